What follows belongs to an exercise in optimizing a design on an open flow for small area and few clock cycles per item; a production flow would make more cautious choices. RTL that was checked went through simulation tests only; none was proved equivalent to the original. Order is by start time. A run may have started before the one above it ended, and the first run may already hold edits. Not every run is shown, and edits may drop behaviour that the tests do not exercise. Function not checked in runs 5, 6, 8 and 10: the RTL went through the layout flow alone. Power and IR drop assume default switching activity.

### flow/design.v
package grr_pkg;
    localparam int CFG_W = 5;
    localparam int DATA_W = 32;
    typedef struct packed {
        logic bank;    
        logic rev;     
        logic fin;     
    } grp_flags_t;
endpackage
module grr_front #(
    parameter int MAX_GROUP = 16
) (
    input  logic                          clk,
    input  logic                          rst_n,
    input  logic                          cfg_we,
    input  logic [grr_pkg::CFG_W-1:0]     cfg_wdata,
    input  logic                          in_valid,
    output logic                          in_stall,
    input  logic [grr_pkg::DATA_W-1:0]    value,
    input  logic                          last,
    output logic                          wr_en,
    output logic [$clog2(MAX_GROUP):0]    wr_addr,
    output logic [grr_pkg::DATA_W-1:0]    wr_data,
    output logic                          push,
    output grr_pkg::grp_flags_t           push_flags,
    output logic [$clog2(MAX_GROUP+1)-1:0] push_cnt,
    input  logic                          free_valid,
    input  logic                          free_bank
);
    localparam int AW   = $clog2(MAX_GROUP);
    localparam int CW   = $clog2(MAX_GROUP + 1);
    localparam int CMPW = (CW > grr_pkg::CFG_W) ? CW : grr_pkg::CFG_W;
    logic [grr_pkg::CFG_W-1:0] group_size_reg;
    logic [CW-1:0]    fill_reg, fill_next;
    logic             bank_reg, bank_next;
    logic [1:0]       busy_reg, busy_next;
    logic [CW-1:0]    cnt_inc;
    logic             accept;
    logic             size_hit;
    logic             close;
    assign in_stall = busy_reg[bank_reg];
    assign accept   = in_valid && !in_stall;
    assign cnt_inc  = fill_reg + CW'(1);
    assign size_hit = (CMPW'(cnt_inc) >= CMPW'(group_size_reg)) || (cnt_inc == CW'(MAX_GROUP));
    assign close    = size_hit || last;
    assign wr_en   = accept;
    assign wr_addr = {bank_reg, fill_reg[AW-1:0]};
    assign wr_data = value;
    assign push            = accept && close;
    assign push_flags.bank = bank_reg;
    assign push_flags.rev  = size_hit;
    assign push_flags.fin  = last;
    assign push_cnt        = cnt_inc;
    always_comb
    begin
        fill_next = fill_reg;
        bank_next = bank_reg;
        busy_next = busy_reg;
        if (free_valid)
        begin
            busy_next[free_bank] = 1'b0;
        end
        if (accept)
        begin
            if (close)
            begin
                fill_next           = '0;
                bank_next           = !bank_reg;
                busy_next[bank_reg] = 1'b1;
            end
            else
            begin
                fill_next = cnt_inc;
            end
        end
    end
    always_ff @(posedge clk or negedge rst_n)
    begin
        if (!rst_n)
        begin
            group_size_reg <= 5'd1;
            fill_reg       <= '0;
            bank_reg       <= 1'b0;
            busy_reg       <= '0;
        end
        else
        begin
            if (cfg_we)
            begin
                group_size_reg <= cfg_wdata;
            end
            fill_reg <= fill_next;
            bank_reg <= bank_next;
            busy_reg <= busy_next;
        end
    end
endmodule
module grr_queue #(
    parameter int DW = 8
) (
    input  logic          clk,
    input  logic          rst_n,
    input  logic          push,
    input  logic [DW-1:0] din,
    input  logic          pop,
    output logic          not_empty,
    output logic [DW-1:0] dout
);
    logic [DW-1:0] entry_reg [2];
    logic          wptr_reg, wptr_next;
    logic          rptr_reg, rptr_next;
    logic [1:0]    cnt_reg, cnt_next;
    logic          do_push;
    logic          do_pop;
    assign not_empty = (cnt_reg != 2'd0);
    assign dout      = entry_reg[rptr_reg];
    assign do_push   = push && (cnt_reg != 2'd2);
    assign do_pop    = pop && not_empty;
    always_comb
    begin
        wptr_next = do_push ? !wptr_reg : wptr_reg;
        rptr_next = do_pop ? !rptr_reg : rptr_reg;
        cnt_next  = cnt_reg;
        if (do_push && !do_pop)
        begin
            cnt_next = cnt_reg + 2'd1;
        end
        else if (!do_push && do_pop)
        begin
            cnt_next = cnt_reg - 2'd1;
        end
    end
    always_ff @(posedge clk or negedge rst_n)
    begin
        if (!rst_n)
        begin
            wptr_reg <= 1'b0;
            rptr_reg <= 1'b0;
            cnt_reg  <= 2'd0;
        end
        else
        begin
            wptr_reg <= wptr_next;
            rptr_reg <= rptr_next;
            cnt_reg  <= cnt_next;
        end
    end
    always_ff @(posedge clk)
    begin
        if (do_push)
        begin
            entry_reg[wptr_reg] <= din;
        end
    end
endmodule
module grr_back #(
    parameter int MAX_GROUP = 16
) (
    input  logic                           clk,
    input  logic                           rst_n,
    input  logic                           wr_en,
    input  logic [$clog2(MAX_GROUP):0]     wr_addr,
    input  logic [grr_pkg::DATA_W-1:0]     wr_data,
    input  logic                           q_valid,
    input  grr_pkg::grp_flags_t            q_flags,
    input  logic [$clog2(MAX_GROUP+1)-1:0] q_cnt,
    output logic                           q_pop,
    output logic                           free_valid,
    output logic                           free_bank,
    output logic                           out_valid,
    input  logic                           out_stall,
    output logic [grr_pkg::DATA_W-1:0]     value_res,
    output logic                           run_last,
    output logic                           stream_end
);
    localparam int AW    = $clog2(MAX_GROUP);
    localparam int CW    = $clog2(MAX_GROUP + 1);
    localparam int DEPTH = 2 << AW;
    logic [grr_pkg::DATA_W-1:0] mem [DEPTH];
    logic [CW-1:0]     k_reg, k_next;
    logic [CW-1:0]     idx;
    logic              k_last;
    logic              issue;
    logic              move;
    logic              rd_valid_reg, rd_valid_next;
    logic [grr_pkg::DATA_W-1:0] rd_data_reg;
    logic              rd_last_reg;
    logic              rd_end_reg;
    logic              out_valid_reg, out_valid_next;
    logic [grr_pkg::DATA_W-1:0] out_data_reg;
    logic              out_last_reg;
    logic              out_end_reg;
    assign move  = rd_valid_reg && (!out_valid_reg || !out_stall);
    assign issue = q_valid && (!rd_valid_reg || move);
    assign k_last = (k_reg == q_cnt - CW'(1));
    assign idx    = q_flags.rev ? (q_cnt - CW'(1) - k_reg) : k_reg;
    assign q_pop      = issue && k_last;
    assign free_valid = q_pop;
    assign free_bank  = q_flags.bank;
    always_comb
    begin
        k_next = k_reg;
        if (issue)
        begin
            k_next = k_last ? '0 : k_reg + CW'(1);
        end
        rd_valid_next  = issue || (rd_valid_reg && !move);
        out_valid_next = move || (out_valid_reg && out_stall);
    end
    always_ff @(posedge clk or negedge rst_n)
    begin
        if (!rst_n)
        begin
            k_reg         <= '0;
            rd_valid_reg  <= 1'b0;
            out_valid_reg <= 1'b0;
        end
        else
        begin
            k_reg         <= k_next;
            rd_valid_reg  <= rd_valid_next;
            out_valid_reg <= out_valid_next;
        end
    end
    always_ff @(posedge clk)
    begin
        if (wr_en)
        begin
            mem[wr_addr] <= wr_data;
        end
    end
    always_ff @(posedge clk)
    begin
        if (issue)
        begin
            rd_data_reg <= mem[{q_flags.bank, idx[AW-1:0]}];
            rd_last_reg <= k_last;
            rd_end_reg  <= k_last && q_flags.fin;
        end
    end
    always_ff @(posedge clk)
    begin
        if (move)
        begin
            out_data_reg <= rd_data_reg;
            out_last_reg <= rd_last_reg;
            out_end_reg  <= rd_end_reg;
        end
    end
    assign out_valid  = out_valid_reg;
    assign value_res  = out_data_reg;
    assign run_last   = out_last_reg;
    assign stream_end = out_end_reg;
endmodule
module group_reversal_reorder #(
    parameter int MAX_GROUP = 16
) (
    input  logic                       clk,
    input  logic                       rst_n,
    input  logic                       cfg_we,
    input  logic [grr_pkg::CFG_W-1:0]  cfg_wdata,
    input  logic                       in_valid,
    output logic                       in_stall,
    input  logic signed [31:0]         value,
    input  logic                       last,
    output logic                       out_valid,
    input  logic                       out_stall,
    output logic signed [31:0]         value_res,
    output logic                       run_last,
    output logic                       stream_end
);
    localparam int AW = $clog2(MAX_GROUP);
    localparam int CW = $clog2(MAX_GROUP + 1);
    localparam int FW = 3;   
    localparam int QW = FW + CW;
    logic              wr_en;
    logic [AW:0]       wr_addr;
    logic [grr_pkg::DATA_W-1:0] wr_data;
    logic              push;
    grr_pkg::grp_flags_t        push_flags;
    logic [CW-1:0]     push_cnt;
    logic              q_valid;
    logic              q_pop;
    logic [QW-1:0]     q_dout;
    grr_pkg::grp_flags_t        q_flags;
    logic [CW-1:0]     q_cnt;
    logic              free_valid;
    logic              free_bank;
    logic [grr_pkg::DATA_W-1:0] res_data;
    grr_front #(
        .MAX_GROUP (MAX_GROUP)
    ) u_front (
        .clk        (clk),
        .rst_n      (rst_n),
        .cfg_we     (cfg_we),
        .cfg_wdata  (cfg_wdata),
        .in_valid   (in_valid),
        .in_stall   (in_stall),
        .value      (value),
        .last       (last),
        .wr_en      (wr_en),
        .wr_addr    (wr_addr),
        .wr_data    (wr_data),
        .push       (push),
        .push_flags (push_flags),
        .push_cnt   (push_cnt),
        .free_valid (free_valid),
        .free_bank  (free_bank)
    );
    grr_queue #(
        .DW (QW)
    ) u_queue (
        .clk       (clk),
        .rst_n     (rst_n),
        .push      (push),
        .din       ({push_flags, push_cnt}),
        .pop       (q_pop),
        .not_empty (q_valid),
        .dout      (q_dout)
    );
    assign q_flags = q_dout[QW-1:CW];
    assign q_cnt   = q_dout[CW-1:0];
    grr_back #(
        .MAX_GROUP (MAX_GROUP)
    ) u_back (
        .clk        (clk),
        .rst_n      (rst_n),
        .wr_en      (wr_en),
        .wr_addr    (wr_addr),
        .wr_data    (wr_data),
        .q_valid    (q_valid),
        .q_flags    (q_flags),
        .q_cnt      (q_cnt),
        .q_pop      (q_pop),
        .free_valid (free_valid),
        .free_bank  (free_bank),
        .out_valid  (out_valid),
        .out_stall  (out_stall),
        .value_res  (res_data),
        .run_last   (run_last),
        .stream_end (stream_end)
    );
    assign value_res = res_data;
endmodule
### flow/run.sh
#!/bin/bash
# synth_recipe.tcl (not shown) runs the flow's synth.tcl, then flattens the netlist and writes it again
# the make line also repeats each setting of config.mk as NAME=value (left out here)
make -C /OpenROAD-flow-scripts/flow DESIGN_CONFIG=/design/flow/config.mk WORK_HOME=/design/flow/orfs CLKGATE_MAP_FILE= SYNTH_SCRIPT=/design/flow/synth_recipe.tcl finish
### flow/config.mk
export PLATFORM = sky130hd
export DESIGN_NAME = group_reversal_reorder
export DESIGN_NICKNAME = group_reversal_reorder
export VERILOG_FILES = /design/flow/design.v
export SDC_FILE = /design/flow/constraint.sdc
export NUM_CORES = 4
export LEC_CHECK = 0
export CAP_MARGIN = 20
export CORE_MARGIN = 2
export CORE_UTILIZATION = 45
export PLACE_DENSITY = 0.6
export SLEW_MARGIN = 20
### flow/constraint.sdc
create_clock -name core_clock -period 5.0 [get_ports {clk}]
set_input_delay 1.0000 -clock core_clock [delete_from_list [all_inputs] [get_ports {clk}]]
set_output_delay 1.0000 -clock core_clock [all_outputs]
set_load 0.01 [all_outputs]
==> results.json, run 1 <==
{
  "cts_tree": "done",
  "htree_levels": 3,
  "async_flop_share_pct": 2.12,
  "cts.sinks": 1132,
  "drc": 0,
  "synth-edff-count": 1108,
  "fp.dieArea_um2": 104000,
  "synth_top_cell_area_share_pct": 72.8,
  "post_cts_resized": 0,
  "wirelength_um": 124000,
  "cp.required_ns": 5.44,
  "power.total_mw": 35.6,
  "synth_seq_cells": 1132,
  "clk_pin_slew_ns": 0.06,
  "crit_chain": "mux2i_1, inv_1, ha_1, fa_1, xnor2_1, mux2_8, buf_12, buf_12, mux2i_1, o22ai_1, a211oi_1, nand3_1, o21a_1",
  "r2r-start": "u_queue.rptr_reg$_DFFE_PN0P_",
  "row_count": 116,
  "setup-violations-final": 0,
  "grt_pass1_wl_um": 179000,
  "clk_latency_ns": 0.69,
  "synthFlopType": "edfxtp_1",
  "critical-path-slowest-cell": "mux2_8",
  "core-area_um2": 100000,
  "status": "no timing/DRC/antenna violations",
  "yosysMostFrequentCell": "edfxtp_1",
  "hold_class": "in -> async",
  "syn_inst": 2578,
  "drv_slew": 0,
  "finalClockSkew_ns": 0.0188,
  "layout.nets": 2775,
  "io_buffer_count": 78,
  "drive_gt1_share_pct": 15.8,
  "hpwl_um": 68500,
  "largest_reg_flops": 1024,
  "maxSlewHeadroom_pct": 24.8,
  "crit_type": "reg -> reg",
  "critPathMaxFanout": 41,
  "gr-total-overflow": 0,
  "holdWs_ns": 0.309,
  "seq_area_frac_synth_pct": 74.2,
  "syn_area_um2": 45700,
  "cts_setup_buffers": 0,
  "timing.setup.tns_ns": 0,
  "clk_path_buf_depth": 3,
  "synth_compound_area_share_pct": 6.59,
  "crit_path_start_kind": "register",
  "yosysWarningCount": 3,
  "hold_viol_final": 0,
  "max-cap-violations": 0,
  "yosys.area_share.simple_pct": 2.91,
  "cts.hold.buffers_added": 0,
  "end_kind": "register",
  "worstMarginPinSlew_ns": 1.12,
  "via_count": 25304,
  "yosys.cell_types.count": 53,
  "cts_buffers": 114,
  "areaGrowthSynthToFinish_pct": 14.5,
  "grtUsageTotal_pct": 23.8,
  "drt-pass1-iter-count": 6,
  "die_w_um": 323,
  "yosys.area_share.xor_xnor_pct": 0.364,
  "synthMuxAreaShare_pct": 13.5,
  "initialDrtViolationCount": 2889,
  "synthAdderAreaFrac_pct": 0.455,
  "fmax_mhz": 234,
  "cp.arrival_ns": 4.72,
  "wire_per_inst_um": 29.7,
  "avgSynthCellArea_um2": 17.7,
  "finalCritPeriodShare_pct": 85.6,
  "synthTopCellsByArea": "edfxtp_1 73%, mux2i_1 8.5%, mux4_2 4.7%, o22ai_1 1.3%, dfrtp_1 1.3%",
  "io_pins": 79,
  "antenna_left": 0,
  "viasPerCell": 6.07,
  "synth.largest_area_cell": "edfxtp_1",
  "min_period_ns": 4.28,
  "cpPeakStageDelay_ns": 0.59,
  "cts_root_buf": "clkbuf_16",
  "critPathTopFamily": "multiplexers",
  "initial_core_util_pct": 45.5,
  "nFillCells": 7953,
  "place_congestion": 0.782,
  "seq_area_um2": 33900,
  "ys_top_cells_by_count": "1108 x edfxtp_1, 389 x mux2i_1, 103 x nand2_1",
  "critPathBufInv": 3,
  "max-vdd-ir-drop_uv": 621,
  "rsz0062_at_grt": "no",
  "die_h_um": 323,
  "grt_max_degree": 65,
  "grt_pass1_vias": 25836,
  "antenna_found_initial": 2,
  "multi_input_area_um2": 11200,
  "power.density_nw_per_um2": 680,
  "synth_comb_area_leader": "multiplexers",
  "p_leak_nw": 17.3,
  "final_core_util_pct": 52.2,
  "startpoint": "u_queue.rptr_reg$_DFFE_PN0P_"
}
==> kinds of logic (layout without fill, tap and decap cells) <==
logic type	Yosys count	in the layout
muxes	492	492
other	0	1
AOI/OAI and AO/OA	449	449
adders and majority gates	16	16
DFF	1132	1132
and+or+nand+nor	286	286
xor gates and xnor gates	19	19
buffers and inverters	184	414
==> report_power, final <==
part | total (mW) | leakage, nW | internal (mW) | switching (mW)
logic | 15.6 | 5.16 | 6.37 | 9.27
clock network | 8.40 | 1.81 | 4.88 | 3.52
registers | 11.5 | 10.3 | 11.2 | 0.293
==> cell usage in the layout, fill, tap and decap left out, types with 32 or more instances in the layout <==
cell             instances
a32oi_1                 32
nor2_4                  37
a31oi_1                 35
mux2i_1                385
edfxtp_1              1108
a221oi_1                32
nand3_1                 71
o21ai_0                 53
buf_4                   89
o22ai_1                 95
clkbuf_16              120
a21oi_1                 35
clkdlybuf4s50_1         58
mux4_2                  96
nand2_1                102
nand2b_1                35
a22oi_1                 63
==> layout make-up <==
class                      instances  area share (%)
inverter                          19           0.136
tap                             1357            3.25
timing repair buffer             187            3.34
sequential                      1132            64.8
clock inverter                    59           0.966
multi-input combinational       1262            21.5
clock buffer                     149            6.04
antenna                            1         0.00478
==> worst paths after layout <==
kind / cells past startpoint / to / slack [ns]
max: 13 / u_back.rd_data_reg[13]$_DFFE_PP_ / 0.72
max reg2reg: 13 / u_back.rd_data_reg[13]$_DFFE_PP_ / 0.72
min reg2reg: 0 / u_back.out_data_reg[31]$_DFFE_PP_ / 0.42
min in group core_clock: 0 / u_back.out_data_reg[31]$_DFFE_PP_ / 0.42
min: 1 / u_back.out_valid_reg$_DFF_PN0_ / 0.31
max in group asynchronous: 1 / u_back.k_reg[0]$_DFFE_PN0P_ / 4.28
==> routing by layer <==
layer | track usage, % | wire length, um | vias up
met5 | 0 | 23 | -
met4 | 7.73 | 3590 | 4
met3 | 3.75 | 9090 | 241
met2 | 39.8 | 60500 | 1108
met1 | 31.9 | 50600 | 13221
li1 | - | - | 10730
==> per-stage QoR <==
step / cell area (um^2) / instances / setup WS (ns)
2_1_floorplan: 45700 / 2578 / 1.03
3_3_place_gp: 48700 / 3955 / 0.787
3_5_place_dp: 48700 / 3957 / 0.721
4_1_cts: 52400 / 4165 / 0.705
5_1_grt: 52300 / 4165 / 0.461
6_report: 52300 / 4166 / 0.720
==> worst register-to-register path, cell delays in order (launching register included) <==
cell and delay, ns:
dfrtp_1 0.54, mux2i_1 0.32, inv_1 0.09, ha_1 0.22, fa_1 0.41, xnor2_1 0.35, mux2_8 0.59, buf_12 0.32
buf_12 0.22, mux2i_1 0.23, o22ai_1 0.13, a211oi_1 0.36, nand3_1 0.14, o21a_1 0.13
Testbench counts, summed over its fixed seeds: cycles 53,133, words 41,157.
==> run 2, diff against run 1 <==
==> flow/design.v (replaced) <==
package grr_pkg;
    localparam int CFG_W = 5;
    localparam int DATA_W = 32;
    typedef struct packed {
        logic bank;    
        logic rev;     
        logic fin;     
    } grp_flags_t;
endpackage
module group_reversal_reorder #(
    parameter int MAX_GROUP = 16
) (
    input  logic                       clk,
    input  logic                       rst_n,
    input  logic                       cfg_we,
    input  logic [grr_pkg::CFG_W-1:0]  cfg_wdata,
    input  logic                       in_valid,
    output logic                       in_stall,
    input  logic signed [31:0]         value,
    input  logic                       last,
    output logic                       out_valid,
    input  logic                       out_stall,
    output logic signed [31:0]         value_res,
    output logic                       run_last,
    output logic                       stream_end
);
    localparam int AW = $clog2(MAX_GROUP);
    localparam int CW = $clog2(MAX_GROUP + 1);
    localparam int CMPW = (CW > grr_pkg::CFG_W) ? CW : grr_pkg::CFG_W;
    logic [grr_pkg::DATA_W-1:0] mem [MAX_GROUP];
    logic [MAX_GROUP-1:0]       full_reg;
    logic [grr_pkg::CFG_W-1:0]  size_reg;
    logic [AW-1:0]  wptr_reg;
    logic           wdir_reg;       
    logic [AW-1:0]  wcnt_reg;       
    logic [AW-1:0]  gstart_reg;     
    logic           cvalid_reg;
    logic [AW-1:0]  rptr_reg;
    logic           rdir_reg;
    logic [CW-1:0]  rcnt_reg;       
    logic           rfin_reg;
    logic           nvalid_reg;
    logic [AW-1:0]  nstart_reg;
    logic           ndir_reg;
    logic [CW-1:0]  ncnt_reg;
    logic           nfin_reg;
    logic           take;
    logic           rdone;
    logic           accept;
    logic           size_hit;
    logic           close;
    logic           slot_busy;
    logic           q_block;
    logic [AW-1:0]  wnext;
    logic [AW-1:0]  d_start;
    logic           d_dir;
    logic [CW-1:0]  d_cnt;
    assign take  = cvalid_reg && !out_stall;
    assign rdone = take && (rcnt_reg == CW'(1));
    assign size_hit = (CMPW'({1'b0, wcnt_reg} + CW'(1)) >= CMPW'(size_reg))
                   || (wcnt_reg == AW'(MAX_GROUP - 1));
    assign close    = size_hit || last;
    assign slot_busy = full_reg[wptr_reg] && !(take && (rptr_reg == wptr_reg));
    assign q_block   = close && nvalid_reg && !rdone;
    assign in_stall  = slot_busy || q_block;
    assign accept    = in_valid && !in_stall;
    assign wnext = wdir_reg ? (wptr_reg - AW'(1)) : (wptr_reg + AW'(1));
    assign d_start = size_hit ? wptr_reg : ((wcnt_reg == '0) ? wptr_reg : gstart_reg);
    assign d_dir   = size_hit ? !wdir_reg : wdir_reg;
    assign d_cnt   = CW'(wcnt_reg) + CW'(1);
    always_ff @(posedge clk or negedge rst_n)
    begin
        if (!rst_n)
        begin
            size_reg   <= 5'd1;
            full_reg   <= '0;
            wptr_reg   <= '0;
            wdir_reg   <= 1'b0;
            wcnt_reg   <= '0;
            gstart_reg <= '0;
            cvalid_reg <= 1'b0;
            rptr_reg   <= '0;
            rdir_reg   <= 1'b0;
            rcnt_reg   <= '0;
            rfin_reg   <= 1'b0;
            nvalid_reg <= 1'b0;
            nstart_reg <= '0;
            ndir_reg   <= 1'b0;
            ncnt_reg   <= '0;
            nfin_reg   <= 1'b0;
        end
        else
        begin
            if (cfg_we)
            begin
                size_reg <= cfg_wdata;
            end
            if (take)
            begin
                full_reg[rptr_reg] <= 1'b0;
                rptr_reg <= rdir_reg ? (rptr_reg - AW'(1)) : (rptr_reg + AW'(1));
                rcnt_reg <= rcnt_reg - CW'(1);
            end
            if (!cvalid_reg || rdone)
            begin
                if (nvalid_reg)
                begin
                    cvalid_reg <= 1'b1;
                    rptr_reg   <= nstart_reg;
                    rdir_reg   <= ndir_reg;
                    rcnt_reg   <= ncnt_reg;
                    rfin_reg   <= nfin_reg;
                    nvalid_reg <= 1'b0;
                end
                else if (accept && close)
                begin
                    cvalid_reg <= 1'b1;
                    rptr_reg   <= d_start;
                    rdir_reg   <= d_dir;
                    rcnt_reg   <= d_cnt;
                    rfin_reg   <= last;
                end
                else
                begin
                    cvalid_reg <= 1'b0;
                end
            end
            if (accept && close && (nvalid_reg || (cvalid_reg && !rdone)))
            begin
                nvalid_reg <= 1'b1;
                nstart_reg <= d_start;
                ndir_reg   <= d_dir;
                ncnt_reg   <= d_cnt;
                nfin_reg   <= last;
            end
            if (accept)
            begin
                full_reg[wptr_reg] <= 1'b1;
                if (wcnt_reg == '0)
                begin
                    gstart_reg <= wptr_reg;
                end
                if (close)
                begin
                    wcnt_reg <= '0;
                    if (size_hit)
                    begin
                        wdir_reg <= !wdir_reg;
                    end
                    else
                    begin
                        wptr_reg <= wnext;
                    end
                end
                else
                begin
                    wcnt_reg <= wcnt_reg + AW'(1);
                    wptr_reg <= wnext;
                end
            end
        end
    end
    always_ff @(posedge clk)
    begin
        if (accept)
        begin
            mem[wptr_reg] <= value;
        end
    end
    assign out_valid  = cvalid_reg;
    assign value_res  = mem[rptr_reg];
    assign run_last   = (rcnt_reg == CW'(1));
    assign stream_end = (rcnt_reg == CW'(1)) && rfin_reg;
endmodule
==> run 2 against run 1 <==
Compared with the run above:
- power is 57% lower
- sequential cell count is 562 lower
- wire length decreased by 62%
- sequential power shrank 46%
- area after synthesis decreased by 50%
- sequential share of layout area decreased by 1.5 points
- first-iteration DRC count fell by 71%
- largest power group is now sequential cells
- highest routed layer is now met4
==> results.json, run 2 <==
{
  "antenna_left": 0,
  "syn_area_um2": 22900,
  "htree_levels": 2,
  "row_count": 82,
  "clk_latency_ns": 0.62,
  "avgSynthCellArea_um2": 20.7,
  "end_kind": "primary output",
  "critPathBufInv": 2,
  "reg2reg_slack_ns": 1.32,
  "io_pins": 79,
  "hold_viol_final": 0,
  "ys_top_cells_by_count": "512 x edfxtp_1, 162 x mux4_2, 57 x dfrtp_1",
  "synth_top_cell_area_share_pct": 67.2,
  "via_count": 10873,
  "cp.required_ns": 4.00,
  "gr-total-overflow": 0,
  "synthTopCellsByArea": "edfxtp_1 67%, mux4_2 16%, dfrtp_1 6.2%, ha_1 1.2%, mux2i_1 0.74%",
  "hpwl_um": 28600,
  "cts_buffers": 57,
  "p_leak_nw": 8.75,
  "crit_chain": "buf_12, mux4_2, mux4_2, clkdlybuf4s50_1",
  "layout.nets": 1295,
  "cpMostUsedCell": "mux4_2",
  "finalClockSkew_ns": 0.0129,
  "clk_path_buf_depth": 3,
  "final_cell_mix": "512 x edfxtp_1, 162 x mux4_2, 77 x clkdlybuf4s50_1, 58 x clkbuf_16, 53 x dfrtp_1",
  "startpoint": "rptr_reg[0]$_DFF_PN0_",
  "final_common_cell": "edfxtp_1",
  "grt_pass1_vias": 11511,
  "worstMarginPinSlew_ns": 0.888,
  "rsz0062_at_grt": "no",
  "clk_pin_slew_ns": 0.06,
  "areaGrowthSynthToFinish_pct": 16.4,
  "cts.sinks": 570,
  "power.density_nw_per_um2": 571,
  "yosys.cell_types.count": 62,
  "drive_gt1_share_pct": 25.3,
  "antenna_found_initial": 0,
  "nFillCells": 3917,
  "wire_per_inst_um": 24.1,
  "io_buffer_count": 78,
  "hold_class": "reg -> reg",
  "yosysWarningCount": 1,
  "min_from": "gstart_reg[2]$_DFFE_PN0N_",
  "wirelength_um": 47000,
  "post_cts_resized": 0,
  "timing.setup.tns_ns": 0,
  "seq_area_frac_synth_pct": 73.5,
  "cts.hold.buffers_added": 0,
  "crit_path_start_kind": "register",
  "holdWs_ns": 0.484,
  "min_period_ns": 4.44,
  "die_w_um": 230,
  "largest_reg_flops": 512,
  "drc": 0,
  "cts_tree": "done",
  "drv_slew": 0,
  "fp.dieArea_um2": 52700,
  "synthFlopType": "edfxtp_1",
  "initialDrtViolationCount": 842,
  "synth.largest_area_cell": "edfxtp_1",
  "maxSlewHeadroom_pct": 40.8,
  "grtUsageTotal_pct": 18.4,
  "critical-path-slowest-cell": "dfrtp_4",
  "critPathTopFamily": "multiplexers",
  "cts_root_buf": "clkbuf_16",
  "grt_pass1_wl_um": 72700,
  "setup-violations-final": 0,
  "grt_max_degree": 62,
  "cpPeakStageDelay_ns": 0.86,
  "yosysMostFrequentCell": "edfxtp_1",
  "finalCritPeriodShare_pct": 88.7,
  "core-area_um2": 50200,
  "viasPerCell": 5.58,
  "r2r-start": "wcnt_reg[0]$_DFFE_PN0N_",
  "max-vdd-ir-drop_uv": 301,
  "max-cap-violations": 0,
  "syn_inst": 1105,
  "crit_type": "reg -> out",
  "die_h_um": 230,
  "cts_setup_buffers": 0,
  "power.total_mw": 15.2,
  "synth-edff-count": 512,
  "async_flop_share_pct": 10.2,
  "status": "no timing/DRC/antenna violations",
  "diodes": 0,
  "cp.arrival_ns": 3.44,
  "synth_seq_cells": 570,
  "critPathMaxFanout": 34,
  "final_area_um2": 26600,
  "post_dp_cell_area_um2": 24800,
  "fmax_mhz": 225,
  "drt-pass1-iter-count": 4,
  "place_congestion": 0.787,
  "initial_core_util_pct": 45.6
}
run 2: worst paths after layout:
| path | to | cells past startpoint |
|---|---|---|
| worst max-delay path | value_res[15] | 4 |
| worst min-delay path | gstart_reg[2]$_DFFE_PN0N_ | 1 |
| worst max register to register | mem[1][14]$_DFFE_PP_ | 12 |
| worst min register to register | gstart_reg[2]$_DFFE_PN0N_ | 1 |
| max in group asynchronous | rptr_reg[3]$_DFF_PN0_ | 2 |
| min in group asynchronous | cvalid_reg$_DFFE_PN0N_ | 2 |
run 2: layer usage:
layer	GRT usage (%)	wire length [um]
met5	0	0
met4	5.30	941
met3	2.99	2120
met2	30.1	23300
met1	25.8	20700
run 2: per-stage QoR:
step                      cells  utilization, %  worst slack [ns]
after global routing       1947            53.1             0.394
after global placement     1841            49.3              1.07
after detailed placement   1841            49.3              1.07
after floorplan            1105               -            0.0392
final                      1947            53.1             0.564
after CTS                  1947            53.1             0.452
run 2: final cells by class:
type,count,area (um^2),share of cell area (%)
Clock inverter,36,372,1.40
Multi-Input combinational cell,451,5810,21.8
Timing Repair Buffer,120,1170,4.38
Tap cell,672,841,3.16
Inverter,28,105,0.395
Sequential cell,570,16800,63.2
Clock buffer,70,1500,5.62
run 2: cells by family (layout without fill, tap and decap cells):
group	count (synthesis)	count (layout)	share of synthesized area, %
mux	194	194	17.5
compound gates	83	83	2.44
xor+xnor	23	23	0.880
buf+inv	84	254	1.53
fa+ha+maj	24	24	1.38
flops	570	570	73.5
simple gates	127	127	2.70
run 2: where the power goes:
group / switching [mW] / internal [mW] / total (mW) / leakage (nW)
Clock: 1.77 / 2.49 / 4.25 / 0.917
Combinational: 2.23 / 2.54 / 4.77 / 2.51
Sequential: 0.543 / 5.63 / 6.18 / 5.31
Total: 4.54 / 10.7 / 15.2 / 8.75
Testbench counts for the RTL of run 2, summed over its fixed seeds: cycles 49,763, words 41,157.
==> run 3, diff against run 2 <==
==> flow/design.v (replaced) <==
package grr_pkg;
    localparam int CFG_W = 5;
    localparam int DATA_W = 32;
    typedef struct packed {
        logic bank;    
        logic rev;     
        logic fin;     
    } grp_flags_t;
endpackage
module group_reversal_reorder #(
    parameter int MAX_GROUP = 16
) (
    input  logic                       clk,
    input  logic                       rst_n,
    input  logic                       cfg_we,
    input  logic [grr_pkg::CFG_W-1:0]  cfg_wdata,
    input  logic                       in_valid,
    output logic                       in_stall,
    input  logic signed [31:0]         value,
    input  logic                       last,
    output logic                       out_valid,
    input  logic                       out_stall,
    output logic signed [31:0]         value_res,
    output logic                       run_last,
    output logic                       stream_end
);
    localparam int AW = $clog2(MAX_GROUP);
    localparam int CW = $clog2(MAX_GROUP + 1);
    localparam int CMPW = (CW > grr_pkg::CFG_W) ? CW : grr_pkg::CFG_W;
    logic [grr_pkg::DATA_W-1:0] mem [MAX_GROUP];
    logic [grr_pkg::CFG_W-1:0]  size_reg;
    logic [AW-1:0]  wptr_reg;
    logic           wdir_reg;       
    logic [AW-1:0]  wcnt_reg;       
    logic           cvalid_reg;
    logic [AW-1:0]  rptr_reg;
    logic           rdir_reg;
    logic [CW-1:0]  rcnt_reg;       
    logic           rfin_reg;
    logic           nvalid_reg;
    logic [AW-1:0]  nstart_reg;
    logic           ndir_reg;
    logic [CW-1:0]  ncnt_reg;
    logic           nfin_reg;
    logic           take;
    logic           rdone;
    logic           accept;
    logic           size_hit;
    logic           close;
    logic [AW-1:0]  cdist;
    logic [AW-1:0]  ndist;
    logic           cbusy;
    logic           nbusy;
    logic           q_block;
    logic [AW-1:0]  wnext;
    logic [AW-1:0]  d_start;
    logic           d_dir;
    logic [CW-1:0]  d_cnt;
    assign take  = cvalid_reg && !out_stall;
    assign rdone = take && (rcnt_reg == CW'(1));
    assign size_hit = (CMPW'({1'b0, wcnt_reg} + CW'(1)) >= CMPW'(size_reg))
                   || (wcnt_reg == AW'(MAX_GROUP - 1));
    assign close    = size_hit || last;
    assign cdist = rdir_reg ? (rptr_reg - wptr_reg) : (wptr_reg - rptr_reg);
    assign ndist = ndir_reg ? (nstart_reg - wptr_reg) : (wptr_reg - nstart_reg);
    assign cbusy = cvalid_reg && (CW'(cdist) < rcnt_reg) && !(take && (cdist == '0));
    assign nbusy = nvalid_reg && (CW'(ndist) < ncnt_reg);
    assign q_block  = close && nvalid_reg && !rdone;
    assign in_stall = cbusy || nbusy || q_block;
    assign accept   = in_valid && !in_stall;
    assign wnext = wdir_reg ? (wptr_reg - AW'(1)) : (wptr_reg + AW'(1));
    assign d_start = size_hit ? wptr_reg
                   : (wdir_reg ? (wptr_reg + wcnt_reg) : (wptr_reg - wcnt_reg));
    assign d_dir   = size_hit ? !wdir_reg : wdir_reg;
    assign d_cnt   = CW'(wcnt_reg) + CW'(1);
    always_ff @(posedge clk or negedge rst_n)
    begin
        if (!rst_n)
        begin
            size_reg   <= 5'd1;
            wptr_reg   <= '0;
            wdir_reg   <= 1'b0;
            wcnt_reg   <= '0;
            cvalid_reg <= 1'b0;
            nvalid_reg <= 1'b0;
        end
        else
        begin
            if (cfg_we)
            begin
                size_reg <= cfg_wdata;
            end
            if (!cvalid_reg || rdone)
            begin
                cvalid_reg <= nvalid_reg || (accept && close);
            end
            if (accept && close && (nvalid_reg || (cvalid_reg && !rdone)))
            begin
                nvalid_reg <= 1'b1;
            end
            else if (!cvalid_reg || rdone)
            begin
                nvalid_reg <= 1'b0;
            end
            if (accept)
            begin
                if (close)
                begin
                    wcnt_reg <= '0;
                    if (size_hit)
                    begin
                        wdir_reg <= !wdir_reg;
                    end
                    else
                    begin
                        wptr_reg <= wnext;
                    end
                end
                else
                begin
                    wcnt_reg <= wcnt_reg + AW'(1);
                    wptr_reg <= wnext;
                end
            end
        end
    end
    always_ff @(posedge clk)
    begin
        if (!cvalid_reg || rdone)
        begin
            if (nvalid_reg)
            begin
                rptr_reg <= nstart_reg;
                rdir_reg <= ndir_reg;
                rcnt_reg <= ncnt_reg;
                rfin_reg <= nfin_reg;
            end
            else
            begin
                rptr_reg <= d_start;
                rdir_reg <= d_dir;
                rcnt_reg <= d_cnt;
                rfin_reg <= last;
            end
        end
        else if (take)
        begin
            rptr_reg <= rdir_reg ? (rptr_reg - AW'(1)) : (rptr_reg + AW'(1));
            rcnt_reg <= rcnt_reg - CW'(1);
        end
        if (accept && close)
        begin
            nstart_reg <= d_start;
            ndir_reg   <= d_dir;
            ncnt_reg   <= d_cnt;
            nfin_reg   <= last;
        end
    end
    always_ff @(posedge clk)
    begin
        if (accept)
        begin
            mem[wptr_reg] <= value;
        end
    end
    always_comb
    begin
        value_res = '0;
        for (int i = 0; i < MAX_GROUP; i++)
        begin
            value_res = value_res | (mem[i] & {grr_pkg::DATA_W{rptr_reg == AW'(i)}});
        end
    end
    assign out_valid  = cvalid_reg;
    assign run_last   = (rcnt_reg == CW'(1));
    assign stream_end = (rcnt_reg == CW'(1)) && rfin_reg;
endmodule
==> flow/flow/run.sh (new file) <==
#!/bin/bash
# Layout flow: the standard ORFS flow (standard.sh, unchanged synthesis), with two
# changes passed as ORFS variables:
#  - port buffers use the smallest buffer cell (every input and output still gets one);
#  - clock tree synthesis uses large clock buffers over large sink clusters and no dummy loads.
# make's full output goes to flow_make.log; each ORFS step keeps its own log under orfs/logs/.
set -euo pipefail
export BUFFER_PORTS_ARGS="-buffer_cell sky130_fd_sc_hd__buf_1"
export CTS_ARGS="-sink_clustering_enable -repair_clock_nets -dont_use_dummy_load -buf_list sky130_fd_sc_hd__clkbuf_16 -sink_clustering_size 30 -sink_clustering_max_diameter 60"
bash standard.sh finish > flow_make.log 2>&1
==> flow/standard.sh (new file) <==
#!/bin/bash
# synth_recipe.tcl (not shown) runs the flow's synth.tcl, then flattens the netlist and writes it again
# the make line also repeats each setting of config.mk as NAME=value (left out here)
make -C /OpenROAD-flow-scripts/flow DESIGN_CONFIG=/design/flow/config.mk WORK_HOME=/design/flow/orfs CLKGATE_MAP_FILE= SYNTH_SCRIPT=/design/flow/synth_recipe.tcl "${@:-finish}"
==> flow/config.mk (replaced) <==
export PLATFORM = sky130hd
export DESIGN_NAME = group_reversal_reorder
export DESIGN_NICKNAME = group_reversal_reorder
export VERILOG_FILES = /design/flow/design.v
export SDC_FILE = /design/flow/constraint.sdc
export NUM_CORES = 4
export LEC_CHECK = 0
export CAP_MARGIN = 0
export CORE_MARGIN = 2
export CORE_UTILIZATION = 70
export PLACE_DENSITY = 0.8
export SLEW_MARGIN = 0
removed: flow/run.sh
==> run 3 against run 2 <==
Compared with the run above:
- power fell by 22%
- fmax is 9.2% lower
- worst setup slack worse by 0.45 ns
- cell count decreased by 6.1%
- area after synthesis decreased by 5.2%
- clock skew rose by 0.052 ns
- via count rose by 22%
- register-to-register slack worse by 0.69 ns
- first-iteration DRC count grew to 2.9 times the previous value
- synthesized cell count rose by 20%
- critical path type unchanged
- non-clock buffer count rose by 27
- sequential power shrank 12%
- largest power group unchanged
==> results.json, run 3 <==
{
  "die_h_um": 180,
  "cp.arrival_ns": 3.88,
  "avgSynthCellArea_um2": 16.3,
  "clk_path_buf_depth": 3,
  "grt_pass1_wl_um": 81900,
  "rr_worst_depth": 14,
  "syn_inst": 1329,
  "fin_ws_ns": 0.117,
  "diodes": 0,
  "initial_core_util_pct": 70.9,
  "htree_levels": 2,
  "row_count": 64,
  "via_count": 13273,
  "cts_buffers": 35,
  "final_cell_mix": "534 x edfxtp_1, 97 x a22oi_1, 78 x buf_1, 73 x nand2_1, 63 x buf_4",
  "io_buffer_count": 78,
  "drive_gt1_share_pct": 9.92,
  "syn_area_um2": 21700,
  "largest_reg_flops": 512,
  "p_int_mw": 7.85,
  "synth-edff-count": 534,
  "viasPerCell": 7.26,
  "finalClockSkew_ns": 0.0644,
  "final_area_um2": 23800,
  "p_leak_nw": 7.81,
  "synthTopCellsByArea": "edfxtp_1 74%, a22oi_1 3.4%, ha_1 2.1%, dfrtp_1 1.7%, mux2i_1 1.7%",
  "cts.sinks": 550,
  "layout.nets": 1520,
  "finalNonFillerCells": 1828,
  "grt_use_met3_pct": 6.37,
  "drv_slew": 0,
  "hold_viol_final": 0,
  "core-area_um2": 30600,
  "drt-pass1-iter-count": 6,
  "max-vdd-ir-drop_uv": 324,
  "initialDrtViolationCount": 2406,
  "timing.setup.tns_ns": 0,
  "pwr-share-clk_pct": 22.1,
  "maxSlewHeadroom_pct": 12.1,
  "grt.met1_usage_pct": 47.2,
  "cpPeakStageDelay_ns": 1.09,
  "grt_max_degree": 59,
  "power.density_nw_per_um2": 497,
  "status": "no timing/DRC/antenna violations",
  "hold_class": "reg -> reg",
  "worstMarginPinSlew_ns": 1.32,
  "die_w_um": 180,
  "max-cap-violations": 0,
  "hpwl_um": 33300,
  "wire_per_inst_um": 30.3,
  "areaGrowthSynthToFinish_pct": 9.50,
  "yosysMostFrequentCell": "edfxtp_1",
  "io_pins": 79,
  "whs_path_depth": 2,
  "busiest_layer": "met2",
  "antenna_left": 0,
  "critPathMaxFanout": 23,
  "cts_setup_buffers": 0,
  "crit_chain": "ha_1, and3_1, buf_4, a22oi_1, nand3_1, a21oi_1, nand4_1, buf_1",
  "post_cts_resized": 0,
  "critical-path-slowest-cell": "ha_1",
  "crit_type": "reg -> out",
  "synth_top_cell_area_share_pct": 73.9,
  "final_common_cell": "edfxtp_1",
  "fmax_mhz": 205,
  "synthFlopType": "edfxtp_1",
  "yosysWarningCount": 1,
  "synth.largest_area_cell": "edfxtp_1",
  "place_congestion": 0.889,
  "drc": 0,
  "clk_latency_ns": 0.55,
  "seq_area_frac_synth_pct": 75.7,
  "fp.dieArea_um2": 32400,
  "min_period_ns": 4.88,
  "clk_pin_slew_ns": 0.05,
  "cts_root_buf": "clkbuf_16",
  "wirelength_um": 55400,
  "dp_slack_ns": 0.726,
  "switching_power_mw": 3.97,
  "antenna_found_initial": 0,
  "grtUsageTotal_pct": 34.3,
  "setup-violations-final": 0,
  "end_kind": "primary output",
  "async_flop_share_pct": 2.91,
  "power.total_mw": 11.8,
  "comb_power_share_pct": 32.1,
  "sw_frac_of_total_pct": 33.6,
  "gr-total-overflow": 0,
  "cts.hold.buffers_added": 0,
  "grt_pass1_vias": 13236,
  "cp.required_ns": 4.00,
  "p_seq_share_pct": 45.8,
  "place_inst": 1793,
  "cts_tree": "done",
  "synth_seq_cells": 550,
  "yosys.cell_types.count": 62,
  "crit_path_start_kind": "register",
  "post_dp_cell_area_um2": 22900,
  "ys_top_cells_by_count": "534 x edfxtp_1, 97 x a22oi_1, 73 x nand2_1",
  "rsz0062_at_grt": "no",
  "finalCritPeriodShare_pct": 97.7,
  "registers.top_by_ff_count": "mem",
  "met2_usage_pct": 55.1
}
==> run 3: cell count changes in the layout (fill, tap and decap cells not counted), moves of 23 or more <==
cell             delta
a222oi_1           +28
a22oi_1            +96
buf_1              +78
buf_4              +27
clkbuf_16          -23
clkdlybuf4s50_1    -77
dfrtp_1            -38
mux4_2            -162
nand2_1            +33
nand4_1            +25
==> run 3: layout make-up <==
type	instances	area (um^2)
clock buffers	35	876
fillers	1705	6830
inverters	36	135
multi-input cells	664	4930
flip-flops and latches	550	16400
well taps	396	495
repair buffers	147	886
==> run 3: kinds of logic (layout without fill, tap and decap cells) <==
group | Yosys count | after routing | share of synthesized area, %
adders and majority gates | 43 | 43 | 2.69
DFF | 550 | 550 | 75.7
AOI/OAI and AO/OA | 331 | 331 | 11.3
muxes | 50 | 50 | 2.40
and+or+nand+nor | 216 | 216 | 4.88
xor gates and xnor gates | 24 | 24 | 0.969
buffers and inverters | 115 | 218 | 2.06
==> run 3: final timing paths <==
check / to / startpoint / slack, ns
worst max register to register: mem[13][13]$_DFFE_PP_ / rptr_reg[1]$_DFFE_PP_ / 0.63
max in group asynchronous: wptr_reg[2]$_DFFE_PN0P_ / rst_n / 3.79
min in group asynchronous: wptr_reg[3]$_DFFE_PN0P_ / rst_n / 0.58
worst max-delay path: value_res[12] / rptr_reg[1]$_DFFE_PP_ / 0.12
worst min register to register: size_reg[1]$_DFFE_PN0P_ / size_reg[1]$_DFFE_PN0P_ / 0.54
worst min-delay path: size_reg[1]$_DFFE_PN0P_ / size_reg[1]$_DFFE_PN0P_ / 0.54
==> run 3: layer usage <==
layer	wire [um]	share of wire, %
met2	26600	48
met5	0	0
met1	19100	35
met4	2410	4.3
met3	7280	13
==> run 3: critical path: cells and delay by family, from the launching register on <==
family / cells / cell delay (ns)
AOI/OAI and AO/OA: 2 / 0.24
adders and majority gates: 1 / 1.09
buffers and inverters: 2 / 0.55
DFF: 1 / 0.49
and+or+nand+nor: 3 / 0.97
==> run 3: metrics by stage <==
step | util, % | hold slack [ns]
floorplan | - | 0.500
global placement | 74.8 | 0.522
detailed placement | 74.8 | 0.537
CTS | 77.7 | 0.550
global route | 77.7 | 0.575
finish | 77.7 | 0.542
==> run 3: power by group through the flow <==
stage	clock network, mW	logic [mW]	registers (mW)
detailed placement	0	3.68	5.51
global placement	0	3.60	5.50
global route	2.76	4.05	5.43
finish	2.61	3.80	5.41
CTS	2.61	3.73	5.41
floorplan	0	2.34	5.47
Testbench counts for the RTL of run 3, summed over its fixed seeds: cycles 49,763, words 41,157.
==> run 4, diff against run 3 <==
==> flow/run.sh (new file) <==
#!/bin/bash
# synth_recipe.tcl (not shown) runs the flow's synth.tcl, then flattens the netlist and writes it again
# the make line also repeats each setting of config.mk as NAME=value (left out here)
make -C /OpenROAD-flow-scripts/flow DESIGN_CONFIG=/design/flow/config.mk WORK_HOME=/design/flow/orfs CLKGATE_MAP_FILE= SYNTH_SCRIPT=/design/flow/synth_recipe.tcl finish
==> flow/config.mk (replaced) <==
export PLATFORM = sky130hd
export DESIGN_NAME = group_reversal_reorder
export DESIGN_NICKNAME = group_reversal_reorder
export VERILOG_FILES = /design/flow/design.v
export SDC_FILE = /design/flow/constraint.sdc
export NUM_CORES = 4
export LEC_CHECK = 0
export CAP_MARGIN = 20
export CORE_MARGIN = 2
export CORE_UTILIZATION = 45
export CTS_BUF_LIST = sky130_fd_sc_hd__clkbuf_8
export CTS_CLUSTER_DIAMETER = 60
export CTS_CLUSTER_SIZE = 20
export PLACE_DENSITY = 0.6
export SLEW_MARGIN = 20
removed: flow/flow/run.sh
removed: flow/standard.sh
==> run 4 against run 3 <==
Compared with the run above:
- still clean on timing, DRC and antenna
- die area grew 54%
- combinational power grew about 10%
- clock power shrank about 10%
- area after synthesis is the same
- worst hold slack gained 0.012 ns
- worst setup slack gained 0.053 ns
- sequential share of layout area shrank 2.3 points
- synthesized cell count is the same
- clock-buffer cell count grew 4
- power grew 1.0%
- critical endpoint is now value_res[15]
- largest cell class unchanged
- largest power group unchanged
- highest routed layer unchanged
==> results.json, run 4 <==
{
  "clk_path_buf_depth": 3,
  "registers.top_by_ff_count": "mem",
  "syn_inst": 1329,
  "fp.dieArea_um2": 50000,
  "synthTopCellsByArea": "edfxtp_1 74%, a22oi_1 3.4%, ha_1 2.1%, dfrtp_1 1.7%, mux2i_1 1.7%",
  "cts_root_buf": "clkbuf_8",
  "die_w_um": 224,
  "grt_pass1_vias": 12849,
  "p_int_mw": 7.88,
  "drv_slew": 0,
  "startpoint": "rptr_reg[1]$_DFFE_PP_",
  "drt-pass1-iter-count": 7,
  "gr-total-overflow": 0,
  "multi_input_area_um2": 4930,
  "finalClockSkew_ns": 0.0402,
  "status": "no timing/DRC/antenna violations",
  "p_seq_share_pct": 45.3,
  "synthFlopType": "edfxtp_1",
  "initialDrtViolationCount": 1515,
  "crit_type": "reg -> out",
  "crit_path_start_kind": "register",
  "largest_reg_flops": 512,
  "wire_per_inst_um": 27.7,
  "io_buffer_count": 78,
  "core-area_um2": 47600,
  "synth_seq_cells": 550,
  "holdWs_ns": 0.554,
  "synth-edff-count": 534,
  "ys_top_cells_by_count": "534 x edfxtp_1, 97 x a22oi_1, 73 x nand2_1",
  "cpPeakStageDelay_ns": 0.77,
  "drc": 0,
  "htree_levels": 2,
  "drive_gt1_share_pct": 12.2,
  "antenna_found_initial": 2,
  "switching_power_mw": 4.07,
  "fmax_mhz": 207,
  "io_pins": 79,
  "cts.hold.buffers_added": 0,
  "layout.nets": 1536,
  "critPathMaxFanout": 26,
  "synth_top_cell_area_share_pct": 73.9,
  "nFillCells": 3918,
  "r2r-end": "mem[11][9]$_DFFE_PP_",
  "min_to": "rfin_reg$_DFFE_PN_",
  "reg2reg_slack_ns": 0.80,
  "sw_frac_of_total_pct": 34.1,
  "cp.required_ns": 4.00,
  "finalCritPeriodShare_pct": 96.6,
  "seq_area_frac_synth_pct": 75.7,
  "yosys.cell_types.count": 62,
  "hold_class": "reg -> reg",
  "rr_worst_depth": 14,
  "areaGrowthSynthToFinish_pct": 13.3,
  "yosysWarningCount": 1,
  "seq_area_um2": 16400,
  "syn_area_um2": 21700,
  "min_period_ns": 4.83,
  "place_congestion": 0.796,
  "grtUsageTotal_pct": 23.4,
  "power.density_nw_per_um2": 486,
  "clk_pin_slew_ns": 0.11,
  "cts.sinks": 550,
  "initial_core_util_pct": 45.5,
  "comb_power_share_pct": 35.0,
  "grt_pass1_wl_um": 85000,
  "wirelength_um": 57800,
  "max-vdd-ir-drop_uv": 224,
  "hold_viol_final": 0,
  "pwr-share-clk_pct": 19.6,
  "setup-violations-final": 0,
  "die_h_um": 224,
  "end_kind": "primary output",
  "antenna_left": 0,
  "cp.arrival_ns": 3.83,
  "avgSynthCellArea_um2": 16.3,
  "final_cell_mix": "534 x edfxtp_1, 97 x a22oi_1, 77 x clkdlybuf4s50_1, 73 x nand2_1, 69 x buf_4",
  "worstMarginPinSlew_ns": 1.08,
  "crit_chain": "inv_1, ha_1, buf_4, nor2b_1, a32oi_1, o221a_1, nand4_1, clkdlybuf4s50_1",
  "row_count": 80,
  "cts_buffers": 38,
  "whs_path_depth": 2,
  "viasPerCell": 6.07,
  "hpwl_um": 34500,
  "rsz0062_at_grt": "no",
  "fin_ws_ns": 0.170,
  "clk_latency_ns": 0.64,
  "cts_tree": "done",
  "min_from": "nfin_reg$_DFFE_PP_",
  "critical-path-slowest-cell": "nor2b_1",
  "yosysMostFrequentCell": "edfxtp_1",
  "synth.largest_area_cell": "edfxtp_1",
  "via_count": 12666,
  "max-cap-violations": 0,
  "async_flop_share_pct": 2.91,
  "final_common_cell": "edfxtp_1",
  "grt_max_degree": 46,
  "dp_slack_ns": 0.524,
  "p_leak_nw": 8.05,
  "r2r-start": "wptr_reg[0]$_DFFE_PN0P_",
  "maxSlewHeadroom_pct": 27.6
}
[run 4: per-layer routing]
metal  vias up  track usage (%)  wire length [um]
met1      6480             32.4             24400
met3        90             3.40              4160
met4         0             6.97              1460
met5         -                0                 0
met2       526             38.6             27700
li1       5570                -                 -
[run 4: cell families after synthesis]
family / share of synthesized area, %
AOI/OAI and AO/OA: 11.3
xor gates and xnor gates: 0.969
adders and majority gates: 2.69
buffers and inverters: 2.06
DFF: 75.7
muxes: 2.40
and+or+nand+nor: 4.88
[run 4: power by group through the flow]
stage	combinational, mW	sequential (mW)	clock, mW
CTS	4.15	5.43	2.40
global route	4.56	5.44	2.54
detailed placement	4.13	5.53	0
global placement	4.10	5.53	0
floorplan	2.34	5.47	0
finish	4.19	5.41	2.34
[run 4: area by class of cell]
cell class,count,area share [%]
inverters,36,0.560
clock inverters,21,0.814
flip-flops and latches,550,66.9
repair buffers,160,6.35
diodes,1,0.0102
multi-input cells,664,20.1
well taps,615,3.13
clock buffers,39,2.18
[run 4: how the worst max path moves through the flow]
stage,end,slack (ns),cells after the start
after global placement,in_stall,0.52,13
final,value_res[15],0.17,8
after global routing,value_res[2],0.08,9
after detailed placement,in_stall,0.52,13
after floorplan,mem[8][0]$_DFFE_PP_,-0.71,16
after CTS,in_stall,0.006,13
[run 4: worst max-delay path: cells and delay by family, from the launching register on]
| family | cells | cell delay [ns] |
|---|---|---|
| adders and majority gates | 1 | 0.22 |
| buffers and inverters | 3 | 1.18 |
| and+or+nand+nor | 2 | 0.91 |
| AOI/OAI and AO/OA | 2 | 0.43 |
| DFF | 1 | 0.45 |
[run 4: what timing repair did]
action                                  CTS  global route
endpoints found under the setup margin    1             2
cloned                                    0             0
setup buffers                             0            10
resized for setup                         2             3
[run 4: metrics by stage]
stage / TNS (ns) / area [um^2] / cells / power, mW / util (%)
after floorplan: -45.40 / 21700 / 1329 / 7.81 / -
after global placement: 0 / 23800 / 2015 / 9.63 / 49.9
after detailed placement: 0 / 23800 / 2015 / 9.66 / 49.9
after CTS: 0 / 24500 / 2075 / 12.0 / 51.4
after global routing: 0 / 24600 / 2086 / 12.5 / 51.6
final: 0 / 24600 / 2086 / 11.9 / 51.6
==> run 5, diff against run 4 <==
--- a/flow/design.v
+++ b/flow/design.v
@@ -26,9 +26,9 @@
 );
     localparam int AW = $clog2(MAX_GROUP);
     localparam int CW = $clog2(MAX_GROUP + 1);
-    localparam int CMPW = (CW > grr_pkg::CFG_W) ? CW : grr_pkg::CFG_W;
     logic [grr_pkg::DATA_W-1:0] mem [MAX_GROUP];
-    logic [grr_pkg::CFG_W-1:0]  size_reg;
+    logic [AW-1:0]              szm1_reg;
+    logic [AW-1:0]              szm1_new;
     logic [AW-1:0]  wptr_reg;
     logic           wdir_reg;       
     logic [AW-1:0]  wcnt_reg;       
@@ -58,8 +58,10 @@
     logic [CW-1:0]  d_cnt;
     assign take  = cvalid_reg && !out_stall;
     assign rdone = take && (rcnt_reg == CW'(1));
-    assign size_hit = (CMPW'({1'b0, wcnt_reg} + CW'(1)) >= CMPW'(size_reg))
-                   || (wcnt_reg == AW'(MAX_GROUP - 1));
+    assign szm1_new = (cfg_wdata == '0) ? '0
+                    : (cfg_wdata > grr_pkg::CFG_W'(MAX_GROUP)) ? AW'(MAX_GROUP - 1)
+                    : AW'(cfg_wdata - grr_pkg::CFG_W'(1));
+    assign size_hit = (wcnt_reg >= szm1_reg);
     assign close    = size_hit || last;
     assign cdist = rdir_reg ? (rptr_reg - wptr_reg) : (wptr_reg - rptr_reg);
     assign ndist = ndir_reg ? (nstart_reg - wptr_reg) : (wptr_reg - nstart_reg);
@@ -77,7 +79,7 @@
     begin
         if (!rst_n)
         begin
-            size_reg   <= 5'd1;
+            szm1_reg   <= '0;
             wptr_reg   <= '0;
             wdir_reg   <= 1'b0;
             wcnt_reg   <= '0;
@@ -88,7 +90,7 @@
         begin
             if (cfg_we)
             begin
-                size_reg <= cfg_wdata;
+                szm1_reg <= szm1_new;
             end
             if (!cvalid_reg || rdone)
             begin
@@ -107,7 +109,7 @@
                 if (close)
                 begin
                     wcnt_reg <= '0;
-                    if (size_hit)
+                    if (size_hit && (szm1_reg >= AW'(MAX_GROUP / 2)))
                     begin
                         wdir_reg <= !wdir_reg;
                     end
==> flow/flow/run.sh (new file) <==
#!/bin/bash
# Layout flow: the standard ORFS flow (standard.sh, unchanged synthesis), with two
# changes passed as ORFS variables:
#  - port buffers use the smallest buffer cell (every input and output still gets one);
#  - clock tree synthesis uses large clock buffers over large sink clusters and no dummy loads.
# make's full output goes to flow_make.log; each ORFS step keeps its own log under orfs/logs/.
set -euo pipefail
export BUFFER_PORTS_ARGS="-buffer_cell sky130_fd_sc_hd__buf_1"
export CTS_ARGS="-sink_clustering_enable -repair_clock_nets -dont_use_dummy_load -buf_list sky130_fd_sc_hd__clkbuf_8 -sink_clustering_size 16 -sink_clustering_max_diameter 50"
bash standard.sh finish > flow_make.log 2>&1
==> flow/standard.sh (new file) <==
#!/bin/bash
# synth_recipe.tcl (not shown) runs the flow's synth.tcl, then flattens the netlist and writes it again
# the make line also repeats each setting of config.mk as NAME=value (left out here)
make -C /OpenROAD-flow-scripts/flow DESIGN_CONFIG=/design/flow/config.mk WORK_HOME=/design/flow/orfs CLKGATE_MAP_FILE= SYNTH_SCRIPT=/design/flow/synth_recipe.tcl "${@:-finish}"
==> flow/config.mk (replaced) <==
export PLATFORM = sky130hd
export DESIGN_NAME = group_reversal_reorder
export DESIGN_NICKNAME = group_reversal_reorder
export VERILOG_FILES = /design/flow/design.v
export SDC_FILE = /design/flow/constraint.sdc
export NUM_CORES = 4
export LEC_CHECK = 0
export CAP_MARGIN = 0
export CORE_MARGIN = 2
export CORE_UTILIZATION = 70
export PLACE_DENSITY = 0.8
export SETUP_SLACK_MARGIN = 0.1
export SLEW_MARGIN = 0
removed: flow/run.sh
==> run 5 against run 4 <==
Compared with the run above:
- largest power group unchanged
- still clean
- sequential cell count fell by 1
- via count rose by 3.0%
- sequential power barely moved
- wire length fell by 6.7%
- highest routed layer unchanged
==> results.json, run 5 <==
{
  "io_pins": 79,
  "wirelength_um": 53900,
  "multi_input_area_um2": 4970,
  "initialDrtViolationCount": 2096,
  "io_buffer_count": 78,
  "worstMarginPinSlew_ns": 0.974,
  "p_seq_share_pct": 50.4,
  "cp.depth": 13,
  "hold_class": "reg -> reg",
  "clk_path_buf_depth": 3,
  "wire_per_inst_um": 29.8,
  "grt_pass1_wl_um": 79700,
  "cp.arrival_ns": 3.71,
  "p_leak_nw": 7.67,
  "die_w_um": 180,
  "async_flop_share_pct": 2.73,
  "diodes": 0,
  "yosysMostFrequentCell": "edfxtp_1",
  "drt-pass1-iter-count": 6,
  "cts.hold.buffers_added": 0,
  "maxSlewHeadroom_pct": 35.0,
  "critical-path-slowest-cell": "a2111oi_0",
  "nFillCells": 1729,
  "htree_levels": 2,
  "row_count": 64,
  "dp_slack_ns": 0.355,
  "crit_path_start_kind": "register",
  "place_congestion": 0.865,
  "seq_area_um2": 16400,
  "antenna_found_initial": 0,
  "drive_gt1_share_pct": 11.8,
  "rsz0062_at_grt": "no",
  "timing.setup.tns_ns": 0,
  "yosys.cell_types.count": 57,
  "layout.nets": 1500,
  "final_cell_mix": "534 x edfxtp_1, 78 x a22oi_1, 78 x buf_1, 66 x buf_4, 46 x nand2_1",
  "cts_tree": "done",
  "clk_latency_ns": 0.60,
  "seq_area_frac_synth_pct": 76.1,
  "ys_top_cells_by_count": "534 x edfxtp_1, 78 x a22oi_1, 59 x clkbuf_1",
  "clk_pin_slew_ns": 0.09,
  "syn_area_um2": 21600,
  "cpMostUsedCell": "ha_1",
  "synthFlopType": "edfxtp_1",
  "via_count": 13049,
  "rr_worst_depth": 15,
  "cts_buffers": 44,
  "syn_inst": 1287,
  "sw_frac_of_total_pct": 32.9,
  "drc": 0,
  "max-cap-violations": 0,
  "synthTopCellsByArea": "edfxtp_1 74%, a22oi_1 2.7%, ha_1 2.1%, dfrtp_1 1.7%, a221oi_1 1.7%",
  "fmax_mhz": 212,
  "status": "no timing/DRC/antenna violations",
  "max-vdd-ir-drop_uv": 303,
  "finalCritPeriodShare_pct": 94.2,
  "critPathMaxFanout": 14,
  "fin_ws_ns": 0.292,
  "crit_type": "reg -> out",
  "cp.required_ns": 4.00,
  "power.total_mw": 10.7,
  "die_h_um": 180,
  "comb_power_share_pct": 29.9,
  "largest_reg_flops": 512,
  "grtUsageTotal_pct": 33.4,
  "cpPeakStageDelay_ns": 0.43,
  "yosysWarningCount": 1,
  "pwr-share-clk_pct": 19.7,
  "whs_path_depth": 1,
  "final_core_util_pct": 77.0,
  "cts.sinks": 549,
  "finalClockSkew_ns": 0.0663,
  "hpwl_um": 32900,
  "switching_power_mw": 3.51,
  "critPathTopFamily": "adder cells",
  "end_kind": "primary output",
  "p_int_mw": 7.16,
  "critPathBufInv": 4,
  "synth-edff-count": 534,
  "core-area_um2": 30500,
  "synth_seq_cells": 549,
  "cts_root_buf": "clkbuf_8",
  "antenna_left": 0,
  "drv_slew": 0,
  "synth_top_cell_area_share_pct": 74.3,
  "final_common_cell": "edfxtp_1",
  "viasPerCell": 7.22,
  "crit_chain": "buf_4, ha_1, inv_1, fa_1, mux2_2, ha_1, nand2_1, a21oi_1, a2111oi_0, o41a_1, a21oi_4, inv_6, buf_1",
  "initial_core_util_pct": 70.7,
  "synth.largest_area_cell": "edfxtp_1",
  "hold_viol_final": 0,
  "grt_max_degree": 55,
  "fp.dieArea_um2": 32200,
  "avgSynthCellArea_um2": 16.8,
  "gr-total-overflow": 0,
  "setup-violations-final": 0,
  "areaGrowthSynthToFinish_pct": 8.84,
  "power.density_nw_per_um2": 455,
  "grt_pass1_vias": 12863,
  "min_period_ns": 4.71
}
[run 5: changes by cell type in the layout (fill, tap and decap cells not counted), sizes merged, moves of 6 or more]
cell and change:
clkdlybuf4s50 -77, buf +65, nand2 -27, o21ai -21
a221oi +20, a22oi -19, nor4 +11, mux2 +9
clkinv -7, o22ai +7, inv -6
[run 5: routing by layer]
| layer | track usage [%] | routed length (um) |
|---|---|---|
| met4 | 11.5 | 1870 |
| met5 | 0 | 0 |
| met2 | 53.1 | 25600 |
| met1 | 48.2 | 20000 |
| met3 | 5.67 | 6470 |
[run 5: worst register-to-register path, stage by stage, from the launching register on]
cell and delay (ns):
dfrtp_1 0.36, buf_4 0.30, ha_1 0.20, inv_1 0.06
fa_1 0.42, mux2_2 0.28, ha_1 0.27, nand2_1 0.05
a21oi_1 0.12, a2111oi_0 0.09, o41a_1 0.42, a21oi_4 0.20
inv_6 0.12, buf_4 0.22, nor4_4 0.25, buf_4 0.54
[run 5: power by group through the flow]
stage	Combinational [mW]	Clock (mW)	Sequential, mW
after floorplan	1.92	0	5.45
after global placement	2.98	0	5.48
after detailed placement	3.07	0	5.49
after CTS	3.08	2.10	5.39
after global routing	3.42	2.26	5.40
final	3.20	2.10	5.38
[run 5: metrics by stage]
step	hold slack (ns)	cell area, um^2	instances
2_1_floorplan	0.487	21600	1287
3_3_place_gp	0.506	22800	1758
3_5_place_dp	0.505	22800	1758
4_1_cts	0.520	23400	1802
5_1_grt	0.528	23500	1808
6_report	0.514	23500	1808
[run 5: final cells by class]
| cell class | instances | area share, % |
|---|---|---|
| inverters | 39 | 0.661 |
| flip-flops and latches | 549 | 69.9 |
| well taps | 396 | 2.11 |
| multi-input cells | 633 | 21.2 |
| repair buffers | 147 | 3.61 |
| clock buffers | 44 | 2.58 |
[run 5: cells by family after synthesis]
group / Yosys count / synth area share (%)
AND/OR/NAND/NOR: 186 / 4.31
multiplexers: 59 / 2.87
adder cells (fa/ha/maj): 45 / 2.80
flip-flops: 549 / 76.1
XOR/XNOR: 24 / 0.974
AO/OA/AOI/OAI: 319 / 11.2
buffers and inverters: 105 / 1.83
[run 5: repair_timing]
| item | 4_1_cts | 5_1_grt |
|---|---|---|
| setup endpoints to repair | 1 | 1 |
| endpoints found under the hold margin | 0 | 0 |
| resized for setup | 1 | 4 |
| setup buffers | 0 | 6 |
[run 5: worst paths after layout]
kind | from | end | slack, ns
max in group asynchronous | rst_n | wptr_reg[1]$_DFFE_PN0P_ | 3.77
worst min register to register | szm1_reg[0]$_DFFE_PN0P_ | szm1_reg[0]$_DFFE_PN0P_ | 0.51
worst max-delay path | wptr_reg[0]$_DFFE_PN0P_ | in_stall | 0.29
worst max register to register | wptr_reg[0]$_DFFE_PN0P_ | mem[8][19]$_DFFE_PP_ | 0.71
worst min-delay path | szm1_reg[0]$_DFFE_PN0P_ | szm1_reg[0]$_DFFE_PN0P_ | 0.51
min in group asynchronous | rst_n | wptr_reg[0]$_DFFE_PN0P_ | 0.56
==> run 6, diff against run 5 <==
--- a/flow/flow/run.sh
+++ b/flow/flow/run.sh
@@ -6,5 +6,5 @@
 # make's full output goes to flow_make.log; each ORFS step keeps its own log under orfs/logs/.
 set -euo pipefail
 export BUFFER_PORTS_ARGS="-buffer_cell sky130_fd_sc_hd__buf_1"
-export CTS_ARGS="-sink_clustering_enable -repair_clock_nets -dont_use_dummy_load -buf_list sky130_fd_sc_hd__clkbuf_8 -sink_clustering_size 16 -sink_clustering_max_diameter 50"
+export CTS_ARGS="-sink_clustering_enable -repair_clock_nets -dont_use_dummy_load -buf_list sky130_fd_sc_hd__clkbuf_16 -sink_clustering_size 30 -sink_clustering_max_diameter 60"
 bash standard.sh finish > flow_make.log 2>&1
==> run 6 against run 5 <==
Compared with the run above:
- still clean on timing, DRC and antenna
- clock skew rose by 0.0086 ns
- combinational power barely moved
- clock-buffer cell count is 10 lower
- worst hold slack gained 0.0032 ns
- sequential power about the same
- sequential share of layout area is 0.69 points lower
- synthesized cell count unchanged
- worst setup slack got worse by 0.0017 ns
- non-clock buffer count shrank 1
- critical path type unchanged
==> results.json, run 6 <==
{
  "clk_latency_ns": 0.54,
  "core-area_um2": 30500,
  "min_period_ns": 4.71,
  "wl_met1_um": 19700,
  "p_leak_nw": 7.77,
  "status": "no timing/DRC/antenna violations",
  "sw_frac_of_total_pct": 32.1,
  "setup-violations-final": 0,
  "maxSlewHeadroom_pct": 31.4,
  "critPathMaxFanout": 14,
  "pwr-share-clk_pct": 22.9,
  "drive_gt1_share_pct": 11.1,
  "finalCritPeriodShare_pct": 94.2,
  "row_count": 64,
  "comb_power_share_pct": 28.8,
  "grtUsageTotal_pct": 34.1,
  "drt-pass1-iter-count": 6,
  "finalClockSkew_ns": 0.0748,
  "yosys.cell_types.count": 57,
  "synth_seq_cells": 549,
  "drc": 0,
  "hpwl_um": 32900,
  "finalNonFillerCells": 1797,
  "fmax_mhz": 212,
  "viasPerCell": 7.27,
  "post_dp_cell_area_um2": 22800,
  "final_core_util_pct": 77.7,
  "reg2reg_slack_ns": 0.59,
  "cts_buffers": 34,
  "r2r-end": "mem[8][28]$_DFFE_PP_",
  "synthFlopType": "edfxtp_1",
  "wl_met3_um": 6860,
  "cp.required_ns": 4.00,
  "ys_top_cells_by_count": "534 x edfxtp_1, 78 x a22oi_1, 59 x clkbuf_1",
  "io_pins": 79,
  "largest_reg_flops": 512,
  "synth-edff-count": 534,
  "htree_levels": 2,
  "via_count": 13058,
  "synthTopCellsByArea": "edfxtp_1 74%, a22oi_1 2.7%, ha_1 2.1%, dfrtp_1 1.7%, a221oi_1 1.7%",
  "grt_pass1_wl_um": 81100,
  "antenna_found_initial": 0,
  "grt_pass1_vias": 12808,
  "fp.dieArea_um2": 32200,
  "r2r-start": "wptr_reg[0]$_DFFE_PN0P_",
  "cts.hold.buffers_added": 0,
  "seq_area_frac_synth_pct": 76.1,
  "yosysWarningCount": 1,
  "p_seq_share_pct": 48.3,
  "cts_tree": "done",
  "switching_power_mw": 3.58,
  "place_congestion": 0.865,
  "clk_path_buf_depth": 3,
  "wire_per_inst_um": 30.5,
  "areaGrowthSynthToFinish_pct": 9.93,
  "final_cell_mix": "534 x edfxtp_1, 78 x a22oi_1, 78 x buf_1, 65 x buf_4, 46 x nand2_1",
  "wirelength_um": 54900,
  "diodes": 0,
  "power.density_nw_per_um2": 470,
  "met2WireLength_um": 26400,
  "hold_class": "reg -> reg",
  "max-vdd-ir-drop_uv": 369,
  "cts_root_buf": "clkbuf_16",
  "clk_pin_slew_ns": 0.09,
  "syn_inst": 1287,
  "grt_max_degree": 55,
  "end_kind": "primary output",
  "rr_worst_depth": 15,
  "final_area_um2": 23700,
  "initial_core_util_pct": 70.7,
  "worstMarginPinSlew_ns": 1.03,
  "avgSynthCellArea_um2": 16.8,
  "cts.sinks": 549,
  "antenna_left": 0,
  "p_int_mw": 7.58,
  "hold_viol_final": 0,
  "initialDrtViolationCount": 2095,
  "crit_path_start_kind": "register",
  "yosysMostFrequentCell": "edfxtp_1",
  "layout.nets": 1489,
  "min_to": "szm1_reg[0]$_DFFE_PN0P_",
  "top_layer_used": "met4",
  "syn_area_um2": 21600,
  "min_from": "szm1_reg[0]$_DFFE_PN0P_",
  "rsz0062_at_grt": "no",
  "async_flop_share_pct": 2.73,
  "final_common_cell": "edfxtp_1",
  "max-cap-violations": 0,
  "cp.arrival_ns": 3.71,
  "die_h_um": 180,
  "crit_type": "reg -> out",
  "io_buffer_count": 78,
  "whs_path_depth": 1,
  "drv_slew": 0,
  "gr-total-overflow": 0,
  "synth.largest_area_cell": "edfxtp_1",
  "die_w_um": 180,
  "place_inst": 1758,
  "synth_top_cell_area_share_pct": 74.3
}
==> run 6: changes by cell type in the layout (fill, tap and decap cells not counted) <==
cell,previous run,this run
clkbuf_8,44,0
clkbuf_16,0,34
inv_6,1,0
inv_4,0,1
buf_4,66,65
==> run 6: logic make-up after synthesis <==
logic type / share of synthesized area, %
adders and majority gates: 2.80
xor gates and xnor gates: 0.974
buffers and inverters: 1.83
AOI/OAI and AO/OA: 11.2
DFF: 76.1
muxes: 2.87
and+or+nand+nor: 4.31
==> run 6: cell type report <==
| type | instances | area (um^2) |
|---|---|---|
| timing repair buffer | 146 | 841 |
| sequential | 549 | 16400 |
| tap | 396 | 495 |
| fill | 1665 | 6790 |
| clock buffer | 34 | 851 |
| inverter | 39 | 153 |
| multi-input combinational | 633 | 4970 |
==> run 6: power by group through the flow <==
stage          sequential [mW]  combinational, mW  clock (mW)
4_1_cts                   5.39               3.10        2.55
6_report                  5.38               3.21        2.56
2_1_floorplan             5.45               1.92           0
3_3_place_gp              5.48               2.98           0
3_5_place_dp              5.49               3.07           0
5_1_grt                   5.40               3.43        2.71
==> run 6: worst max path at each step <==
stage                             from              endpoint  slack [ns]  cells after the start
2_1_floorplan    rptr_reg[2]$_DFFE_PP_   mem[6][0]$_DFFE_PP_       -0.45                     16
3_3_place_gp   wptr_reg[1]$_DFFE_PN0P_   mem[4][1]$_DFFE_PP_        0.59                     13
3_5_place_dp   wptr_reg[1]$_DFFE_PN0P_  mem[4][12]$_DFFE_PP_        0.36                     15
4_1_cts        wptr_reg[0]$_DFFE_PN0P_              in_stall        0.20                     13
5_1_grt        wptr_reg[0]$_DFFE_PN0P_              in_stall        0.13                     13
6_report       wptr_reg[0]$_DFFE_PN0P_              in_stall        0.29                     13
==> run 6: stage by stage <==
| stage | setup WS [ns] | hold slack, ns | setup TNS (ns) | power (mW) |
|---|---|---|---|---|
| after detailed placement | 0.355 | 0.505 | 0 | 8.56 |
| final | 0.290 | 0.517 | 0 | 11.2 |
| after floorplan | -0.447 | 0.487 | -135.72 | 7.36 |
| after global placement | 0.589 | 0.506 | 0 | 8.46 |
| after CTS | 0.201 | 0.522 | 0 | 11.0 |
| after global routing | 0.132 | 0.530 | 0 | 11.5 |
==> run 6: routing by layer <==
metal / track usage (%) / up-vias
met5: 0 / -
met4: 11.6 / 0
met3: 6.20 / 152
met2: 54.5 / 1015
met1: 48.5 / 6476
li1: - / 5415
==> run 6: critical path: stages (launching register included) <==
cell and delay (ns):
dfrtp_1 0.36, buf_4 0.30, ha_1 0.20, inv_1 0.06, fa_1 0.43, mux2_2 0.27
ha_1 0.27, nand2_1 0.05, a21oi_1 0.12, a2111oi_0 0.08, o41a_1 0.42, a21oi_4 0.27
inv_4 0.17, buf_1 0.18
==> run 6: timing repair <==
action	CTS	global route
setup endpoints to repair	1	1
gates cloned	0	0
gates resized for setup	1	3
setup buffers	0	5
==> run 7, diff against run 6 <==
==> flow/design.v (replaced) <==
package grr_pkg;
    localparam int CFG_W = 5;
    localparam int DATA_W = 32;
    typedef struct packed {
        logic bank;    
        logic rev;     
        logic fin;     
    } grp_flags_t;
endpackage
module grr_sel8 (
    input  logic [7:0] sel,
    input  logic [7:0] d,
    output logic       y
);
    assign y = |(sel & d);
endmodule
module grr_or2 (
    input  logic a,
    input  logic b,
    output logic y
);
    assign y = a || b;
endmodule
module group_reversal_reorder #(
    parameter int MAX_GROUP = 16
) (
    input  logic                       clk,
    input  logic                       rst_n,
    input  logic                       cfg_we,
    input  logic [grr_pkg::CFG_W-1:0]  cfg_wdata,
    input  logic                       in_valid,
    output logic                       in_stall,
    input  logic signed [31:0]         value,
    input  logic                       last,
    output logic                       out_valid,
    input  logic                       out_stall,
    output logic signed [31:0]         value_res,
    output logic                       run_last,
    output logic                       stream_end
);
    localparam int AW = $clog2(MAX_GROUP);
    logic [grr_pkg::DATA_W-1:0] mem [MAX_GROUP];
    logic [AW-1:0]  szm1_reg;
    logic [AW-1:0]  szm1_new;
    logic [AW-1:0]  wpos_reg;
    logic           wdir_reg;
    logic [AW-1:0]  wcnt_reg;       
    logic [AW-1:0]  wslot;
    logic           cvalid_reg;
    logic [AW-1:0]  rpos_reg;
    logic           rdir_reg;
    logic [AW-1:0]  rcnt_reg;       
    logic           rfin_reg;
    logic [AW-1:0]  rslot;
    logic           nvalid_reg;
    logic [AW-1:0]  npos_reg;
    logic           ndir_reg;
    logic [AW-1:0]  ncnt_reg;       
    logic           nfin_reg;
    logic           take;
    logic           rdone;
    logic           accept;
    logic           size_hit;
    logic           close;
    logic           flip;
    logic [AW-1:0]  cdist;
    logic [AW-1:0]  ndist;
    logic           cbusy;
    logic           nbusy;
    logic           q_block;
    logic [AW-1:0]  d_pos;
    logic           d_dir;
    assign wslot = wpos_reg ^ {AW{wdir_reg}};
    assign rslot = rpos_reg ^ {AW{rdir_reg}};
    assign take  = cvalid_reg && !out_stall;
    assign rdone = take && (rcnt_reg == '0);
    assign szm1_new = (cfg_wdata == '0) ? '0
                    : (cfg_wdata > grr_pkg::CFG_W'(MAX_GROUP)) ? AW'(MAX_GROUP - 1)
                    : AW'(cfg_wdata - grr_pkg::CFG_W'(1));
    assign size_hit = (wcnt_reg >= szm1_reg);
    assign close    = size_hit || last;
    assign flip = size_hit && (szm1_reg >= AW'(MAX_GROUP / 2));
    assign cdist = (wpos_reg ^ {AW{wdir_reg ^ rdir_reg}}) - rpos_reg;
    assign ndist = (wpos_reg ^ {AW{wdir_reg ^ ndir_reg}}) - npos_reg;
    assign cbusy = cvalid_reg && (cdist <= rcnt_reg) && !(take && (cdist == '0));
    assign nbusy = nvalid_reg && (ndist <= ncnt_reg);
    assign q_block  = close && nvalid_reg && !rdone;
    assign in_stall = cbusy || nbusy || q_block;
    assign accept   = in_valid && !in_stall;
    assign d_pos = size_hit ? ~wpos_reg : (wpos_reg - wcnt_reg);
    assign d_dir = size_hit ? !wdir_reg : wdir_reg;
    always_ff @(posedge clk or negedge rst_n)
    begin
        if (!rst_n)
        begin
            szm1_reg   <= '0;
            wpos_reg   <= '0;
            wdir_reg   <= 1'b0;
            wcnt_reg   <= '0;
            cvalid_reg <= 1'b0;
            nvalid_reg <= 1'b0;
        end
        else
        begin
            if (cfg_we)
            begin
                szm1_reg <= szm1_new;
            end
            if (!cvalid_reg || rdone)
            begin
                cvalid_reg <= nvalid_reg || (accept && close);
            end
            if (accept && close && (nvalid_reg || (cvalid_reg && !rdone)))
            begin
                nvalid_reg <= 1'b1;
            end
            else if (!cvalid_reg || rdone)
            begin
                nvalid_reg <= 1'b0;
            end
            if (accept)
            begin
                wcnt_reg <= close ? '0 : (wcnt_reg + AW'(1));
                if (close && flip)
                begin
                    wpos_reg <= ~wpos_reg;
                    wdir_reg <= !wdir_reg;
                end
                else
                begin
                    wpos_reg <= wpos_reg + AW'(1);
                end
            end
        end
    end
    always_ff @(posedge clk)
    begin
        if (!cvalid_reg || rdone)
        begin
            if (nvalid_reg)
            begin
                rpos_reg <= npos_reg;
                rdir_reg <= ndir_reg;
                rcnt_reg <= ncnt_reg;
                rfin_reg <= nfin_reg;
            end
            else
            begin
                rpos_reg <= d_pos;
                rdir_reg <= d_dir;
                rcnt_reg <= wcnt_reg;
                rfin_reg <= last;
            end
        end
        else if (take)
        begin
            rpos_reg <= rpos_reg + AW'(1);
            rcnt_reg <= rcnt_reg - AW'(1);
        end
        if (accept && close)
        begin
            npos_reg <= d_pos;
            ndir_reg <= d_dir;
            ncnt_reg <= wcnt_reg;
            nfin_reg <= last;
        end
    end
    always_ff @(posedge clk)
    begin
        if (accept)
        begin
            mem[wslot] <= value;
        end
    end
    logic [MAX_GROUP-1:0] rsel;
    always_comb
    begin
        for (int i = 0; i < MAX_GROUP; i++)
        begin
            rsel[i] = (rslot == AW'(i));
        end
    end
    for (genvar b = 0; b < grr_pkg::DATA_W; b++)
    begin : g_rd
        logic [MAX_GROUP-1:0] col;
        logic [1:0]           half;
        for (genvar i = 0; i < MAX_GROUP; i++)
        begin : g_col
            assign col[i] = mem[i][b];
        end
        grr_sel8 u_lo (.sel (rsel[7:0]),  .d (col[7:0]),  .y (half[0]));
        grr_sel8 u_hi (.sel (rsel[15:8]), .d (col[15:8]), .y (half[1]));
        grr_or2  u_or (.a (half[0]), .b (half[1]), .y (value_res[b]));
    end
    assign out_valid  = cvalid_reg;
    assign run_last   = (rcnt_reg == '0);
    assign stream_end = (rcnt_reg == '0) && rfin_reg;
endmodule
==> flow/run.sh (new file) <==
#!/bin/bash
# synth_recipe.tcl (not shown) runs the flow's synth.tcl, then flattens the netlist and writes it again
# the make line also repeats each setting of config.mk as NAME=value (left out here)
make -C /OpenROAD-flow-scripts/flow DESIGN_CONFIG=/design/flow/config.mk WORK_HOME=/design/flow/orfs CLKGATE_MAP_FILE= SYNTH_SCRIPT=/design/flow/synth_recipe.tcl finish
==> flow/config.mk (replaced) <==
export PLATFORM = sky130hd
export DESIGN_NAME = group_reversal_reorder
export DESIGN_NICKNAME = group_reversal_reorder
export VERILOG_FILES = /design/flow/design.v
export SDC_FILE = /design/flow/constraint.sdc
export NUM_CORES = 4
export LEC_CHECK = 0
export CAP_MARGIN = 20
export CORE_MARGIN = 2
export CORE_UTILIZATION = 45
export CTS_BUF_LIST = sky130_fd_sc_hd__clkbuf_8
export CTS_CLUSTER_DIAMETER = 60
export CTS_CLUSTER_SIZE = 20
export PLACE_DENSITY = 0.6
export SLEW_MARGIN = 20
export SYNTH_HIERARCHICAL = 1
export SYNTH_MINIMUM_KEEP_SIZE = 0
removed: flow/flow/run.sh
removed: flow/standard.sh
==> run 7 against run 6 <==
Compared with the run above:
- global-route usage decreased by 13 points
- core utilization decreased by 25 points
- worst hold slack improved by 0.012 ns
- cell count increased by 10%
- non-clock buffer count decreased by 9
- critical path depth decreased by 5
- die area increased by 49%
==> results.json, run 7 <==
{
  "viasPerCell": 6.04,
  "finalNonFillerCells": 1977,
  "cts_root_buf": "clkbuf_8",
  "min_period_ns": 4.89,
  "clk_path_buf_depth": 3,
  "cts.hold.buffers_added": 0,
  "synth_top_cell_area_share_pct": 76.5,
  "hold_viol_final": 0,
  "yosysWarningCount": 7,
  "whs_path_depth": 1,
  "clk_pin_slew_ns": 0.10,
  "yosysMostFrequentCell": "edfxtp_1",
  "areaGrowthSynthToFinish_pct": 15.5,
  "htree_levels": 2,
  "grt_pass1_vias": 11841,
  "yosys.cell_types.count": 58,
  "min_from": "szm1_reg[0]$_DFFE_PN0P_",
  "async_flop_share_pct": 2.74,
  "diodes": 0,
  "r2r-end": "mem[11][14]$_DFFE_PP_",
  "drv_slew": 0,
  "r2r-start": "rdir_reg$_DFFE_PN_",
  "max-vdd-ir-drop_uv": 547,
  "io_buffer_count": 78,
  "cts_buffers": 38,
  "grtUsageTotal_pct": 20.9,
  "die_w_um": 219,
  "grt_max_degree": 33,
  "clk_latency_ns": 0.66,
  "synthFlopType": "edfxtp_1",
  "die_h_um": 219,
  "seq_area_frac_synth_pct": 78.3,
  "drc": 0,
  "dp_slack_ns": 0.461,
  "fmax_mhz": 204,
  "rr_worst_depth": 16,
  "cts.sinks": 547,
  "nFillCells": 3598,
  "wire_per_inst_um": 25.5,
  "hpwl_um": 29000,
  "hold_class": "reg -> reg",
  "fin_ws_ns": 0.106,
  "cp.required_ns": 4.00,
  "io_pins": 79,
  "antenna_found_initial": 2,
  "grt_pass1_wl_um": 74100,
  "rsz0062_at_grt": "yes",
  "status": "no timing/DRC/antenna violations",
  "synth.largest_area_cell": "edfxtp_1",
  "registers.top_by_ff_count": "mem",
  "finalClockSkew_ns": 0.0594,
  "final_cell_mix": "532 x edfxtp_1, 272 x a22oi_1, 78 x clkdlybuf4s50_1, 65 x nand4_1, 46 x buf_4",
  "place_congestion": 0.765,
  "p_leak_nw": 7.47,
  "critPathMaxFanout": 20,
  "place_inst": 1908,
  "crit_type": "reg -> out",
  "worstMarginPinSlew_ns": 0.901,
  "synthTopCellsByArea": "edfxtp_1 76%, a22oi_1 9.8%, nand4_1 1.9%, dfrtp_1 1.8%, ha_1 1.6%",
  "reg2reg_slack_ns": 1.02,
  "holdWs_ns": 0.530,
  "initial_core_util_pct": 45.8,
  "syn_area_um2": 20900,
  "synth_seq_cells": 547,
  "drive_gt1_share_pct": 12.2,
  "end_kind": "primary output",
  "gr-total-overflow": 0,
  "via_count": 11944,
  "syn_inst": 1194,
  "max-cap-violations": 0,
  "antenna_left": 0,
  "largest_reg_flops": 512,
  "power.total_mw": 14.9,
  "cts_tree": "done",
  "drt-pass1-iter-count": 5,
  "core-area_um2": 45600,
  "final_common_cell": "edfxtp_1",
  "synth-edff-count": 532,
  "setup-violations-final": 0,
  "row_count": 78,
  "crit_path_start_kind": "register",
  "finalCritPeriodShare_pct": 97.9,
  "avgSynthCellArea_um2": 17.5,
  "min_to": "szm1_reg[0]$_DFFE_PN0P_",
  "ys_top_cells_by_count": "532 x edfxtp_1, 272 x a22oi_1, 65 x nand4_1",
  "initialDrtViolationCount": 1234,
  "maxSlewHeadroom_pct": 40.0,
  "wirelength_um": 50500,
  "fp.dieArea_um2": 48200,
  "cp.arrival_ns": 3.89,
  "layout.nets": 1431,
  "power.density_nw_per_um2": 618
}
## run 7: cells by family after synthesis
group / count (synthesis) / synth area share (%)
xor gates and xnor gates: 27 / 1.17
buffers and inverters: 45 / 0.862
and+or+nand+nor: 194 / 5.28
adders and majority gates: 32 / 1.99
muxes: 10 / 0.497
AOI/OAI and AO/OA: 339 / 11.9
DFF: 547 / 78.3
## run 7: through the flow
step                cell area (um^2)  TNS [ns]  util (%)
detailed placement             23200         0      51.0
floorplan                      20900         0         -
CTS                            24000         0      52.7
finish                         24100         0      52.9
global route                   24100    -0.569      52.9
global placement               23200         0      51.0
## run 7: where the power goes
part / internal, mW / switching [mW] / total (mW)
Sequential: 5.76 / 0.295 / 6.06
Combinational: 2.70 / 3.80 / 6.51
Clock: 0.876 / 1.47 / 2.35
## run 7: area by class of cell
cell class / instances / area [um^2] / share of cell area, %
well taps: 600 / 751 / 3.11
clock inverters: 19 / 209 / 0.866
inverters: 31 / 116 / 0.482
repair buffers: 137 / 1390 / 5.75
clock buffers: 39 / 537 / 2.22
flip-flops and latches: 547 / 16400 / 67.8
multi-input cells: 604 / 4770 / 19.8
## run 7: layer usage
layer | GRT usage, % | up-vias | part of all wire [%] | wire, um
met5 | 0 | - | 0.048 | 24
met4 | 4.93 | 4 | 2.2 | 1090
met3 | 3.77 | 68 | 6.3 | 3200
met2 | 34.6 | 353 | 48 | 24200
met1 | 29.0 | 6201 | 43 | 21900
li1 | - | 5318 | - | -
## run 7: how the worst max path moves through the flow
stage	cells past startpoint	slack [ns]	start	end
after floorplan	13	0.39	wdir_reg$_DFFE_PN0P_	mem[8][0]$_DFFE_PP_
after global placement	12	0.56	wdir_reg$_DFFE_PN0P_	in_stall
after detailed placement	12	0.46	wdir_reg$_DFFE_PN0P_	in_stall
after CTS	12	0.04	wdir_reg$_DFFE_PN0P_	in_stall
after global routing	8	-0.08	rpos_reg[1]$_DFFE_PP_	value_res[20]
final	8	0.11	rpos_reg[1]$_DFFE_PP_	value_res[12]
## run 7: critical path, stage by stage (launching register included)
cell and delay [ns]:
edfxtp_1 0.54, inv_1 0.20, nand3_1 0.46, o22ai_4 0.85, buf_4 0.32, a22oi_1 0.08
nand4_1 0.09, or2_1 0.16, clkdlybuf4s50_1 0.56
## run 7: repair_timing
action	CTS	global route
gates cloned	0	2
hold endpoints to repair	0	0
gates resized for setup	3	8
setup buffers	4	5
pin swaps	1	4
setup endpoints to repair	1	11
## run 7: Yosys stat by module (local to each module, per instance)
| module | times used | cell area [um^2] | cells | flops+latches |
|---|---|---|---|---|
| group_reversal_reorder | 1 | 18400 | 842 | 547 |
| grr_or2 | 32 | 6.26 | 1 | 0 |
| grr_sel8 | 64 | 36.3 | 5 | 0 |
Testbench counts for the RTL of run 7, summed over its fixed seeds: cycles 49,519, words 41,157.
==> run 8, diff against run 7 <==
--- a/flow/design.v
+++ b/flow/design.v
@@ -20,6 +20,40 @@
     output logic y
 );
     assign y = a || b;
+endmodule
+module grr_dec16 (
+    input  logic [3:0]  x,
+    input  logic        en,
+    output logic [15:0] y
+);
+    logic [3:0] lo_n;
+    logic [3:0] hi_n;
+    grr_pre4 u_lo (.x (x[1:0]), .en (en),   .y_n (lo_n));
+    grr_pre4 u_hi (.x (x[3:2]), .en (1'b1), .y_n (hi_n));
+    for (genvar i = 0; i < 16; i++)
+    begin : g_out
+        grr_nor2 u_nor (.a (lo_n[i % 4]), .b (hi_n[i / 4]), .y (y[i]));
+    end
+endmodule
+module grr_pre4 (
+    input  logic [1:0] x,
+    input  logic       en,
+    output logic [3:0] y_n
+);
+    always_comb
+    begin
+        for (int k = 0; k < 4; k++)
+        begin
+            y_n[k] = !(en && (x == 2'(k)));
+        end
+    end
+endmodule
+module grr_nor2 (
+    input  logic a,
+    input  logic b,
+    output logic y
+);
+    assign y = !(a || b);
 endmodule
 module group_reversal_reorder #(
     parameter int MAX_GROUP = 16
@@ -165,21 +199,20 @@
             nfin_reg <= last;
         end
     end
+    logic [MAX_GROUP-1:0] wsel;
+    grr_dec16 u_wdec (.x (wslot), .en (accept), .y (wsel));
     always_ff @(posedge clk)
     begin
-        if (accept)
-        begin
-            mem[wslot] <= value;
+        for (int i = 0; i < MAX_GROUP; i++)
+        begin
+            if (wsel[i])
+            begin
+                mem[i] <= value;
+            end
         end
     end
     logic [MAX_GROUP-1:0] rsel;
-    always_comb
-    begin
-        for (int i = 0; i < MAX_GROUP; i++)
-        begin
-            rsel[i] = (rslot == AW'(i));
-        end
-    end
+    grr_dec16 u_rdec (.x (rslot), .en (1'b1), .y (rsel));
     for (genvar b = 0; b < grr_pkg::DATA_W; b++)
     begin : g_rd
         logic [MAX_GROUP-1:0] col;
==> flow/flow/run.sh (new file) <==
#!/bin/bash
# Layout flow: the standard ORFS flow (standard.sh, unchanged synthesis), with two
# changes passed as ORFS variables:
#  - port buffers use the smallest buffer cell (every input and output still gets one);
#  - clock tree synthesis uses large clock buffers over large sink clusters and no dummy loads.
# make's full output goes to flow_make.log; each ORFS step keeps its own log under orfs/logs/.
set -euo pipefail
export BUFFER_PORTS_ARGS="-buffer_cell sky130_fd_sc_hd__buf_1"
export CTS_ARGS="-sink_clustering_enable -repair_clock_nets -dont_use_dummy_load -buf_list sky130_fd_sc_hd__clkbuf_8 -sink_clustering_size 16 -sink_clustering_max_diameter 50"
bash standard.sh finish > flow_make.log 2>&1
==> flow/standard.sh (new file) <==
#!/bin/bash
# synth_recipe.tcl (not shown) runs the flow's synth.tcl, then flattens the netlist and writes it again
# the make line also repeats each setting of config.mk as NAME=value (left out here)
make -C /OpenROAD-flow-scripts/flow DESIGN_CONFIG=/design/flow/config.mk WORK_HOME=/design/flow/orfs CLKGATE_MAP_FILE= SYNTH_SCRIPT=/design/flow/synth_recipe.tcl "${@:-finish}"
==> flow/config.mk (replaced) <==
export PLATFORM = sky130hd
export DESIGN_NAME = group_reversal_reorder
export DESIGN_NICKNAME = group_reversal_reorder
export VERILOG_FILES = /design/flow/design.v
export SDC_FILE = /design/flow/constraint.sdc
export NUM_CORES = 4
export LEC_CHECK = 0
export CAP_MARGIN = 0
export CORE_MARGIN = 2
export CORE_UTILIZATION = 70
export PLACE_DENSITY = 0.8
export SETUP_SLACK_MARGIN = 0.1
export SLEW_MARGIN = 0
export SYNTH_HIERARCHICAL = 1
export SYNTH_MINIMUM_KEEP_SIZE = 0
removed: flow/run.sh
==> run 8 against run 7 <==
Compared with the run above:
- still clean
- first-iteration DRC count up 8.2%
- cell count is 13% lower
- clock skew grew 0.0012 ns
- clock power shrank 14%
- final area fell by 5.4%
==> results.json, run 8 <==
{
  "final_common_cell": "edfxtp_1",
  "synth.largest_area_cell": "edfxtp_1",
  "layout.nets": 1409,
  "critPathTopFamily": "compound AO/OA/AOI/OAI gates",
  "hold_viol_final": 0,
  "largest_reg_flops": 512,
  "crit_chain": "xnor2_1, xnor2_1, ha_1, a21oi_1, o21ai_0, xnor2_1, ha_1, nand2_1, o21bai_1, o2bb2ai_1, o211a_4, or2_2, buf_1",
  "worstMarginPinSlew_ns": 0.998,
  "switching_power_mw": 3.96,
  "p_int_mw": 7.75,
  "place_congestion": 0.849,
  "antenna_found_initial": 2,
  "cpMostUsedCell": "xnor2_1",
  "grt_max_degree": 33,
  "gr-total-overflow": 0,
  "final_cell_mix": "532 x edfxtp_1, 256 x a22oi_1, 78 x buf_1, 65 x nand4_1, 43 x clkbuf_8",
  "drt-pass1-iter-count": 5,
  "initial_core_util_pct": 70.6,
  "power.total_mw": 11.7,
  "clk_path_buf_depth": 3,
  "synthFlopType": "edfxtp_1",
  "place_inst": 1682,
  "io_pins": 79,
  "yosysWarningCount": 10,
  "cts_root_buf": "clkbuf_8",
  "crit_type": "reg -> out",
  "end_kind": "primary output",
  "synth_top_cell_area_share_pct": 77.0,
  "syn_inst": 1170,
  "avgSynthCellArea_um2": 17.7,
  "critPathBufInv": 1,
  "finalCritPeriodShare_pct": 94.5,
  "sw_frac_of_total_pct": 33.8,
  "power.density_nw_per_um2": 513,
  "grtUsageTotal_pct": 30.2,
  "finalClockSkew_ns": 0.0606,
  "p_leak_nw": 7.14,
  "setup-violations-final": 0,
  "grt_pass1_vias": 11712,
  "ys_top_cells_by_count": "532 x edfxtp_1, 256 x a22oi_1, 65 x nand4_1",
  "core-area_um2": 29400,
  "cp.required_ns": 4.00,
  "cts_buffers": 43,
  "grt_pass1_wl_um": 68900,
  "antenna_left": 0,
  "cp.arrival_ns": 3.73,
  "io_buffer_count": 78,
  "cts.sinks": 547,
  "max-cap-violations": 0,
  "critical-path-slowest-cell": "dfrtp_2",
  "critPathMaxFanout": 10,
  "timing.setup.tns_ns": 0,
  "finalNonFillerCells": 1725,
  "cts.hold.buffers_added": 0,
  "comb_power_share_pct": 33.4,
  "viasPerCell": 6.82,
  "clk_pin_slew_ns": 0.09,
  "final_core_util_pct": 77.6,
  "cpPeakStageDelay_ns": 0.49,
  "crit_path_start_kind": "register",
  "drv_slew": 0,
  "maxSlewHeadroom_pct": 33.3,
  "min_period_ns": 4.73,
  "synth-edff-count": 532,
  "async_flop_share_pct": 2.74,
  "diodes": 0,
  "rsz0062_at_grt": "no",
  "status": "no timing/DRC/antenna violations",
  "seq_area_frac_synth_pct": 78.8,
  "max-vdd-ir-drop_uv": 420,
  "wire_per_inst_um": 26.6,
  "registers.top_by_ff_count": "mem",
  "initialDrtViolationCount": 1335,
  "areaGrowthSynthToFinish_pct": 9.95,
  "pwr-share-clk_pct": 17.4,
  "die_w_um": 176,
  "synthTopCellsByArea": "edfxtp_1 77%, a22oi_1 9.3%, nand4_1 2.0%, dfrtp_1 1.8%, ha_1 1.6%",
  "via_count": 11759,
  "hold_class": "in -> async",
  "htree_levels": 2,
  "die_h_um": 176,
  "final_area_um2": 22800,
  "row_count": 63,
  "yosysMostFrequentCell": "edfxtp_1",
  "fmax_mhz": 212,
  "fp.dieArea_um2": 31000,
  "clk_latency_ns": 0.59,
  "yosys.cell_types.count": 57,
  "synth_seq_cells": 547,
  "p_seq_share_pct": 49.2,
  "syn_area_um2": 20800,
  "wirelength_um": 45900,
  "drive_gt1_share_pct": 9.89,
  "hpwl_um": 29300,
  "drc": 0,
  "post_dp_cell_area_um2": 22200,
  "cts_tree": "done"
}
[run 8: cell types whose count changed after synthesis, moves of 4 or more]
cell      delta
a22oi_1     -16
o22ai_1     -16
nor2_1      +10
nand3b_1     +8
clkbuf_1     -6
nand2_1      -4
o21ai_0      -4
or3b_1       +4
xor2_1       +4
[run 8: timing repair]
action / 4_1_cts / 5_1_grt
endpoints found under the hold margin: 0 / 0
setup endpoints to repair: 1 / 1
setup buffers: 0 / 0
resized for setup: 3 / 3
[run 8: final timing paths]
path,endpoint,slack [ns],cells after the start,start
setup / recovery,in_stall,0.27,13,wdir_reg$_DFFE_PN0P_
hold / removal,wcnt_reg[2]$_DFFE_PN0N_,0.52,1,rst_n
setup reg to reg,mem[0][26]$_DFFE_PP_,0.63,15,wdir_reg$_DFFE_PN0P_
hold reg to reg,szm1_reg[0]$_DFFE_PN0P_,0.53,1,szm1_reg[0]$_DFFE_PN0P_
max in group asynchronous,wdir_reg$_DFFE_PN0P_,3.84,1,rst_n
min in group core_clock,szm1_reg[0]$_DFFE_PN0P_,0.53,1,szm1_reg[0]$_DFFE_PN0P_
[run 8: cell families (layout without fill, tap and decap cells)]
kind of cell | after synthesis | in the layout | synth area share (%)
muxes | 12 | 12 | 0.621
and+or+nand+nor | 203 | 203 | 5.58
DFF | 547 | 547 | 78.8
xor gates and xnor gates | 32 | 32 | 1.39
adders and majority gates | 32 | 32 | 2.01
other | 3 | 12 | 0.0542
buffers and inverters | 39 | 195 | 0.796
AOI/OAI and AO/OA | 302 | 302 | 10.8
[run 8: power by group through the flow]
| stage | combinational, mW | clock, mW | sequential [mW] |
|---|---|---|---|
| after global placement | 3.59 | 0 | 5.83 |
| final | 3.91 | 2.03 | 5.76 |
| after global routing | 4.26 | 2.20 | 5.80 |
| after CTS | 3.80 | 2.06 | 5.76 |
| after floorplan | 2.62 | 0 | 5.77 |
| after detailed placement | 3.76 | 0 | 5.86 |
[run 8: layer usage]
| layer | track usage [%] | vias to the layer above | share of wire, % |
|---|---|---|---|
| met4 | 8.88 | 2 | 2.4 |
| met3 | 5.19 | 92 | 9.6 |
| met1 | 43.1 | 5847 | 38 |
| li1 | - | 5146 | - |
| met5 | 0 | - | 0.028 |
| met2 | 49.1 | 672 | 50 |
[run 8: modules after synthesis (local to each module, per instance)]
module	flops+latches	cell area, um^2
grr_nor2	0	3.75
grr_sel8	0	36.3
grr_or2	0	6.26
grr_dec16	0	3.75
grr_pre4	0	28.8
group_reversal_reorder	547	18000
[run 8: per-stage QoR]
step           hold WS [ns]  worst slack [ns]
2_1_floorplan         0.487          -0.00918
3_3_place_gp          0.504             0.507
3_5_place_dp          0.527             0.373
4_1_cts               0.524             0.172
5_1_grt               0.567            0.0660
6_report              0.523             0.273
[run 8: area by class of cell]
| class | instances | area, um^2 |
|---|---|---|
| Clock buffer | 43 | 592 |
| Tap cell | 390 | 488 |
| Sequential cell | 547 | 16400 |
| Timing Repair Buffer | 119 | 726 |
| Fill cell | 1598 | 6580 |
| Multi-Input combinational cell | 593 | 4540 |
| Inverter | 33 | 124 |
==> run 9, diff against run 8 <==
--- a/flow/design.v
+++ b/flow/design.v
@@ -20,40 +20,6 @@
     output logic y
 );
     assign y = a || b;
-endmodule
-module grr_dec16 (
-    input  logic [3:0]  x,
-    input  logic        en,
-    output logic [15:0] y
-);
-    logic [3:0] lo_n;
-    logic [3:0] hi_n;
-    grr_pre4 u_lo (.x (x[1:0]), .en (en),   .y_n (lo_n));
-    grr_pre4 u_hi (.x (x[3:2]), .en (1'b1), .y_n (hi_n));
-    for (genvar i = 0; i < 16; i++)
-    begin : g_out
-        grr_nor2 u_nor (.a (lo_n[i % 4]), .b (hi_n[i / 4]), .y (y[i]));
-    end
-endmodule
-module grr_pre4 (
-    input  logic [1:0] x,
-    input  logic       en,
-    output logic [3:0] y_n
-);
-    always_comb
-    begin
-        for (int k = 0; k < 4; k++)
-        begin
-            y_n[k] = !(en && (x == 2'(k)));
-        end
-    end
-endmodule
-module grr_nor2 (
-    input  logic a,
-    input  logic b,
-    output logic y
-);
-    assign y = !(a || b);
 endmodule
 module group_reversal_reorder #(
     parameter int MAX_GROUP = 16
@@ -199,20 +165,21 @@
             nfin_reg <= last;
         end
     end
-    logic [MAX_GROUP-1:0] wsel;
-    grr_dec16 u_wdec (.x (wslot), .en (accept), .y (wsel));
     always_ff @(posedge clk)
+    begin
+        if (accept)
+        begin
+            mem[wslot] <= value;
+        end
+    end
+    logic [MAX_GROUP-1:0] rsel;
+    always_comb
     begin
         for (int i = 0; i < MAX_GROUP; i++)
         begin
-            if (wsel[i])
-            begin
-                mem[i] <= value;
-            end
+            rsel[i] = (rslot == AW'(i));
         end
     end
-    logic [MAX_GROUP-1:0] rsel;
-    grr_dec16 u_rdec (.x (rslot), .en (1'b1), .y (rsel));
     for (genvar b = 0; b < grr_pkg::DATA_W; b++)
     begin : g_rd
         logic [MAX_GROUP-1:0] col;
==> run 9 against run 8 <==
Compared with the run above:
- critical path type unchanged
- global-route usage rose by 0.99 points
- non-clock buffer count decreased by 5
- synthesized cell count increased by 2.1%
- sequential cell count is the same
- critical endpoint is now value_res[28]
- largest power group unchanged
- clock-buffer cell count is 2 higher
==> results.json, run 9 <==
{
  "cp.depth": 6,
  "hold_class": "reg -> reg",
  "ys_top_cells_by_count": "532 x edfxtp_1, 272 x a22oi_1, 65 x nand4_1",
  "critPathBufInv": 1,
  "grt_pass1_wl_um": 71200,
  "die_w_um": 177,
  "initialDrtViolationCount": 1345,
  "synth_seq_cells": 547,
  "synth_top_cell_area_share_pct": 76.5,
  "final_cell_mix": "532 x edfxtp_1, 272 x a22oi_1, 78 x buf_1, 65 x nand4_1, 45 x clkbuf_8",
  "via_count": 12162,
  "crit_chain": "nand2b_1, o22ai_4, a22oi_1, nand4_1, or2_1, buf_1",
  "registers.top_by_ff_count": "mem",
  "gr-total-overflow": 0,
  "wire_per_inst_um": 27.5,
  "end_kind": "primary output",
  "status": "no timing/DRC/antenna violations",
  "drc": 0,
  "layout.nets": 1413,
  "avgSynthCellArea_um2": 17.5,
  "io_buffer_count": 78,
  "max-vdd-ir-drop_uv": 568,
  "io_pins": 79,
  "grtUsageTotal_pct": 31.2,
  "cts_buffers": 45,
  "hpwl_um": 29900,
  "synthTopCellsByArea": "edfxtp_1 76%, a22oi_1 9.8%, nand4_1 1.9%, dfrtp_1 1.8%, ha_1 1.6%",
  "rsz0062_at_grt": "no",
  "final_common_cell": "edfxtp_1",
  "htree_levels": 2,
  "async_flop_share_pct": 2.74,
  "min_period_ns": 4.57,
  "core-area_um2": 29500,
  "seq_area_frac_synth_pct": 78.3,
  "yosysMostFrequentCell": "edfxtp_1",
  "hold_viol_final": 0,
  "final_area_um2": 22900,
  "cts_setup_buffers": 0,
  "finalCritPeriodShare_pct": 91.4,
  "drive_gt1_share_pct": 9.48,
  "critPathMaxFanout": 32,
  "power.density_nw_per_um2": 605,
  "antenna_found_initial": 2,
  "synthFlopType": "edfxtp_1",
  "crit_type": "reg -> out",
  "syn_inst": 1194,
  "setup-violations-final": 0,
  "antenna_left": 0,
  "finalClockSkew_ns": 0.0851,
  "diodes": 0,
  "syn_area_um2": 20900,
  "critPathTopFamily": "compound AO/OA/AOI/OAI gates",
  "grt_pass1_vias": 12311,
  "clk_latency_ns": 0.60,
  "largest_reg_flops": 512,
  "cpPeakStageDelay_ns": 1.07,
  "row_count": 63,
  "clk_path_buf_depth": 3,
  "wirelength_um": 47500,
  "cts_tree": "done",
  "grt_max_degree": 33,
  "fp.dieArea_um2": 31200,
  "synth.largest_area_cell": "edfxtp_1",
  "timing.setup.tns_ns": 0,
  "viasPerCell": 7.03,
  "final_core_util_pct": 77.8,
  "drt-pass1-iter-count": 6,
  "rr_worst_depth": 14,
  "critical-path-slowest-cell": "o22ai_4",
  "yosys.cell_types.count": 58,
  "place_inst": 1684,
  "yosysWarningCount": 7,
  "place_congestion": 0.857,
  "cts_root_buf": "clkbuf_8",
  "worstMarginPinSlew_ns": 1.21,
  "whs_path_depth": 1,
  "cp.required_ns": 4.00,
  "finalNonFillerCells": 1729,
  "post_dp_cell_area_um2": 22300,
  "cp.arrival_ns": 3.57,
  "max-cap-violations": 0,
  "drv_slew": 0,
  "cts.sinks": 547,
  "maxSlewHeadroom_pct": 19.3,
  "die_h_um": 177,
  "p_leak_nw": 7.06,
  "fmax_mhz": 219,
  "initial_core_util_pct": 70.9,
  "clk_pin_slew_ns": 0.06,
  "synth-edff-count": 532,
  "areaGrowthSynthToFinish_pct": 9.77,
  "crit_path_start_kind": "register"
}
==> run 9: logic make-up after synthesis <==
group                      synth area share, %
AOI/OAI and AO/OA                         11.9
xor gates and xnor gates                  1.17
adders and majority gates                 1.99
buffers and inverters                    0.862
DFF                                       78.3
muxes                                    0.497
and+or+nand+nor                           5.28
==> run 9: cell type report <==
class,count,area [um^2]
Fill cell,1617,6550
Timing Repair Buffer,114,638
Inverter,31,116
Clock buffer,45,619
Sequential cell,547,16400
Tap cell,390,488
Multi-Input combinational cell,602,4720
==> run 9: path summary, 6_finish.rpt <==
kind	from	end	slack, ns
max	rdir_reg$_DFFE_PN_	value_res[28]	0.43
min	szm1_reg[0]$_DFFE_PN0P_	szm1_reg[0]$_DFFE_PN0P_	0.52
max reg2reg	wpos_reg[0]$_DFFE_PN0P_	mem[11][15]$_DFFE_PP_	0.85
min reg2reg	szm1_reg[0]$_DFFE_PN0P_	szm1_reg[0]$_DFFE_PN0P_	0.52
max in group asynchronous	rst_n	wdir_reg$_DFFE_PN0P_	3.80
min in group asynchronous	rst_n	wcnt_reg[3]$_DFFE_PN0P_	0.56
==> run 9: metrics by stage <==
| step | setup slack (ns) | power [mW] | hold WS, ns |
|---|---|---|---|
| 3_3_place_gp | 0.896 | 11.6 | 0.512 |
| 2_1_floorplan | 0.393 | 9.62 | 0.487 |
| 6_report | 0.428 | 13.9 | 0.520 |
| 5_1_grt | 0.152 | 14.6 | 0.555 |
| 4_1_cts | 0.265 | 13.9 | 0.532 |
| 3_5_place_dp | 0.774 | 11.8 | 0.516 |
==> run 9: repair_timing <==
action / in CTS / in global routing
hold buffers: 0 / 0
setup endpoints to repair: 0 / 1
resized for setup: 0 / 3
==> run 9: metal layers <==
| metal | wire, um | vias up | GRT usage (%) |
|---|---|---|---|
| met3 | 4040 | 121 | 4.90 |
| met1 | 17300 | 6115 | 40.4 |
| met2 | 24200 | 677 | 53.5 |
| li1 | - | 5247 | - |
| met4 | 1940 | 2 | 12.9 |
| met5 | 13 | - | 0 |
==> run 9: per-module statistics from Yosys (local to each module, per instance) <==
module	copies in the design	cells
grr_or2	32	1
group_reversal_reorder	1	842
grr_sel8	64	5
==> run 9: report_power, final <==
| part | switching (mW) | leakage (nW) | total [mW] | internal [mW] |
|---|---|---|---|---|
| Clock | 1.27 | 0.324 | 2.07 | 0.805 |
| Sequential | 0.311 | 4.97 | 6.08 | 5.76 |
| Combinational | 3.76 | 1.76 | 5.73 | 1.97 |
Testbench counts for the RTL of run 9, summed over its fixed seeds: cycles 49,519, words 41,157.
==> run 10, diff against run 9 <==
--- a/flow/design.v
+++ b/flow/design.v
@@ -20,6 +20,40 @@
     output logic y
 );
     assign y = a || b;
+endmodule
+module grr_dec16 (
+    input  logic [3:0]  x,
+    input  logic        en,
+    output logic [15:0] y
+);
+    logic [3:0] lo_n;
+    logic [3:0] hi_n;
+    grr_pre4 u_lo (.x (x[1:0]), .en (en),   .y_n (lo_n));
+    grr_pre4 u_hi (.x (x[3:2]), .en (1'b1), .y_n (hi_n));
+    for (genvar i = 0; i < 16; i++)
+    begin : g_out
+        grr_nor2 u_nor (.a (lo_n[i % 4]), .b (hi_n[i / 4]), .y (y[i]));
+    end
+endmodule
+module grr_pre4 (
+    input  logic [1:0] x,
+    input  logic       en,
+    output logic [3:0] y_n
+);
+    always_comb
+    begin
+        for (int k = 0; k < 4; k++)
+        begin
+            y_n[k] = !(en && (x == 2'(k)));
+        end
+    end
+endmodule
+module grr_nor2 (
+    input  logic a,
+    input  logic b,
+    output logic y
+);
+    assign y = !(a || b);
 endmodule
 module group_reversal_reorder #(
     parameter int MAX_GROUP = 16
@@ -165,21 +199,29 @@
             nfin_reg <= last;
         end
     end
+    localparam int HW = grr_pkg::DATA_W / 2;
+    logic [MAX_GROUP-1:0] wsel_lo;
+    logic [MAX_GROUP-1:0] wsel_hi;
+    grr_dec16 u_wdec_lo (.x (wslot), .en (accept), .y (wsel_lo));
+    grr_dec16 u_wdec_hi (.x (wslot), .en (accept), .y (wsel_hi));
     always_ff @(posedge clk)
     begin
-        if (accept)
-        begin
-            mem[wslot] <= value;
-        end
-    end
-    logic [MAX_GROUP-1:0] rsel;
-    always_comb
-    begin
         for (int i = 0; i < MAX_GROUP; i++)
         begin
-            rsel[i] = (rslot == AW'(i));
-        end
-    end
+            if (wsel_lo[i])
+            begin
+                mem[i][HW-1:0] <= value[HW-1:0];
+            end
+            if (wsel_hi[i])
+            begin
+                mem[i][grr_pkg::DATA_W-1:HW] <= value[grr_pkg::DATA_W-1:HW];
+            end
+        end
+    end
+    logic [MAX_GROUP-1:0] rsel_lo;
+    logic [MAX_GROUP-1:0] rsel_hi;
+    grr_dec16 u_rdec_lo (.x (rslot), .en (1'b1), .y (rsel_lo));
+    grr_dec16 u_rdec_hi (.x (rslot), .en (1'b1), .y (rsel_hi));
     for (genvar b = 0; b < grr_pkg::DATA_W; b++)
     begin : g_rd
         logic [MAX_GROUP-1:0] col;
@@ -188,6 +230,8 @@
         begin : g_col
             assign col[i] = mem[i][b];
         end
+        logic [MAX_GROUP-1:0] rsel;
+        assign rsel = (b < HW) ? rsel_lo : rsel_hi;
         grr_sel8 u_lo (.sel (rsel[7:0]),  .d (col[7:0]),  .y (half[0]));
         grr_sel8 u_hi (.sel (rsel[15:8]), .d (col[15:8]), .y (half[1]));
         grr_or2  u_or (.a (half[0]), .b (half[1]), .y (value_res[b]));
==> run 10 against run 9 <==
Compared with the run above:
- still clean
- first-iteration DRC count up 24%
- worst hold slack worse by 0.0013 ns
- cell count up 3.6%
- core utilization down 0.48 points
- critical path depth up 7
- sequential power down 5.1%
- clock power down 2%
- fmax down 4.0%
- die area up 0.50%
- non-clock buffer count up 13
- synthesized cell count up 2.2%
- register-to-register slack worse by 0.21 ns
==> results.json, run 10 <==
{
  "yosys.area_share.xor_xnor_pct": 1.37,
  "antenna_found_initial": 1,
  "power.density_nw_per_um2": 513,
  "io_buffer_count": 78,
  "place_congestion": 0.842,
  "worstMarginPinSlew_ns": 1.22,
  "end_kind": "primary output",
  "synthTopCellsByArea": "edfxtp_1 76%, a22oi_1 9.2%, nand4_1 1.9%, dfrtp_1 1.8%, ha_1 1.5%",
  "startpoint": "wdir_reg$_DFFE_PN0P_",
  "setup-violations-final": 0,
  "synth_compound_area_share_pct": 10.7,
  "hold_class": "reg -> reg",
  "holdWs_ns": 0.518,
  "yosysWarningCount": 10,
  "clk_latency_ns": 0.60,
  "yosys.cell_types.count": 57,
  "pwr-share-clk_pct": 17.2,
  "io_pins": 79,
  "timing.setup.tns_ns": 0,
  "via_count": 12073,
  "p_seq_share_pct": 49.3,
  "p_leak_nw": 7.24,
  "avgSynthCellArea_um2": 17.2,
  "cp.required_ns": 4.00,
  "grt_max_degree": 17,
  "finalClockSkew_ns": 0.0856,
  "synth_comb_area_leader": "compound AO/OA/AOI/OAI gates",
  "antenna_left": 0,
  "viasPerCell": 6.74,
  "initialDrtViolationCount": 1662,
  "place_inst": 1750,
  "final_cell_mix": "532 x edfxtp_1, 256 x a22oi_1, 78 x buf_1, 65 x nand4_1, 52 x nor2_1",
  "cts_buffers": 42,
  "core-area_um2": 29600,
  "hold_viol_final": 0,
  "comb_power_share_pct": 33.5,
  "max-vdd-ir-drop_uv": 563,
  "r2r-start": "wpos_reg[1]$_DFFE_PN0N_",
  "yosys.area_share.simple_pct": 6.63,
  "clk_pin_slew_ns": 0.06,
  "syn_area_um2": 21000,
  "rr_worst_depth": 15,
  "status": "no timing/DRC/antenna violations",
  "synthFlopType": "edfxtp_1",
  "cts.sinks": 547,
  "cp.arrival_ns": 3.76,
  "crit_path_start_kind": "register",
  "grtUsageTotal_pct": 30.9,
  "critPathMaxFanout": 10,
  "die_w_um": 177,
  "max-cap-violations": 0,
  "synth_top_cell_area_share_pct": 76.1,
  "synthMuxAreaShare_pct": 0.614,
  "sw_frac_of_total_pct": 34.3,
  "diodes": 0,
  "r2r-end": "mem[0][2]$_DFFE_PP_",
  "crit_type": "reg -> out",
  "synth-edff-count": 532,
  "initial_core_util_pct": 71.0,
  "largest_reg_flops": 512,
  "syn_inst": 1220,
  "synth.largest_area_cell": "edfxtp_1",
  "ys_top_cells_by_count": "532 x edfxtp_1, 256 x a22oi_1, 72 x nor2_1",
  "areaGrowthSynthToFinish_pct": 8.82,
  "htree_levels": 2,
  "drc": 0,
  "synthAdderAreaFrac_pct": 1.98,
  "drive_gt1_share_pct": 8.99,
  "fp.dieArea_um2": 31400,
  "rsz0062_at_grt": "yes",
  "finalCritPeriodShare_pct": 95.3,
  "reg2reg_slack_ns": 0.64,
  "drt-pass1-iter-count": 8,
  "cts_tree": "done",
  "min_from": "szm1_reg[0]$_DFFE_PN0P_",
  "final_core_util_pct": 77.3,
  "cts_root_buf": "clkbuf_8",
  "fmax_mhz": 210,
  "p_int_mw": 7.70,
  "final_common_cell": "edfxtp_1",
  "grt_pass1_vias": 11642,
  "wire_per_inst_um": 26.7,
  "clk_path_buf_depth": 3,
  "grt_pass1_wl_um": 69600,
  "switching_power_mw": 4.01,
  "async_flop_share_pct": 2.74,
  "die_h_um": 177,
  "maxSlewHeadroom_pct": 18.5,
  "row_count": 63,
  "hpwl_um": 32600,
  "yosysMostFrequentCell": "edfxtp_1",
  "registers.top_by_ff_count": "mem",
  "nFillCells": 1653,
  "whs_path_depth": 1,
  "min_to": "szm1_reg[0]$_DFFE_PN0P_",
  "synth_seq_cells": 547,
  "layout.nets": 1476,
  "wirelength_um": 47900,
  "finalNonFillerCells": 1792,
  "drv_slew": 0,
  "min_period_ns": 4.76,
  "seq_area_frac_synth_pct": 77.9,
  "gr-total-overflow": 0
}
run 10: cell type report:
| type | instances | area [um^2] | area share (%) |
|---|---|---|---|
| multi-input cells | 653 | 4650 | 20.4 |
| flip-flops and latches | 547 | 16400 | 71.5 |
| well taps | 390 | 488 | 2.14 |
| repair buffers | 127 | 661 | 2.89 |
| clock buffers | 42 | 578 | 2.53 |
| inverters | 33 | 124 | 0.542 |
run 10: repair_timing:
action,4_1_cts,5_1_grt
pin swaps,0,0
setup buffers,0,0
endpoints found under the setup margin,6,33
resized for setup,3,17
hold buffers,0,0
cloned,0,0
run 10: how the worst max path moves through the flow:
stage          slack, ns  depth (start not counted)                   to
3_5_place_dp        0.34                         14  mem[8][6]$_DFFE_PP_
6_report            0.24                         13             in_stall
4_1_cts             0.09                         12             in_stall
2_1_floorplan       0.51                         14  mem[0][0]$_DFFE_PP_
5_1_grt             0.02                         12             in_stall
3_3_place_gp        0.47                         14  mem[8][3]$_DFFE_PP_
run 10: power by group through the flow:
stage	registers, mW	clock network (mW)	logic, mW
global placement	5.83	0	3.68
finish	5.77	2.02	3.93
global route	5.81	2.19	4.30
CTS	5.76	2.03	3.85
detailed placement	5.86	0	3.82
floorplan	5.77	0	2.76
run 10: per-layer routing:
| layer | up-vias | global-route usage [%] | share of wire (%) |
|---|---|---|---|
| li1 | 5318 | - | - |
| met1 | 5935 | 44.7 | 38 |
| met2 | 723 | 47.3 | 46 |
| met3 | 97 | 8.42 | 13 |
| met4 | 0 | 9.02 | 3.1 |
| met5 | - | 0 | 0 |
run 10: through the flow:
| step | cell area (um^2) | worst slack [ns] | power [mW] |
|---|---|---|---|
| after floorplan | 21100 | 0.513 | 8.52 |
| after global placement | 22200 | 0.467 | 9.51 |
| after detailed placement | 22200 | 0.341 | 9.68 |
| after CTS | 22800 | 0.0925 | 11.6 |
| after global routing | 22900 | 0.0229 | 12.3 |
| final | 22900 | 0.236 | 11.7 |
run 10: per-module statistics from Yosys (local to each module, per instance):
module	copies in the design	area [um^2]	cells
grr_pre4	8	28.8	4
grr_or2	32	6.26	1
group_reversal_reorder	1	18000	768
grr_nor2	64	3.75	1
grr_sel8	64	36.3	5
grr_dec16	4	3.75	1
run 10: cell families after synthesis:
family,Yosys count
compound gates,302
xor+xnor,32
fa+ha+maj,32
buf+inv,39
flops,547
mux,12
other cells,5
simple gates,251
run 10: critical path, stage by stage, from the launching register on:
cell	delay [ns]
dfrtp_2	0.52
xnor2_2	0.29
xnor2_1	0.16
ha_1	0.29
a21oi_1	0.17
o21ai_0	0.14
xnor2_1	0.26
ha_1	0.30
nand2_1	0.10
o21bai_1	0.13
o2bb2ai_1	0.13
o211a_1	0.41
or2_2	0.19
buf_1	0.15
==> run 11, diff against run 10 <==
--- a/flow/design.v
+++ b/flow/design.v
@@ -23,19 +23,44 @@
 endmodule
 module grr_dec16 (
     input  logic [3:0]  x,
-    input  logic        en,
     output logic [15:0] y
 );
     logic [3:0] lo_n;
     logic [3:0] hi_n;
-    grr_pre4 u_lo (.x (x[1:0]), .en (en),   .y_n (lo_n));
-    grr_pre4 u_hi (.x (x[3:2]), .en (1'b1), .y_n (hi_n));
+    grr_pre4 u_lo (.x (x[1:0]), .y_n (lo_n));
+    grr_pre4 u_hi (.x (x[3:2]), .y_n (hi_n));
     for (genvar i = 0; i < 16; i++)
     begin : g_out
         grr_nor2 u_nor (.a (lo_n[i % 4]), .b (hi_n[i / 4]), .y (y[i]));
     end
 endmodule
+module grr_dec16e (
+    input  logic [3:0]  x,
+    input  logic        en,
+    output logic [15:0] y
+);
+    logic [3:0] lo_n;
+    logic [3:0] hi_n;
+    grr_pre4e u_lo (.x (x[1:0]), .en (en), .y_n (lo_n));
+    grr_pre4  u_hi (.x (x[3:2]), .y_n (hi_n));
+    for (genvar i = 0; i < 16; i++)
+    begin : g_out
+        grr_nor2 u_nor (.a (lo_n[i % 4]), .b (hi_n[i / 4]), .y (y[i]));
+    end
+endmodule
 module grr_pre4 (
+    input  logic [1:0] x,
+    output logic [3:0] y_n
+);
+    always_comb
+    begin
+        for (int k = 0; k < 4; k++)
+        begin
+            y_n[k] = (x != 2'(k));
+        end
+    end
+endmodule
+module grr_pre4e (
     input  logic [1:0] x,
     input  logic       en,
     output logic [3:0] y_n
@@ -199,29 +224,20 @@
             nfin_reg <= last;
         end
     end
-    localparam int HW = grr_pkg::DATA_W / 2;
-    logic [MAX_GROUP-1:0] wsel_lo;
-    logic [MAX_GROUP-1:0] wsel_hi;
-    grr_dec16 u_wdec_lo (.x (wslot), .en (accept), .y (wsel_lo));
-    grr_dec16 u_wdec_hi (.x (wslot), .en (accept), .y (wsel_hi));
+    logic [MAX_GROUP-1:0] wsel;
+    grr_dec16e u_wdec (.x (wslot), .en (accept), .y (wsel));
     always_ff @(posedge clk)
     begin
         for (int i = 0; i < MAX_GROUP; i++)
         begin
-            if (wsel_lo[i])
-            begin
-                mem[i][HW-1:0] <= value[HW-1:0];
-            end
-            if (wsel_hi[i])
-            begin
-                mem[i][grr_pkg::DATA_W-1:HW] <= value[grr_pkg::DATA_W-1:HW];
-            end
-        end
-    end
-    logic [MAX_GROUP-1:0] rsel_lo;
-    logic [MAX_GROUP-1:0] rsel_hi;
-    grr_dec16 u_rdec_lo (.x (rslot), .en (1'b1), .y (rsel_lo));
-    grr_dec16 u_rdec_hi (.x (rslot), .en (1'b1), .y (rsel_hi));
+            if (wsel[i])
+            begin
+                mem[i] <= value;
+            end
+        end
+    end
+    logic [MAX_GROUP-1:0] rsel;
+    grr_dec16 u_rdec (.x (rslot), .y (rsel));
     for (genvar b = 0; b < grr_pkg::DATA_W; b++)
     begin : g_rd
         logic [MAX_GROUP-1:0] col;
@@ -230,8 +246,6 @@
         begin : g_col
             assign col[i] = mem[i][b];
         end
-        logic [MAX_GROUP-1:0] rsel;
-        assign rsel = (b < HW) ? rsel_lo : rsel_hi;
         grr_sel8 u_lo (.sel (rsel[7:0]),  .d (col[7:0]),  .y (half[0]));
         grr_sel8 u_hi (.sel (rsel[15:8]), .d (col[15:8]), .y (half[1]));
         grr_or2  u_or (.a (half[0]), .b (half[1]), .y (value_res[b]));
==> run 11 against run 10 <==
Compared with the run above:
- largest cell class unchanged
- worst hold slack worse by 0.019 ns
- synthesized cell count shrank 4.3%
- combinational power rose by 62%
- largest power group is now combinational logic
- cell count decreased by 4.7%
- critical path depth fell by 1
- register-to-register slack got worse by 0.06 ns
==> results.json, run 11 <==
{
  "p_seq_share_pct": 42.1,
  "final_common_cell": "edfxtp_1",
  "sw_frac_of_total_pct": 39.3,
  "rsz0062_at_grt": "no",
  "finalCritPeriodShare_pct": 94.3,
  "cts.hold.buffers_added": 0,
  "synth_seq_cells": 547,
  "critPathMaxFanout": 10,
  "antenna_left": 0,
  "htree_levels": 2,
  "wirelength_um": 45300,
  "synth.largest_area_cell": "edfxtp_1",
  "wire_per_inst_um": 26.5,
  "critPathBufInv": 3,
  "final_area_um2": 22700,
  "drt-pass1-iter-count": 5,
  "switching_power_mw": 5.70,
  "drive_gt1_share_pct": 9.57,
  "comb_power_share_pct": 44.0,
  "p_int_mw": 8.80,
  "synth_top_cell_area_share_pct": 77.1,
  "synth_compound_area_share_pct": 10.8,
  "r2r-end": "mem[8][23]$_DFFE_PP_",
  "gr-total-overflow": 0,
  "hold_viol_final": 0,
  "yosys.area_share.xor_xnor_pct": 1.39,
  "setup-violations-final": 0,
  "timing.setup.tns_ns": 0,
  "place_inst": 1664,
  "grtUsageTotal_pct": 29.7,
  "via_count": 11791,
  "place_congestion": 0.811,
  "synthMuxAreaShare_pct": 0.622,
  "grt_max_degree": 33,
  "fmax_mhz": 212,
  "r2r-start": "wdir_reg$_DFFE_PN0P_",
  "synth-edff-count": 532,
  "clk_pin_slew_ns": 0.09,
  "cp.arrival_ns": 3.72,
  "busiest_layer": "met2",
  "viasPerCell": 6.90,
  "crit_type": "reg -> out",
  "synthAdderAreaFrac_pct": 2.01,
  "clk_path_buf_depth": 3,
  "worstMarginPinSlew_ns": 1.02,
  "cts_tree": "done",
  "grt_pass1_vias": 11702,
  "cpPeakStageDelay_ns": 0.57,
  "syn_inst": 1167,
  "status": "no timing/DRC/antenna violations",
  "power.density_nw_per_um2": 638,
  "maxSlewHeadroom_pct": 32.1,
  "drv_slew": 0,
  "synthTopCellsByArea": "edfxtp_1 77%, a22oi_1 9.3%, nand4_1 2.0%, dfrtp_1 1.8%, ha_1 1.6%",
  "critical-path-slowest-cell": "dfrtp_2",
  "avgSynthCellArea_um2": 17.8,
  "crit_path_start_kind": "register",
  "hold_class": "in -> async",
  "io_buffer_count": 78,
  "final_cell_mix": "532 x edfxtp_1, 256 x a22oi_1, 78 x buf_1, 65 x nand4_1, 43 x clkbuf_8",
  "yosysMostFrequentCell": "edfxtp_1",
  "yosysWarningCount": 11,
  "yosys.area_share.simple_pct": 5.49,
  "antenna_found_initial": 2,
  "min_period_ns": 4.72,
  "die_h_um": 176,
  "crit_chain": "xor2_4, xor2_1, inv_1, fa_1, inv_1, ha_1, nor2b_1, o21bai_1, o2bb2ai_1, o211a_2, or2_2, buf_1",
  "registers.top_by_ff_count": "mem",
  "cts_root_buf": "clkbuf_8",
  "clk_latency_ns": 0.58,
  "initial_core_util_pct": 70.5,
  "grt_use_met3_pct": 4.76,
  "io_pins": 79,
  "synthFlopType": "edfxtp_1",
  "cts_buffers": 43,
  "cts.sinks": 547,
  "grt_pass1_wl_um": 68100,
  "synth_comb_area_leader": "compound AO/OA/AOI/OAI gates",
  "critPathTopFamily": "adder cells",
  "layout.nets": 1391,
  "p_leak_nw": 7.06,
  "max-cap-violations": 0,
  "largest_reg_flops": 512,
  "final_core_util_pct": 77.2,
  "row_count": 63,
  "async_flop_share_pct": 2.74,
  "hpwl_um": 28400,
  "nFillCells": 1624,
  "syn_area_um2": 20700,
  "ys_top_cells_by_count": "532 x edfxtp_1, 256 x a22oi_1, 65 x nand4_1",
  "finalClockSkew_ns": 0.0639,
  "drc": 0,
  "fp.dieArea_um2": 31000,
  "met2_usage_pct": 47.7,
  "seq_area_frac_synth_pct": 78.9,
  "pwr-share-clk_pct": 14.0,
  "grt.met1_usage_pct": 43.1,
  "max-vdd-ir-drop_uv": 476,
  "finalNonFillerCells": 1708,
  "die_w_um": 176,
  "cpMostUsedCell": "inv_1",
  "areaGrowthSynthToFinish_pct": 9.57,
  "end_kind": "primary output",
  "post_dp_cell_area_um2": 22100,
  "core-area_um2": 29400,
  "reg2reg_slack_ns": 0.58,
  "cp.required_ns": 4.00,
  "rr_worst_depth": 15,
  "initialDrtViolationCount": 1368,
  "yosys.cell_types.count": 56
}
==> run 11: worst max-delay path by stage <==
stage	slack, ns	cells past startpoint	from	end
2_1_floorplan	-0.009	14	wdir_reg$_DFFE_PN0P_	mem[0][0]$_DFFE_PP_
3_3_place_gp	0.53	14	wdir_reg$_DFFE_PN0P_	mem[8][27]$_DFFE_PP_
3_5_place_dp	0.37	15	wdir_reg$_DFFE_PN0P_	mem[8][23]$_DFFE_PP_
4_1_cts	0.17	12	wdir_reg$_DFFE_PN0P_	in_stall
5_1_grt	0.11	13	wpos_reg[1]$_DFFE_PN0N_	in_stall
6_report	0.28	12	wdir_reg$_DFFE_PN0P_	in_stall
==> run 11: logic make-up (layout without fill, tap and decap cells) <==
kind of cell,Yosys count,in the layout
xor+xnor,32,32
flops,547,547
fa+ha+maj,32,32
buf+inv,39,189
compound gates,302,302
other cells,0,1
mux,12,12
simple gates,203,203
==> run 11: worst register-to-register path, cell delays in order (launching register included) <==
cell,delay (ns)
dfrtp_2,0.57
xor2_4,0.28
xor2_1,0.23
ha_1,0.26
a21o_1,0.15
a21oi_1,0.19
xnor2_1,0.15
ha_1,0.29
nand4_1,0.11
nor2_1,0.04
a21oi_1,0.29
o211ai_4,0.20
nor2_4,0.29
or3b_1,0.56
nor2_4,0.17
buf_4,0.30
==> run 11: timing repair <==
item / in CTS / in global routing
hold endpoints to repair: 0 / 0
resized for setup: 4 / 3
setup endpoints to repair: 1 / 1
setup buffers: 0 / 0
==> run 11: cell type report <==
| class | count | area [um^2] | share of cell area, % |
|---|---|---|---|
| flip-flops and latches | 547 | 16400 | 72.0 |
| multi-input cells | 581 | 4500 | 19.8 |
| repair buffers | 113 | 656 | 2.89 |
| clock buffers | 43 | 592 | 2.61 |
| well taps | 390 | 488 | 2.15 |
| inverters | 33 | 124 | 0.545 |
| diodes | 1 | 2.50 | 0.0110 |
==> run 11: power groups by stage <==
stage	clock [mW]	combinational (mW)	sequential (mW)
floorplan	0	4.00	6.09
global placement	0	6.08	6.14
detailed placement	0	6.29	6.18
CTS	2.06	6.33	6.09
global route	2.20	6.88	6.16
finish	2.02	6.38	6.10
==> run 11: per-layer routing <==
layer | up-vias | part of all wire [%]
met5 | - | 0
met4 | 0 | 2.7
met3 | 93 | 9.8
met2 | 688 | 48
met1 | 5900 | 39
li1 | 5110 | -
==> run 11: through the flow <==
step	setup slack, ns	total power, mW	hold WS [ns]
2_1_floorplan	-0.00918	10.1	0.487
3_3_place_gp	0.533	12.2	0.503
3_5_place_dp	0.369	12.5	0.519
4_1_cts	0.172	14.5	0.501
5_1_grt	0.106	15.2	0.555
6_report	0.283	14.5	0.499
==> run 11: Yosys stat by module, one instance, submodules excluded, a selection <==
module	cells	times used
grr_or2	1	32
group_reversal_reorder	767	1
grr_pre4	4	3
grr_pre4e	4	1
grr_nor2	1	32
grr_sel8	5	64
Testbench counts for the RTL of run 11, summed over its fixed seeds: cycles 49,519, words 41,157.
==> run 12, diff against run 11 <==
--- a/flow/config.mk
+++ b/flow/config.mk
@@ -7,9 +7,9 @@
 export LEC_CHECK = 0
 export CAP_MARGIN = 0
 export CORE_MARGIN = 2
-export CORE_UTILIZATION = 70
-export PLACE_DENSITY = 0.8
-export SETUP_SLACK_MARGIN = 0.1
+export CORE_UTILIZATION = 75
+export PLACE_DENSITY = 0.85
+export SETUP_SLACK_MARGIN = 0.05
 export SLEW_MARGIN = 0
 export SYNTH_HIERARCHICAL = 1
 export SYNTH_MINIMUM_KEEP_SIZE = 0
==> run 12 against run 11 <==
Compared with the run above:
- clock-buffer cell count is 1 lower
- first-iteration DRC count is 32% higher
- final area is 0.57% lower
- via count is 2.0% higher
- global-route usage is 3.9 points higher
- cell count is 3.0% lower
- power is 1.1% higher
- clock skew is 0.013 ns lower
- area after synthesis stayed put
- fmax is 2.4% lower
- sequential cell count stayed put
- largest power group unchanged
==> results.json, run 12 <==
{
  "viasPerCell": 7.26,
  "p_leak_nw": 7.03,
  "antenna_left": 0,
  "final_cell_mix": "532 x edfxtp_1, 256 x a22oi_1, 78 x buf_1, 65 x nand4_1, 42 x clkbuf_8",
  "place_congestion": 0.861,
  "finalClockSkew_ns": 0.0512,
  "drv_slew": 0,
  "grt_max_degree": 33,
  "min_from": "szm1_reg[0]$_DFFE_PN0P_",
  "cp.arrival_ns": 3.83,
  "largest_reg_flops": 512,
  "core-area_um2": 27000,
  "crit_type": "reg -> out",
  "crit_path_start_kind": "register",
  "cts_buffers": 42,
  "place_inst": 1613,
  "hpwl_um": 30600,
  "min_period_ns": 4.83,
  "seq_area_um2": 16400,
  "grt_pass1_wl_um": 70600,
  "rsz0062_at_grt": "no",
  "layout.nets": 1388,
  "clk_pin_slew_ns": 0.09,
  "timing.setup.tns_ns": 0,
  "row_count": 60,
  "async_flop_share_pct": 2.74,
  "seq_area_frac_synth_pct": 78.9,
  "post_dp_cell_area_um2": 22000,
  "critical-path-slowest-cell": "fa_1",
  "startpoint": "wdir_reg$_DFFE_PN0P_",
  "initialDrtViolationCount": 1805,
  "reg2reg_slack_ns": 0.53,
  "clk_latency_ns": 0.58,
  "yosysWarningCount": 11,
  "synth.largest_area_cell": "edfxtp_1",
  "critPathTopFamily": "adder cells",
  "registers.top_by_ff_count": "mem",
  "cp.required_ns": 4.00,
  "hold_class": "reg -> reg",
  "holdWs_ns": 0.530,
  "gr-total-overflow": 0,
  "critPathMaxFanout": 10,
  "end_kind": "primary output",
  "synth-edff-count": 532,
  "critPathBufInv": 2,
  "syn_inst": 1167,
  "wirelength_um": 47400,
  "multi_input_area_um2": 4480,
  "yosysMostFrequentCell": "edfxtp_1",
  "fmax_mhz": 207,
  "cpMostUsedCell": "ha_1",
  "ys_top_cells_by_count": "532 x edfxtp_1, 256 x a22oi_1, 65 x nand4_1",
  "worstMarginPinSlew_ns": 1.03,
  "finalNonFillerCells": 1656,
  "die_w_um": 170,
  "synth_seq_cells": 547,
  "antenna_found_initial": 1,
  "clk_path_buf_depth": 3,
  "io_pins": 79,
  "cts.sinks": 547,
  "grt_pass1_vias": 11554,
  "cts_tree": "done",
  "cp.depth": 12,
  "rr_worst_depth": 14,
  "cpPeakStageDelay_ns": 0.52,
  "r2r-start": "wdir_reg$_DFFE_PN0P_",
  "final_area_um2": 22600,
  "cts_root_buf": "clkbuf_8",
  "final_core_util_pct": 83.6,
  "syn_area_um2": 20700,
  "areaGrowthSynthToFinish_pct": 8.94,
  "drive_gt1_share_pct": 9.36,
  "avgSynthCellArea_um2": 17.8,
  "yosys.cell_types.count": 56,
  "power.density_nw_per_um2": 649,
  "maxSlewHeadroom_pct": 31.4,
  "drc": 0,
  "io_buffer_count": 78,
  "grtUsageTotal_pct": 33.6,
  "initial_core_util_pct": 76.7,
  "htree_levels": 2,
  "max-vdd-ir-drop_uv": 643,
  "cts_setup_buffers": 0,
  "whs_path_depth": 1,
  "drt-pass1-iter-count": 7,
  "synth_top_cell_area_share_pct": 77.1,
  "final_common_cell": "edfxtp_1",
  "die_h_um": 170,
  "crit_chain": "xor2_2, xnor2_1, ha_1, fa_1, inv_1, ha_1, nor2b_1, o21bai_1, o2bb2ai_1, o211a_4, or2_2, buf_1",
  "nFillCells": 1234,
  "wire_per_inst_um": 28.6,
  "fp.dieArea_um2": 29000,
  "synthTopCellsByArea": "edfxtp_1 77%, a22oi_1 9.3%, nand4_1 2.0%, dfrtp_1 1.8%, ha_1 1.6%",
  "finalCritPeriodShare_pct": 96.7,
  "via_count": 12023,
  "hold_viol_final": 0,
  "max-cap-violations": 0,
  "status": "no timing/DRC/antenna violations",
  "setup-violations-final": 0,
  "synthFlopType": "edfxtp_1"
}
-- run 12: cell counts after synthesis --
No cell type changed its count.
-- run 12: per-module statistics from Yosys (local to each module, per instance), a selection --
module / flip-flops and latches / copies in the design / area, um^2 / cells inside
group_reversal_reorder: 547 / 1 / 18000 / 767
grr_sel8: 0 / 64 / 36.3 / 5
grr_pre4e: 0 / 1 / 28.8 / 4
grr_pre4: 0 / 3 / 22.5 / 4
grr_or2: 0 / 32 / 6.26 / 1
grr_nor2: 0 / 32 / 3.75 / 1
-- run 12: metal layers --
layer,up-vias,track usage [%],part of all wire [%]
met5,-,0,0
met2,830,54.0,49
li1,5100,-,-
met3,110,4.74,10
met4,0,11.6,3.5
met1,5983,48.8,37
-- run 12: kinds of logic after synthesis --
group,share of synthesized area [%]
AOI/OAI and AO/OA,10.8
xor gates and xnor gates,1.39
adders and majority gates,2.01
buffers and inverters,0.797
DFF,78.9
muxes,0.622
and+or+nand+nor,5.49
-- run 12: cell type report --
type / count / area share, %
Tap cell: 341 / 1.89
Antenna cell: 1 / 0.0111
Timing Repair Buffer: 111 / 2.73
Sequential cell: 547 / 72.4
Multi-Input combinational cell: 581 / 19.9
Inverter: 33 / 0.549
Clock buffer: 42 / 2.56
-- run 12: power by group --
group	total, mW	switching (mW)	internal, mW
sequential	6.11	0.302	5.81
combinational	6.55	4.31	2.24
clock	2.00	1.25	0.755
total	14.7	5.86	8.80
-- run 12: worst paths after layout --
check	endpoint
min reg2reg	szm1_reg[0]$_DFFE_PN0P_
max	in_stall
min in group asynchronous	wpos_reg[2]$_DFFE_PN0N_
max in group asynchronous	wdir_reg$_DFFE_PN0P_
max reg2reg	mem[4][13]$_DFFE_PP_
min	szm1_reg[0]$_DFFE_PN0P_
-- run 12: what timing repair did --
| item | CTS | global route |
|---|---|---|
| setup endpoints to repair | 1 | 1 |
| resized for setup | 3 | 3 |
| endpoints found under the hold margin | 0 | 0 |
| hold buffers | 0 | 0 |
| cloned | 0 | 0 |
-- run 12: through the flow --
step                      worst slack [ns]  power, mW
after floorplan                   -0.00918       10.1
after global routing               0.00168       15.4
after CTS                            0.121       14.5
after global placement               0.555       12.2
final                                0.167       14.7
after detailed placement             0.415       12.5
==> run 13, diff against run 12 <==
--- a/flow/design.v
+++ b/flow/design.v
@@ -108,13 +108,13 @@
     logic           cvalid_reg;
     logic [AW-1:0]  rpos_reg;
     logic           rdir_reg;
-    logic [AW-1:0]  rcnt_reg;       
+    logic [AW-1:0]  rend_reg;       
     logic           rfin_reg;
     logic [AW-1:0]  rslot;
     logic           nvalid_reg;
     logic [AW-1:0]  npos_reg;
     logic           ndir_reg;
-    logic [AW-1:0]  ncnt_reg;       
+    logic [AW-1:0]  nend_reg;       
     logic           nfin_reg;
     logic           take;
     logic           rdone;
@@ -127,26 +127,30 @@
     logic           cbusy;
     logic           nbusy;
     logic           q_block;
+    logic [AW-1:0]  gpos;
     logic [AW-1:0]  d_pos;
+    logic [AW-1:0]  d_end;
     logic           d_dir;
     assign wslot = wpos_reg ^ {AW{wdir_reg}};
     assign rslot = rpos_reg ^ {AW{rdir_reg}};
     assign take  = cvalid_reg && !out_stall;
-    assign rdone = take && (rcnt_reg == '0);
+    assign rdone = take && (rpos_reg == rend_reg);
     assign szm1_new = (cfg_wdata == '0) ? '0
                     : (cfg_wdata > grr_pkg::CFG_W'(MAX_GROUP)) ? AW'(MAX_GROUP - 1)
                     : AW'(cfg_wdata - grr_pkg::CFG_W'(1));
     assign size_hit = (wcnt_reg >= szm1_reg);
     assign close    = size_hit || last;
     assign flip = size_hit && (szm1_reg >= AW'(MAX_GROUP / 2));
-    assign cdist = (wpos_reg ^ {AW{wdir_reg ^ rdir_reg}}) - rpos_reg;
-    assign ndist = (wpos_reg ^ {AW{wdir_reg ^ ndir_reg}}) - npos_reg;
-    assign cbusy = cvalid_reg && (cdist <= rcnt_reg) && !(take && (cdist == '0));
-    assign nbusy = nvalid_reg && (ndist <= ncnt_reg);
+    assign cdist = wpos_reg ^ {AW{wdir_reg ^ rdir_reg}};
+    assign ndist = wpos_reg ^ {AW{wdir_reg ^ ndir_reg}};
+    assign cbusy = cvalid_reg && ((cdist == rpos_reg) ? !take : (cdist == rend_reg));
+    assign nbusy = nvalid_reg && ((ndist == npos_reg) || (ndist == nend_reg));
     assign q_block  = close && nvalid_reg && !rdone;
     assign in_stall = cbusy || nbusy || q_block;
     assign accept   = in_valid && !in_stall;
-    assign d_pos = size_hit ? ~wpos_reg : (wpos_reg - wcnt_reg);
+    assign gpos  = wpos_reg - wcnt_reg;    
+    assign d_pos = size_hit ? ~wpos_reg : gpos;
+    assign d_end = size_hit ? ~gpos : wpos_reg;
     assign d_dir = size_hit ? !wdir_reg : wdir_reg;
     always_ff @(posedge clk or negedge rst_n)
     begin
@@ -200,27 +204,26 @@
             begin
                 rpos_reg <= npos_reg;
                 rdir_reg <= ndir_reg;
-                rcnt_reg <= ncnt_reg;
+                rend_reg <= nend_reg;
                 rfin_reg <= nfin_reg;
             end
             else
             begin
                 rpos_reg <= d_pos;
                 rdir_reg <= d_dir;
-                rcnt_reg <= wcnt_reg;
+                rend_reg <= d_end;
                 rfin_reg <= last;
             end
         end
         else if (take)
         begin
             rpos_reg <= rpos_reg + AW'(1);
-            rcnt_reg <= rcnt_reg - AW'(1);
         end
         if (accept && close)
         begin
             npos_reg <= d_pos;
             ndir_reg <= d_dir;
-            ncnt_reg <= wcnt_reg;
+            nend_reg <= d_end;
             nfin_reg <= last;
         end
     end
@@ -251,6 +254,6 @@
         grr_or2  u_or (.a (half[0]), .b (half[1]), .y (value_res[b]));
     end
     assign out_valid  = cvalid_reg;
-    assign run_last   = (rcnt_reg == '0);
-    assign stream_end = (rcnt_reg == '0) && rfin_reg;
-endmodule
+    assign run_last   = (rpos_reg == rend_reg);
+    assign stream_end = (rpos_reg == rend_reg) && rfin_reg;
+endmodule
==> run 13 against run 12 <==
Compared with the run above:
- clock-buffer cell count did not move
- cell count is 2.1% lower
- wire length shrank 1.5%
- clock skew down 0.017 ns
- sequential cell count did not move
- fmax grew 5.7%
- sequential power fell by 4.7%
- highest routed layer unchanged
==> results.json, run 13 <==
{
  "via_count": 11795,
  "antenna_left": 0,
  "registers.top_by_ff_count": "mem",
  "antenna_found_initial": 1,
  "cp.arrival_ns": 3.57,
  "hpwl_um": 28600,
  "max-cap-violations": 0,
  "row_count": 60,
  "initial_core_util_pct": 76.2,
  "place_inst": 1579,
  "cts.hold.buffers_added": 0,
  "reg2reg_slack_ns": 0.83,
  "grt_pass1_vias": 11930,
  "gr-total-overflow": 0,
  "finalCritPeriodShare_pct": 91.4,
  "die_h_um": 169,
  "wire_per_inst_um": 28.8,
  "setup-violations-final": 0,
  "cts_root_buf": "clkbuf_8",
  "nFillCells": 1271,
  "drv_slew": 0,
  "synth_top_cell_area_share_pct": 77.8,
  "synthTopCellsByArea": "edfxtp_1 78%, a22oi_1 9.4%, nand4_1 2.1%, dfrtp_1 1.8%, or2_1 1.1%",
  "io_pins": 79,
  "core-area_um2": 27000,
  "min_period_ns": 4.57,
  "crit_type": "reg -> out",
  "finalClockSkew_ns": 0.0341,
  "max-vdd-ir-drop_uv": 418,
  "yosysMostFrequentCell": "edfxtp_1",
  "cts_setup_buffers": 0,
  "synthFlopType": "edfxtp_1",
  "critPathMaxFanout": 32,
  "maxSlewHeadroom_pct": 26.9,
  "rsz0062_at_grt": "no",
  "clk_pin_slew_ns": 0.09,
  "syn_inst": 1150,
  "crit_path_start_kind": "register",
  "rr_worst_depth": 11,
  "end_kind": "primary output",
  "wirelength_um": 46700,
  "synth-edff-count": 532,
  "yosysWarningCount": 11,
  "worstMarginPinSlew_ns": 1.09,
  "p_leak_nw": 6.76,
  "hold_class": "in -> async",
  "post_dp_cell_area_um2": 21600,
  "synth_seq_cells": 547,
  "endpoint": "value_res[13]",
  "fmax_mhz": 219,
  "final_cell_mix": "532 x edfxtp_1, 256 x a22oi_1, 78 x buf_1, 70 x nand4_1, 42 x clkbuf_8",
  "r2r-start": "wcnt_reg[0]$_DFFE_PN0N_",
  "drt-pass1-iter-count": 5,
  "avgSynthCellArea_um2": 17.9,
  "power.density_nw_per_um2": 489,
  "cts_tree": "done",
  "final_area_um2": 22200,
  "synth.largest_area_cell": "edfxtp_1",
  "fp.dieArea_um2": 28700,
  "initialDrtViolationCount": 1477,
  "status": "no timing/DRC/antenna violations",
  "async_flop_share_pct": 2.74,
  "finalNonFillerCells": 1622,
  "cts_buffers": 42,
  "seq_area_frac_synth_pct": 79.6,
  "r2r-end": "mem[3][26]$_DFFE_PP_",
  "viasPerCell": 7.27,
  "io_buffer_count": 78,
  "yosys.cell_types.count": 59,
  "hold_viol_final": 0,
  "grt_max_degree": 33,
  "grt_pass1_wl_um": 69900,
  "holdWs_ns": 0.482,
  "layout.nets": 1337,
  "clk_latency_ns": 0.59,
  "place_congestion": 0.878,
  "clk_path_buf_depth": 3,
  "cp.required_ns": 4.00,
  "final_common_cell": "edfxtp_1",
  "cts.sinks": 547,
  "htree_levels": 2,
  "areaGrowthSynthToFinish_pct": 8.18,
  "drc": 0,
  "grtUsageTotal_pct": 33.6,
  "startpoint": "rpos_reg[2]$_DFFE_PP_",
  "syn_area_um2": 20500,
  "die_w_um": 169,
  "timing.setup.tns_ns": 0,
  "power.total_mw": 10.9,
  "largest_reg_flops": 512,
  "ys_top_cells_by_count": "532 x edfxtp_1, 256 x a22oi_1, 70 x nand4_1",
  "post_cts_resized": 0,
  "drive_gt1_share_pct": 8.52
}
## run 13: worst min-delay path by stage
stage | endpoint | slack [ns] | depth (start not counted)
2_1_floorplan | szm1_reg[0]$_DFFE_PN0P_ | 0.50 | 2
3_3_place_gp | rfin_reg$_DFFE_PN_ | 0.53 | 1
3_5_place_dp | szm1_reg[1]$_DFFE_PN0P_ | 0.55 | 2
4_1_cts | wdir_reg$_DFFE_PN0P_ | 0.49 | 1
5_1_grt | wpos_reg[1]$_DFFE_PN0N_ | 0.54 | 1
6_report | wpos_reg[1]$_DFFE_PN0N_ | 0.48 | 1
## run 13: per-stage QoR
step,setup slack (ns),utilization [%]
4_1_cts,0.475,82.4
3_3_place_gp,1.07,80.3
2_1_floorplan,0.639,-
6_report,0.429,82.4
5_1_grt,0.336,82.4
3_5_place_dp,0.901,80.3
## run 13: power breakdown
group          internal (mW)  switching [mW]
combinational          0.997            2.05
sequential              5.56           0.257
clock                  0.755            1.25
## run 13: worst max-delay path, cell delays in order, from the launching register on
cell,delay [ns]
edfxtp_1,0.52
xor2_1,0.36
nand2b_1,0.32
nor2_4,0.93
a22oi_1,0.25
nand4_1,0.29
or2_1,0.15
buf_1,0.16
## run 13: cell families (layout without fill, tap and decap cells)
logic type / Yosys count / count (layout) / share of synthesized area [%]
XOR/XNOR: 40 / 40 / 1.71
other: 0 / 1 / 0
flip-flops: 547 / 547 / 79.6
AO/OA/AOI/OAI: 300 / 300 / 10.9
multiplexers: 12 / 12 / 0.646
buffers and inverters: 31 / 161 / 0.700
AND/OR/NAND/NOR: 207 / 207 / 5.62
adder cells (fa/ha/maj): 13 / 13 / 0.816
## run 13: modules after synthesis, one instance, submodules excluded, a selection
module	flops+latches	copies in the design	cell area, um^2
group_reversal_reorder	547	1	17800
grr_nor2	0	32	3.75
grr_or2	0	32	6.26
grr_pre4	0	3	22.5
grr_pre4e	0	1	28.8
grr_sel8	0	64	36.3
## run 13: layout make-up
cell class	instances	area, um^2	share of cell area (%)
Sequential cell	547	16400	73.6
Multi-Input combinational cell	572	4280	19.3
Clock buffer	42	578	2.60
Timing Repair Buffer	99	500	2.25
Tap cell	341	427	1.92
Inverter	20	75.1	0.338
Antenna cell	1	2.50	0.0113
## run 13: metal layers
metal  up-vias  GRT usage [%]  share of wire, %
li1       5014              -                 -
met1      5854           45.1                36
met2       793           56.7                51
met3       134           5.60               9.7
met4         0           12.4               3.8
met5         -              0                 0
Testbench counts for the RTL of run 13, summed over its fixed seeds: cycles 49,519, words 41,157.
==> run 14, diff against run 13 <==
--- a/flow/design.v
+++ b/flow/design.v
@@ -7,12 +7,27 @@
         logic fin;     
     } grp_flags_t;
 endpackage
-module grr_sel8 (
-    input  logic [7:0] sel,
-    input  logic [7:0] d,
-    output logic       y
-);
-    assign y = |(sel & d);
+module grr_sel3n (
+    input  logic [2:0] sel,
+    input  logic [2:0] d,
+    output logic       y_n
+);
+    assign y_n = !(|(sel & d));
+endmodule
+module grr_nand2 (
+    input  logic a,
+    input  logic b,
+    output logic y
+);
+    assign y = !(a && b);
+endmodule
+module grr_nand3 (
+    input  logic a,
+    input  logic b,
+    input  logic c,
+    output logic y
+);
+    assign y = !(a && b && c);
 endmodule
 module grr_or2 (
     input  logic a,
@@ -249,9 +264,15 @@
         begin : g_col
             assign col[i] = mem[i][b];
         end
-        grr_sel8 u_lo (.sel (rsel[7:0]),  .d (col[7:0]),  .y (half[0]));
-        grr_sel8 u_hi (.sel (rsel[15:8]), .d (col[15:8]), .y (half[1]));
-        grr_or2  u_or (.a (half[0]), .b (half[1]), .y (value_res[b]));
+        logic [5:0] part_n;      
+        for (genvar k = 0; k < 5; k++)
+        begin : g_tri
+            grr_sel3n u_sel (.sel (rsel[3*k+2:3*k]), .d (col[3*k+2:3*k]), .y_n (part_n[k]));
+        end
+        grr_nand2 u_last (.a (rsel[15]), .b (col[15]), .y (part_n[5]));
+        grr_nand3 u_lo (.a (part_n[0]), .b (part_n[1]), .c (part_n[2]), .y (half[0]));
+        grr_nand3 u_hi (.a (part_n[3]), .b (part_n[4]), .c (part_n[5]), .y (half[1]));
+        grr_or2   u_or (.a (half[0]), .b (half[1]), .y (value_res[b]));
     end
     assign out_valid  = cvalid_reg;
     assign run_last   = (rpos_reg == rend_reg);
==> run 14 against run 13 <==
Compared with the run above:
- still clean
- via count shrank 0.80%
- core utilization fell by 0.35 points
- die area fell by 1.3%
- wire length fell by 0.75%
- sequential share of layout area is 0.94 points higher
- area after synthesis is 1.4% lower
- critical endpoint is now value_res[19]
==> results.json, run 14 <==
{
  "status": "no timing/DRC/antenna violations",
  "worstMarginPinSlew_ns": 1.09,
  "finalCritPeriodShare_pct": 91.7,
  "grt_max_degree": 33,
  "rsz0062_at_grt": "no",
  "drive_gt1_share_pct": 9.11,
  "critPathMaxFanout": 32,
  "timing.setup.tns_ns": 0,
  "yosysWarningCount": 11,
  "final_area_um2": 21900,
  "cts.sinks": 547,
  "place_inst": 1515,
  "io_buffer_count": 78,
  "grt_pass1_vias": 11824,
  "hpwl_um": 27600,
  "yosys.cell_types.count": 59,
  "cts.hold.buffers_added": 0,
  "registers.top_by_ff_count": "mem",
  "diodes": 0,
  "seq_area_frac_synth_pct": 80.7,
  "antenna_left": 0,
  "holdWs_ns": 0.512,
  "cts_buffers": 44,
  "yosysMostFrequentCell": "edfxtp_1",
  "dp_slack_ns": 0.815,
  "power.total_mw": 10.9,
  "fp.dieArea_um2": 28300,
  "row_count": 60,
  "finalNonFillerCells": 1559,
  "synth_seq_cells": 547,
  "fin_ws_ns": 0.413,
  "via_count": 11701,
  "cp.arrival_ns": 3.59,
  "clk_path_buf_depth": 3,
  "end_kind": "primary output",
  "drc": 0,
  "synthFlopType": "edfxtp_1",
  "fmax_mhz": 218,
  "drv_slew": 0,
  "max-cap-violations": 0,
  "final_cell_mix": "532 x edfxtp_1, 160 x a222oi_1, 78 x buf_1, 70 x nand3_1, 51 x nand2_1",
  "post_dp_cell_area_um2": 21300,
  "met2_usage_pct": 54.3,
  "cts_root_buf": "clkbuf_8",
  "htree_levels": 2,
  "async_flop_share_pct": 2.74,
  "cts_tree": "done",
  "cts_setup_buffers": 0,
  "max-vdd-ir-drop_uv": 399,
  "power.density_nw_per_um2": 499,
  "crit_type": "reg -> out",
  "final_common_cell": "edfxtp_1",
  "nFillCells": 1288,
  "die_h_um": 168,
  "initialDrtViolationCount": 2132,
  "clk_latency_ns": 0.57,
  "cp.required_ns": 4.00,
  "grt.met1_usage_pct": 46.6,
  "die_w_um": 168,
  "clk_pin_slew_ns": 0.10,
  "synth.largest_area_cell": "edfxtp_1",
  "grt_pass1_wl_um": 69800,
  "viasPerCell": 7.51,
  "setup-violations-final": 0,
  "areaGrowthSynthToFinish_pct": 8.29,
  "maxSlewHeadroom_pct": 27.0,
  "crit_path_start_kind": "register",
  "hold_class": "in -> async",
  "syn_inst": 1086,
  "syn_area_um2": 20300,
  "gr-total-overflow": 0,
  "synth-edff-count": 532,
  "synthTopCellsByArea": "edfxtp_1 79%, a222oi_1 7.9%, dfrtp_1 1.9%, nand3_1 1.7%, or2_1 1.1%",
  "core-area_um2": 26700,
  "layout.nets": 1275,
  "wire_per_inst_um": 29.7,
  "drt-pass1-iter-count": 9,
  "busiest_layer": "met2",
  "initial_core_util_pct": 75.8,
  "synth_top_cell_area_share_pct": 78.9,
  "final_core_util_pct": 82.1,
  "ys_top_cells_by_count": "532 x edfxtp_1, 160 x a222oi_1, 70 x nand3_1",
  "post_cts_resized": 0,
  "grt_use_met3_pct": 6.32,
  "antenna_found_initial": 0,
  "avgSynthCellArea_um2": 18.7,
  "grtUsageTotal_pct": 33.4,
  "io_pins": 79,
  "finalClockSkew_ns": 0.0470,
  "wirelength_um": 46300,
  "place_congestion": 0.830,
  "min_period_ns": 4.59,
  "p_leak_nw": 6.86,
  "hold_viol_final": 0,
  "largest_reg_flops": 512
}
[run 14: logic make-up (layout without fill, tap and decap cells)]
kind of cell | after synthesis | in the layout | synth area share, %
AO/OA/AOI/OAI | 204 | 204 | 9.47
XOR/XNOR | 40 | 40 | 1.73
adder cells (fa/ha/maj) | 13 | 13 | 0.828
buffers and inverters | 31 | 163 | 0.710
flip-flops | 547 | 547 | 80.7
multiplexers | 12 | 12 | 0.655
AND/OR/NAND/NOR | 239 | 239 | 5.90
[run 14: Yosys stat by module, one instance, submodules excluded, a selection]
module                  cells  area [um^2]
grr_pre4                    4         22.5
grr_nand3                   1         5.00
group_reversal_reorder    750        17800
grr_pre4e                   4         28.8
grr_nand2                   1         3.75
grr_sel3n                   1         10.0
grr_or2                     1         6.26
grr_nor2                    1         3.75
[run 14: path summary, 6_finish.rpt]
| kind | startpoint | to | slack (ns) | cells past startpoint |
|---|---|---|---|---|
| setup / recovery | rpos_reg[1]$_DFFE_PP_ | value_res[19] | 0.41 | 7 |
| hold / removal | rst_n | wpos_reg[2]$_DFFE_PN0N_ | 0.51 | 1 |
| setup reg to reg | wcnt_reg[0]$_DFFE_PN0N_ | mem[8][5]$_DFFE_PP_ | 0.77 | 11 |
| hold reg to reg | ndir_reg$_DFFE_PP_ | rdir_reg$_DFFE_PN_ | 0.53 | 2 |
| max in group asynchronous | rst_n | wpos_reg[1]$_DFFE_PN0N_ | 3.91 | 1 |
| min in group core_clock | ndir_reg$_DFFE_PP_ | rdir_reg$_DFFE_PN_ | 0.53 | 2 |
[run 14: power by group]
part           total [mW]  switching (mW)  internal, mW
Sequential           5.82           0.259          5.56
Clock                2.05            1.26         0.789
Combinational        3.07            2.05          1.02
[run 14: critical path, stage by stage, from the launching register on]
cell	delay, ns
edfxtp_1	0.52
xor2_1	0.37
nand2b_1	0.34
nor2_4	0.92
a222oi_1	0.30
nand3_1	0.20
or2_1	0.18
buf_1	0.18
[run 14: routing by layer]
layer | vias up | routed length, um
met5 | - | 0
met4 | 0 | 1550
met3 | 141 | 5760
met2 | 933 | 22700
met1 | 5736 | 16300
li1 | 4891 | -
[run 14: area by class of cell]
cell class              count  area (um^2)  share of cell area [%]
clock buffers              44          606                    2.76
well taps                 341          427                    1.94
flip-flops and latches    547        16400                    74.5
inverters                  20         75.1                   0.342
multi-input cells         508         4000                    18.3
repair buffers             99          475                    2.17
Testbench counts for the RTL of run 14, summed over its fixed seeds: cycles 49,519, words 41,157.
==> run 15, diff against run 14 <==
--- a/flow/config.mk
+++ b/flow/config.mk
@@ -7,8 +7,9 @@
 export LEC_CHECK = 0
 export CAP_MARGIN = 0
 export CORE_MARGIN = 2
-export CORE_UTILIZATION = 75
-export PLACE_DENSITY = 0.85
+export CORE_UTILIZATION = 80
+export GPL_TIMING_DRIVEN = 0
+export PLACE_DENSITY = 0.9
 export SETUP_SLACK_MARGIN = 0.05
 export SLEW_MARGIN = 0
 export SYNTH_HIERARCHICAL = 1
==> run 15 against run 14 <==
Compared with the run above:
- cell count is 0.64% higher
- final area is 2.6% higher
- clock skew is 0.027 ns higher
- sequential power is 1% lower
- still clean
- clock-buffer cell count is 2 lower
- power is 3.7% higher
- die area is 6.1% lower
- sequential share of layout area is 1.9 points lower
- largest power group unchanged
==> results.json, run 15 <==
{
  "seq_area_frac_synth_pct": 80.7,
  "final_core_util_pct": 89.9,
  "place_congestion": 0.855,
  "cts.sinks": 547,
  "switching_power_mw": 3.84,
  "via_count": 12811,
  "crit_chain": "clkbuf_2, xor2_1, nand2b_1, nor2_4, buf_16, a222oi_1, nand3_1, or2_1, buf_1",
  "synth-edff-count": 532,
  "die_w_um": 163,
  "syn_inst": 1086,
  "finalClockSkew_ns": 0.0738,
  "final_cell_mix": "532 x edfxtp_1, 160 x a222oi_1, 79 x buf_1, 70 x nand3_1, 51 x nand2_1",
  "ys_top_cells_by_count": "532 x edfxtp_1, 160 x a222oi_1, 70 x nand3_1",
  "crit_path_start_kind": "register",
  "final_area_um2": 22500,
  "p_seq_share_pct": 50.7,
  "hold_viol_final": 0,
  "wire_per_inst_um": 34.8,
  "clk_path_buf_depth": 3,
  "max-vdd-ir-drop_uv": 440,
  "pwr-share-clk_pct": 18.1,
  "power.density_nw_per_um2": 504,
  "hold_class": "in -> async",
  "viasPerCell": 8.17,
  "post_dp_cell_area_um2": 21900,
  "initialDrtViolationCount": 2749,
  "grtUsageTotal_pct": 42.7,
  "cts.hold.buffers_added": 0,
  "largest_reg_flops": 512,
  "synth_top_cell_area_share_pct": 78.9,
  "grt_max_degree": 26,
  "crit_type": "reg -> out",
  "yosysMostFrequentCell": "edfxtp_1",
  "final_common_cell": "edfxtp_1",
  "synth_seq_cells": 547,
  "drt-pass1-iter-count": 8,
  "sw_frac_of_total_pct": 33.8,
  "cts_setup_buffers": 0,
  "cts_root_buf": "clkbuf_8",
  "layout.nets": 1295,
  "critPathTopFamily": "simple AND/OR/NAND/NOR gates",
  "worstMarginPinSlew_ns": 0.893,
  "cts_tree": "done",
  "min_period_ns": 4.64,
  "antenna_left": 0,
  "gr-total-overflow": 0,
  "setup-violations-final": 0,
  "hpwl_um": 31000,
  "critPathMaxFanout": 20,
  "areaGrowthSynthToFinish_pct": 11.1,
  "grt_pass1_wl_um": 80100,
  "wirelength_um": 54600,
  "cpPeakStageDelay_ns": 0.50,
  "htree_levels": 2,
  "clk_latency_ns": 0.59,
  "registers.top_by_ff_count": "mem",
  "async_flop_share_pct": 2.74,
  "io_buffer_count": 78,
  "end_kind": "primary output",
  "drive_gt1_share_pct": 10.3,
  "yosys.cell_types.count": 59,
  "cts_buffers": 42,
  "nFillCells": 826,
  "status": "no timing/DRC/antenna violations",
  "avgSynthCellArea_um2": 18.7,
  "yosysWarningCount": 11,
  "comb_power_share_pct": 31.1,
  "max-cap-violations": 0,
  "cp.arrival_ns": 3.64,
  "startpoint": "rpos_reg[0]$_DFFE_PP_",
  "syn_area_um2": 20300,
  "clk_pin_slew_ns": 0.11,
  "die_h_um": 163,
  "r2r-start": "wcnt_reg[0]$_DFFE_PN0N_",
  "p_leak_nw": 7.06,
  "synthTopCellsByArea": "edfxtp_1 79%, a222oi_1 7.9%, dfrtp_1 1.9%, nand3_1 1.7%, or2_1 1.1%",
  "rsz0062_at_grt": "no",
  "post_cts_resized": 0,
  "grt_pass1_vias": 12915,
  "maxSlewHeadroom_pct": 40.5,
  "p_int_mw": 7.51,
  "synthFlopType": "edfxtp_1",
  "cp.required_ns": 4.00,
  "row_count": 58,
  "critical-path-slowest-cell": "a222oi_1",
  "core-area_um2": 25000,
  "fp.dieArea_um2": 26600,
  "place_inst": 1526,
  "critPathBufInv": 3,
  "finalCritPeriodShare_pct": 92.8,
  "drv_slew": 0,
  "fmax_mhz": 215,
  "synth.largest_area_cell": "edfxtp_1",
  "initial_core_util_pct": 80.9,
  "antenna_found_initial": 0,
  "io_pins": 79,
  "finalNonFillerCells": 1569,
  "timing.setup.tns_ns": 0,
  "drc": 0
}
-- run 15: changes by cell type in the layout (fill, tap and decap cells not counted), sizes merged --
cell / previous run / this run
buf: 99 / 118
clkbuf: 44 / 45
diode: 0 / 1
-- run 15: worst paths after layout --
path                                            to  slack [ns]  cells past startpoint
setup / recovery                     value_res[21]        0.36                      9
hold / removal             szm1_reg[0]$_DFFE_PN0P_        0.52                      1
setup reg to reg              mem[8][17]$_DFFE_PP_        0.36                     11
hold reg to reg                 rfin_reg$_DFFE_PN_        0.55                      1
max in group asynchronous  wpos_reg[2]$_DFFE_PN0N_        3.88                      1
min in group core_clock         rfin_reg$_DFFE_PN_        0.55                      1
-- run 15: logic make-up after synthesis --
family / count (synthesis) / share of synthesized area [%]
xor gates and xnor gates: 40 / 1.73
buffers and inverters: 31 / 0.710
muxes: 12 / 0.655
DFF: 547 / 80.7
AOI/OAI and AO/OA: 204 / 9.47
and+or+nand+nor: 239 / 5.90
adders and majority gates: 13 / 0.828
-- run 15: metal layers --
layer / up-vias / part of all wire (%) / track usage, % / wire [um]
met1: 6043 / 29 / 55.3 / 15800
met4: 0 / 6.6 / 22.6 / 3610
met2: 1483 / 48 / 68.3 / 26200
met5: - / 0 / 0 / 0
li1: 4946 / - / - / -
met3: 339 / 16 / 11.1 / 8980
-- run 15: final cells by class --
cell class / count / area, um^2 / share of cell area [%]
well taps: 330 / 413 / 1.84
clock buffers: 42 / 578 / 2.57
multi-input cells: 508 / 4000 / 17.8
diodes: 1 / 2.50 / 0.0111
repair buffers: 110 / 1010 / 4.48
inverters: 20 / 75.1 / 0.334
flip-flops and latches: 547 / 16400 / 72.7
plain buffers: 11 / 68.8 / 0.306
-- run 15: Yosys stat by module (local to each module, per instance), a selection --
module / cell area, um^2 / cells / flip-flops and latches
grr_nor2: 3.75 / 1 / 0
grr_nand3: 5.00 / 1 / 0
grr_pre4: 22.5 / 4 / 0
group_reversal_reorder: 17800 / 750 / 547
grr_pre4e: 28.8 / 4 / 0
grr_or2: 6.26 / 1 / 0
grr_sel3n: 10.0 / 1 / 0
grr_nand2: 3.75 / 1 / 0
-- run 15: worst reg2reg max path, delay by kind of cell, from the launching register on --
family | cells | cell delay [ns]
and+or+nand+nor | 4 | 1.62
adders and majority gates | 1 | 0.26
buffers and inverters | 3 | 0.53
DFF | 1 | 0.47
AOI/OAI and AO/OA | 3 | 1.48
-- run 15: power by group through the flow --
stage	sequential, mW	clock [mW]	combinational [mW]
final	5.76	2.06	3.53
after global routing	5.78	2.17	3.68
after CTS	5.75	2.05	3.42
after detailed placement	5.83	0	3.34
after global placement	5.83	0	2.77
after floorplan	5.78	0	1.93
-- run 15: through the flow --
step / setup WS, ns / hold slack, ns / power [mW]
6_report: 0.358 / 0.523 / 11.3
4_1_cts: 0.491 / 0.521 / 11.2
5_1_grt: 0.279 / 0.579 / 11.6
2_1_floorplan: 0.639 / 0.499 / 7.71
3_3_place_gp: -1.08 / 0.529 / 8.60
3_5_place_dp: 0.541 / 0.534 / 9.18
==> run 16, diff against run 15 <==
--- a/flow/flow/run.sh
+++ b/flow/flow/run.sh
@@ -6,5 +6,5 @@
 # make's full output goes to flow_make.log; each ORFS step keeps its own log under orfs/logs/.
 set -euo pipefail
 export BUFFER_PORTS_ARGS="-buffer_cell sky130_fd_sc_hd__buf_1"
-export CTS_ARGS="-sink_clustering_enable -repair_clock_nets -dont_use_dummy_load -buf_list sky130_fd_sc_hd__clkbuf_8 -sink_clustering_size 16 -sink_clustering_max_diameter 50"
+export CTS_ARGS="-sink_clustering_enable -repair_clock_nets -dont_use_dummy_load -buf_list sky130_fd_sc_hd__clkbuf_8 -sink_clustering_size 20 -sink_clustering_max_diameter 45"
 bash standard.sh finish > flow_make.log 2>&1
--- a/flow/config.mk
+++ b/flow/config.mk
@@ -7,9 +7,8 @@
 export LEC_CHECK = 0
 export CAP_MARGIN = 0
 export CORE_MARGIN = 2
-export CORE_UTILIZATION = 80
-export GPL_TIMING_DRIVEN = 0
-export PLACE_DENSITY = 0.9
+export CORE_UTILIZATION = 75
+export PLACE_DENSITY = 0.85
 export SETUP_SLACK_MARGIN = 0.05
 export SLEW_MARGIN = 0
 export SYNTH_HIERARCHICAL = 1
==> run 16 against run 15 <==
Compared with the run above:
- still clean
- first-iteration DRC count down 21%
- via count down 7.9%
- combinational power down 13%
- non-clock buffer count down 22
- final area down 2.4%
- power down 3.2%
- sequential share of layout area up 1.8 points
- wire length down 15%
- clock power up 2%
- sequential power up 1%
- critical endpoint is now value_res[8]
==> results.json, run 16 <==
{
  "rr_worst_depth": 11,
  "drt-pass1-iter-count": 9,
  "setup-violations-final": 0,
  "avgSynthCellArea_um2": 18.7,
  "fp.dieArea_um2": 28300,
  "io_pins": 79,
  "synth.largest_area_cell": "edfxtp_1",
  "pwr-share-clk_pct": 19.1,
  "async_flop_share_pct": 2.74,
  "drc": 0,
  "max-vdd-ir-drop_uv": 372,
  "p_leak_nw": 6.87,
  "antenna_found_initial": 1,
  "synth_seq_cells": 547,
  "row_count": 60,
  "drv_slew": 0,
  "wirelength_um": 46300,
  "hpwl_um": 27600,
  "end_kind": "primary output",
  "cp.arrival_ns": 3.57,
  "htree_levels": 2,
  "final_common_cell": "edfxtp_1",
  "cp.required_ns": 4.00,
  "hold_viol_final": 0,
  "largest_reg_flops": 512,
  "hold_class": "in -> async",
  "seq_area_frac_synth_pct": 80.7,
  "cts_root_buf": "clkbuf_8",
  "initialDrtViolationCount": 2166,
  "reg2reg_slack_ns": 0.70,
  "wire_per_inst_um": 29.7,
  "critPathMaxFanout": 30,
  "worstMarginPinSlew_ns": 1.09,
  "nFillCells": 1292,
  "grt_max_degree": 33,
  "cts.sinks": 547,
  "min_period_ns": 4.57,
  "ys_top_cells_by_count": "532 x edfxtp_1, 160 x a222oi_1, 70 x nand3_1",
  "yosysWarningCount": 11,
  "finalClockSkew_ns": 0.0718,
  "power.total_mw": 11.0,
  "areaGrowthSynthToFinish_pct": 8.44,
  "grtUsageTotal_pct": 33.3,
  "syn_area_um2": 20300,
  "antenna_left": 0,
  "seq_area_um2": 16400,
  "timing.setup.tns_ns": 0,
  "fmax_mhz": 219,
  "grt_pass1_wl_um": 69700,
  "synth-edff-count": 532,
  "die_h_um": 168,
  "cts_tree": "done",
  "p_seq_share_pct": 53.0,
  "clk_path_buf_depth": 3,
  "final_cell_mix": "532 x edfxtp_1, 160 x a222oi_1, 78 x buf_1, 70 x nand3_1, 51 x nand2_1",
  "clk_pin_slew_ns": 0.11,
  "p_int_mw": 7.40,
  "finalCritPeriodShare_pct": 91.4,
  "rsz0062_at_grt": "no",
  "initial_core_util_pct": 75.8,
  "clk_latency_ns": 0.59,
  "status": "no timing/DRC/antenna violations",
  "synthFlopType": "edfxtp_1",
  "cts_buffers": 46,
  "syn_inst": 1086,
  "r2r-end": "mem[8][9]$_DFFE_PP_",
  "crit_path_start_kind": "register",
  "gr-total-overflow": 0,
  "die_w_um": 168,
  "grt_pass1_vias": 11813,
  "synthTopCellsByArea": "edfxtp_1 79%, a222oi_1 7.9%, dfrtp_1 1.9%, nand3_1 1.7%, or2_1 1.1%",
  "post_cts_resized": 0,
  "synth_top_cell_area_share_pct": 78.9,
  "viasPerCell": 7.56,
  "core-area_um2": 26700,
  "via_count": 11805,
  "place_congestion": 0.830,
  "sw_frac_of_total_pct": 32.6,
  "registers.top_by_ff_count": "mem",
  "crit_type": "reg -> out",
  "max-cap-violations": 0,
  "cts.hold.buffers_added": 0,
  "r2r-start": "wcnt_reg[0]$_DFFE_PN0N_",
  "io_buffer_count": 78,
  "switching_power_mw": 3.58,
  "drive_gt1_share_pct": 9.26,
  "yosysMostFrequentCell": "edfxtp_1",
  "yosys.cell_types.count": 59,
  "maxSlewHeadroom_pct": 27.1,
  "multi_input_area_um2": 4000,
  "final_core_util_pct": 82.2,
  "power.density_nw_per_um2": 500,
  "layout.nets": 1277,
  "cts_setup_buffers": 0,
  "comb_power_share_pct": 27.9
}
## run 16: cell counts after synthesis
No cell type changed its count.
## run 16: per-layer routing
metal | share of wire [%] | track usage (%) | wire length, um | vias up
met5 | 0 | 0 | 0 | -
met4 | 2.8 | 11.8 | 1280 | 0
met3 | 13 | 5.50 | 5850 | 115
met2 | 49 | 54.1 | 22700 | 1016
met1 | 36 | 47.0 | 16500 | 5777
li1 | - | - | - | 4897
## run 16: cell type report
| type | count | share of cell area [%] |
|---|---|---|
| antenna | 1 | 0.0114 |
| clock buffer | 46 | 2.88 |
| inverter | 20 | 0.342 |
| multi-input combinational | 508 | 18.2 |
| sequential | 547 | 74.4 |
| tap | 341 | 1.94 |
| timing repair buffer | 99 | 2.16 |
## run 16: metrics by stage
step	hold WS [ns]	instances	setup WS [ns]	instance area, um^2
after floorplan	0.499	1086	0.639	20300
after global placement	0.537	1515	0.971	21300
after detailed placement	0.541	1515	0.815	21300
after CTS	0.497	1561	0.523	22000
after global routing	0.540	1561	0.327	22000
final	0.495	1562	0.432	22000
## run 16: kinds of logic after synthesis
group / Yosys count / synth area share [%]
adders and majority gates: 13 / 0.828
muxes: 12 / 0.655
and+or+nand+nor: 239 / 5.90
xor gates and xnor gates: 40 / 1.73
buffers and inverters: 31 / 0.710
AOI/OAI and AO/OA: 204 / 9.47
DFF: 547 / 80.7
## run 16: how the worst max path moves through the flow
stage,from,to,slack (ns),depth (start not counted)
2_1_floorplan,wcnt_reg[0]$_DFFE_PN0N_,mem[0][0]$_DFFE_PP_,0.64,10
3_3_place_gp,wcnt_reg[0]$_DFFE_PN0N_,mem[8][9]$_DFFE_PP_,0.97,11
3_5_place_dp,wcnt_reg[0]$_DFFE_PN0N_,mem[8][5]$_DFFE_PP_,0.82,11
4_1_cts,rpos_reg[0]$_DFFE_PP_,value_res[21],0.52,7
5_1_grt,rdir_reg$_DFFE_PN_,value_res[21],0.33,7
6_report,rpos_reg[0]$_DFFE_PP_,value_res[8],0.43,7
## run 16: critical path, stage by stage, from the launching register on
cell and delay (ns):
edfxtp_1 0.52, xor2_1 0.36, nand2b_1 0.35, nor2_4 0.89
a222oi_1 0.30, nand3_1 0.25, or2_1 0.17, buf_1 0.18
## run 16: power groups by stage
stage | Clock, mW | Combinational [mW] | Sequential [mW]
after floorplan | 0 | 1.93 | 5.78
after global placement | 0 | 2.89 | 5.89
after detailed placement | 0 | 3.01 | 5.92
after CTS | 2.11 | 3.02 | 5.82
after global routing | 2.25 | 3.28 | 5.87
final | 2.10 | 3.06 | 5.83
## run 16: modules after synthesis (local to each module, per instance), a selection
module,copies in the design,area [um^2],flops+latches
group_reversal_reorder,1,17800,547
grr_pre4e,1,28.8,0
grr_pre4,3,22.5,0
grr_sel3n,160,10.0,0
grr_nand3,64,5.00,0
grr_nor2,32,3.75,0
grr_nand2,32,3.75,0
==> run 17, diff against run 16 <==
--- a/flow/flow/run.sh
+++ b/flow/flow/run.sh
@@ -6,5 +6,5 @@
 # make's full output goes to flow_make.log; each ORFS step keeps its own log under orfs/logs/.
 set -euo pipefail
 export BUFFER_PORTS_ARGS="-buffer_cell sky130_fd_sc_hd__buf_1"
-export CTS_ARGS="-sink_clustering_enable -repair_clock_nets -dont_use_dummy_load -buf_list sky130_fd_sc_hd__clkbuf_8 -sink_clustering_size 20 -sink_clustering_max_diameter 45"
+export CTS_ARGS="-sink_clustering_enable -repair_clock_nets -dont_use_dummy_load -buf_list sky130_fd_sc_hd__clkbuf_8 -sink_clustering_size 16 -sink_clustering_max_diameter 50"
 bash standard.sh finish > flow_make.log 2>&1
--- a/flow/config.mk
+++ b/flow/config.mk
@@ -8,7 +8,7 @@
 export CAP_MARGIN = 0
 export CORE_MARGIN = 2
 export CORE_UTILIZATION = 75
-export PLACE_DENSITY = 0.85
+export PLACE_DENSITY = 0.92
 export SETUP_SLACK_MARGIN = 0.05
 export SLEW_MARGIN = 0
 export SYNTH_HIERARCHICAL = 1
==> run 17 against run 16 <==
Compared with the run above:
- worst setup slack better by 0.045 ns
- wire length grew 3.0%
- power shrank 0.21%
- area after synthesis did not move
- via count rose by 1.0%
- first-iteration DRC count up 8.6%
- die area is the same
- critical path depth did not move
- worst hold slack improved by 0.011 ns
- sequential power about the same
- register-to-register slack improved by 0.03 ns
- clock power shrank 3%
==> results.json, run 17 <==
{
  "status": "no timing/DRC/antenna violations",
  "cp.required_ns": 4.00,
  "io_buffer_count": 78,
  "critPathBufInv": 1,
  "cts_root_buf": "clkbuf_8",
  "crit_path_start_kind": "register",
  "cpPeakStageDelay_ns": 0.90,
  "yosys.cell_types.count": 59,
  "crit_type": "reg -> out",
  "hpwl_um": 27600,
  "wirelength_um": 47700,
  "place_inst": 1515,
  "antenna_found_initial": 1,
  "avgSynthCellArea_um2": 18.7,
  "syn_inst": 1086,
  "drv_slew": 0,
  "via_count": 11926,
  "yosys.area_share.simple_pct": 5.90,
  "grt_pass1_wl_um": 72100,
  "yosys.area_share.xor_xnor_pct": 1.73,
  "die_h_um": 168,
  "row_count": 60,
  "final_area_um2": 21900,
  "post_dp_cell_area_um2": 21300,
  "r2r-start": "wcnt_reg[0]$_DFFE_PN0N_",
  "cp.arrival_ns": 3.52,
  "synth_top_cell_area_share_pct": 78.9,
  "clk_latency_ns": 0.60,
  "synth-edff-count": 532,
  "die_w_um": 168,
  "fp.dieArea_um2": 28300,
  "power.density_nw_per_um2": 500,
  "grt_pass1_vias": 12279,
  "critical-path-slowest-cell": "nor2_4",
  "setup-violations-final": 0,
  "yosysWarningCount": 11,
  "hold_viol_final": 0,
  "finalNonFillerCells": 1559,
  "rsz0062_at_grt": "no",
  "max-vdd-ir-drop_uv": 465,
  "cts_setup_buffers": 0,
  "min_period_ns": 4.52,
  "critPathMaxFanout": 32,
  "registers.top_by_ff_count": "mem",
  "clk_pin_slew_ns": 0.09,
  "synth_seq_cells": 547,
  "fmax_mhz": 221,
  "final_cell_mix": "532 x edfxtp_1, 160 x a222oi_1, 78 x buf_1, 70 x nand3_1, 51 x nand2_1",
  "cts.sinks": 547,
  "post_cts_resized": 0,
  "synthFlopType": "edfxtp_1",
  "max-cap-violations": 0,
  "end_kind": "primary output",
  "synth_comb_area_leader": "compound AO/OA/AOI/OAI gates",
  "power.total_mw": 11.0,
  "grt_max_degree": 33,
  "drive_gt1_share_pct": 9.04,
  "synth_compound_area_share_pct": 9.47,
  "p_leak_nw": 6.85,
  "areaGrowthSynthToFinish_pct": 8.17,
  "antenna_left": 0,
  "io_pins": 79,
  "initial_core_util_pct": 75.8,
  "ys_top_cells_by_count": "532 x edfxtp_1, 160 x a222oi_1, 70 x nand3_1",
  "worstMarginPinSlew_ns": 1.11,
  "cts_buffers": 43,
  "viasPerCell": 7.65,
  "syn_area_um2": 20300,
  "clk_path_buf_depth": 3,
  "finalCritPeriodShare_pct": 90.5,
  "hold_class": "in -> async",
  "drt-pass1-iter-count": 10,
  "gr-total-overflow": 0,
  "largest_reg_flops": 512,
  "critPathTopFamily": "simple AND/OR/NAND/NOR gates",
  "wire_per_inst_um": 30.6,
  "synthMuxAreaShare_pct": 0.655,
  "core-area_um2": 26700,
  "drc": 0,
  "seq_area_frac_synth_pct": 80.7,
  "cts_tree": "done",
  "grtUsageTotal_pct": 34.7,
  "initialDrtViolationCount": 2352,
  "yosysMostFrequentCell": "edfxtp_1",
  "synth.largest_area_cell": "edfxtp_1",
  "cts.hold.buffers_added": 0,
  "layout.nets": 1274,
  "final_common_cell": "edfxtp_1",
  "htree_levels": 2,
  "crit_chain": "xor2_1, nand2_1, nor2_4, a222oi_1, nand3_1, or2_1, buf_1",
  "synthTopCellsByArea": "edfxtp_1 79%, a222oi_1 7.9%, dfrtp_1 1.9%, nand3_1 1.7%, or2_1 1.1%",
  "reg2reg_slack_ns": 0.73,
  "timing.setup.tns_ns": 0,
  "place_congestion": 0.855,
  "finalClockSkew_ns": 0.0638,
  "async_flop_share_pct": 2.74,
  "nFillCells": 1251,
  "startpoint": "rpos_reg[2]$_DFFE_PP_",
  "rr_worst_depth": 11,
  "synthAdderAreaFrac_pct": 0.828,
  "r2r-end": "mem[0][26]$_DFFE_PP_",
  "maxSlewHeadroom_pct": 25.9,
  "final_core_util_pct": 82.0
}
-- run 17: worst max path at each step --
stage | end | slack [ns] | cells past startpoint
finish | value_res[26] | 0.48 | 7
global route | value_res[26] | 0.40 | 7
CTS | value_res[26] | 0.51 | 7
detailed placement | mem[0][24]$_DFFE_PP_ | 0.83 | 11
global placement | mem[0][24]$_DFFE_PP_ | 1.06 | 11
floorplan | mem[0][0]$_DFFE_PP_ | 0.64 | 10
-- run 17: report_power, final --
group / total, mW / switching [mW] / internal (mW)
registers: 5.83 / 0.269 / 5.57
clock network: 2.04 / 1.27 / 0.772
logic: 3.09 / 2.07 / 1.02
-- run 17: cell families after synthesis --
family                   count (synthesis)
AND/OR/NAND/NOR                        239
buffers and inverters                   31
AO/OA/AOI/OAI                          204
adder cells (fa/ha/maj)                 13
flip-flops                             547
multiplexers                            12
XOR/XNOR                                40
-- run 17: modules after synthesis, one instance, submodules excluded, a selection --
module	area (um^2)	cells inside	times used
grr_pre4e	28.8	4	1
group_reversal_reorder	17800	750	1
grr_nand3	5.00	1	64
grr_sel3n	10.0	1	160
grr_nor2	3.75	1	32
grr_or2	6.26	1	32
grr_pre4	22.5	4	3
grr_nand2	3.75	1	32
-- run 17: layer usage --
| layer | part of all wire [%] | wire length, um | GRT usage, % | vias to the layer above |
|---|---|---|---|---|
| li1 | - | - | - | 4891 |
| met4 | 4.7 | 2250 | 16.6 | 0 |
| met5 | 0 | 0 | 0 | - |
| met3 | 13 | 6000 | 5.90 | 161 |
| met1 | 33 | 15900 | 47.0 | 5854 |
| met2 | 49 | 23600 | 56.6 | 1020 |
-- run 17: area by class of cell --
cell class / instances / area [um^2] / area share [%]
Sequential cell: 547 / 16400 / 74.6
Multi-Input combinational cell: 508 / 4000 / 18.3
Tap cell: 341 / 427 / 1.95
Inverter: 20 / 75.1 / 0.343
Clock buffer: 43 / 592 / 2.70
Antenna cell: 1 / 2.50 / 0.0114
Timing Repair Buffer: 99 / 463 / 2.11
-- run 17: worst register-to-register path: stages (launching register included) --
cell and delay [ns]:
dfrtp_1 0.45, inv_1 0.08, ha_1 0.26, nand2b_1 0.16, a2111oi_2 0.53, o21bai_1 0.26
a211oi_4 0.42, nand3_4 0.22, inv_1 0.18, or3b_1 0.55, nor2_4 0.34, buf_4 0.47
-- run 17: stage by stage --
stage	setup slack (ns)	hold WS [ns]
detailed placement	0.826	0.551
floorplan	0.639	0.499
finish	0.477	0.506
CTS	0.514	0.499
global route	0.401	0.544
global placement	1.06	0.535
==> run 18, diff against run 17 <==
--- a/flow/config.mk
+++ b/flow/config.mk
@@ -7,7 +7,7 @@
 export LEC_CHECK = 0
 export CAP_MARGIN = 0
 export CORE_MARGIN = 2
-export CORE_UTILIZATION = 75
+export CORE_UTILIZATION = 78
 export PLACE_DENSITY = 0.92
 export SETUP_SLACK_MARGIN = 0.05
 export SLEW_MARGIN = 0
==> run 18 against run 17 <==
Compared with the run above:
- still clean
- clock power is essentially flat
- worst hold slack lost 0.0084 ns
- wire length grew 8.0%
- synthesized cell count is the same
- via count grew 5.2%
- sequential cell count is the same
- largest cell class unchanged
==> results.json, run 18 <==
{
  "io_buffer_count": 78,
  "via_count": 12549,
  "drive_gt1_share_pct": 9.11,
  "grtUsageTotal_pct": 39.1,
  "place_congestion": 0.929,
  "clk_path_buf_depth": 3,
  "hpwl_um": 30700,
  "r2r-end": "mem[15][18]$_DFFE_PP_",
  "synth.largest_area_cell": "edfxtp_1",
  "die_w_um": 165,
  "clk_pin_slew_ns": 0.10,
  "die_h_um": 165,
  "hold_class": "in -> async",
  "cp.arrival_ns": 3.72,
  "cts_tree": "done",
  "post_cts_resized": 0,
  "largest_reg_flops": 512,
  "ys_top_cells_by_count": "532 x edfxtp_1, 160 x a222oi_1, 70 x nand3_1",
  "clk_latency_ns": 0.60,
  "registers.top_by_ff_count": "mem",
  "fin_ws_ns": 0.284,
  "place_inst": 1506,
  "yosys.cell_types.count": 59,
  "max-cap-violations": 0,
  "min_period_ns": 4.72,
  "nFillCells": 980,
  "async_flop_share_pct": 2.74,
  "initial_core_util_pct": 80.0,
  "rr_worst_depth": 11,
  "avgSynthCellArea_um2": 18.7,
  "grt_max_degree": 33,
  "setup-violations-final": 0,
  "drt-pass1-iter-count": 12,
  "synth_top_cell_area_share_pct": 78.9,
  "wire_per_inst_um": 33.2,
  "fp.dieArea_um2": 27300,
  "row_count": 58,
  "final_common_cell": "edfxtp_1",
  "initialDrtViolationCount": 3110,
  "drc": 0,
  "power.density_nw_per_um2": 506,
  "seq_area_frac_synth_pct": 80.7,
  "worstMarginPinSlew_ns": 1.08,
  "viasPerCell": 8.10,
  "grt_pass1_wl_um": 76300,
  "dp_slack_ns": 0.658,
  "p_leak_nw": 6.85,
  "final_area_um2": 21900,
  "r2r-start": "wcnt_reg[0]$_DFFE_PN0N_",
  "rsz0062_at_grt": "no",
  "cts.hold.buffers_added": 0,
  "end_kind": "primary output",
  "grt_pass1_vias": 11958,
  "critPathMaxFanout": 26,
  "timing.setup.tns_ns": 0,
  "yosysMostFrequentCell": "edfxtp_1",
  "areaGrowthSynthToFinish_pct": 8.05,
  "finalNonFillerCells": 1549,
  "htree_levels": 2,
  "synthTopCellsByArea": "edfxtp_1 79%, a222oi_1 7.9%, dfrtp_1 1.9%, nand3_1 1.7%, or2_1 1.1%",
  "status": "no timing/DRC/antenna violations",
  "reg2reg_slack_ns": 0.45,
  "synth-edff-count": 532,
  "cts.sinks": 547,
  "synthFlopType": "edfxtp_1",
  "drv_slew": 0,
  "wirelength_um": 51500,
  "cts_buffers": 42,
  "gr-total-overflow": 0,
  "cp.required_ns": 4.00,
  "cts_setup_buffers": 0,
  "hold_viol_final": 0,
  "synth_seq_cells": 547,
  "finalClockSkew_ns": 0.0904,
  "syn_inst": 1086,
  "max-vdd-ir-drop_uv": 386,
  "yosysWarningCount": 11,
  "layout.nets": 1275,
  "maxSlewHeadroom_pct": 28.1,
  "core-area_um2": 25300,
  "crit_path_start_kind": "register",
  "io_pins": 79,
  "antenna_left": 0,
  "final_cell_mix": "532 x edfxtp_1, 160 x a222oi_1, 78 x buf_1, 70 x nand3_1, 51 x nand2_1",
  "finalCritPeriodShare_pct": 94.3,
  "cts_root_buf": "clkbuf_8",
  "syn_area_um2": 20300,
  "fmax_mhz": 212,
  "post_dp_cell_area_um2": 21300,
  "holdWs_ns": 0.498,
  "antenna_found_initial": 2,
  "crit_type": "reg -> out"
}
## run 18: cell types whose count changed in the layout (fill, tap and decap cells not counted)
cell / before / now
clkbuf_8: 43 / 42
buf_12: 1 / 0
buf_4: 20 / 23
## run 18: cells by family (layout without fill, tap and decap cells)
kind of cell / count (synthesis) / count (layout) / synth area share (%)
xor gates and xnor gates: 40 / 40 / 1.73
AOI/OAI and AO/OA: 204 / 204 / 9.47
buffers and inverters: 31 / 163 / 0.710
muxes: 12 / 12 / 0.655
other: 0 / 1 / 0
adders and majority gates: 13 / 13 / 0.828
and+or+nand+nor: 239 / 239 / 5.90
DFF: 547 / 547 / 80.7
## run 18: cell type report
class | instances | area (um^2) | area share, %
Clock buffer | 42 | 578 | 2.64
Sequential cell | 547 | 16400 | 74.7
Timing Repair Buffer | 101 | 465 | 2.13
Tap cell | 330 | 413 | 1.89
Multi-Input combinational cell | 508 | 4000 | 18.3
Antenna cell | 1 | 2.50 | 0.0114
Inverter | 20 | 75.1 | 0.343
## run 18: worst max-delay path, cell delays in order, from the launching register on
cell and delay, ns:
edfxtp_1 0.53, xor2_1 0.33, nand2b_1 0.47, nor2_4 0.28, buf_4 0.25, a222oi_1 0.63, nand3_1 0.19, or2_1 0.30
buf_1 0.15
## run 18: per-module statistics from Yosys (local to each module, per instance), excerpt
module                  flip-flops and latches  cells  area, um^2  copies in the design
grr_pre4                                     0      4        22.5                     3
grr_pre4e                                    0      4        28.8                     1
group_reversal_reorder                     547    750       17800                     1
grr_or2                                      0      1        6.26                    32
grr_nor2                                     0      1        3.75                    32
grr_nand3                                    0      1        5.00                    64
grr_nand2                                    0      1        3.75                    32
grr_sel3n                                    0      1        10.0                   160
## run 18: worst max-delay path by stage
stage / startpoint / endpoint / depth (start not counted)
after detailed placement: wcnt_reg[0]$_DFFE_PN0N_ / mem[15][18]$_DFFE_PP_ / 11
after CTS: rdir_reg$_DFFE_PN_ / value_res[26] / 8
after floorplan: wcnt_reg[0]$_DFFE_PN0N_ / mem[0][0]$_DFFE_PP_ / 10
after global routing: rpos_reg[0]$_DFFE_PP_ / value_res[19] / 7
final: rdir_reg$_DFFE_PN_ / value_res[9] / 8
after global placement: wcnt_reg[0]$_DFFE_PN0N_ / mem[15][7]$_DFFE_PP_ / 11
## run 18: power breakdown
| part | leakage, nW | switching [mW] | internal (mW) | total (mW) |
|---|---|---|---|---|
| Sequential | 4.96 | 0.279 | 5.57 | 5.84 |
| Combinational | 1.58 | 2.16 | 1.01 | 3.18 |
| Clock | 0.302 | 1.29 | 0.755 | 2.04 |
| Total | 6.85 | 3.73 | 7.34 | 11.1 |
## run 18: per-layer routing
metal / GRT usage [%] / share of wire (%) / vias up
met4: 12.4 / 3.9 / 2
met5: 0 / 0.023 / -
li1: - / - / 4887
met1: 55.4 / 33 / 6065
met2: 63.4 / 48 / 1400
met3: 7.74 / 15 / 195
## run 18: metrics by stage
step	total power [mW]	utilization, %
global placement	8.77	84.1
detailed placement	8.96	84.1
global route	11.4	86.4
finish	11.1	86.4
floorplan	7.71	-
CTS	11.0	86.4

-- re-timing with driven ports --
Ports are ideal in the flow. The routed layouts listed here were re-timed in OpenROAD. Step 1: set_driving_cell puts a clkbuf_16 on clk and a buf_2 on each other input, an assumption about the parent block. Step 2 also shifts input and output timing later by t, the mid clock arrival at the registers, as if the neighbouring blocks saw the same clock. Slacks: ideal / step 1 / step 2; pairs: ideal / step 1.
run	t, ns	setup WS [ns]	slew at the worst register clock pin (ns)
run 1	0.746	0.720 / 0.720 / 0.720	0.06 / 0.06
run 2	0.662	0.564 / 0.510 / 1.044	0.06 / 0.06
run 3	0.569	0.117 / 0.065 / 0.634	0.10 / 0.10
run 4	0.673	0.170 / 0.117 / 0.790	0.12 / 0.12
run 5	0.618	0.292 / 0.243 / 0.707	0.10 / 0.10
run 6	0.558	0.290 / 0.235 / 0.586	0.10 / 0.10
run 7	0.680	0.106 / 0.057 / 0.738	0.12 / 0.12
run 8	0.608	0.273 / 0.225 / 0.632	0.10 / 0.10
run 9	0.603	0.428 / 0.379 / 0.855	0.11 / 0.11
run 10	0.609	0.236 / 0.188 / 0.640	0.10 / 0.10
run 11	0.598	0.283 / 0.234 / 0.581	0.10 / 0.10
run 12	0.597	0.167 / 0.121 / 0.526	0.10 / 0.10
run 13	0.613	0.429 / 0.387 / 0.827	0.10 / 0.10
run 14	0.597	0.413 / 0.367 / 0.767	0.10 / 0.10
run 15	0.601	0.358 / 0.311 / 0.358	0.11 / 0.11
run 16	0.599	0.432 / 0.388 / 0.703	0.12 / 0.12
run 17	0.616	0.477 / 0.426 / 0.734	0.11 / 0.11
run 18	0.594	0.284 / 0.243 / 0.451	0.11 / 0.11
After both steps setup and hold are still met in every run listed.
